Source: an optimization exercise on an open RTL-to-GDS flow (aim: small area). Production flows keep margins and buffers that such runs may drop. Only simulation tests tie the RTL to the original design; equivalence was not proved. The runs stand in the order in which they began. Some may have run side by side, so a run need not build on the results above it, and the first need not be the original design. Not every run is shown, and edits may drop behaviour that the tests do not exercise. No activity file was given, so power comes from the tool's default toggle rates.

### design/flow/config.mk
export PLATFORM = sky130hd
export DESIGN_NAME = multi_cnt_obi
export DESIGN_NICKNAME = multi_cnt_obi
export VERILOG_FILES = /design/flow/design.v
export SDC_FILE = /design/flow/constraint.sdc
export NUM_CORES = 4
export LEC_CHECK = 0
export CAP_MARGIN = 20
export CORE_MARGIN = 2
export CORE_UTILIZATION = 40
export SLEW_MARGIN = 20
### design/flow/constraint.sdc
create_clock -name core_clock -period 6.0 [get_ports {clk_i}]
set_input_delay 1.2000 -clock core_clock [delete_from_list [all_inputs] [get_ports {clk_i}]]
set_output_delay 1.2000 -clock core_clock [all_outputs]
set_load 0.01 [all_outputs]
### design/flow/design.v
module multi_cnt_obi_ch #(
  parameter int CntWidth   = 32,
  parameter int PrescWidth = 8
) (
  input  logic        clk,
  input  logic        rst,
  input  logic        wr_ctrl,      
  input  logic        wr_ctrl_en,   
  input  logic        wr_thresh,
  input  logic        wr_value,
  input  logic        clr_hit,      
  input  logic [31:0] wdata,        
  output logic [31:0] ctrl_rd,
  output logic [31:0] thresh_rd,
  output logic [31:0] value_rd,
  output logic        hit,
  output logic        ie
);
  logic                  en, oneshot, down;
  logic [PrescWidth-1:0] presc, pcnt;
  logic [CntWidth-1:0]   thresh, value;
  logic                  tick, at_end, hw_hit;
  logic                  unused_wdata;
  assign unused_wdata = ^wdata;
  assign tick   = en && (pcnt == presc);
  assign at_end = down ? (value == '0) : (value == thresh);
  assign hw_hit = tick && at_end && !wr_value;
  always_ff @(posedge clk) begin
    if (rst) begin
      en      <= 1'b0;
      oneshot <= 1'b0;
      down    <= 1'b0;
      ie      <= 1'b0;
      presc   <= '0;
      pcnt    <= '0;
      thresh  <= '0;
      value   <= '0;
      hit     <= 1'b0;
    end else begin
      if (wr_ctrl) begin
        oneshot <= wdata[1];
        down    <= wdata[2];
        ie      <= wdata[3];
        presc   <= wdata[8 +: PrescWidth];
      end
      if (wr_ctrl_en)             en <= wdata[0];
      else if (hw_hit && oneshot) en <= 1'b0;
      if (wr_thresh) thresh <= wdata[CntWidth-1:0];
      if (wr_value || !en || tick) pcnt <= '0;
      else                         pcnt <= pcnt + 1'b1;
      if (wr_value) begin
        value <= wdata[CntWidth-1:0];
      end else if (tick) begin
        if (at_end) begin
          if (!oneshot) value <= down ? thresh : '0;
        end else begin
          value <= down ? value - 1'b1 : value + 1'b1;
        end
      end
      if (hw_hit)       hit <= 1'b1;
      else if (clr_hit) hit <= 1'b0;
    end
  end
  always_comb begin
    ctrl_rd                   = '0;
    ctrl_rd[0]                = en;
    ctrl_rd[1]                = oneshot;
    ctrl_rd[2]                = down;
    ctrl_rd[3]                = ie;
    ctrl_rd[8 +: PrescWidth]  = presc;
  end
  assign thresh_rd = 32'(thresh);
  assign value_rd  = 32'(value);
endmodule
module multi_cnt_obi #(
  parameter int NumCh      = 4,
  parameter int CntWidth   = 32,
  parameter int PrescWidth = 8
) (
  input  logic             clk_i,
  input  logic             rst_i,
  input  logic             req_i,
  output logic             gnt_o,
  input  logic [31:0]      addr_i,
  input  logic             we_i,
  input  logic [3:0]       be_i,
  input  logic [31:0]      wdata_i,
  output logic             rvalid_o,
  output logic [31:0]      rdata_o,
  output logic             intr_o,
  output logic [NumCh-1:0] ch_hit_o
);
  typedef struct packed {
    logic        we;
    logic [5:0]  ch;
    logic [1:0]  reg_sel;
    logic [3:0]  be;
    logic [31:0] wdata;
  } bus_req_t;
  localparam logic [7:0] IrqWord = 8'(NumCh * 4);
  bus_req_t               req;
  logic [7:0]             word;
  logic                   ch_ok, is_irq, wr;
  logic [31:0]            bmask, rd_word, merged;
  logic [NumCh-1:0][31:0] ctrl_rd, thresh_rd, value_rd;
  logic [NumCh-1:0]       hit, ie, irq_pend;
  logic [NumCh-1:0]       wr_ctrl, wr_ctrl_en, wr_thresh, wr_value, clr_hit;
  logic                   rvalid_q, intr_q;
  logic [31:0]            rdata_q;
  logic                   unused_addr;
  assign unused_addr = ^{addr_i[31:10], addr_i[1:0]};
  assign gnt_o = req_i;
  assign word  = addr_i[9:2];
  assign req.we      = we_i;
  assign req.ch      = word[7:2];
  assign req.reg_sel = word[1:0];
  assign req.be      = be_i;
  assign req.wdata   = wdata_i;
  assign ch_ok  = (int'(req.ch) < NumCh);
  assign is_irq = (word == IrqWord);
  assign wr     = req_i && req.we && (|req.be);
  assign irq_pend = hit & ie;
  always_comb begin
    bmask = '0;
    for (int b = 0; b < 4; b++) bmask[8*b +: 8] = {8{req.be[b]}};
  end
  always_comb begin
    rd_word = '0;
    if (ch_ok) begin
      for (int c = 0; c < NumCh; c++) begin
        if (req.ch == 6'(c)) begin
          case (req.reg_sel)
            2'd0:    rd_word = ctrl_rd[c];
            2'd1:    rd_word = thresh_rd[c];
            2'd2:    rd_word = value_rd[c];
            default: rd_word = {31'b0, hit[c]};
          endcase
        end
      end
    end else if (is_irq) begin
      rd_word = 32'(irq_pend);
    end
  end
  assign merged = (rd_word & ~bmask) | (req.wdata & bmask);
  always_comb begin
    wr_ctrl    = '0;
    wr_ctrl_en = '0;
    wr_thresh  = '0;
    wr_value   = '0;
    clr_hit    = '0;
    for (int c = 0; c < NumCh; c++) begin
      if (wr && ch_ok && req.ch == 6'(c)) begin
        wr_ctrl[c]    = (req.reg_sel == 2'd0);
        wr_ctrl_en[c] = (req.reg_sel == 2'd0) && req.be[0];
        wr_thresh[c]  = (req.reg_sel == 2'd1);
        wr_value[c]   = (req.reg_sel == 2'd2);
        clr_hit[c]    = (req.reg_sel == 2'd3) && req.be[0] && req.wdata[0];
      end
    end
  end
  for (genvar c = 0; c < NumCh; c++) begin : g_ch
    multi_cnt_obi_ch #(
      .CntWidth   (CntWidth),
      .PrescWidth (PrescWidth)
    ) u_ch (
      .clk        (clk_i),
      .rst        (rst_i),
      .wr_ctrl    (wr_ctrl[c]),
      .wr_ctrl_en (wr_ctrl_en[c]),
      .wr_thresh  (wr_thresh[c]),
      .wr_value   (wr_value[c]),
      .clr_hit    (clr_hit[c]),
      .wdata      (merged),
      .ctrl_rd    (ctrl_rd[c]),
      .thresh_rd  (thresh_rd[c]),
      .value_rd   (value_rd[c]),
      .hit        (hit[c]),
      .ie         (ie[c])
    );
  end
  always_ff @(posedge clk_i) begin
    if (rst_i) begin
      rvalid_q <= 1'b0;
      rdata_q  <= '0;
      intr_q   <= 1'b0;
    end else begin
      rvalid_q <= req_i;
      rdata_q  <= (req_i && !req.we) ? rd_word : '0;
      intr_q   <= |irq_pend;
    end
  end
  assign rvalid_o = rvalid_q;
  assign rdata_o  = rdata_q;
  assign intr_o   = intr_q;
  assign ch_hit_o = hit;
endmodule
### design/flow/run.sh
#!/bin/bash
# synth_recipe.tcl (not shown) runs the flow's synth.tcl, then flattens the netlist and writes it again
# the make line also repeats each setting of config.mk as NAME=value (left out here)
make -C /OpenROAD-flow-scripts/flow DESIGN_CONFIG=/design/flow/config.mk WORK_HOME=/design/flow/orfs CLKGATE_MAP_FILE= SYNTH_SCRIPT=/design/flow/synth_recipe.tcl finish
==> flow_metrics.env, run 1 <==
export IMPL_status="finished clean"
export IMPL_grt_first_pass_wirelength_mm=158.1
export IMPL_yosysWarnings=2
export IMPL_grt_max_degree=152
export IMPL_ys_top_cells_by_count="421 x nor2_1, 374 x dfxtp_1, 350 x a21oi_1"
export IMPL_cts_root_buf="clkbuf_16"
export IMPL_multi_input_area_sq_um=17780
export IMPL_cts_sinks=374
export IMPL_reg2reg_depth=12
export IMPL_grt_use_total_pct=30.62
export IMPL_rsz0062_at_grt="no"
export IMPL_r2r_setup_slack_ps=2080
export IMPL_drive_above_1_share_pct=8.083
export IMPL_synth_main_ff_cell="dfxtp_1"
export IMPL_rows=94
export IMPL_dieArea_sq_um=67950
export IMPL_antenna_found_initial=2
export IMPL_wirelength_mm=107.1
export IMPL_initial_core_util_pct=40.23
export IMPL_final_hold_violation_count=0
export IMPL_timing_rr_end="g_ch[2].u_ch.value[31]"
export IMPL_tns_ps=0
export IMPL_dp_hpwl_mm=76.36
export IMPL_crit_path_end_kind="flop"
export IMPL_yosysTopAreaCell="dfxtp_1"
export IMPL_syn_inst=3370
export IMPL_hold_class="reg2reg"
export IMPL_synth_yosys_seq_area_share_pct=28.41
export IMPL_finalMaxSlewViolations=0
export IMPL_clk_pin_slew_ps=60
export IMPL_drt_wirelength_per_cell_microns=25.16
export IMPL_synth_edff_count=0
export IMPL_start_kind="input pin"
export IMPL_post_route_period_util_pct=74.63
export IMPL_firstDrtPassIters=6
export IMPL_cts_buffer_depth=3
export IMPL_yosysMostFrequentCell="nor2_1"
export IMPL_num_vias=26650
export IMPL_fin_worst_skew_ps=28.11
export IMPL_r2r_start="g_ch[2].u_ch.down"
export IMPL_antenna_left=0
export IMPL_synthesis_area_sq_um=26350
export IMPL_ys_ff_latch=374
export IMPL_crit_fanout=13
export IMPL_synth_top_area_share_pct=28.41
export IMPL_regArea_sq_um=7490
export IMPL_cap_violations=0
export IMPL_place_gp_congestion=1.005
export IMPL_cp_required_ps=6460
export IMPL_power_leakage_nw=11.32
export IMPL_cts_setup_buffers=0
export IMPL_clk_latency_ps=610
export IMPL_p_per_area_nw_per_um2=206.1
export IMPL_min_to="g_ch[0].u_ch.pcnt[0]"
export IMPL_nets=3554
export IMPL_hold_buffers=0
export IMPL_core_area_sq_um=65510
export IMPL_synth_avg_cell_area_sq_um=7.820
export IMPL_antenna_cells=0
export IMPL_cts_tree="built"
export IMPL_ios=111
export IMPL_holdPathStages=1
export IMPL_fp_dieW_microns=260.7
export IMPL_async_flop_share_pct=0
export IMPL_globalRouteOverflowTotal=0
export IMPL_cts_made_buffers=45
export IMPL_worst_hold_startpoint="g_ch[0].u_ch.pcnt[0]"
export IMPL_h_tree_depth=2
export IMPL_period_needed_ps=4478
export IMPL_setup_violations=0
export IMPL_ys_types=101
export IMPL_fmax_ghz=0.2233
export IMPL_die_y_microns=260.7
export IMPL_drt_initial_drc_count=3164
export IMPL_port_buffers=86
export IMPL_final_cells=4254
export IMPL_cts_resized=0
export IMPL_ys_top_cells_by_area="dfxtp_1 28%, a21oi_1 6.6%, nor2_1 6.0%"
export IMPL_cp_data_arrival_time_ps=4940
export IMPL_peakVddDrop_v=0.0001594
export IMPL_fillers=6539
export IMPL_syn_num_nets=3570
export IMPL_slew_headroom_pct=18.65
export IMPL_tightest_slew_ps=1220
export IMPL_placed_cells=4169
export IMPL_drc_errors=0
export IMPL_viasPerCell=6.264
export IMPL_grt_pass1_vias=24170
export IMPL_crit_type="in2reg"
export IMPL_area_growth_syn_to_layout_pct=12.83
==> where the power goes <==
group / switching [mW] / leakage [nW] / internal (mW) / total, mW
Combinational: 0.349 / 7.48 / 0.119 / 0.468
Sequential: 0.00342 / 3.01 / 2.49 / 2.49
Clock: 1.21 / 0.834 / 1.96 / 3.17
==> logic make-up (layout without fill, tap and decap cells) <==
family	after synthesis	count (layout)	synth area share, %
flip-flops	374	374	28.41
AND/OR/NAND/NOR	1120	1120	19.78
multiplexers	80	80	3.419
adder cells (fa/ha/maj)	128	128	6.191
buffers and inverters	273	293	4.700
XOR/XNOR	284	284	9.439
AO/OA/AOI/OAI	1111	1111	28.06
==> state kept, by name (all words and copies together), names as in the netlist <==
| signal | cells |
|---|---|
| g_ch.u_ch.thresh | 128 |
| g_ch.u_ch.value | 128 |
| g_ch.u_ch.pcnt | 32 |
| g_ch.u_ch.presc | 32 |
| rdata_q | 32 |
| g_ch.u_ch.down | 4 |
| g_ch.u_ch.en | 4 |
| g_ch.u_ch.hit | 4 |
| g_ch.u_ch.ie | 4 |
| g_ch.u_ch.oneshot | 4 |
| intr_q | 1 |
| rvalid_q | 1 |
==> layout make-up <==
cell class,instances,share of cell area (%)
Inverter,39,0.4923
Timing Repair Buffer,171,5.214
Multi-Input combinational cell,2723,59.81
Clock inverter,23,1.271
Sequential cell,374,25.19
Tap cell,864,3.636
Clock buffer,60,4.389
==> placed cells by master (no fill, tap or decap), types with 86 or more instances in the layout <==
master,instances
a21oi_1,341
nor2_1,415
a211oi_1,190
xnor2_1,159
nand3_1,86
ha_1,124
xor2_1,125
nand2_1,292
o21ai_0,143
dfxtp_1,372
==> worst max path at each step <==
stage	depth (start not counted)	end	slack, ps	from
6_report	11	g_ch[3].u_ch.value[11]	1520	addr_i[4]
5_1_grt	11	g_ch[3].u_ch.value[11]	1460	addr_i[4]
4_1_cts	11	g_ch[3].u_ch.value[11]	1720	addr_i[4]
3_5_place_dp	11	g_ch[3].u_ch.value[11]	1110	addr_i[4]
3_3_place_gp	9	g_ch[2].u_ch.thresh[15]	1000	addr_i[4]
2_1_floorplan	11	g_ch[3].u_ch.value[28]	2630	g_ch[3].u_ch.down
==> critical path, stage by stage <==
cell and delay [ps]:
clkdlybuf4s50_1 940, nand2_1 490, a21oi_1 240, o21ai_0 390
nand4_1 380, nor2_1 80, a21oi_2 560, buf_4 340
nor2_1 70, a21oi_1 130, a21oi_1 80
==> stage by stage <==
stage               cell area, sq um  total power, mW  util (%)  worst slack (ps)  hold WS, ps
floorplan                      26350            2.761         -              2634        437.3
finish                         29730            6.127     45.39              1522        476.0
global route                   29730            6.241     45.39              1457        518.5
global placement               28020            2.990     42.78              1002        454.6
CTS                            29710            6.127     45.36              1724        489.1
detailed placement             28030            2.990     42.79              1109        476.4
==> per-layer routing <==
metal  up-vias  track usage (%)  share of wire (%)
li1      12410                -                  -
met1     12680            43.01                 44
met2      1322            44.20                 41
met3       230            7.498                 10
met4         4            13.17                4.9
met5         -                0              0.025
==> run 2, diff against run 1 <==
==> design/flow/design.v (replaced) <==
module multi_cnt_obi_ch #(
  parameter int CntWidth   = 32,
  parameter int PrescWidth = 8
) (
  input  logic                  clk,
  input  logic                  rst,
  input  logic                  sel,         
  input  logic [3:0]            wr_reg,      
  input  logic [3:0]            be,
  input  logic [31:0]           wd,          
  output logic                  en,
  output logic                  oneshot,
  output logic                  down,
  output logic                  ie,
  output logic [PrescWidth-1:0] presc,
  output logic [CntWidth-1:0]   thresh,
  output logic [CntWidth-1:0]   value,
  output logic                  hit
);
  logic [PrescWidth-1:0] pcnt;
  logic                  tick, at_end, wr_value, hw_hit, cnt, rld;
  logic [3:0]            ld_thr, ld_val;
  logic                  ld_ctrl0, ld_ctrl1;
  logic [CntWidth:0]     c;
  logic [CntWidth-1:0]   x;
  assign wr_value = sel & wr_reg[2];
  assign ld_ctrl0 = (sel & wr_reg[0] & be[0]) | rst;
  assign ld_ctrl1 = (sel & wr_reg[0] & be[1]) | rst;
  for (genvar b = 0; b < 4; b++) begin : g_ld
    assign ld_thr[b] = (sel & wr_reg[1] & be[b]) | rst;
    assign ld_val[b] = (wr_value & be[b]) | rst;
  end
  assign tick   = en && (pcnt == presc);
  assign x      = value ^ thresh;
  assign at_end = down ? (value == '0) : (x == '0);
  assign hw_hit = tick && at_end && !wr_value;
  assign cnt    = tick && !at_end && !wr_value;
  assign rld    = tick && at_end && !wr_value && !oneshot;
  assign c[0] = cnt;
  for (genvar i = 0; i < CntWidth; i++) begin : g_c
    assign c[i+1] = c[i] & (value[i] ^ down);
  end
  always_ff @(posedge clk) begin
    if (ld_ctrl0) begin
      oneshot <= wd[1];
      down    <= wd[2];
      ie      <= wd[3];
    end
    if (ld_ctrl1) presc <= wd[8 +: PrescWidth];
    if (ld_ctrl0)               en <= wd[0];
    else if (hw_hit && oneshot) en <= 1'b0;
    if (rst || wr_value || !en || tick) pcnt <= '0;
    else                                pcnt <= pcnt + 1'b1;
    for (int b = 0; b < 4; b++) begin
      if (ld_thr[b]) thresh[8*b +: 8] <= wd[8*b +: 8];
      if (ld_val[b])  value[8*b +: 8] <= wd[8*b +: 8];
      else if (rld)   value[8*b +: 8] <= x[8*b +: 8];
      else            value[8*b +: 8] <= value[8*b +: 8] ^ c[8*b +: 8];
    end
    if (rst)                                     hit <= 1'b0;
    else if (hw_hit)                             hit <= 1'b1;
    else if (sel & wr_reg[3] & be[0] & wd[0])    hit <= 1'b0;
  end
endmodule
module multi_cnt_obi #(
  parameter int NumCh      = 4,
  parameter int CntWidth   = 32,
  parameter int PrescWidth = 8
) (
  input  logic             clk_i,
  input  logic             rst_i,
  input  logic             req_i,
  output logic             gnt_o,
  input  logic [31:0]      addr_i,
  input  logic             we_i,
  input  logic [3:0]       be_i,
  input  logic [31:0]      wdata_i,
  output logic             rvalid_o,
  output logic [31:0]      rdata_o,
  output logic             intr_o,
  output logic [NumCh-1:0] ch_hit_o
);
  logic [7:0]                  word;
  logic                        ch_ok, is_irq, wr;
  logic [3:0]                  rs_dec;
  logic [31:0]                 wd, rd_word;
  logic [NumCh-1:0]            en, oneshot, down, ie, hit, irq_pend, ch_sel;
  logic [NumCh-1:0][PrescWidth-1:0] presc;
  logic [NumCh-1:0][CntWidth-1:0]   thresh, value;
  logic [NumCh-1:0][3:0]       rsel;
  logic                        rvalid_q, intr_q;
  logic [31:0]                 rdata_q;
  logic                        unused_addr;
  assign unused_addr = ^{addr_i[31:10], addr_i[1:0]};
  assign gnt_o  = req_i;
  assign word   = addr_i[9:2];
  assign ch_ok  = (word[7:4] == 4'd0);
  assign is_irq = (word == 8'(NumCh * 4));
  assign wr     = req_i && we_i && (|be_i) && !rst_i;
  assign wd = wdata_i & {32{!rst_i}};
  for (genvar r = 0; r < 4; r++) begin : g_rs
    assign rs_dec[r] = (word[1:0] == 2'(r));
  end
  assign irq_pend = hit & ie;
  for (genvar c = 0; c < NumCh; c++) begin : g_ch
    assign ch_sel[c] = wr && ch_ok && (word[3:2] == 2'(c));
    assign rsel[c]   = rs_dec & {4{ch_ok && (word[3:2] == 2'(c))}};
    multi_cnt_obi_ch #(
      .CntWidth   (CntWidth),
      .PrescWidth (PrescWidth)
    ) u_ch (
      .clk     (clk_i),
      .rst     (rst_i),
      .sel     (ch_sel[c]),
      .wr_reg  (rs_dec),
      .be      (be_i),
      .wd      (wd),
      .en      (en[c]),
      .oneshot (oneshot[c]),
      .down    (down[c]),
      .ie      (ie[c]),
      .presc   (presc[c]),
      .thresh  (thresh[c]),
      .value   (value[c]),
      .hit     (hit[c])
    );
  end
  always_comb begin
    rd_word = 32'(irq_pend & {NumCh{is_irq}});
    for (int c = 0; c < NumCh; c++) begin
      rd_word = rd_word
              | ({16'b0, presc[c], 4'b0, ie[c], down[c], oneshot[c], en[c]} & {32{rsel[c][0]}})
              | (thresh[c] & {32{rsel[c][1]}})
              | (value[c]  & {32{rsel[c][2]}})
              | (32'(hit[c]) & {32{rsel[c][3]}});
    end
  end
  always_ff @(posedge clk_i) begin
    rvalid_q <= req_i && !rst_i;
    intr_q   <= |irq_pend && !rst_i;
    rdata_q  <= rd_word;
  end
  assign rvalid_o = rvalid_q;
  assign rdata_o  = rdata_q;
  assign intr_o   = intr_q;
  assign ch_hit_o = hit;
endmodule
--- a/design/flow/config.mk
+++ b/design/flow/config.mk
@@ -9,3 +9,5 @@
 export CORE_MARGIN = 2
-export CORE_UTILIZATION = 40
+export CORE_UTILIZATION = 65
+export CTS_BUF_LIST = sky130_fd_sc_hd__clkbuf_2 sky130_fd_sc_hd__clkbuf_4
+export PLACE_DENSITY = 0.72
 export SLEW_MARGIN = 20
==> run 2 against run 1 <==
Effect of this change: critical path type is now reg2reg; worst hold slack improved by 27 ps; sequential cell count did not move; global-route usage is 20 points higher; synthesized area shrank 18%; synthesized cell count fell by 30%; still clean; utilization grew 28 points; sequential share of layout area up 13 points; routed wire length shrank 16%; count of clock-buffer cells in the layout increased by 83; clock power is 24% lower; die area down 49%; maximum frequency up 2.8%.
==> flow_metrics.env, run 2 <==
export IMPL_grt_max_degree=56
export IMPL_drt_initial_drc_count=4013
export IMPL_ios=111
export IMPL_ys_top_cells_by_area="edfxtp_1 24%, dfxtp_1 18%, xor2_1 6.9%"
export IMPL_yosysWarnings=2
export IMPL_num_vias=21470
export IMPL_ys_ff_latch=374
export IMPL_hold_class="reg2reg"
export IMPL_finish_instance_area_sq_um=23930
export IMPL_clk_pin_slew_ps=70
export IMPL_crit_type="reg2reg"
export IMPL_final_hold_violation_count=0
export IMPL_grt_use_total_pct=50.56
export IMPL_synth_avg_cell_area_sq_um=9.220
export IMPL_synth_main_ff_cell="dfxtp_1"
export IMPL_cp_cell_sequence="xor2_1, nor4_1, and4_1, nand4_1, nand2_1, nand3_1, o21ai_0, o22ai_1"
export IMPL_place_gp_congestion=1.092
export IMPL_yosysTopAreaCell="edfxtp_1"
export IMPL_globalRouteOverflowTotal=0
export IMPL_power_mw=5.883
export IMPL_cts_setup_buffers=0
export IMPL_core_area_sq_um=32620
export IMPL_synth_edff_count=176
export IMPL_grt_first_pass_wirelength_mm=129.8
export IMPL_cp_required_ps=6680
export IMPL_cts_tree="built"
export IMPL_p_sw_share_pct=28.12
export IMPL_fp_dieW_microns=186.3
export IMPL_drc_errors=0
export IMPL_yosysMostFrequentCell="nand2_1"
export IMPL_area_growth_syn_to_layout_pct=10.77
export IMPL_dp_hpwl_mm=65.64
export IMPL_pwr_share_comb_pct=9.0
export IMPL_final_common_cell="nand2_1"
export IMPL_crit_slowest_cell="dfxtp_1"
export IMPL_slew_headroom_pct=15.23
export IMPL_fin_worst_skew_ps=64.08
export IMPL_period_needed_ps=4354
export IMPL_cpPeakStageDelay_ps=700
export IMPL_dieArea_sq_um=34710
export IMPL_synth_mux_area_share_pct=1.413
export IMPL_synth_yosys_seq_area_share_pct=42.81
export IMPL_antenna_found_initial=2
export IMPL_port_buffers=86
export IMPL_status="finished clean"
export IMPL_synth_xor_area_share_pct=12.04
export IMPL_ys_top_cells_by_count="230 x nand2_1, 198 x dfxtp_1, 176 x edfxtp_1"
export IMPL_tightest_slew_ps=1269
export IMPL_cap_violations=0
export IMPL_final_cell_mix="230 x nand2_1, 198 x dfxtp_1, 176 x edfxtp_1, 171 x xor2_1, 143 x clkbuf_4"
export IMPL_hold_buffers=0
export IMPL_ys_types=82
export IMPL_firstDrtPassIters=10
export IMPL_p_per_area_nw_per_um2=245.8
export IMPL_antenna_left=0
export IMPL_syn_inst=2343
export IMPL_utilization_pct=73.36
export IMPL_wirelength_mm=89.67
export IMPL_placed_cells=2715
export IMPL_rsz0062_at_grt="no"
export IMPL_path_buf_inv=0
export IMPL_final_cells=2897
export IMPL_die_y_microns=186.3
export IMPL_hold_slack_ps=502.9
export IMPL_async_flop_share_pct=0
export IMPL_tns_ps=0
export IMPL_syn_num_nets=2419
export IMPL_power_leakage_nw=8.463
export IMPL_setup_violations=0
export IMPL_clk_latency_ps=880
export IMPL_initial_core_util_pct=66.23
export IMPL_crit_family="simple AND/OR/NAND/NOR gates"
export IMPL_place_ws_ps=1109
export IMPL_rows=66
export IMPL_start_kind="flop"
export IMPL_h_tree_depth=3
export IMPL_drt_wirelength_per_cell_microns=30.95
export IMPL_worst_slack_ps=1646
export IMPL_cts_made_buffers=97
export IMPL_crit_path_end_kind="flop"
export IMPL_cp_data_arrival_time_ps=5030
export IMPL_cts_resized=0
export IMPL_top_regs="g_ch.u_ch.thresh x128, g_ch.u_ch.value x128"
export IMPL_multi_input_area_sq_um=11450
export IMPL_viasPerCell=7.410
export IMPL_drive_above_1_share_pct=9.984
export IMPL_cts_buffer_depth=3
export IMPL_synthesis_area_sq_um=21600
export IMPL_regArea_sq_um=9249
export IMPL_p_int_mw=4.229
export IMPL_power_switching_mw=1.654
export IMPL_post_route_period_util_pct=72.57
export IMPL_fmax_ghz=0.2297
export IMPL_synth_fa_ha_area_share_pct=0.2317
export IMPL_power_frac_seq_pct=49.9
export IMPL_synth_top_area_share_pct=24.46
export IMPL_synth_comb_area_leader="simple AND/OR/NAND/NOR gates"
export IMPL_cts_root_buf="clkbuf_4"
export IMPL_crit_fanout=13
export IMPL_nets=2448
export IMPL_yosys_area_share_simple_pct=22.01
export IMPL_cts_sinks=374
export IMPL_fillers=2473
export IMPL_p_clk_share_pct=41.1
export IMPL_grt_pass1_vias=20090
export IMPL_peakVddDrop_v=0.0002489
export IMPL_placed_area_sq_um=22580
export IMPL_finalMaxSlewViolations=0
export IMPL_synth_compound_area_share_pct=17.05
-- run 2: changes by cell type in the layout (fill, tap and decap cells not counted), sizes merged, moves of 176 or more --
cell / previous run / this run
a211oi: 191 / 11
a21oi: 361 / 75
edfxtp: 0 / 176
nor2: 425 / 119
dfxtp: 374 / 198
-- run 2: path summary, 6_finish.rpt --
kind	startpoint	end	slack [ps]	depth (start not counted)
max	g_ch[2].u_ch.value[11]	g_ch[2].u_ch.value[22]	1650	8
max reg2reg	g_ch[2].u_ch.value[11]	g_ch[2].u_ch.value[22]	1650	8
min reg2reg	g_ch[3].u_ch.pcnt[0]	g_ch[3].u_ch.pcnt[0]	500	1
min	g_ch[3].u_ch.pcnt[0]	g_ch[3].u_ch.pcnt[0]	500	1
-- run 2: power by group through the flow --
stage	Combinational [mW]	Sequential, mW	Clock (mW)
final	0.529	2.94	2.42
after floorplan	0.296	2.91	0
after global placement	0.481	2.97	0
after global routing	0.541	2.93	2.53
after detailed placement	0.491	2.98	0
after CTS	0.495	2.92	2.40
-- run 2: final cells by class --
type	count	area share, %
clock buffer	143	4.486
clock inverter	38	1.093
tap	442	2.311
sequential	374	38.65
multi-input combinational	1732	47.86
antenna	1	0.01046
inverter	34	0.5333
timing repair buffer	133	5.061
-- run 2: cells by family (layout without fill, tap and decap cells) --
family | after synthesis | after routing
XOR/XNOR | 297 | 297
adder cells (fa/ha/maj) | 4 | 4
AND/OR/NAND/NOR | 900 | 900
other | 0 | 1
flip-flops | 374 | 374
multiplexers | 30 | 30
buffers and inverters | 237 | 348
AO/OA/AOI/OAI | 501 | 501
-- run 2: worst reg2reg max path, cell delays in order (launching register included) --
cell and delay (ps):
dfxtp_1 700, xor2_1 310, nor4_1 330, and4_1 300, nand4_1 510, nand2_1 700, nand3_1 500, o21ai_0 640
o22ai_1 180
-- run 2: layer usage --
| metal | part of all wire [%] | GRT usage, % | wire length [microns] |
|---|---|---|---|
| met5 | 0.012 | 0 | 11 |
| met4 | 11 | 41.88 | 9477 |
| met3 | 16 | 17.25 | 14080 |
| met2 | 40 | 71.93 | 36160 |
| met1 | 33 | 62.04 | 29940 |
==> run 3, diff against run 2 <==
--- a/design/flow/config.mk
+++ b/design/flow/config.mk
@@ -9,5 +9,3 @@
 export CORE_MARGIN = 2
-export CORE_UTILIZATION = 65
-export CTS_BUF_LIST = sky130_fd_sc_hd__clkbuf_2 sky130_fd_sc_hd__clkbuf_4
-export PLACE_DENSITY = 0.72
+export CORE_UTILIZATION = 40
 export SLEW_MARGIN = 20
==> run 3 against run 2 <==
Effect of this change: largest cell class unchanged; non-clock buffer count fell by 5; synthesized area did not move; critical path type is now in2reg; die area increased by 61%; count of clock-buffer cells in the layout shrank 79; maximum frequency decreased by 5.3%; largest power group unchanged; worst hold slack worse by 20 ps; sequential cell count is the same; global-route usage shrank 19 points; synthesized cell count stayed put; power is 8.0% higher; combinational power is 0.8% lower.
==> flow_metrics.env, run 3 <==
export IMPL_power_leakage_nw=8.421
export IMPL_r2r_start="g_ch[2].u_ch.value[11]"
export IMPL_crit_type="in2reg"
export IMPL_syn_inst=2343
export IMPL_ys_ff_latch=374
export IMPL_antenna_cells=0
export IMPL_cts_sinks=374
export IMPL_cap_violations=0
export IMPL_tns_ps=0
export IMPL_grt_max_degree=61
export IMPL_ios=111
export IMPL_fillers=5119
export IMPL_p_per_area_nw_per_um2=260.0
export IMPL_drive_above_1_share_pct=6.760
export IMPL_start_kind="input pin"
export IMPL_min_to="g_ch[3].u_ch.pcnt[0]"
export IMPL_h_tree_depth=2
export IMPL_port_buffers=86
export IMPL_clk_latency_ps=600
export IMPL_hold_class="reg2reg"
export IMPL_drc_errors=0
export IMPL_cp_required_ps=6470
export IMPL_ys_top_cells_by_count="230 x nand2_1, 198 x dfxtp_1, 176 x edfxtp_1"
export IMPL_viasPerCell=6.683
export IMPL_cts_root_buf="clkbuf_16"
export IMPL_cts_resized=0
export IMPL_firstDrtPassIters=10
export IMPL_rows=85
export IMPL_fmax_ghz=0.2174
export IMPL_synthesis_area_sq_um=21600
export IMPL_finalMaxSlewViolations=0
export IMPL_final_hold_violation_count=0
export IMPL_cts_made_buffers=45
export IMPL_peakVddDrop_v=0.0001867
export IMPL_synth_edff_count=176
export IMPL_drt_initial_drc_count=3262
export IMPL_syn_num_nets=2419
export IMPL_crit_fanout=6
export IMPL_worst_slack_ps=1401
export IMPL_grt_pass1_vias=18640
export IMPL_nets=2391
export IMPL_core_area_sq_um=53600
export IMPL_period_needed_ps=4599
export IMPL_hold_buffers=0
export IMPL_top_regs="g_ch.u_ch.thresh x128, g_ch.u_ch.value x128"
export IMPL_tightest_slew_ps=1179
export IMPL_wirelength_mm=91.88
export IMPL_grt_use_total_pct=31.80
export IMPL_status="finished clean"
export IMPL_ys_top_cells_by_area="edfxtp_1 24%, dfxtp_1 18%, xor2_1 6.9%"
export IMPL_final_cell_mix="230 x nand2_1, 198 x dfxtp_1, 176 x edfxtp_1, 171 x xor2_1, 126 x xnor2_1"
export IMPL_initial_core_util_pct=40.30
export IMPL_area_growth_syn_to_layout_pct=13.14
export IMPL_yosysWarnings=2
export IMPL_r2r_setup_slack_ps=1460
export IMPL_clk_pin_slew_ps=60
export IMPL_antenna_left=0
export IMPL_die_y_microns=236.4
export IMPL_dp_hpwl_mm=69.84
export IMPL_grt_first_pass_wirelength_mm=130.1
export IMPL_slew_headroom_pct=21.26
export IMPL_setup_violations=0
export IMPL_place_ws_ps=975.1
export IMPL_yosysTopAreaCell="edfxtp_1"
export IMPL_final_common_cell="nand2_1"
export IMPL_num_vias=20370
export IMPL_globalRouteOverflowTotal=0
export IMPL_worst_hold_startpoint="g_ch[3].u_ch.pcnt[0]"
export IMPL_cts_setup_buffers=0
export IMPL_yosysMostFrequentCell="nand2_1"
export IMPL_synth_main_ff_cell="dfxtp_1"
export IMPL_place_gp_congestion=1.048
export IMPL_post_route_period_util_pct=76.65
export IMPL_dieArea_sq_um=55880
export IMPL_synth_avg_cell_area_sq_um=9.220
export IMPL_fp_dieW_microns=236.4
export IMPL_holdPathStages=1
export IMPL_synth_yosys_seq_area_share_pct=42.81
export IMPL_cts_tree="built"
export IMPL_cts_buffer_depth=3
export IMPL_synth_top_area_share_pct=24.46
export IMPL_cp_data_arrival_time_ps=5070
export IMPL_crit_path_end_kind="flop"
export IMPL_rsz0062_at_grt="no"
export IMPL_timing_rr_end="g_ch[2].u_ch.value[21]"
export IMPL_reg2reg_depth=8
export IMPL_crit_start="be_i[1]"
export IMPL_async_flop_share_pct=0
export IMPL_ys_types=82
export IMPL_antenna_found_initial=3
export IMPL_drt_wirelength_per_cell_microns=30.15
export IMPL_fin_worst_skew_ps=21.53
## run 3: cell count changes in the layout (fill, tap and decap cells not counted), sizes merged
cell      before  now
clkinv        32   11
diode          1    0
buf           48   43
inv           35   38
clkbuf       143   64
clkinvlp       1    2
bufinv         4    3
## run 3: where the power goes
part           total (mW)  internal [mW]  switching, mW
clock                2.90           1.71           1.19
combinational       0.525          0.170          0.355
sequential           2.93           2.79          0.138
total                6.36           4.67           1.68
## run 3: metal layers
layer	wire, microns	global-route usage, %	vias up
met1	36150	41.65	9909
met5	13	0	-
li1	-	-	8754
met2	39760	48.39	1396
met3	9837	6.987	308
met4	6121	18.34	2
## run 3: how the worst max path moves through the flow
| stage | to | slack [ps] | cells after the start |
|---|---|---|---|
| floorplan | g_ch[2].u_ch.thresh[10] | 2250 | 9 |
| global placement | g_ch[2].u_ch.value[25] | 970 | 9 |
| detailed placement | g_ch[2].u_ch.value[25] | 980 | 9 |
| CTS | g_ch[2].u_ch.value[25] | 1570 | 9 |
| global route | g_ch[3].u_ch.value[20] | 1250 | 9 |
| finish | g_ch[3].u_ch.value[20] | 1400 | 9 |
## run 3: final cells by class
type | instances | area [sq um] | share of cell area (%)
inverters | 34 | 127.6 | 0.5222
flip-flops and latches | 374 | 9249 | 37.84
clock inverters | 20 | 220.2 | 0.9010
well taps | 696 | 870.8 | 3.563
multi-input cells | 1732 | 11450 | 46.87
repair buffers | 128 | 1174 | 4.802
clock buffers | 64 | 1345 | 5.503
## run 3: worst max-delay path: stages
cell             delay [ps]
clkdlybuf4s50_1         470
or4_1                   580
and2_0                  480
a2111oi_2               800
nand4_1                 470
nor3_1                  530
a21oi_1                 100
and3_1                  210
a211o_1                 220
## run 3: kinds of logic after synthesis
kind of cell    count (synthesis)  share of synthesized area (%)
compound gates                501                          17.05
xor+xnor                      297                          12.04
fa+ha+maj                       4                         0.2317
buf+inv                       237                          4.442
flops                         374                          42.81
mux                            30                          1.413
simple gates                  900                          22.01
## run 3: per-stage QoR
step           instances  instance area [sq um]  utilization, %  hold slack, ps  total power [mW]
2_1_floorplan       2343                  21600               -           436.6             3.203
3_3_place_gp        2964                  22870           42.66           461.0             3.472
3_5_place_dp        2964                  22880           42.68           471.5             3.477
4_1_cts             3048                  24440           45.60           493.2             6.348
5_1_grt             3048                  24440           45.60           518.1             6.498
6_report            3048                  24440           45.60           482.9             6.355
==> run 4, diff against run 3 <==
==> design/flow/flow/run.sh (new file) <==
#!/bin/bash
# Own layout flow: the standard ORFS flow (standard.sh) with these changes.
# 1. Synthesis maps the logic with an area-oriented ABC script
#    (flow/abc_area.script) in place of ORFS's speed script. Everything else in
#    synthesis -- registers, their names, flattening and renaming -- is the
#    standard synthesis, since only the script given to the abc call changes.
# 2. Port buffers are buf_1 cells.
# 3. Clock tree synthesis uses larger sink clusters, smaller clock buffers and
#    no dummy loads, which the 374-register tree does not need.
# Each tool's output goes to ORFS's own logs under orfs/logs; make's output is
# kept in flow_make.log.
set -euo pipefail
W=$(pwd)
STD_SYNTH=$(grep -o 'SYNTH_SCRIPT=[^ ]*' standard.sh | head -1 | cut -d= -f2)
cat > "$W/flow_synth.tcl" <<EOT
proc abc {args} {
  set i [lsearch -exact \$args -script]
  if {\$i >= 0} { set args [lreplace \$args [expr {\$i+1}] [expr {\$i+1}] $W/flow/abc_area.script] }
  yosys abc {*}\$args
}
source $STD_SYNTH
EOT
sed "s#SYNTH_SCRIPT=[^ ]*#SYNTH_SCRIPT=$W/flow_synth.tcl#" standard.sh > "$W/flow_standard.sh"
CTS="-sink_clustering_enable -repair_clock_nets -dont_use_dummy_load"
CTS="$CTS -sink_clustering_size 14 -sink_clustering_max_diameter 60"
CTS="$CTS -buf_list {sky130_fd_sc_hd__clkbuf_8}"
bash "$W/flow_standard.sh" "CTS_ARGS=$CTS" "BUFFER_PORTS_ARGS=-buffer_cell sky130_fd_sc_hd__buf_1" finish > "$W/flow_make.log" 2>&1
==> design/flow/flow/abc_area.script (new file) <==
&get -n
&st
&syn2
&dch -f
&nf -a
&st
&dch -f
&nf -a
&put
==> design/flow/standard.sh (new file) <==
#!/bin/bash
# synth_recipe.tcl (not shown) runs the flow's synth.tcl, then flattens the netlist and writes it again
# the make line also repeats each setting of config.mk as NAME=value (left out here)
make -C /OpenROAD-flow-scripts/flow DESIGN_CONFIG=/design/flow/config.mk WORK_HOME=/design/flow/orfs CLKGATE_MAP_FILE= SYNTH_SCRIPT=/design/flow/synth_recipe.tcl "${@:-finish}"
removed: design/flow/run.sh
==> run 4 against run 3 <==
Effect of this change: maximum frequency increased by 2.8%; clock skew increased by 73 ps; critical path depth increased by 1; global-route usage decreased by 1.7 points; sequential share of layout area increased by 4.9 points; utilization decreased by 1.1 points; routed wire length decreased by 16%; die area decreased by 9.0%; non-clock buffer count increased by 7; final cell count decreased by 11%; still clean on timing, DRC and antenna.
==> flow_metrics.env, run 4 <==
export IMPL_status="finished clean"
export IMPL_rows=81
export IMPL_initial_core_util_pct=40.34
export IMPL_hold_class="reg2reg"
export IMPL_area_growth_syn_to_layout_pct=10.39
export IMPL_yosysWarnings=2
export IMPL_cp_required_ps=6480
export IMPL_slew_headroom_pct=25.97
export IMPL_final_common_cell="xnor2_1"
export IMPL_finalMaxSlewViolations=0
export IMPL_p_sw_share_pct=27.45
export IMPL_final_hold_violation_count=0
export IMPL_yosysMostFrequentCell="xnor2_1"
export IMPL_cts_made_buffers=40
export IMPL_fillers=4757
export IMPL_final_cell_mix="211 x xnor2_1, 198 x dfxtp_1, 176 x edfxtp_1, 138 x nand2_1, 126 x xor2_1"
export IMPL_die_y_microns=225.5
export IMPL_clk_pin_slew_ps=90
export IMPL_power_frac_seq_pct=60.0
export IMPL_finish_instance_area_sq_um=21660
export IMPL_cts_root_buf="clkbuf_8"
export IMPL_synthesis_area_sq_um=19620
export IMPL_synth_yosys_seq_area_share_pct=47.13
export IMPL_dieArea_sq_um=50850
export IMPL_drive_above_1_share_pct=4.950
export IMPL_p_int_mw=3.521
export IMPL_worst_slack_ps=1524
export IMPL_core_area_sq_um=48650
export IMPL_ys_ff_latch=374
export IMPL_synth_edff_count=176
export IMPL_r2r_setup_slack_ps=1940
export IMPL_cts_setup_buffers=0
export IMPL_crit_type="in2reg"
export IMPL_utilization_pct=44.53
export IMPL_drc_errors=0
export IMPL_cts_resized=0
export IMPL_p_clk_share_pct=30.9
export IMPL_h_tree_depth=2
export IMPL_firstDrtPassIters=7
export IMPL_final_cells=2723
export IMPL_peakVddDrop_v=0.0001364
export IMPL_syn_num_nets=2007
export IMPL_p_per_area_nw_per_um2=224.0
export IMPL_async_flop_share_pct=0
export IMPL_drt_initial_drc_count=2375
export IMPL_tns_ps=0
export IMPL_ys_types=63
export IMPL_post_route_period_util_pct=74.60
export IMPL_cts_buffer_depth=3
export IMPL_fin_worst_skew_ps=94.36
export IMPL_grt_max_degree=37
export IMPL_antenna_left=0
export IMPL_crit_path_end_kind="flop"
export IMPL_holdPathStages=3
export IMPL_pwr_share_comb_pct=9.1
export IMPL_antenna_found_initial=2
export IMPL_start_kind="input pin"
export IMPL_drt_wirelength_per_cell_microns=28.46
export IMPL_power_leakage_nw=6.972
export IMPL_ios=111
export IMPL_place_ws_ps=1028
export IMPL_placed_area_sq_um=21110
export IMPL_crit_fanout=12
export IMPL_nets=2179
export IMPL_ys_top_cells_by_count="211 x xnor2_1, 198 x dfxtp_1, 176 x edfxtp_1"
export IMPL_setup_violations=0
export IMPL_top_regs="g_ch.u_ch.thresh x128, g_ch.u_ch.value x128"
export IMPL_cts_sinks=374
export IMPL_cap_violations=0
export IMPL_wirelength_mm=77.51
export IMPL_synth_avg_cell_area_sq_um=10.16
export IMPL_reg2reg_depth=10
export IMPL_yosysTopAreaCell="edfxtp_1"
export IMPL_hold_buffers=0
export IMPL_ys_top_cells_by_area="edfxtp_1 27%, dfxtp_1 20%, xnor2_1 9.4%"
export IMPL_synth_top_area_share_pct=26.93
export IMPL_globalRouteOverflowTotal=0
export IMPL_antenna_cells=0
export IMPL_dp_hpwl_mm=57.63
export IMPL_fp_dieW_microns=225.5
export IMPL_period_needed_ps=4476
export IMPL_clk_latency_ps=650
export IMPL_synth_main_ff_cell="dfxtp_1"
export IMPL_grt_first_pass_wirelength_mm=112.3
export IMPL_port_buffers=86
export IMPL_rsz0062_at_grt="no"
export IMPL_cts_tree="built"
export IMPL_place_gp_congestion=0.9605
export IMPL_viasPerCell=6.512
export IMPL_power_switching_mw=1.332
export IMPL_cp_data_arrival_time_ps=4950
export IMPL_grt_use_total_pct=30.13
export IMPL_num_vias=17730
export IMPL_tightest_slew_ps=1100
export IMPL_syn_inst=1931
export IMPL_placed_cells=2683
export IMPL_grt_pass1_vias=16590
export IMPL_fmax_ghz=0.2234
-- run 4: cell types whose count changed after synthesis, moves of 57 or more --
cell / before / now
clkbuf_1: 165 / 0
nand2_1: 230 / 138
xnor2_1: 126 / 211
nand2b_1: 18 / 95
clkinv_1: 1 / 69
nor3_1: 94 / 37
-- run 4: final cells by class --
class | instances | area (sq um) | share of cell area [%]
Clock buffer | 40 | 550.5 | 2.541
Sequential cell | 374 | 9249 | 42.69
Timing Repair Buffer | 135 | 691.9 | 3.194
Tap cell | 622 | 778.2 | 3.592
Inverter | 69 | 259.0 | 1.196
Multi-Input combinational cell | 1483 | 10130 | 46.78
-- run 4: critical path, cell delays in order --
cell      delay [ps]
buf_1            340
or4_1            670
nand3_1          400
nor3_1           130
or3_1            530
a2111o_1         430
nor3_1           750
a32oi_1          230
xor2_1           180
o22ai_1           80
-- run 4: logic make-up after synthesis --
family	after synthesis	synth area share, %
compound gates	543	19.52
xor+xnor	337	15.04
fa+ha+maj	4	0.2550
buf+inv	74	1.511
flops	374	47.13
mux	4	0.2040
simple gates	595	16.34
-- run 4: final timing paths --
| check | start | to |
|---|---|---|
| max | be_i[1] | g_ch[1].u_ch.value[18] |
| min | g_ch[1].u_ch.pcnt[6] | g_ch[1].u_ch.pcnt[7] |
| max reg2reg | g_ch[2].u_ch.down | g_ch[2].u_ch.value[31] |
| min reg2reg | g_ch[1].u_ch.pcnt[6] | g_ch[1].u_ch.pcnt[7] |
-- run 4: layer usage --
metal | track usage (%) | share of wire (%) | wire length (microns)
met5 | 0 | 0.017 | 13
met4 | 12.86 | 4.3 | 3348
met2 | 47.44 | 45 | 35070
met3 | 4.459 | 9.2 | 7117
met1 | 41.28 | 41 | 31950
-- run 4: power groups by stage --
stage                     sequential, mW  clock, mW  combinational [mW]
after floorplan                     2.93          0               0.242
after global routing                2.92       1.61               0.466
after detailed placement            2.97          0               0.429
after global placement              2.96          0               0.424
after CTS                           2.91       1.53               0.432
final                               2.91       1.50               0.441
-- run 4: per-stage QoR --
stage | hold slack (ps) | power (mW)
final | 491.6 | 4.854
after floorplan | 444.9 | 3.169
after detailed placement | 476.9 | 3.395
after global placement | 462.5 | 3.388
after global routing | 518.2 | 5.002
after CTS | 494.0 | 4.866
==> run 5, diff against run 4 <==
--- a/design/flow/config.mk
+++ b/design/flow/config.mk
@@ -7,5 +7,5 @@
 export LEC_CHECK = 0
-export CAP_MARGIN = 20
+export CAP_MARGIN = 5
 export CORE_MARGIN = 2
-export CORE_UTILIZATION = 40
-export SLEW_MARGIN = 20
+export CORE_UTILIZATION = 50
+export SLEW_MARGIN = 5
==> run 5 against run 4 <==
Effect of this change: clock skew down 25 ps; critical path depth up 4; die area fell by 20%; clock power shrank 3%; utilization is 11 points higher; register-to-register slack got worse by 350 ps; power down 0.98%; critical path type unchanged.
==> flow_metrics.env, run 5 <==
export IMPL_cp_data_arrival_time_ps=4920
export IMPL_slew_headroom_pct=19.30
export IMPL_yosys_area_share_simple_pct=16.34
export IMPL_synth_fa_ha_area_share_pct=0.2550
export IMPL_antenna_found_initial=1
export IMPL_synthesis_area_sq_um=19620
export IMPL_nets=2175
export IMPL_num_vias=17880
export IMPL_cp_required_ps=6470
export IMPL_drt_wirelength_per_cell_microns=29.28
export IMPL_ios=111
export IMPL_ys_types=63
export IMPL_drt_initial_drc_count=2568
export IMPL_crit_fanout=12
export IMPL_area_growth_syn_to_layout_pct=9.583
export IMPL_async_flop_share_pct=0
export IMPL_cts_sinks=374
export IMPL_yosysTopAreaCell="edfxtp_1"
export IMPL_final_common_cell="xnor2_1"
export IMPL_crit_end="g_ch[0].u_ch.value[31]"
export IMPL_cts_setup_buffers=0
export IMPL_tns_ps=0
export IMPL_port_buffers=86
export IMPL_ys_top_cells_by_count="211 x xnor2_1, 198 x dfxtp_1, 176 x edfxtp_1"
export IMPL_wirelength_mm=76.61
export IMPL_core_area_sq_um=38740
export IMPL_synth_yosys_seq_area_share_pct=47.13
export IMPL_setup_violations=0
export IMPL_cts_resized=0
export IMPL_finalMaxSlewViolations=0
export IMPL_ys_ff_latch=374
export IMPL_hold_class="reg2reg"
export IMPL_yosysWarnings=2
export IMPL_clk_pin_slew_ps=90
export IMPL_period_needed_ps=4454
export IMPL_syn_inst=1931
export IMPL_grt_pass1_vias=16520
export IMPL_r2r_setup_slack_ps=1590
export IMPL_rows=72
export IMPL_cts_made_buffers=38
export IMPL_crit_start="be_i[1]"
export IMPL_synth_main_ff_cell="dfxtp_1"
export IMPL_fmax_ghz=0.2245
export IMPL_grt_max_degree=82
export IMPL_top_regs="g_ch.u_ch.thresh x128, g_ch.u_ch.value x128"
export IMPL_final_hold_violation_count=0
export IMPL_p_per_area_nw_per_um2=223.5
export IMPL_fin_worst_skew_ps=69.81
export IMPL_power_leakage_nw=6.945
export IMPL_peakVddDrop_v=0.0001691
export IMPL_final_cells=2616
export IMPL_clk_latency_ps=650
export IMPL_cts_root_buf="clkbuf_8"
export IMPL_cap_violations=0
export IMPL_syn_num_nets=2007
export IMPL_synth_top_area_share_pct=26.93
export IMPL_crit_type="in2reg"
export IMPL_globalRouteOverflowTotal=0
export IMPL_fp_dieW_microns=202.1
export IMPL_status="finished clean"
export IMPL_r2r_start="g_ch[0].u_ch.thresh[27]"
export IMPL_synth_compound_area_share_pct=19.52
export IMPL_drc_errors=0
export IMPL_dieArea_sq_um=40850
export IMPL_grt_first_pass_wirelength_mm=111.2
export IMPL_final_cell_mix="211 x xnor2_1, 198 x dfxtp_1, 176 x edfxtp_1, 138 x nand2_1, 126 x xor2_1"
export IMPL_ys_top_cells_by_area="edfxtp_1 27%, dfxtp_1 20%, xnor2_1 9.4%"
export IMPL_drive_above_1_share_pct=4.864
export IMPL_synth_avg_cell_area_sq_um=10.16
export IMPL_dp_hpwl_mm=56.32
export IMPL_synth_xor_area_share_pct=15.04
export IMPL_cts_tree="built"
export IMPL_tightest_slew_ps=1199
export IMPL_h_tree_depth=2
export IMPL_firstDrtPassIters=8
export IMPL_timing_rr_end="g_ch[0].u_ch.value[22]"
export IMPL_synth_comb_area_leader="compound AO/OA/AOI/OAI gates"
export IMPL_power_mw=4.806
export IMPL_die_y_microns=202.1
export IMPL_hold_buffers=0
export IMPL_rsz0062_at_grt="no"
export IMPL_antenna_left=0
export IMPL_reg2reg_depth=10
export IMPL_synth_edff_count=176
export IMPL_crit_path_end_kind="flop"
export IMPL_viasPerCell=6.834
export IMPL_yosysMostFrequentCell="xnor2_1"
export IMPL_grt_use_total_pct=37.00
export IMPL_initial_core_util_pct=50.66
export IMPL_placed_cells=2577
export IMPL_start_kind="input pin"
export IMPL_cts_buffer_depth=3
export IMPL_synth_mux_area_share_pct=0.2040
export IMPL_place_gp_congestion=0.9946
export IMPL_post_route_period_util_pct=74.24
-- run 5: kinds of logic after synthesis --
| kind of cell | Yosys count |
|---|---|
| compound gates | 543 |
| fa+ha+maj | 4 |
| flops | 374 |
| simple gates | 595 |
| buf+inv | 74 |
| mux | 4 |
| xor+xnor | 337 |
-- run 5: layout make-up --
cell class	instances	area, sq um
fill	3515	17230
multi-input combinational	1483	10150
sequential	374	9249
timing repair buffer	133	676.9
tap	518	648.1
clock buffer	38	523.0
inverter	69	259.0
antenna	1	2.502
-- run 5: power breakdown --
group	total, mW	internal, mW	switching (mW)	leakage [nW]
clock	1.45	0.566	0.883	0.273
sequential	2.91	2.79	0.123	3.29
combinational	0.448	0.142	0.305	3.38
total	4.81	3.49	1.31	6.95
-- run 5: worst min path at each step --
| stage | cells past startpoint | slack (ps) | from | end |
|---|---|---|---|---|
| after detailed placement | 1 | 480 | g_ch[1].u_ch.pcnt[0] | g_ch[1].u_ch.pcnt[0] |
| after global placement | 1 | 470 | g_ch[3].u_ch.pcnt[0] | g_ch[3].u_ch.pcnt[0] |
| after global routing | 1 | 510 | g_ch[1].u_ch.pcnt[0] | g_ch[1].u_ch.pcnt[0] |
| final | 1 | 490 | g_ch[3].u_ch.pcnt[0] | g_ch[3].u_ch.pcnt[0] |
| after floorplan | 1 | 440 | g_ch[0].u_ch.pcnt[0] | g_ch[0].u_ch.pcnt[0] |
| after CTS | 1 | 490 | g_ch[1].u_ch.pcnt[0] | g_ch[1].u_ch.pcnt[0] |
-- run 5: critical path, stage by stage --
cell	delay, ps
buf_1	70
buf_4	200
or4_1	660
nand3_1	130
buf_4	200
nor3_1	80
buf_4	230
or3_1	450
a2111oi_2	270
buf_4	270
nand4_1	420
o31a_1	440
o31ai_1	180
o21ai_0	110
-- run 5: stage by stage --
| stage | hold slack, ps | cell area, sq um | util, % | worst slack, ps |
|---|---|---|---|---|
| 6_report | 492.2 | 21500 | 55.51 | 1546 |
| 5_1_grt | 513.6 | 21500 | 55.51 | 1478 |
| 4_1_cts | 492.6 | 21500 | 55.50 | 1704 |
| 3_5_place_dp | 478.3 | 20980 | 54.15 | 1060 |
| 3_3_place_gp | 471.2 | 20980 | 54.15 | 1117 |
| 2_1_floorplan | 444.9 | 19620 | - | 463.8 |
-- run 5: routing by layer --
metal | vias up | part of all wire (%) | GRT usage (%)
li1 | 7783 | - | -
met1 | 8717 | 40 | 51.31
met2 | 1176 | 45 | 57.18
met3 | 201 | 10 | 5.450
met4 | 0 | 4.9 | 17.47
met5 | - | 0 | 0
==> run 6, diff against run 5 <==
--- a/design/flow/flow/run.sh
+++ b/design/flow/flow/run.sh
@@ -24,4 +24,4 @@
 CTS="-sink_clustering_enable -repair_clock_nets -dont_use_dummy_load"
-CTS="$CTS -sink_clustering_size 14 -sink_clustering_max_diameter 60"
-CTS="$CTS -buf_list {sky130_fd_sc_hd__clkbuf_8}"
+CTS="$CTS -sink_clustering_size 24 -sink_clustering_max_diameter 80"
+CTS="$CTS -buf_list {sky130_fd_sc_hd__clkbuf_16}"
 bash "$W/flow_standard.sh" "CTS_ARGS=$CTS" "BUFFER_PORTS_ARGS=-buffer_cell sky130_fd_sc_hd__buf_1" finish > "$W/flow_make.log" 2>&1
==> design/flow/flow/abc_area.script (replaced) <==
&get -n
&st
&syn2
&dch -f
&nf -a
&st
&syn2
&dch -f
&nf -a
&st
&dch -f
&nf -a
&put
==> run 6 against run 5 <==
Effect of this change: clock skew down 29 ps; synthesized cell count up 0.26%; sequential share of layout area up 0.39 points; non-clock buffer count down 1; largest power group unchanged; worst hold slack better by 2.9 ps; clock power up 8%; critical path type unchanged; power up 2.5%; synthesized area down 1.2%; register-to-register slack better by 260 ps; global-route usage up 1.4 points; still clean; largest cell class unchanged.
==> flow_metrics.env, run 6 <==
export IMPL_viasPerCell=6.855
export IMPL_antenna_left=0
export IMPL_globalRouteOverflowTotal=0
export IMPL_yosysMostFrequentCell="dfxtp_1"
export IMPL_p_per_area_nw_per_um2=231.2
export IMPL_period_needed_ps=4469
export IMPL_synth_fa_ha_area_share_pct=0.2581
export IMPL_final_cell_mix="198 x dfxtp_1, 179 x nand2_1, 176 x edfxtp_1, 174 x xnor2_1, 158 x xor2_1"
export IMPL_crit_path_end_kind="flop"
export IMPL_cts_root_buf="clkbuf_16"
export IMPL_cap_violations=0
export IMPL_dp_hpwl_mm=58.87
export IMPL_yosysWarnings=2
export IMPL_cp_cell_sequence="buf_1, or4_1, and3_1, nand2_1, o2111ai_1, a21oi_1, and2_0, nand2_1, o31ai_1, xnor2_1, o22ai_1"
export IMPL_start_kind="input pin"
export IMPL_final_hold_violation_count=0
export IMPL_place_gp_congestion=0.9889
export IMPL_ys_types=59
export IMPL_synth_compound_area_share_pct=18.95
export IMPL_clk_latency_ps=570
export IMPL_syn_inst=1936
export IMPL_hold_buffers=0
export IMPL_rows=72
export IMPL_yosys_area_share_simple_pct=16.49
export IMPL_cp_required_ps=6400
export IMPL_async_flop_share_pct=0
export IMPL_place_ws_ps=1220
export IMPL_core_area_sq_um=38470
export IMPL_cts_setup_buffers=0
export IMPL_syn_num_nets=2012
export IMPL_status="finished clean"
export IMPL_cpPeakStageDelay_ps=720
export IMPL_area_growth_syn_to_layout_pct=9.925
export IMPL_ios=111
export IMPL_synth_mux_area_share_pct=0.1678
export IMPL_rsz0062_at_grt="no"
export IMPL_setup_violations=0
export IMPL_path_buf_inv=1
export IMPL_power_leakage_nw=7.097
export IMPL_fmax_ghz=0.2238
export IMPL_finalMaxSlewViolations=0
export IMPL_synth_avg_cell_area_sq_um=10.01
export IMPL_grt_use_total_pct=38.35
export IMPL_cts_buffer_depth=3
export IMPL_nets=2165
export IMPL_drt_initial_drc_count=2765
export IMPL_tightest_slew_ps=1177
export IMPL_synth_yosys_seq_area_share_pct=47.70
export IMPL_clk_pin_slew_ps=70
export IMPL_cp_common_cell="nand2_1"
export IMPL_synth_comb_area_leader="compound AO/OA/AOI/OAI gates"
export IMPL_die_y_microns=200.9
export IMPL_fin_worst_skew_ps=41.21
export IMPL_ys_top_cells_by_count="198 x dfxtp_1, 179 x nand2_1, 176 x edfxtp_1"
export IMPL_synth_main_ff_cell="dfxtp_1"
export IMPL_placed_area_sq_um=20710
export IMPL_hold_class="reg2reg"
export IMPL_port_buffers=86
export IMPL_num_vias=17860
export IMPL_grt_first_pass_wirelength_mm=114.2
export IMPL_crit_slowest_cell="a21oi_1"
export IMPL_antenna_cells=0
export IMPL_ys_ff_latch=374
export IMPL_initial_core_util_pct=50.40
export IMPL_crit_fanout=9
export IMPL_finish_instance_area_sq_um=21310
export IMPL_yosysTopAreaCell="edfxtp_1"
export IMPL_synth_top_area_share_pct=27.26
export IMPL_wirelength_mm=79.19
export IMPL_synth_edff_count=176
export IMPL_cp_data_arrival_time_ps=4870
export IMPL_antenna_found_initial=2
export IMPL_worst_slack_ps=1531
export IMPL_cts_made_buffers=24
export IMPL_drive_above_1_share_pct=4.073
export IMPL_synthesis_area_sq_um=19390
export IMPL_cts_resized=0
export IMPL_post_route_period_util_pct=74.48
export IMPL_dieArea_sq_um=40370
export IMPL_peakVddDrop_v=0.0001858
export IMPL_top_regs="g_ch.u_ch.thresh x128, g_ch.u_ch.value x128"
export IMPL_cts_tree="built"
export IMPL_drt_wirelength_per_cell_microns=30.40
export IMPL_ys_top_cells_by_area="edfxtp_1 27%, dfxtp_1 20%, xnor2_1 7.9%"
export IMPL_crit_family="simple AND/OR/NAND/NOR gates"
export IMPL_cts_sinks=374
export IMPL_firstDrtPassIters=6
export IMPL_fillers=3553
export IMPL_slew_headroom_pct=20.89
export IMPL_synth_xor_area_share_pct=15.00
export IMPL_h_tree_depth=1
export IMPL_grt_max_degree=44
export IMPL_final_common_cell="dfxtp_1"
export IMPL_drc_errors=0
export IMPL_crit_type="in2reg"
export IMPL_tns_ps=0
export IMPL_grt_pass1_vias=16570
export IMPL_fp_dieW_microns=200.9
-- run 6: power by group --
part           internal [mW]  total, mW  switching (mW)
Clock                  0.709       1.57           0.863
Sequential              2.79       2.93           0.139
Combinational          0.134      0.430           0.296
-- run 6: layout make-up --
class | count | area (sq um) | area share (%)
inverter | 64 | 240.2 | 1.127
multi-input combinational | 1493 | 9906 | 46.48
clock buffer | 24 | 600.6 | 2.818
tap | 518 | 648.1 | 3.041
timing repair buffer | 132 | 669.4 | 3.141
sequential | 374 | 9249 | 43.40
-- run 6: final timing paths --
path	start	end	slack [ps]	depth (start not counted)
setup / recovery	be_i[2]	g_ch[3].u_ch.value[21]	1530	11
hold / removal	g_ch[2].u_ch.pcnt[0]	g_ch[2].u_ch.pcnt[0]	500	1
setup reg to reg	g_ch[0].u_ch.value[12]	g_ch[0].u_ch.value[30]	1850	11
hold reg to reg	g_ch[2].u_ch.pcnt[0]	g_ch[2].u_ch.pcnt[0]	500	1
-- run 6: per-layer routing --
layer | vias to the layer above | global-route usage (%) | share of wire [%]
li1 | 7690 | - | -
met1 | 8711 | 50.68 | 38
met2 | 1198 | 59.29 | 44
met3 | 256 | 8.247 | 12
met4 | 2 | 20.00 | 6.5
met5 | - | 0 | 0.020
-- run 6: worst register-to-register path: cells and delay by family (launching register included) --
| family | cells | cell delay (ps) |
|---|---|---|
| AND/OR/NAND/NOR | 4 | 1670 |
| AO/OA/AOI/OAI | 5 | 1560 |
| flip-flops | 1 | 400 |
| buffers and inverters | 1 | 210 |
| XOR/XNOR | 1 | 180 |
-- run 6: cell families after synthesis --
kind of cell / Yosys count
AND/OR/NAND/NOR: 622
AO/OA/AOI/OAI: 532
flip-flops: 374
XOR/XNOR: 332
buffers and inverters: 69
adder cells (fa/ha/maj): 4
multiplexers: 3
-- run 6: through the flow --
step / hold slack (ps) / cells / power (mW) / util [%]
2_1_floorplan: 447.4 / 1936 / 3.152 / -
3_3_place_gp: 475.2 / 2581 / 3.385 / 53.84
3_5_place_dp: 479.4 / 2581 / 3.391 / 53.84
4_1_cts: 496.2 / 2605 / 4.915 / 55.41
5_1_grt: 524.5 / 2605 / 5.061 / 55.41
6_report: 495.0 / 2605 / 4.928 / 55.41
==> run 7, diff against run 6 <==
--- a/design/flow/flow/run.sh
+++ b/design/flow/flow/run.sh
@@ -24,4 +24,4 @@
 CTS="-sink_clustering_enable -repair_clock_nets -dont_use_dummy_load"
-CTS="$CTS -sink_clustering_size 24 -sink_clustering_max_diameter 80"
-CTS="$CTS -buf_list {sky130_fd_sc_hd__clkbuf_16}"
+CTS="$CTS -sink_clustering_size 8 -sink_clustering_max_diameter 40"
+CTS="$CTS -buf_list {sky130_fd_sc_hd__clkbuf_4}"
 bash "$W/flow_standard.sh" "CTS_ARGS=$CTS" "BUFFER_PORTS_ARGS=-buffer_cell sky130_fd_sc_hd__buf_1" finish > "$W/flow_make.log" 2>&1
==> run 7 against run 6 <==
Effect of this change: still clean; non-clock buffer count stayed put; combinational power hardly changed; utilization is 0.25 points lower; global-route usage is 0.58 points higher; final cell count is 1.7% higher; power is 3.0% lower; synthesized cell count stayed put; largest cell class unchanged; via count is 0.85% higher; clock power is 9.6% lower; largest power group unchanged.
==> flow_metrics.env, run 7 <==
export IMPL_crit_type="reg2reg"
export IMPL_p_clk_share_pct=29.8
export IMPL_cpPeakStageDelay_ps=840
export IMPL_clk_pin_slew_ps=90
export IMPL_synth_yosys_seq_area_share_pct=47.70
export IMPL_slew_headroom_pct=19.10
export IMPL_area_growth_syn_to_layout_pct=9.434
export IMPL_final_common_cell="dfxtp_1"
export IMPL_syn_inst=1936
export IMPL_p_sw_share_pct=28.17
export IMPL_setup_violations=0
export IMPL_rsz0062_at_grt="no"
export IMPL_drt_wirelength_per_cell_microns=30.10
export IMPL_use_met3_pct=9.318
export IMPL_yosysWarnings=2
export IMPL_power_switching_mw=1.346
export IMPL_num_vias=18010
export IMPL_core_area_sq_um=38470
export IMPL_final_hold_violation_count=0
export IMPL_synth_top_area_share_pct=27.26
export IMPL_cts_root_buf="clkbuf_4"
export IMPL_dieArea_sq_um=40370
export IMPL_synth_xor_area_share_pct=15.00
export IMPL_synth_compound_area_share_pct=18.95
export IMPL_synth_comb_area_leader="compound AO/OA/AOI/OAI gates"
export IMPL_drt_initial_drc_count=2952
export IMPL_clk_latency_ps=780
export IMPL_cts_setup_buffers=0
export IMPL_cp_required_ps=6610
export IMPL_power_leakage_nw=7.109
export IMPL_synth_mux_area_share_pct=0.1678
export IMPL_period_needed_ps=4295
export IMPL_cp_data_arrival_time_ps=4910
export IMPL_synth_fa_ha_area_share_pct=0.2581
export IMPL_wirelength_mm=79.73
export IMPL_hold_buffers=0
export IMPL_yosys_area_share_simple_pct=16.49
export IMPL_cp_cell_sequence="xnor2_1, nand4_1, nor4_1, a21oi_1, o211a_1, and2_0, and4_1, a22oi_1, xor2_1, o22ai_1"
export IMPL_globalRouteOverflowTotal=0
export IMPL_drive_above_1_share_pct=6.009
export IMPL_ys_types=59
export IMPL_cts_buffer_depth=3
export IMPL_fp_dieW_microns=200.9
export IMPL_grt_util_met2_pct=58.60
export IMPL_ios=111
export IMPL_ys_ff_latch=374
export IMPL_finalMaxSlewViolations=0
export IMPL_peakVddDrop_v=0.0001569
export IMPL_busiest_layer="met2"
export IMPL_rows=72
export IMPL_antenna_found_initial=4
export IMPL_power_mw=4.779
export IMPL_crit_slowest_cell="nor4_1"
export IMPL_cap_violations=0
export IMPL_use_met1_pct=50.58
export IMPL_ys_top_cells_by_count="198 x dfxtp_1, 179 x nand2_1, 176 x edfxtp_1"
export IMPL_cts_resized=0
export IMPL_synthesis_area_sq_um=19390
export IMPL_ys_top_cells_by_area="edfxtp_1 27%, dfxtp_1 20%, xnor2_1 7.9%"
export IMPL_antenna_left=0
export IMPL_top_regs="g_ch.u_ch.thresh x128, g_ch.u_ch.value x128"
export IMPL_cts_sinks=374
export IMPL_path_buf_inv=0
export IMPL_syn_num_nets=2012
export IMPL_tightest_slew_ps=1212
export IMPL_power_frac_seq_pct=61.2
export IMPL_post_route_period_util_pct=71.58
export IMPL_grt_first_pass_wirelength_mm=114.9
export IMPL_place_gp_congestion=0.9889
export IMPL_drc_errors=0
export IMPL_async_flop_share_pct=0
export IMPL_final_cell_mix="198 x dfxtp_1, 179 x nand2_1, 176 x edfxtp_1, 174 x xnor2_1, 158 x xor2_1"
export IMPL_grt_use_total_pct=38.94
export IMPL_crit_fanout=10
export IMPL_yosysTopAreaCell="edfxtp_1"
export IMPL_p_per_area_nw_per_um2=225.2
export IMPL_firstDrtPassIters=9
export IMPL_r2r_setup_slack_ps=1710
export IMPL_hold_class="reg2reg"
export IMPL_grt_pass1_vias=16900
export IMPL_initial_core_util_pct=50.40
export IMPL_die_y_microns=200.9
export IMPL_synth_main_ff_cell="dfxtp_1"
export IMPL_viasPerCell=6.798
export IMPL_synth_edff_count=176
export IMPL_cts_tree="built"
export IMPL_nets=2208
export IMPL_crit_path_end_kind="flop"
export IMPL_port_buffers=86
export IMPL_start_kind="flop"
export IMPL_cts_made_buffers=67
export IMPL_p_int_mw=3.433
export IMPL_yosysMostFrequentCell="dfxtp_1"
export IMPL_fin_worst_skew_ps=70.04
export IMPL_pwr_share_comb_pct=9.0
export IMPL_worst_slack_ps=1705
export IMPL_place_ws_ps=1220
export IMPL_h_tree_depth=3
export IMPL_dp_hpwl_mm=58.87
export IMPL_tns_ps=0
export IMPL_grt_max_degree=44
export IMPL_status="finished clean"
export IMPL_crit_family="simple AND/OR/NAND/NOR gates"
export IMPL_fmax_ghz=0.2328
export IMPL_synth_avg_cell_area_sq_um=10.01
[run 7: cells by family (layout without fill, tap and decap cells)]
group | Yosys count | count (layout)
AOI/OAI and AO/OA | 532 | 532
xor gates and xnor gates | 332 | 332
adders and majority gates | 4 | 4
buffers and inverters | 69 | 263
DFF | 374 | 374
muxes | 3 | 3
other | 0 | 1
and+or+nand+nor | 622 | 622
[run 7: worst paths after layout]
| kind | depth (start not counted) | endpoint | start |
|---|---|---|---|
| max | 10 | g_ch[0].u_ch.value[18] | g_ch[0].u_ch.thresh[12] |
| min | 1 | g_ch[2].u_ch.pcnt[0] | g_ch[2].u_ch.pcnt[0] |
| max reg2reg | 10 | g_ch[0].u_ch.value[18] | g_ch[0].u_ch.thresh[12] |
| min reg2reg | 1 | g_ch[2].u_ch.pcnt[0] | g_ch[2].u_ch.pcnt[0] |
[run 7: per-stage QoR]
stage	util (%)	cells	hold slack (ps)	area [sq um]
floorplan	-	1936	447.4	19390
detailed placement	53.84	2581	479.4	20710
CTS	55.15	2648	492.2	21220
finish	55.16	2649	494.5	21220
global placement	53.84	2581	475.2	20710
global route	55.16	2649	520.5	21220
[run 7: cell type report]
type / count / area, sq um
Tap cell: 518 / 648.1
Sequential cell: 374 / 9249
Multi-Input combinational cell: 1493 / 9906
Antenna cell: 1 / 2.502
Clock buffer: 67 / 503.0
Fill cell: 3594 / 17250
Inverter: 64 / 240.2
Timing Repair Buffer: 132 / 669.4
[run 7: layer usage]
metal / up-vias / part of all wire, %
met2: 1239 / 43
li1: 7783 / -
met3: 262 / 12
met4: 4 / 6.7
met5: - / 0.031
met1: 8720 / 38
[run 7: power groups by stage]
stage / Clock [mW] / Combinational [mW] / Sequential [mW]
4_1_cts: 1.44 / 0.416 / 2.92
2_1_floorplan: 0 / 0.227 / 2.92
3_5_place_dp: 0 / 0.413 / 2.98
3_3_place_gp: 0 / 0.409 / 2.98
6_report: 1.42 / 0.430 / 2.93
5_1_grt: 1.55 / 0.452 / 2.93
==> run 8, diff against run 7 <==
--- a/design/flow/flow/run.sh
+++ b/design/flow/flow/run.sh
@@ -7,4 +7,4 @@
 # 2. Port buffers are buf_1 cells.
-# 3. Clock tree synthesis uses larger sink clusters, smaller clock buffers and
-#    no dummy loads, which the 374-register tree does not need.
+# 3. Clock tree synthesis builds the tree from small clkbuf_4 buffers, each
+#    driving a cluster of at most 8 registers, and adds no dummy loads.
 # Each tool's output goes to ORFS's own logs under orfs/logs; make's output is
==> run 8 against run 7 <==
Effect of this change: global-route usage stayed put; critical path depth stayed put; synthesized area stayed put; final cell count stayed put; count of clock-buffer cells in the layout stayed put; synthesized cell count stayed put; maximum frequency stayed put; sequential power hardly changed; worst hold slack stayed put; utilization stayed put; die area stayed put; routed wire length stayed put; largest power group unchanged.
==> flow_metrics.env, run 8 <==
export IMPL_grt_pass1_vias=16900
export IMPL_place_ws_ps=1220
export IMPL_firstDrtPassIters=9
export IMPL_drt_initial_drc_count=2952
export IMPL_reg2reg_depth=10
export IMPL_place_gp_congestion=0.9889
export IMPL_power_leakage_nw=7.109
export IMPL_crit_slowest_cell="nor4_1"
export IMPL_crit_fanout=10
export IMPL_num_vias=18010
export IMPL_ys_top_cells_by_count="198 x dfxtp_1, 179 x nand2_1, 176 x edfxtp_1"
export IMPL_crit_type="reg2reg"
export IMPL_ys_ff_latch=374
export IMPL_cts_sinks=374
export IMPL_crit_end="g_ch[0].u_ch.value[18]"
export IMPL_rows=72
export IMPL_viasPerCell=6.798
export IMPL_synthesis_area_sq_um=19390
export IMPL_ios=111
export IMPL_dieArea_sq_um=40370
export IMPL_ys_types=59
export IMPL_antenna_left=0
export IMPL_synth_xor_area_share_pct=15.00
export IMPL_port_buffers=86
export IMPL_nets=2208
export IMPL_synth_comb_area_leader="compound AO/OA/AOI/OAI gates"
export IMPL_yosysMostFrequentCell="dfxtp_1"
export IMPL_syn_inst=1936
export IMPL_final_cell_mix="198 x dfxtp_1, 179 x nand2_1, 176 x edfxtp_1, 174 x xnor2_1, 158 x xor2_1"
export IMPL_core_area_sq_um=38470
export IMPL_peakVddDrop_v=0.0001569
export IMPL_drc_errors=0
export IMPL_yosys_area_share_simple_pct=16.49
export IMPL_crit_path_end_kind="flop"
export IMPL_p_per_area_nw_per_um2=225.2
export IMPL_wirelength_mm=79.73
export IMPL_dp_hpwl_mm=58.87
export IMPL_yosysWarnings=2
export IMPL_worst_slack_ps=1705
export IMPL_hold_class="reg2reg"
export IMPL_status="finished clean"
export IMPL_drive_above_1_share_pct=6.009
export IMPL_finish_instance_area_sq_um=21220
export IMPL_crit_start="g_ch[0].u_ch.thresh[12]"
export IMPL_grt_max_degree=44
export IMPL_cpPeakStageDelay_ps=840
export IMPL_power_mw=4.779
export IMPL_r2r_start="g_ch[0].u_ch.thresh[12]"
export IMPL_hold_buffers=0
export IMPL_rsz0062_at_grt="no"
export IMPL_drt_wirelength_per_cell_microns=30.10
export IMPL_cp_cell_sequence="xnor2_1, nand4_1, nor4_1, a21oi_1, o211a_1, and2_0, and4_1, a22oi_1, xor2_1, o22ai_1"
export IMPL_synth_main_ff_cell="dfxtp_1"
export IMPL_timing_rr_end="g_ch[0].u_ch.value[18]"
export IMPL_synth_avg_cell_area_sq_um=10.01
export IMPL_fmax_ghz=0.2328
export IMPL_grt_first_pass_wirelength_mm=114.9
export IMPL_cts_made_buffers=67
export IMPL_synth_yosys_seq_area_share_pct=47.70
export IMPL_tns_ps=0
export IMPL_synth_mux_area_share_pct=0.1678
export IMPL_r2r_setup_slack_ps=1710
export IMPL_slew_headroom_pct=19.10
export IMPL_die_y_microns=200.9
export IMPL_finalMaxSlewViolations=0
export IMPL_clk_pin_slew_ps=90
export IMPL_synth_compound_area_share_pct=18.95
export IMPL_tightest_slew_ps=1212
export IMPL_synth_top_area_share_pct=27.26
export IMPL_synth_edff_count=176
export IMPL_grt_use_total_pct=38.94
export IMPL_cts_resized=0
export IMPL_clk_latency_ps=780
export IMPL_yosysTopAreaCell="edfxtp_1"
export IMPL_fp_dieW_microns=200.9
export IMPL_top_regs="g_ch.u_ch.thresh x128, g_ch.u_ch.value x128"
export IMPL_setup_violations=0
export IMPL_antenna_found_initial=4
export IMPL_h_tree_depth=3
export IMPL_cts_root_buf="clkbuf_4"
export IMPL_cts_tree="built"
export IMPL_cts_buffer_depth=3
export IMPL_cap_violations=0
export IMPL_placed_cells=2581
export IMPL_cp_required_ps=6610
export IMPL_start_kind="flop"
export IMPL_syn_num_nets=2012
export IMPL_globalRouteOverflowTotal=0
export IMPL_period_needed_ps=4295
export IMPL_cts_setup_buffers=0
export IMPL_final_common_cell="dfxtp_1"
export IMPL_ys_top_cells_by_area="edfxtp_1 27%, dfxtp_1 20%, xnor2_1 7.9%"
export IMPL_final_hold_violation_count=0
export IMPL_fin_worst_skew_ps=70.04
export IMPL_async_flop_share_pct=0
export IMPL_post_route_period_util_pct=71.58
export IMPL_initial_core_util_pct=50.40
export IMPL_cp_data_arrival_time_ps=4910
export IMPL_synth_fa_ha_area_share_pct=0.2581
export IMPL_placed_area_sq_um=20710
export IMPL_final_cells=2649
export IMPL_area_growth_syn_to_layout_pct=9.434
-- run 8: critical path, delay by kind of cell (launching register included) --
kind | cells | cell delay [ps]
xor+xnor | 2 | 730
simple gates | 4 | 2070
flops | 1 | 460
compound gates | 4 | 860
-- run 8: per-layer routing --
layer  vias up  wire length, microns  track usage (%)
li1       7783                     -                -
met1      8720                 30080            50.58
met2      1239                 34450            58.60
met3       262                  9799            9.318
met4         4                  5379            24.37
met5         -                    25                0
-- run 8: power by group --
group | internal, mW | switching [mW]
clock | 0.512 | 0.911
sequential | 2.79 | 0.139
combinational | 0.134 | 0.296
total | 3.43 | 1.35
-- run 8: worst min-delay path by stage --
stage                               from              endpoint  depth (start not counted)  slack, ps
finish              g_ch[2].u_ch.pcnt[0]  g_ch[2].u_ch.pcnt[0]                          1        490
global route        g_ch[2].u_ch.pcnt[0]  g_ch[2].u_ch.pcnt[0]                          1        520
CTS                 g_ch[2].u_ch.pcnt[0]  g_ch[2].u_ch.pcnt[0]                          1        490
detailed placement  g_ch[2].u_ch.pcnt[0]  g_ch[2].u_ch.pcnt[0]                          1        480
global placement    g_ch[2].u_ch.pcnt[0]  g_ch[2].u_ch.pcnt[0]                          1        480
floorplan           g_ch[2].u_ch.pcnt[0]  g_ch[2].u_ch.pcnt[0]                          1        450
-- run 8: kinds of logic (layout without fill, tap and decap cells) --
| family | Yosys count | count (layout) |
|---|---|---|
| adders and majority gates | 4 | 4 |
| and+or+nand+nor | 622 | 622 |
| muxes | 3 | 3 |
| xor gates and xnor gates | 332 | 332 |
| other | 0 | 1 |
| buffers and inverters | 69 | 263 |
| AOI/OAI and AO/OA | 532 | 532 |
| DFF | 374 | 374 |
-- run 8: area by class of cell --
class,count,area (sq um)
Inverter,64,240.2
Multi-Input combinational cell,1493,9906
Sequential cell,374,9249
Tap cell,518,648.1
Clock buffer,67,503.0
Timing Repair Buffer,132,669.4
Antenna cell,1,2.502
Fill cell,3594,17250
-- run 8: through the flow --
stage                     hold slack (ps)  utilization (%)
after CTS                           492.2            55.15
after floorplan                     447.4                -
after global routing                520.5            55.16
after global placement              475.2            53.84
after detailed placement            479.4            53.84
final                               494.5            55.16
==> run 9, diff against run 8 <==
--- a/design/flow/flow/run.sh
+++ b/design/flow/flow/run.sh
@@ -26,2 +26,2 @@
 CTS="$CTS -buf_list {sky130_fd_sc_hd__clkbuf_4}"
-bash "$W/flow_standard.sh" "CTS_ARGS=$CTS" "BUFFER_PORTS_ARGS=-buffer_cell sky130_fd_sc_hd__buf_1" finish > "$W/flow_make.log" 2>&1
+bash "$W/flow_standard.sh" "CTS_ARGS=$CTS" "BUFFER_PORTS_ARGS=-buffer_cell sky130_fd_sc_hd__buf_1" RECOVER_POWER=100 finish > "$W/flow_make.log" 2>&1
==> run 9 against run 8 <==
Effect of this change: sequential share of layout area grew 0.062 points; count of clock-buffer cells in the layout is the same; cell area shrank 0.14%; maximum frequency shrank 13%; via count grew 0.31%; sequential power is essentially flat; global-route usage is the same; die area is the same; register-to-register slack lost 670 ps; final cell count is essentially flat; now fails the layout checks on max-capacitance violations, max-slew violations; setup slack lost 670 ps; critical path type unchanged; first-iteration DRC count shrank 3.4%.
==> flow_metrics.env, run 9 <==
export IMPL_synth_comb_area_leader="compound AO/OA/AOI/OAI gates"
export IMPL_r2r_start="g_ch[3].u_ch.value[26]"
export IMPL_period_needed_ps=4964
export IMPL_crit_start="g_ch[3].u_ch.value[26]"
export IMPL_hold_buffers=0
export IMPL_globalRouteOverflowTotal=0
export IMPL_synth_top_area_share_pct=27.26
export IMPL_ios=111
export IMPL_ys_top_cells_by_count="198 x dfxtp_1, 179 x nand2_1, 176 x edfxtp_1"
export IMPL_clk_pin_slew_ps=100
export IMPL_cpPeakStageDelay_ps=1420
export IMPL_fin_worst_skew_ps=60.78
export IMPL_cts_buffer_depth=3
export IMPL_cap_violations=3
export IMPL_final_hold_violation_count=0
export IMPL_synth_fa_ha_area_share_pct=0.2581
export IMPL_cts_tree="built"
export IMPL_drc_errors=0
export IMPL_place_gp_congestion=0.9889
export IMPL_top_regs="g_ch.u_ch.thresh x128, g_ch.u_ch.value x128"
export IMPL_grt_first_pass_wirelength_mm=114.9
export IMPL_met3WireLength_mm=9.323
export IMPL_port_buffers=86
export IMPL_top_layer="met5"
export IMPL_async_flop_share_pct=0
export IMPL_slew_headroom_pct=-66.46
export IMPL_crit_path_end_kind="flop"
export IMPL_rows=72
export IMPL_fp_dieW_microns=200.9
export IMPL_ys_ff_latch=374
export IMPL_worst_hold_startpoint="g_ch[2].u_ch.pcnt[0]"
export IMPL_post_route_period_util_pct=82.74
export IMPL_setup_violations=0
export IMPL_core_area_sq_um=38470
export IMPL_wirelength_mm=79.65
export IMPL_drive_above_1_share_pct=5.587
export IMPL_grt_pass1_vias=16900
export IMPL_final_cell_mix="198 x dfxtp_1, 179 x nand2_1, 176 x edfxtp_1, 174 x xnor2_1, 158 x xor2_1"
export IMPL_synthesis_area_sq_um=19390
export IMPL_firstDrtPassIters=8
export IMPL_dieArea_sq_um=40370
export IMPL_cts_root_buf="clkbuf_4"
export IMPL_crit_type="reg2reg"
export IMPL_initial_core_util_pct=50.40
export IMPL_syn_num_nets=2012
export IMPL_crit_fanout=17
export IMPL_synth_main_ff_cell="dfxtp_1"
export IMPL_p_per_area_nw_per_um2=225.6
export IMPL_viasPerCell=6.816
export IMPL_dp_hpwl_mm=58.87
export IMPL_fmax_ghz=0.2014
export IMPL_num_vias=18060
export IMPL_yosysWarnings=2
export IMPL_cts_sinks=374
export IMPL_crit_slowest_cell="nor4_1"
export IMPL_tightest_slew_ps=2497
export IMPL_rsz0062_at_grt="no"
export IMPL_synth_edff_count=176
export IMPL_synth_yosys_seq_area_share_pct=47.70
export IMPL_synth_avg_cell_area_sq_um=10.01
export IMPL_die_y_microns=200.9
export IMPL_antenna_found_initial=4
export IMPL_power_mw=4.780
export IMPL_ys_top_cells_by_area="edfxtp_1 27%, dfxtp_1 20%, xnor2_1 7.9%"
export IMPL_cts_resized=0
export IMPL_nets=2208
export IMPL_drt_wirelength_per_cell_microns=30.06
export IMPL_cp_cell_sequence="xor2_1, nor4_1, nand4_1, o21a_1, nor4_1, clkbuf_1, nor2_1, a22oi_1, xor2_1, o22ai_1"
export IMPL_cts_made_buffers=67
export IMPL_grt_max_degree=44
export IMPL_h_tree_depth=3
export IMPL_clk_latency_ps=780
export IMPL_synth_mux_area_share_pct=0.1678
export IMPL_peakVddDrop_v=0.0001568
export IMPL_status="failed layout checks"
export IMPL_start_kind="flop"
export IMPL_hold_class="reg2reg"
export IMPL_yosysMostFrequentCell="dfxtp_1"
export IMPL_cp_required_ps=6630
export IMPL_synth_compound_area_share_pct=18.95
export IMPL_area_growth_syn_to_layout_pct=9.280
export IMPL_cp_data_arrival_time_ps=5600
export IMPL_yosys_area_share_simple_pct=16.49
export IMPL_cts_setup_buffers=0
export IMPL_fillers=3604
export IMPL_final_common_cell="dfxtp_1"
export IMPL_drt_initial_drc_count=2851
export IMPL_met1_length_mm=30.48
export IMPL_met2_length_mm=34.25
export IMPL_antenna_left=0
export IMPL_finalMaxSlewViolations=83
export IMPL_yosysTopAreaCell="edfxtp_1"
export IMPL_tns_ps=0
export IMPL_ys_types=59
export IMPL_syn_inst=1936
export IMPL_violatedChecks="max-capacitance violations, max-slew violations"
export IMPL_grt_use_total_pct=38.94
export IMPL_synth_xor_area_share_pct=15.00
export IMPL_power_leakage_nw=7.081
[run 9: changes by cell type in the layout (fill, tap and decap cells not counted)]
cell	delta
buf_1	-1
buf_2	-1
buf_4	-6
clkbuf_1	+8
diode_2	+1
nor2_1	+1
nor2_2	-1
nor4_1	+1
nor4_2	-1
[run 9: cell families (layout without fill, tap and decap cells)]
kind of cell | Yosys count | after routing
AOI/OAI and AO/OA | 532 | 532
xor gates and xnor gates | 332 | 332
adders and majority gates | 4 | 4
buffers and inverters | 69 | 263
DFF | 374 | 374
muxes | 3 | 3
other | 0 | 2
and+or+nand+nor | 622 | 622
[run 9: critical path: cells and delay by family, from the launching register on]
family	cells	cell delay [ps]
AOI/OAI and AO/OA	3	560
xor gates and xnor gates	2	360
buffers and inverters	1	690
DFF	1	610
and+or+nand+nor	4	2600
[run 9: routing by layer]
layer	up-vias	global-route usage, %
li1	7794	-
met1	8763	50.58
met2	1227	58.60
met3	275	9.318
met4	4	24.37
met5	-	0
[run 9: stage by stage]
| step | instances | instance area, sq um | utilization [%] | setup WS (ps) | hold slack [ps] |
|---|---|---|---|---|---|
| 6_report | 2650 | 21190 | 55.08 | 1036 | 494.1 |
| 5_1_grt | 2650 | 21190 | 55.08 | 1011 | 520.5 |
| 4_1_cts | 2648 | 21220 | 55.15 | 2009 | 492.2 |
| 3_5_place_dp | 2581 | 20710 | 53.84 | 1220 | 479.4 |
| 3_3_place_gp | 2581 | 20710 | 53.84 | 1224 | 475.2 |
| 2_1_floorplan | 1936 | 19390 | - | 704.1 | 447.4 |
[run 9: path summary, 6_finish.rpt]
| kind | endpoint | slack, ps | cells past startpoint |
|---|---|---|---|
| worst max-delay path | g_ch[3].u_ch.value[31] | 1040 | 10 |
| worst max register to register | g_ch[3].u_ch.value[31] | 1040 | 10 |
| worst min-delay path | g_ch[2].u_ch.pcnt[0] | 490 | 1 |
| worst min register to register | g_ch[2].u_ch.pcnt[0] | 490 | 1 |
[run 9: where the power goes]
group / internal, mW / leakage (nW) / switching (mW) / total (mW)
Combinational: 0.134 / 3.48 / 0.296 / 0.430
Clock: 0.512 / 0.308 / 0.913 / 1.42
Sequential: 2.79 / 3.29 / 0.140 / 2.93
Total: 3.43 / 7.08 / 1.35 / 4.78
[run 9: cell type report]
type,instances,area (sq um),share of cell area (%)
Multi-Input combinational cell,1493,9897,46.71
Sequential cell,374,9249,43.65
Tap cell,518,648.1,3.059
Timing Repair Buffer,132,645.6,3.047
Clock buffer,67,503.0,2.374
Inverter,64,240.2,1.134
Antenna cell,2,5.005,0.02362
==> run 10, diff against run 9 <==
--- a/design/flow/config.mk
+++ b/design/flow/config.mk
@@ -10,2 +10,3 @@
 export CORE_UTILIZATION = 50
+export GPL_TIMING_DRIVEN = 0
 export SLEW_MARGIN = 5
==> run 10 against run 9 <==
Effect of this change: still fails the layout checks on max-capacitance violations, max-slew violations; global-route usage down 0.19 points; largest cell class unchanged; register-to-register slack got worse by 560 ps; final cell count down 0.72%; combinational power increased by 3%; utilization grew 0.49 points; power fell by 1.3%; sequential power barely moved; clock power shrank 5%; critical path depth increased by 2; synthesized cell count unchanged; sequential cell count did not move; non-clock buffer count down 11.
==> flow_metrics.env, run 10 <==
export IMPL_status="failed layout checks"
export IMPL_violatedChecks="max-capacitance violations, max-slew violations"
export IMPL_utilization_pct=55.57
export IMPL_cts_resized=0
export IMPL_die_y_microns=200.9
export IMPL_cap_violations=5
export IMPL_clk_latency_ps=850
export IMPL_firstDrtPassIters=8
export IMPL_slew_headroom_pct=-57.56
export IMPL_placed_cells=2570
export IMPL_viasPerCell=6.800
export IMPL_p_per_area_nw_per_um2=220.8
export IMPL_wirelength_mm=79.33
export IMPL_drt_wirelength_per_cell_microns=30.15
export IMPL_h_tree_depth=2
export IMPL_synth_main_ff_cell="dfxtp_1"
export IMPL_power_switching_mw=1.335
export IMPL_path_buf_inv=2
export IMPL_drive_above_1_share_pct=4.782
export IMPL_yosysMostFrequentCell="dfxtp_1"
export IMPL_cts_made_buffers=60
export IMPL_hold_class="reg2reg"
export IMPL_synth_avg_cell_area_sq_um=10.01
export IMPL_rows=72
export IMPL_fp_dieW_microns=200.9
export IMPL_place_gp_congestion=0.9865
export IMPL_port_buffers=86
export IMPL_fin_worst_skew_ps=49.07
export IMPL_cts_buffer_depth=3
export IMPL_synth_yosys_seq_area_share_pct=47.70
export IMPL_hold_slack_ps=491.6
export IMPL_cts_sinks=374
export IMPL_antenna_left=0
export IMPL_pwr_share_comb_pct=9.4
export IMPL_r2r_setup_slack_ps=480
export IMPL_ios=111
export IMPL_num_vias=17890
export IMPL_crit_path_end_kind="flop"
export IMPL_dieArea_sq_um=40370
export IMPL_timing_rr_end="g_ch[1].u_ch.value[31]"
export IMPL_grt_first_pass_wirelength_mm=114.4
export IMPL_p_clk_share_pct=28.6
export IMPL_globalRouteOverflowTotal=0
export IMPL_ys_top_cells_by_area="edfxtp_1 27%, dfxtp_1 20%, xnor2_1 7.9%"
export IMPL_min_to="g_ch[1].u_ch.pcnt[0]"
export IMPL_cp_required_ps=6720
export IMPL_cp_data_arrival_time_ps=6490
export IMPL_reg2reg_depth=10
export IMPL_drc_errors=0
export IMPL_yosysTopAreaCell="edfxtp_1"
export IMPL_ys_ff_latch=374
export IMPL_ys_types=59
export IMPL_p_int_mw=3.386
export IMPL_setup_violations=0
export IMPL_synth_top_area_share_pct=27.26
export IMPL_crit_slowest_cell="a21oi_1"
export IMPL_fmax_ghz=0.1733
export IMPL_syn_num_nets=2012
export IMPL_start_kind="input pin"
export IMPL_rsz0062_at_grt="no"
export IMPL_crit_fanout=17
export IMPL_top_regs="g_ch.u_ch.thresh x128, g_ch.u_ch.value x128"
export IMPL_peakVddDrop_v=0.0001474
export IMPL_tightest_slew_ps=2363
export IMPL_power_frac_seq_pct=62.0
export IMPL_final_common_cell="dfxtp_1"
export IMPL_post_route_period_util_pct=96.16
export IMPL_holdPathStages=1
export IMPL_final_cell_mix="198 x dfxtp_1, 179 x nand2_1, 176 x edfxtp_1, 174 x xnor2_1, 158 x xor2_1"
export IMPL_crit_type="in2reg"
export IMPL_area_growth_syn_to_layout_pct=10.25
export IMPL_syn_inst=1936
export IMPL_power_leakage_nw=7.089
export IMPL_synthesis_area_sq_um=19390
export IMPL_worst_hold_startpoint="g_ch[1].u_ch.pcnt[0]"
export IMPL_async_flop_share_pct=0
export IMPL_fillers=3566
export IMPL_crit_family="simple AND/OR/NAND/NOR gates"
export IMPL_yosysWarnings=2
export IMPL_cts_tree="built"
export IMPL_antenna_found_initial=3
export IMPL_cp_cell_sequence="clkbuf_1, or4_1, nand3_1, nor3_1, clkbuf_1, nand2b_1, a21oi_1, and2_0, nand2_1, o31a_1, xor2_1, o22ai_1"
export IMPL_hold_buffers=0
export IMPL_cp_common_cell="clkbuf_1"
export IMPL_grt_pass1_vias=16940
export IMPL_nets=2190
export IMPL_synth_edff_count=176
export IMPL_core_area_sq_um=38470
export IMPL_finalMaxSlewViolations=96
export IMPL_initial_core_util_pct=50.40
export IMPL_cpPeakStageDelay_ps=960
export IMPL_p_sw_share_pct=28.28
export IMPL_cts_setup_buffers=0
export IMPL_grt_max_degree=47
export IMPL_drt_initial_drc_count=2674
export IMPL_grt_use_total_pct=38.74
export IMPL_dp_hpwl_mm=59.37
export IMPL_final_cells=2631
export IMPL_period_needed_ps=5770
export IMPL_ys_top_cells_by_count="198 x dfxtp_1, 179 x nand2_1, 176 x edfxtp_1"
export IMPL_cts_root_buf="clkbuf_4"
export IMPL_r2r_start="g_ch[1].u_ch.presc[4]"
export IMPL_tns_ps=0
export IMPL_final_hold_violation_count=0
export IMPL_clk_pin_slew_ps=100
run 10: layer usage:
metal | global-route usage (%) | vias to the layer above | wire, microns
met4 | 24.21 | 4 | 5662
li1 | - | 7745 | -
met1 | 50.02 | 8665 | 30210
met3 | 9.594 | 285 | 9158
met5 | 0 | - | 23
met2 | 58.48 | 1192 | 34280
run 10: layout make-up:
class | count | area (sq um) | share of cell area [%]
tap | 518 | 648.1 | 3.032
buffer | 5 | 37.54 | 0.1756
sequential | 374 | 9249 | 43.27
antenna | 1 | 2.502 | 0.01171
timing repair buffer | 116 | 812.0 | 3.799
multi-input combinational | 1493 | 9937 | 46.49
inverter | 64 | 240.2 | 1.124
clock buffer | 60 | 450.4 | 2.107
run 10: worst max path at each step:
stage	startpoint	end	slack, ps	depth (start not counted)
after floorplan	be_i[1]	g_ch[3].u_ch.value[3]	700	9
after global placement	rst_i	g_ch[3].u_ch.value[4]	-5140	10
after detailed placement	be_i[1]	g_ch[2].u_ch.value[21]	-40	12
after CTS	be_i[1]	g_ch[2].u_ch.value[21]	840	12
after global routing	g_ch[1].u_ch.presc[4]	g_ch[1].u_ch.value[31]	300	10
final	be_i[1]	g_ch[2].u_ch.value[21]	230	12
run 10: cells by family (layout without fill, tap and decap cells):
family / after synthesis / in the layout / share of synthesized area [%]
and+or+nand+nor: 622 / 622 / 16.49
xor gates and xnor gates: 332 / 332 / 15.00
adders and majority gates: 4 / 4 / 0.2581
AOI/OAI and AO/OA: 532 / 532 / 18.95
muxes: 3 / 3 / 0.1678
DFF: 374 / 374 / 47.70
buffers and inverters: 69 / 245 / 1.433
other: 0 / 1 / 0
run 10: power by group through the flow:
stage	logic [mW]	clock network (mW)	registers (mW)
after floorplan	0.227	0	2.92
after global placement	0.384	0	3.00
after detailed placement	0.428	0	2.98
after CTS	0.430	1.36	2.92
after global routing	0.464	1.47	2.93
final	0.444	1.35	2.93
run 10: stage by stage:
step                      cell area [sq um]  power [mW]  setup slack (ps)
after detailed placement              21050       3.404            -44.68
after global placement                20360       3.380             -5142
after floorplan                       19390       3.152             704.1
after CTS                             21500       4.709             842.7
final                                 21380       4.721             230.1
after global routing                  21380       4.861             301.1
==> run 11, diff against run 10 <==
--- a/design/flow/flow/run.sh
+++ b/design/flow/flow/run.sh
@@ -7,4 +7,4 @@
 # 2. Port buffers are buf_1 cells.
-# 3. Clock tree synthesis builds the tree from small clkbuf_4 buffers, each
-#    driving a cluster of at most 8 registers, and adds no dummy loads.
+# 3. Clock tree synthesis builds the tree from clkbuf_8 buffers, each
+#    driving a cluster of at most 12 registers, and adds no dummy loads.
 # Each tool's output goes to ORFS's own logs under orfs/logs; make's output is
@@ -24,4 +24,4 @@
 CTS="-sink_clustering_enable -repair_clock_nets -dont_use_dummy_load"
-CTS="$CTS -sink_clustering_size 8 -sink_clustering_max_diameter 40"
-CTS="$CTS -buf_list {sky130_fd_sc_hd__clkbuf_4}"
-bash "$W/flow_standard.sh" "CTS_ARGS=$CTS" "BUFFER_PORTS_ARGS=-buffer_cell sky130_fd_sc_hd__buf_1" RECOVER_POWER=100 finish > "$W/flow_make.log" 2>&1
+CTS="$CTS -sink_clustering_size 12 -sink_clustering_max_diameter 50"
+CTS="$CTS -buf_list {sky130_fd_sc_hd__clkbuf_8}"
+bash "$W/flow_standard.sh" "CTS_ARGS=$CTS" "BUFFER_PORTS_ARGS=-buffer_cell sky130_fd_sc_hd__buf_1" finish > "$W/flow_make.log" 2>&1
==> design/flow/flow/abc_area.script (replaced) <==
&get -n
&st
&syn2
&dch -f
&nf -a -p -R 1000
&st
&syn2
&dch -f
&nf -a -p -R 1000
&st
&dch -f
&nf -a -p -R 1000
&put
--- a/design/flow/config.mk
+++ b/design/flow/config.mk
@@ -10,3 +10,2 @@
 export CORE_UTILIZATION = 50
-export GPL_TIMING_DRIVEN = 0
 export SLEW_MARGIN = 5
==> run 11 against run 10 <==
Effect of this change: the run now finishes clean; utilization decreased by 0.36 points; worst hold slack got worse by 5.0 ps; maximum frequency increased by 19%; final cell count increased by 0.23%; setup slack improved by 910 ps; sequential power about the same; register-to-register slack improved by 1100 ps; die area decreased by 0.18%; non-clock buffer count increased by 2; critical path depth increased by 3.
==> flow_metrics.env, run 11 <==
export IMPL_top_regs="g_ch.u_ch.thresh x128, g_ch.u_ch.value x128"
export IMPL_grt_first_pass_wirelength_mm=108.5
export IMPL_post_route_period_util_pct=81.05
export IMPL_synth_comb_area_leader="compound AO/OA/AOI/OAI gates"
export IMPL_crit_type="in2reg"
export IMPL_placed_area_sq_um=20620
export IMPL_tightest_slew_ps=1119
export IMPL_rsz0062_at_grt="no"
export IMPL_viasPerCell=6.535
export IMPL_place_gp_congestion=0.9838
export IMPL_area_growth_syn_to_layout_pct=9.737
export IMPL_hold_slack_ps=486.6
export IMPL_num_vias=17230
export IMPL_synth_yosys_seq_area_share_pct=47.79
export IMPL_setup_violations=0
export IMPL_synth_avg_cell_area_sq_um=9.894
export IMPL_crit_path_end_kind="flop"
export IMPL_final_hold_violation_count=0
export IMPL_hold_buffers=0
export IMPL_synth_xor_area_share_pct=14.98
export IMPL_crit_fanout=8
export IMPL_wirelength_mm=73.74
export IMPL_place_ws_ps=672.0
export IMPL_cts_setup_buffers=0
export IMPL_ys_types=57
export IMPL_rows=72
export IMPL_syn_num_nets=2032
export IMPL_drt_wirelength_per_cell_microns=27.96
export IMPL_period_needed_ps=4863
export IMPL_status="finished clean"
export IMPL_ys_top_cells_by_count="233 x xor2_1, 218 x nand2_1, 198 x dfxtp_1"
export IMPL_yosysMostFrequentCell="xor2_1"
export IMPL_final_common_cell="xor2_1"
export IMPL_grt_max_degree=52
export IMPL_fillers=3559
export IMPL_async_flop_share_pct=0
export IMPL_start_kind="input pin"
export IMPL_fmax_ghz=0.2056
export IMPL_clk_latency_ps=650
export IMPL_power_leakage_nw=7.549
export IMPL_slew_headroom_pct=25.01
export IMPL_cp_data_arrival_time_ps=5370
export IMPL_grt_pass1_vias=16350
export IMPL_synth_compound_area_share_pct=18.20
export IMPL_tns_ps=0
export IMPL_yosysTopAreaCell="edfxtp_1"
export IMPL_cts_sinks=374
export IMPL_antenna_found_initial=0
export IMPL_h_tree_depth=2
export IMPL_worst_slack_ps=1137
export IMPL_synth_mux_area_share_pct=0.1746
export IMPL_synthesis_area_sq_um=19350
export IMPL_cts_root_buf="clkbuf_8"
export IMPL_peakVddDrop_v=0.0001512
export IMPL_ys_ff_latch=374
export IMPL_dieArea_sq_um=40290
export IMPL_finalMaxSlewViolations=0
export IMPL_yosysWarnings=2
export IMPL_p_per_area_nw_per_um2=230.3
export IMPL_cts_made_buffers=45
export IMPL_synth_main_ff_cell="dfxtp_1"
export IMPL_antenna_cells=0
export IMPL_cap_violations=0
export IMPL_cp_required_ps=6500
export IMPL_die_y_microns=200.7
export IMPL_initial_core_util_pct=50.31
export IMPL_cts_resized=0
export IMPL_port_buffers=86
export IMPL_nets=2197
export IMPL_antenna_left=0
export IMPL_ios=111
export IMPL_core_area_sq_um=38470
export IMPL_final_cell_mix="233 x xor2_1, 218 x nand2_1, 198 x dfxtp_1, 176 x edfxtp_1, 139 x o21ai_0"
export IMPL_grt_use_total_pct=36.20
export IMPL_firstDrtPassIters=7
export IMPL_dp_hpwl_mm=55.30
export IMPL_synth_fa_ha_area_share_pct=0.2586
export IMPL_drc_errors=0
export IMPL_finish_instance_area_sq_um=21240
export IMPL_hold_class="reg2reg"
export IMPL_synth_top_area_share_pct=27.31
export IMPL_cts_buffer_depth=3
export IMPL_cts_tree="built"
export IMPL_syn_inst=1956
export IMPL_clk_pin_slew_ps=70
export IMPL_globalRouteOverflowTotal=0
export IMPL_yosys_area_share_simple_pct=17.28
export IMPL_ys_top_cells_by_area="edfxtp_1 27%, dfxtp_1 20%, xor2_1 11%"
export IMPL_drive_above_1_share_pct=4.672
export IMPL_fp_dieW_microns=200.7
export IMPL_synth_edff_count=176
export IMPL_drt_initial_drc_count=2690
export IMPL_fin_worst_skew_ps=80.88
-- run 11: path summary, 6_finish.rpt --
check / start / end / slack, ps / cells after the start
worst max-delay path: be_i[0] / g_ch[0].u_ch.value[30] / 1140 / 15
worst min-delay path: g_ch[0].u_ch.pcnt[0] / g_ch[0].u_ch.pcnt[0] / 490 / 1
worst max register to register: g_ch[3].u_ch.value[5] / g_ch[3].u_ch.value[30] / 1620 / 15
worst min register to register: g_ch[0].u_ch.pcnt[0] / g_ch[0].u_ch.pcnt[0] / 490 / 1
-- run 11: area by class of cell --
type,count,area (sq um),area share [%]
multi-input cells,1519,9901,46.62
flip-flops and latches,374,9249,43.55
well taps,518,648.1,3.052
clock buffers,45,619.3,2.916
repair buffers,123,601.8,2.834
inverters,58,217.7,1.025
-- run 11: critical path: stages --
cell and delay, ps:
buf_1 220, or4_1 670, nand3_1 340, buf_4 220, nor3_1 60, or2_0 270
nor2_1 310, and4_1 530, and3_1 380, and3_1 410, o211a_1 310, a22oi_1 130
xnor2_1 150, nand2_1 70, o21ai_0 70
-- run 11: logic make-up (layout without fill, tap and decap cells) --
family | after synthesis | after routing
adders and majority gates | 4 | 4
muxes | 3 | 3
buffers and inverters | 63 | 226
xor gates and xnor gates | 331 | 331
AOI/OAI and AO/OA | 521 | 521
DFF | 374 | 374
and+or+nand+nor | 660 | 660
-- run 11: report_power, final --
group | switching, mW | total, mW | internal, mW
Clock | 0.903 | 1.57 | 0.665
Combinational | 0.277 | 0.398 | 0.121
Sequential | 0.137 | 2.92 | 2.79
Total | 1.32 | 4.89 | 3.57
-- run 11: routing by layer --
| metal | up-vias | routed length (microns) | global-route usage, % | share of wire, % |
|---|---|---|---|---|
| li1 | 7675 | - | - | - |
| met4 | 0 | 3140 | 14.37 | 4.3 |
| met3 | 165 | 8813 | 7.776 | 12 |
| met2 | 1075 | 31680 | 54.59 | 43 |
| met5 | - | 0 | 0 | 0 |
| met1 | 8317 | 30110 | 50.87 | 41 |
-- run 11: per-stage QoR --
step | power (mW) | util [%] | std cells
floorplan | 3.134 | - | 1956
global placement | 3.352 | 53.60 | 2592
detailed placement | 3.356 | 53.60 | 2592
CTS | 4.888 | 55.21 | 2637
global route | 5.028 | 55.21 | 2637
finish | 4.890 | 55.21 | 2637
==> run 12, diff against run 11 <==
--- a/design/flow/flow/run.sh
+++ b/design/flow/flow/run.sh
@@ -6,5 +6,6 @@
 #    standard synthesis, since only the script given to the abc call changes.
-# 2. Port buffers are buf_1 cells.
-# 3. Clock tree synthesis builds the tree from clkbuf_8 buffers, each
-#    driving a cluster of at most 12 registers, and adds no dummy loads.
+# 2. Port buffers are buf_1 cells, and repair buffers are at most buf_2
+#    (the larger buf_N cells are added to the don't-use list).
+# 3. Clock tree synthesis builds the tree from small clkbuf_4 buffers, each
+#    driving a cluster of at most 8 registers, and adds no dummy loads.
 # Each tool's output goes to ORFS's own logs under orfs/logs; make's output is
@@ -24,4 +25,6 @@
 CTS="-sink_clustering_enable -repair_clock_nets -dont_use_dummy_load"
-CTS="$CTS -sink_clustering_size 12 -sink_clustering_max_diameter 50"
-CTS="$CTS -buf_list {sky130_fd_sc_hd__clkbuf_8}"
-bash "$W/flow_standard.sh" "CTS_ARGS=$CTS" "BUFFER_PORTS_ARGS=-buffer_cell sky130_fd_sc_hd__buf_1" finish > "$W/flow_make.log" 2>&1
+CTS="$CTS -sink_clustering_size 8 -sink_clustering_max_diameter 40"
+CTS="$CTS -buf_list {sky130_fd_sc_hd__clkbuf_4}"
+# The platform's config.mk appends its own don't-use list to this one.
+export DONT_USE_CELLS="sky130_fd_sc_hd__buf_4 sky130_fd_sc_hd__buf_6 sky130_fd_sc_hd__buf_8 sky130_fd_sc_hd__buf_12 sky130_fd_sc_hd__buf_16"
+bash "$W/flow_standard.sh" "CTS_ARGS=$CTS" "MIN_BUF_CELL_AND_PORTS=sky130_fd_sc_hd__buf_2 A X" "BUFFER_PORTS_ARGS=-buffer_cell sky130_fd_sc_hd__buf_1" finish > "$W/flow_make.log" 2>&1
==> design/flow/flow/abc_area.script (replaced) <==
&get -n
&st
&syn2
&dch -f
&nf -a
&st
&syn2
&dch -f
&nf -a
&st
&dch -f
&nf -a
&put
==> run 12 against run 11 <==
Effect of this change: still clean on timing, DRC and antenna; final cell count is 0.34% higher; routed wire length is 8.2% higher; synthesized cell count is 1.0% lower; first-iteration DRC count is 5.2% lower; global-route usage is 3.0 points higher; via count is 3.0% higher; worst hold slack better by 7.6 ps; utilization is 0.12 points lower; sequential power hardly changed; count of clock-buffer cells in the layout is 16 higher; non-clock buffer count is 8 higher; cell area is 0.22% lower; critical endpoint is now g_ch[0].u_ch.value[18].
==> flow_metrics.env, run 12 <==
export IMPL_power_switching_mw=1.335
export IMPL_worst_hold_startpoint="g_ch[2].u_ch.pcnt[0]"
export IMPL_synth_avg_cell_area_sq_um=10.01
export IMPL_cap_violations=0
export IMPL_die_y_microns=200.9
export IMPL_final_common_cell="dfxtp_1"
export IMPL_wirelength_mm=79.80
export IMPL_antenna_left=0
export IMPL_cts_buffer_depth=3
export IMPL_synthesis_area_sq_um=19380
export IMPL_crit_type="reg2reg"
export IMPL_ys_ff_latch=374
export IMPL_tightest_slew_ps=1204
export IMPL_grt_pass1_vias=16630
export IMPL_fin_worst_skew_ps=113.0
export IMPL_async_flop_share_pct=0
export IMPL_fillers=3585
export IMPL_synth_main_ff_cell="dfxtp_1"
export IMPL_rows=72
export IMPL_synth_edff_count=176
export IMPL_grt_use_total_pct=39.17
export IMPL_ios=111
export IMPL_clk_latency_ps=920
export IMPL_syn_inst=1936
export IMPL_yosysTopAreaCell="edfxtp_1"
export IMPL_syn_num_nets=2012
export IMPL_peakVddDrop_v=0.0001779
export IMPL_setup_violations=0
export IMPL_final_cell_mix="198 x dfxtp_1, 179 x nand2_1, 176 x edfxtp_1, 174 x xnor2_1, 158 x xor2_1"
export IMPL_crit_path_end_kind="flop"
export IMPL_core_area_sq_um=38470
export IMPL_cts_tree="built"
export IMPL_reg2reg_depth=10
export IMPL_power_leakage_nw=7.074
export IMPL_r2r_setup_slack_ps=1730
export IMPL_p_per_area_nw_per_um2=222.6
export IMPL_port_buffers=86
export IMPL_grt_max_degree=43
export IMPL_cp_data_arrival_time_ps=5020
export IMPL_ys_top_cells_by_area="edfxtp_1 27%, dfxtp_1 20%, xnor2_1 7.9%"
export IMPL_slew_headroom_pct=19.65
export IMPL_rsz0062_at_grt="no"
export IMPL_cts_setup_buffers=0
export IMPL_ys_top_cells_by_count="198 x dfxtp_1, 179 x nand2_1, 176 x edfxtp_1"
export IMPL_timing_rr_end="g_ch[0].u_ch.value[18]"
export IMPL_r2r_start="g_ch[0].u_ch.thresh[12]"
export IMPL_final_hold_violation_count=0
export IMPL_initial_core_util_pct=50.37
export IMPL_globalRouteOverflowTotal=0
export IMPL_drc_errors=0
export IMPL_p_clk_share_pct=28.7
export IMPL_fmax_ghz=0.2341
export IMPL_period_needed_ps=4271
export IMPL_p_sw_share_pct=28.31
export IMPL_cts_root_buf="clkbuf_4"
export IMPL_status="finished clean"
export IMPL_top_regs="g_ch.u_ch.thresh x128, g_ch.u_ch.value x128"
export IMPL_pwr_share_comb_pct=9.1
export IMPL_h_tree_depth=2
export IMPL_holdPathStages=1
export IMPL_drt_initial_drc_count=2549
export IMPL_grt_first_pass_wirelength_mm=115.4
export IMPL_firstDrtPassIters=8
export IMPL_post_route_period_util_pct=71.18
export IMPL_ys_types=59
export IMPL_yosysMostFrequentCell="dfxtp_1"
export IMPL_nets=2201
export IMPL_hold_slack_ps=494.2
export IMPL_cts_made_buffers=61
export IMPL_cts_sinks=374
export IMPL_synth_yosys_seq_area_share_pct=47.73
export IMPL_crit_fanout=10
export IMPL_finalMaxSlewViolations=0
export IMPL_dieArea_sq_um=40340
export IMPL_hold_class="reg2reg"
export IMPL_place_gp_congestion=0.9949
export IMPL_viasPerCell=6.705
export IMPL_num_vias=17740
export IMPL_p_int_mw=3.382
export IMPL_synth_top_area_share_pct=27.28
export IMPL_tns_ps=0
export IMPL_antenna_found_initial=3
export IMPL_cts_resized=0
export IMPL_hold_buffers=0
export IMPL_power_frac_seq_pct=62.1
export IMPL_clk_pin_slew_ps=90
export IMPL_min_to="g_ch[2].u_ch.pcnt[0]"
export IMPL_fp_dieW_microns=200.9
export IMPL_drt_wirelength_per_cell_microns=30.16
export IMPL_start_kind="flop"
export IMPL_cp_required_ps=6750
export IMPL_drive_above_1_share_pct=5.794
export IMPL_area_growth_syn_to_layout_pct=9.363
export IMPL_dp_hpwl_mm=59.65
export IMPL_yosysWarnings=2
run 12: cell types whose count changed after synthesis, sizes merged, moves of 7 or more:
cell / change
a22oi: -29
nand3b: -13
nor2: -12
o22ai: +48
a21boi: +12
o21ai: -38
a21oi: -7
nand4: +16
nand2: -39
xnor2: +76
xor2: -75
run 12: through the flow:
stage / area, sq um / cells / power, mW / worst slack (ps) / utilization [%]
after CTS: 21170 / 2641 / 4.723 / 1930 / 55.04
after global routing: 21190 / 2646 / 4.871 / 1527 / 55.09
after floorplan: 19380 / 1936 / 3.152 / 704.1 / -
after global placement: 20710 / 2580 / 3.391 / 1140 / 53.85
after detailed placement: 20710 / 2580 / 3.397 / 1049 / 53.85
final: 21190 / 2646 / 4.717 / 1729 / 55.09
run 12: how the worst max path moves through the flow:
stage	startpoint	to	slack, ps	cells past startpoint
floorplan	be_i[1]	g_ch[3].u_ch.value[3]	700	9
global placement	be_i[1]	g_ch[3].u_ch.value[21]	1140	12
detailed placement	be_i[1]	g_ch[3].u_ch.value[21]	1050	12
CTS	g_ch[0].u_ch.thresh[12]	g_ch[0].u_ch.value[18]	1930	10
global route	g_ch[0].u_ch.thresh[12]	g_ch[0].u_ch.value[18]	1530	10
finish	g_ch[0].u_ch.thresh[12]	g_ch[0].u_ch.value[18]	1730	10
run 12: logic make-up (layout without fill, tap and decap cells):
family                     Yosys count  count (layout)  synth area share [%]
muxes                                3               3                0.1679
AOI/OAI and AO/OA                  532             532                 18.96
other                                0               5                     0
DFF                                374             374                 47.73
buffers and inverters               69             256                 1.369
xor gates and xnor gates           332             332                 15.01
and+or+nand+nor                    622             622                 16.51
adders and majority gates            4               4                0.2583
run 12: layout make-up:
cell class                      count  area, sq um  area share (%)
Antenna cell                        5        12.51         0.05905
Clock buffer                       61        457.9           2.161
Inverter                           64        240.2           1.134
Multi-Input combinational cell   1493         9921           46.82
Sequential cell                   374         9249           43.65
Tap cell                          518        648.1           3.059
Timing Repair Buffer              131        661.9           3.124
run 12: critical path: stages, from the launching register on:
cell	delay (ps)
edfxtp_1	460
xnor2_1	510
nand4_1	420
nor4_1	890
a21oi_1	130
o211a_1	390
and2_0	540
and4_1	350
a22oi_1	180
xor2_1	160
o22ai_1	70
run 12: power groups by stage:
stage	sequential (mW)	clock, mW	combinational, mW
CTS	2.92	1.38	0.418
finish	2.93	1.35	0.431
floorplan	2.92	0	0.227
detailed placement	2.98	0	0.415
global placement	2.98	0	0.411
global route	2.94	1.48	0.455
run 12: routing by layer:
| metal | GRT usage (%) | wire, microns |
|---|---|---|
| met1 | 51.86 | 31240 |
| met2 | 60.53 | 35170 |
| met3 | 8.620 | 8562 |
| met4 | 20.08 | 4821 |
| met5 | 0 | 14 |
==> run 13, diff against run 12 <==
--- a/design/flow/flow/run.sh
+++ b/design/flow/flow/run.sh
@@ -6,4 +6,3 @@
 #    standard synthesis, since only the script given to the abc call changes.
-# 2. Port buffers are buf_1 cells, and repair buffers are at most buf_2
-#    (the larger buf_N cells are added to the don't-use list).
+# 2. Port buffers are buf_1 cells.
 # 3. Clock tree synthesis builds the tree from small clkbuf_4 buffers, each
@@ -27,4 +26,2 @@
 CTS="$CTS -buf_list {sky130_fd_sc_hd__clkbuf_4}"
-# The platform's config.mk appends its own don't-use list to this one.
-export DONT_USE_CELLS="sky130_fd_sc_hd__buf_4 sky130_fd_sc_hd__buf_6 sky130_fd_sc_hd__buf_8 sky130_fd_sc_hd__buf_12 sky130_fd_sc_hd__buf_16"
-bash "$W/flow_standard.sh" "CTS_ARGS=$CTS" "MIN_BUF_CELL_AND_PORTS=sky130_fd_sc_hd__buf_2 A X" "BUFFER_PORTS_ARGS=-buffer_cell sky130_fd_sc_hd__buf_1" finish > "$W/flow_make.log" 2>&1
+bash "$W/flow_standard.sh" "CTS_ARGS=$CTS" "BUFFER_PORTS_ARGS=-buffer_cell sky130_fd_sc_hd__buf_1" finish > "$W/flow_make.log" 2>&1
==> design/flow/flow/abc_area.script (replaced) <==
&get -n
&st
&syn2
&dch -f
&nf -a -p -R 1000
&st
&syn2
&dch -f
&nf -a -p -R 1000
&st
&dch -f
&nf -a -p -R 1000
&put
==> run 13 against run 12 <==
Effect of this change: first-iteration DRC count rose by 6.8%; die area down 0.12%; setup slack got worse by 440 ps; routed wire length shrank 7.5%; sequential power about the same; utilization fell by 0.19 points; register-to-register slack about the same; combinational power is 7.7% lower; power up 0.15%; synthesized cell count up 1.0%; critical endpoint is now g_ch[0].u_ch.value[30].
==> flow_metrics.env, run 13 <==
export IMPL_status="finished clean"
export IMPL_clk_pin_slew_ps=70
export IMPL_cts_buffer_depth=3
export IMPL_viasPerCell=6.578
export IMPL_cts_tree="built"
export IMPL_cp_common_cell="and3_1"
export IMPL_rows=72
export IMPL_cp_cell_sequence="buf_1, or4_1, nand3_1, buf_4, nor3_1, or2_0, nor2_1, and4_1, and3_1, and3_1, o211a_1, a22oi_1, xnor2_1, nand2_1, o21ai_0"
export IMPL_synth_main_ff_cell="dfxtp_1"
export IMPL_grt_use_total_pct=36.26
export IMPL_clk_latency_ps=790
export IMPL_path_buf_inv=2
export IMPL_port_buffers=86
export IMPL_placed_cells=2592
export IMPL_async_flop_share_pct=0
export IMPL_syn_inst=1956
export IMPL_tns_ps=0
export IMPL_p_int_mw=3.412
export IMPL_h_tree_depth=3
export IMPL_start_kind="input pin"
export IMPL_regArea_sq_um=9249
export IMPL_drt_wirelength_per_cell_microns=27.74
export IMPL_dieArea_sq_um=40290
export IMPL_fmax_ghz=0.2123
export IMPL_cts_sinks=374
export IMPL_p_clk_share_pct=29.7
export IMPL_p_per_area_nw_per_um2=223.7
export IMPL_grt_pass1_vias=16400
export IMPL_synth_yosys_seq_area_share_pct=47.79
export IMPL_fp_dieW_microns=200.7
export IMPL_initial_core_util_pct=50.31
export IMPL_slew_headroom_pct=20.86
export IMPL_crit_start="be_i[0]"
export IMPL_ios=111
export IMPL_power_switching_mw=1.312
export IMPL_ys_top_cells_by_area="edfxtp_1 27%, dfxtp_1 20%, xor2_1 11%"
export IMPL_crit_type="in2reg"
export IMPL_power_leakage_nw=7.529
export IMPL_final_cell_mix="233 x xor2_1, 218 x nand2_1, 198 x dfxtp_1, 176 x edfxtp_1, 139 x o21ai_0"
export IMPL_utilization_pct=54.90
export IMPL_peakVddDrop_v=0.0001399
export IMPL_nets=2218
export IMPL_crit_fanout=8
export IMPL_drc_errors=0
export IMPL_tightest_slew_ps=1181
export IMPL_post_route_period_util_pct=78.52
export IMPL_globalRouteOverflowTotal=0
export IMPL_yosysMostFrequentCell="xor2_1"
export IMPL_grt_max_degree=52
export IMPL_num_vias=17500
export IMPL_r2r_start="g_ch[0].u_ch.presc[5]"
export IMPL_area_growth_syn_to_layout_pct=9.123
export IMPL_synth_edff_count=176
export IMPL_yosysWarnings=2
export IMPL_core_area_sq_um=38470
export IMPL_power_mw=4.724
export IMPL_antenna_found_initial=4
export IMPL_fin_worst_skew_ps=92.83
export IMPL_ys_top_cells_by_count="233 x xor2_1, 218 x nand2_1, 198 x dfxtp_1"
export IMPL_rsz0062_at_grt="no"
export IMPL_synth_avg_cell_area_sq_um=9.894
export IMPL_drive_above_1_share_pct=5.607
export IMPL_cts_setup_buffers=0
export IMPL_cap_violations=0
export IMPL_synthesis_area_sq_um=19350
export IMPL_firstDrtPassIters=13
export IMPL_grt_first_pass_wirelength_mm=108.6
export IMPL_die_y_microns=200.7
export IMPL_antenna_left=0
export IMPL_cp_data_arrival_time_ps=5340
export IMPL_cts_made_buffers=66
export IMPL_syn_num_nets=2032
export IMPL_final_common_cell="xor2_1"
export IMPL_pwr_share_comb_pct=8.4
export IMPL_drt_initial_drc_count=2722
export IMPL_setup_violations=0
export IMPL_top_regs="g_ch.u_ch.thresh x128, g_ch.u_ch.value x128"
export IMPL_worst_hold_startpoint="g_ch[0].u_ch.pcnt[0]"
export IMPL_fillers=3576
export IMPL_final_cells=2660
export IMPL_dp_hpwl_mm=55.30
export IMPL_synth_top_area_share_pct=27.31
export IMPL_finalMaxSlewViolations=0
export IMPL_cpPeakStageDelay_ps=670
export IMPL_multi_input_area_sq_um=9901
export IMPL_yosysTopAreaCell="edfxtp_1"
export IMPL_hold_buffers=0
export IMPL_p_sw_share_pct=27.77
export IMPL_cts_resized=0
export IMPL_crit_path_end_kind="flop"
export IMPL_place_gp_congestion=0.9838
export IMPL_wirelength_mm=73.79
export IMPL_cp_required_ps=6630
export IMPL_cts_root_buf="clkbuf_4"
export IMPL_period_needed_ps=4711
export IMPL_hold_class="reg2reg"
export IMPL_ys_types=57
export IMPL_ys_ff_latch=374
export IMPL_crit_slowest_cell="or4_1"
export IMPL_final_hold_violation_count=0
export IMPL_crit_family="simple AND/OR/NAND/NOR gates"
export IMPL_power_frac_seq_pct=61.9
[run 13: final cells by class]
class                           instances  area share [%]
Antenna cell                            2         0.02370
Clock buffer                           66           2.346
Inverter                               58           1.031
Multi-Input combinational cell       1519           46.88
Sequential cell                       374           43.80
Tap cell                              518           3.069
Timing Repair Buffer                  123           2.850
[run 13: worst reg2reg max path, cell delays in order, from the launching register on]
cell	delay (ps)
edfxtp_1	470
xnor2_1	170
o2111ai_1	110
a2111oi_0	390
nand3_1	290
or2_0	340
nor2_1	320
and4_1	550
and3_1	380
and3_1	400
o211a_1	310
a22oi_1	130
xnor2_1	150
nand2_1	70
o21ai_0	80
[run 13: power by group through the flow]
stage                     Combinational (mW)  Sequential, mW  Clock, mW
after floorplan                        0.209            2.93          0
after global placement                 0.381            2.97          0
after detailed placement               0.384            2.97          0
after CTS                              0.387            2.91       1.42
after global routing                   0.422            2.93       1.53
final                                  0.398            2.92       1.40
[run 13: worst paths after layout]
path / endpoint / slack, ps / cells after the start
max: g_ch[0].u_ch.value[30] / 1290 / 15
min: g_ch[0].u_ch.pcnt[0] / 490 / 1
max reg2reg: g_ch[0].u_ch.value[30] / 1730 / 14
min reg2reg: g_ch[0].u_ch.pcnt[0] / 490 / 1
[run 13: per-stage QoR]
step | hold slack, ps | instance area (sq um) | setup slack [ps]
after floorplan | 447.4 | 19350 | 1414
after global placement | 474.9 | 20620 | 642.9
final | 488.0 | 21120 | 1289
after CTS | 495.5 | 21110 | 1449
after global routing | 527.4 | 21120 | 1116
after detailed placement | 477.0 | 20620 | 672.0
[run 13: cells by family (layout without fill, tap and decap cells)]
logic type	Yosys count	in the layout	synth area share [%]
AO/OA/AOI/OAI	521	521	18.20
flip-flops	374	374	47.79
buffers and inverters	63	247	1.319
AND/OR/NAND/NOR	660	660	17.28
other	0	2	0
XOR/XNOR	331	331	14.98
multiplexers	3	3	0.1746
adder cells (fa/ha/maj)	4	4	0.2586
[run 13: routing by layer]
metal	routed length (microns)	share of wire, %	GRT usage (%)
met3	9273	13	8.847
met5	78	0.11	0
met1	29690	40	50.59
met2	32310	44	55.08
met4	2434	3.3	12.72
==> run 14, diff against run 13 <==
==> design/flow/flow/abc_area.script (replaced) <==
&get -n
&st
&syn2
&dch -f
&nf -a -p
&st
&syn2
&dch -f
&nf -a -p
&st
&dch -f
&nf -a -p
&put
==> run 14 against run 13 <==
Effect of this change: still clean on timing, DRC and antenna; synthesized area hardly changed; critical path depth is 4 lower; clock power hardly changed; count of clock-buffer cells in the layout is 1 higher; die area hardly changed; sequential power hardly changed; power is 0.90% higher; sequential cell count stayed put; critical path type is now reg2reg; largest cell class unchanged.
==> flow_metrics.env, run 14 <==
export IMPL_status="finished clean"
export IMPL_crit_family="simple AND/OR/NAND/NOR gates"
export IMPL_path_buf_inv=1
export IMPL_hold_buffers=0
export IMPL_dp_hpwl_mm=58.99
export IMPL_yosysTopAreaCell="edfxtp_1"
export IMPL_globalRouteOverflowTotal=0
export IMPL_grt_max_degree=48
export IMPL_cts_root_buf="clkbuf_4"
export IMPL_cp_common_cell="a21oi_1"
export IMPL_h_tree_depth=3
export IMPL_nets=2205
export IMPL_top_layer="met5"
export IMPL_finalMaxSlewViolations=0
export IMPL_rows=72
export IMPL_multi_input_area_sq_um=9926
export IMPL_crit_slowest_cell="nor4_1"
export IMPL_grt_first_pass_wirelength_mm=114.9
export IMPL_crit_path_end_kind="flop"
export IMPL_drt_wirelength_per_cell_microns=29.93
export IMPL_cpPeakStageDelay_ps=1050
export IMPL_ys_top_cells_by_count="198 x dfxtp_1, 196 x xnor2_1, 191 x nand2_1"
export IMPL_grt_use_total_pct=39.14
export IMPL_crit_type="reg2reg"
export IMPL_placed_area_sq_um=20660
export IMPL_peakVddDrop_v=0.0001494
export IMPL_port_buffers=86
export IMPL_place_gp_congestion=0.9870
export IMPL_async_flop_share_pct=0
export IMPL_num_vias=17750
export IMPL_cts_made_buffers=67
export IMPL_clk_pin_slew_ps=100
export IMPL_synth_main_ff_cell="dfxtp_1"
export IMPL_finish_instance_area_sq_um=21180
export IMPL_crit_fanout=34
export IMPL_drive_above_1_share_pct=5.877
export IMPL_drt_initial_drc_count=2836
export IMPL_final_cells=2648
export IMPL_synth_yosys_seq_area_share_pct=47.76
export IMPL_syn_inst=1937
export IMPL_cap_violations=0
export IMPL_ios=111
export IMPL_tns_ps=0
export IMPL_wirelength_mm=79.26
export IMPL_tightest_slew_ps=1306
export IMPL_fmax_ghz=0.2332
export IMPL_met3WireLength_mm=9.506
export IMPL_synthesis_area_sq_um=19370
export IMPL_hold_class="reg2reg"
export IMPL_placed_cells=2578
export IMPL_drc_errors=0
export IMPL_initial_core_util_pct=50.34
export IMPL_synth_top_area_share_pct=27.29
export IMPL_start_kind="flop"
export IMPL_grt_pass1_vias=16630
export IMPL_cts_tree="built"
export IMPL_power_mw=4.767
export IMPL_cts_setup_buffers=0
export IMPL_post_route_period_util_pct=71.47
export IMPL_synth_edff_count=176
export IMPL_cp_data_arrival_time_ps=4910
export IMPL_antenna_found_initial=5
export IMPL_dieArea_sq_um=40320
export IMPL_fin_worst_skew_ps=73.28
export IMPL_cts_sinks=374
export IMPL_ys_ff_latch=374
export IMPL_period_needed_ps=4288
export IMPL_cp_cell_sequence="xnor2_1, nand4_1, nor4_1, a21oi_1, nand4b_1, nor2_2, buf_4, nor3_1, a21oi_1, xor2_1, o22ai_1"
export IMPL_ys_types=54
export IMPL_p_per_area_nw_per_um2=225.1
export IMPL_final_common_cell="dfxtp_1"
export IMPL_clk_latency_ps=790
export IMPL_final_hold_violation_count=0
export IMPL_ys_top_cells_by_area="edfxtp_1 27%, dfxtp_1 20%, xnor2_1 8.9%"
export IMPL_cts_resized=0
export IMPL_slew_headroom_pct=12.11
export IMPL_area_growth_syn_to_layout_pct=9.342
export IMPL_setup_violations=0
export IMPL_met2_length_mm=33.73
export IMPL_final_cell_mix="198 x dfxtp_1, 196 x xnor2_1, 191 x nand2_1, 176 x edfxtp_1, 132 x xor2_1"
export IMPL_regArea_sq_um=9249
export IMPL_top_regs="g_ch.u_ch.thresh x128, g_ch.u_ch.value x128"
export IMPL_firstDrtPassIters=8
export IMPL_place_ws_ps=1133
export IMPL_fp_dieW_microns=200.8
export IMPL_rsz0062_at_grt="no"
export IMPL_fillers=3613
export IMPL_worst_slack_ps=1712
export IMPL_yosysWarnings=2
export IMPL_cts_buffer_depth=3
export IMPL_core_area_sq_um=38470
export IMPL_antenna_left=0
export IMPL_met1_length_mm=31.15
export IMPL_syn_num_nets=2013
export IMPL_cp_required_ps=6620
export IMPL_die_y_microns=200.8
export IMPL_synth_avg_cell_area_sq_um=9.998
export IMPL_viasPerCell=6.704
export IMPL_yosysMostFrequentCell="dfxtp_1"
export IMPL_power_leakage_nw=6.992
run 14: final cells by class:
class | count | area share, %
inverter | 54 | 0.9572
sequential | 374 | 43.68
clock buffer | 67 | 2.375
timing repair buffer | 128 | 3.019
tap | 518 | 3.061
antenna | 3 | 0.03545
multi-input combinational | 1504 | 46.87
run 14: worst reg2reg max path, delay by kind of cell (launching register included):
| family | cells | cell delay (ps) |
|---|---|---|
| flops | 1 | 460 |
| compound gates | 3 | 410 |
| buf+inv | 1 | 440 |
| simple gates | 5 | 2120 |
| xor+xnor | 2 | 690 |
run 14: path summary, 6_finish.rpt:
check	startpoint	to	slack, ps	cells past startpoint
worst max-delay path	g_ch[0].u_ch.thresh[12]	g_ch[0].u_ch.value[21]	1710	11
worst min-delay path	g_ch[1].u_ch.pcnt[0]	g_ch[1].u_ch.pcnt[0]	500	1
worst max register to register	g_ch[0].u_ch.thresh[12]	g_ch[0].u_ch.value[21]	1710	11
worst min register to register	g_ch[1].u_ch.pcnt[0]	g_ch[1].u_ch.pcnt[0]	500	1
run 14: metrics by stage:
stage	utilization, %	hold WS (ps)
global route	55.05	527.1
finish	55.05	504.4
floorplan	-	447.4
CTS	55.03	505.0
detailed placement	53.72	484.3
global placement	53.72	477.6
run 14: layer usage:
metal | track usage (%) | up-vias
li1 | - | 7750
met1 | 53.88 | 8552
met2 | 58.01 | 1207
met3 | 8.701 | 239
met4 | 20.05 | 4
met5 | 0 | -
run 14: power by group:
group | internal, mW | leakage [nW] | switching [mW] | total [mW]
clock network | 0.512 | 0.308 | 0.908 | 1.42
logic | 0.137 | 3.39 | 0.297 | 0.434
registers | 2.79 | 3.29 | 0.126 | 2.91
run 14: cell families (layout without fill, tap and decap cells):
| family | count (synthesis) | after routing | synth area share, % |
|---|---|---|---|
| simple gates | 651 | 651 | 17.47 |
| xor+xnor | 328 | 328 | 14.83 |
| buf+inv | 59 | 249 | 1.240 |
| other cells | 0 | 3 | 0 |
| flops | 374 | 374 | 47.76 |
| mux | 2 | 2 | 0.1098 |
| compound gates | 519 | 519 | 18.33 |
| fa+ha+maj | 4 | 4 | 0.2584 |
==> run 15, diff against run 14 <==
==> design/flow/flow/abc_area.script (replaced) <==
&get -n
&st
&syn2
&dch -f
&nf -a -p -R 1000
&st
&syn2
&dch -f
&nf -a -p -R 1000
&st
&dch -f
&nf -a -p -R 1000
&put
--- a/design/flow/config.mk
+++ b/design/flow/config.mk
@@ -9,3 +9,4 @@
 export CORE_MARGIN = 2
-export CORE_UTILIZATION = 50
+export CORE_UTILIZATION = 60
+export PLACE_DENSITY = 0.7
 export SLEW_MARGIN = 5
==> run 15 against run 14 <==
Effect of this change: routed wire length is 11% lower; still clean on timing, DRC and antenna; highest routed layer is now met4; cell area decreased by 1.3%; die area down 16%; critical endpoint is now g_ch[0].u_ch.value[30]; worst hold slack better by 4.2 ps; final cell count fell by 4.3%; combinational power decreased by 11%; synthesized cell count is 0.98% higher; utilization up 11 points; via count shrank 0.56%.
==> flow_metrics.env, run 15 <==
export IMPL_fmax_ghz=0.2200
export IMPL_clk_pin_slew_ps=90
export IMPL_pwr_share_comb_pct=8.4
export IMPL_grt_max_degree=43
export IMPL_tns_ps=0
export IMPL_place_ws_ps=765.4
export IMPL_power_leakage_nw=7.484
export IMPL_crit_slowest_cell="or4_1"
export IMPL_p_int_mw=3.345
export IMPL_met2_length_mm=30.06
export IMPL_final_cell_mix="233 x xor2_1, 218 x nand2_1, 198 x dfxtp_1, 176 x edfxtp_1, 139 x o21ai_0"
export IMPL_yosysWarnings=2
export IMPL_status="finished clean"
export IMPL_yosysTopAreaCell="edfxtp_1"
export IMPL_path_buf_inv=1
export IMPL_cp_cell_sequence="buf_1, or4_1, nand3_1, nor3_1, or2_0, nor2_1, and4_1, and3_1, and3_1, o211a_1, a22oi_1, xnor2_1, nand2_1, o21ai_0"
export IMPL_p_sw_share_pct=27.80
export IMPL_cp_data_arrival_time_ps=5260
export IMPL_synth_main_ff_cell="dfxtp_1"
export IMPL_multi_input_area_sq_um=9906
export IMPL_cts_made_buffers=58
export IMPL_power_frac_seq_pct=63.2
export IMPL_cp_common_cell="and3_1"
export IMPL_synth_avg_cell_area_sq_um=9.894
export IMPL_dieArea_sq_um=33710
export IMPL_grt_first_pass_wirelength_mm=103.9
export IMPL_cp_required_ps=6710
export IMPL_cap_violations=0
export IMPL_syn_inst=1956
export IMPL_cts_setup_buffers=0
export IMPL_antenna_left=0
export IMPL_drt_initial_drc_count=2839
export IMPL_period_needed_ps=4546
export IMPL_nets=2208
export IMPL_ys_types=57
export IMPL_grt_pass1_vias=16380
export IMPL_cts_resized=0
export IMPL_num_vias=17650
export IMPL_hold_buffers=0
export IMPL_drt_wirelength_per_cell_microns=27.82
export IMPL_dp_hpwl_mm=53.30
export IMPL_crit_type="in2reg"
export IMPL_met3WireLength_mm=10.45
export IMPL_fillers=2663
export IMPL_viasPerCell=6.966
export IMPL_start_kind="input pin"
export IMPL_ys_top_cells_by_area="edfxtp_1 27%, dfxtp_1 20%, xor2_1 11%"
export IMPL_initial_core_util_pct=61.17
export IMPL_regArea_sq_um=9249
export IMPL_top_layer="met4"
export IMPL_antenna_found_initial=5
export IMPL_hold_class="reg2reg"
export IMPL_clk_latency_ps=870
export IMPL_top_regs="g_ch.u_ch.thresh x128, g_ch.u_ch.value x128"
export IMPL_synthesis_area_sq_um=19350
export IMPL_rows=65
export IMPL_final_hold_violation_count=0
export IMPL_firstDrtPassIters=10
export IMPL_cts_sinks=374
export IMPL_power_switching_mw=1.288
export IMPL_syn_num_nets=2032
export IMPL_met1_length_mm=26.42
export IMPL_peakVddDrop_v=0.0001650
export IMPL_p_per_area_nw_per_um2=221.6
export IMPL_tightest_slew_ps=1322
export IMPL_ys_ff_latch=374
export IMPL_finalMaxSlewViolations=0
export IMPL_rsz0062_at_grt="no"
export IMPL_h_tree_depth=2
export IMPL_synth_top_area_share_pct=27.31
export IMPL_finish_instance_area_sq_um=20900
export IMPL_crit_path_end_kind="flop"
export IMPL_synth_yosys_seq_area_share_pct=47.79
export IMPL_area_growth_syn_to_layout_pct=8.010
export IMPL_fp_dieW_microns=183.6
export IMPL_wirelength_mm=70.50
export IMPL_async_flop_share_pct=0
export IMPL_ios=111
export IMPL_setup_violations=0
export IMPL_cts_buffer_depth=3
export IMPL_synth_edff_count=176
export IMPL_placed_area_sq_um=20460
export IMPL_worst_slack_ps=1454
export IMPL_cts_root_buf="clkbuf_4"
export IMPL_drive_above_1_share_pct=5.211
export IMPL_die_y_microns=183.6
export IMPL_grt_use_total_pct=42.04
export IMPL_final_common_cell="xor2_1"
export IMPL_p_clk_share_pct=28.4
export IMPL_globalRouteOverflowTotal=0
export IMPL_crit_fanout=12
export IMPL_cts_tree="built"
export IMPL_port_buffers=86
export IMPL_crit_family="simple AND/OR/NAND/NOR gates"
export IMPL_drc_errors=0
export IMPL_fin_worst_skew_ps=94.95
export IMPL_place_gp_congestion=1.024
export IMPL_ys_top_cells_by_count="233 x xor2_1, 218 x nand2_1, 198 x dfxtp_1"
export IMPL_slew_headroom_pct=11.75
export IMPL_post_route_period_util_pct=75.76
export IMPL_yosysMostFrequentCell="xor2_1"
export IMPL_core_area_sq_um=31640
export IMPL_cpPeakStageDelay_ps=650
-- run 15: power by group through the flow --
stage	logic, mW	clock network (mW)	registers, mW
2_1_floorplan	0.209	0	2.93
3_3_place_gp	0.364	0	2.97
3_5_place_dp	0.371	0	2.97
4_1_cts	0.374	1.32	2.92
5_1_grt	0.409	1.41	2.93
6_report	0.388	1.32	2.93
-- run 15: layout make-up --
type	count	share of cell area, %
multi-input cells	1519	47.39
clock buffers	58	2.083
inverters	58	1.042
diodes	2	0.02394
repair buffers	121	2.807
flip-flops and latches	374	44.25
well taps	402	2.406
-- run 15: final timing paths --
path,start,endpoint,slack (ps),cells past startpoint
worst min register to register,g_ch[0].u_ch.pcnt[0],g_ch[0].u_ch.pcnt[0],510,1
worst max-delay path,be_i[0],g_ch[0].u_ch.value[30],1450,14
worst min-delay path,g_ch[0].u_ch.pcnt[0],g_ch[0].u_ch.pcnt[0],510,1
worst max register to register,g_ch[2].u_ch.down,g_ch[2].u_ch.value[31],1710,11
-- run 15: logic make-up (layout without fill, tap and decap cells) --
group,after synthesis,in the layout,synth area share [%]
AND/OR/NAND/NOR,660,660,17.28
XOR/XNOR,331,331,14.98
adder cells (fa/ha/maj),4,4,0.2586
buffers and inverters,63,237,1.319
AO/OA/AOI/OAI,521,521,18.20
flip-flops,374,374,47.79
other,0,2,0
multiplexers,3,3,0.1746
-- run 15: routing by layer --
metal,track usage [%],vias up
met5,0,-
met4,19.20,0
met3,12.72,220
met2,62.94,1347
met1,56.23,8351
li1,-,7734
-- run 15: through the flow --
| step | util, % | power [mW] | instances | hold slack, ps |
|---|---|---|---|---|
| final | 66.07 | 4.632 | 2534 | 508.6 |
| after CTS | 66.05 | 4.607 | 2532 | 514.9 |
| after detailed placement | 64.68 | 3.344 | 2474 | 490.8 |
| after global routing | 66.06 | 4.749 | 2533 | 539.7 |
| after global placement | 64.68 | 3.338 | 2474 | 477.0 |
| after floorplan | - | 3.134 | 1956 | 447.4 |
==> run 16, diff against run 15 <==
--- a/design/flow/flow/run.sh
+++ b/design/flow/flow/run.sh
@@ -8,3 +8,3 @@
 # 3. Clock tree synthesis builds the tree from small clkbuf_4 buffers, each
-#    driving a cluster of at most 8 registers, and adds no dummy loads.
+#    driving a cluster of at most 9 registers, and adds no dummy loads.
 # Each tool's output goes to ORFS's own logs under orfs/logs; make's output is
@@ -24,3 +24,3 @@
 CTS="-sink_clustering_enable -repair_clock_nets -dont_use_dummy_load"
-CTS="$CTS -sink_clustering_size 8 -sink_clustering_max_diameter 40"
+CTS="$CTS -sink_clustering_size 9 -sink_clustering_max_diameter 45"
 CTS="$CTS -buf_list {sky130_fd_sc_hd__clkbuf_4}"
--- a/design/flow/config.mk
+++ b/design/flow/config.mk
@@ -9,4 +9,3 @@
 export CORE_MARGIN = 2
-export CORE_UTILIZATION = 60
-export PLACE_DENSITY = 0.7
+export CORE_UTILIZATION = 50
 export SLEW_MARGIN = 5
==> run 16 against run 15 <==
Effect of this change: critical path depth grew 1; non-clock buffer count grew 2; largest power group unchanged; largest cell class unchanged; via count shrank 1.5%; still clean on timing, DRC and antenna; critical path type unchanged; final cell count grew 4.6%; highest routed layer is now met5; synthesized cell count is the same; die area grew 20%; critical endpoint unchanged; combinational power grew 3%.
==> flow_metrics.env, run 16 <==
export IMPL_post_route_period_util_pct=75.90
export IMPL_ys_top_cells_by_count="233 x xor2_1, 218 x nand2_1, 198 x dfxtp_1"
export IMPL_dp_hpwl_mm=55.30
export IMPL_grt_max_degree=52
export IMPL_rows=72
export IMPL_synth_compound_area_share_pct=18.20
export IMPL_setup_violations=0
export IMPL_h_tree_depth=2
export IMPL_place_gp_congestion=0.9838
export IMPL_final_cell_mix="233 x xor2_1, 218 x nand2_1, 198 x dfxtp_1, 176 x edfxtp_1, 139 x o21ai_0"
export IMPL_reg2reg_depth=15
export IMPL_peakVddDrop_v=0.0001499
export IMPL_final_common_cell="xor2_1"
export IMPL_place_ws_ps=672.0
export IMPL_tightest_slew_ps=1118
export IMPL_yosysTopAreaCell="edfxtp_1"
export IMPL_synth_xor_area_share_pct=14.98
export IMPL_initial_core_util_pct=50.31
export IMPL_top_regs="g_ch.u_ch.thresh x128, g_ch.u_ch.value x128"
export IMPL_drc_errors=0
export IMPL_fp_dieW_microns=200.7
export IMPL_antenna_left=0
export IMPL_drive_above_1_share_pct=5.120
export IMPL_ios=111
export IMPL_drt_wirelength_per_cell_microns=27.89
export IMPL_wirelength_mm=73.93
export IMPL_worst_slack_ps=1446
export IMPL_synth_main_ff_cell="dfxtp_1"
export IMPL_cap_violations=0
export IMPL_fmax_ghz=0.2196
export IMPL_final_cells=2651
export IMPL_holdPathStages=1
export IMPL_port_buffers=86
export IMPL_hold_buffers=0
export IMPL_hold_slack_ps=484.8
export IMPL_p_per_area_nw_per_um2=219.8
export IMPL_power_mw=4.624
export IMPL_placed_area_sq_um=20620
export IMPL_synth_mux_area_share_pct=0.1746
export IMPL_yosys_area_share_simple_pct=17.28
export IMPL_yosysMostFrequentCell="xor2_1"
export IMPL_synth_avg_cell_area_sq_um=9.894
export IMPL_ys_types=57
export IMPL_core_area_sq_um=38470
export IMPL_crit_type="in2reg"
export IMPL_ys_top_cells_by_area="edfxtp_1 27%, dfxtp_1 20%, xor2_1 11%"
export IMPL_period_needed_ps=4554
export IMPL_hold_class="reg2reg"
export IMPL_syn_inst=1956
export IMPL_yosysWarnings=2
export IMPL_async_flop_share_pct=0
export IMPL_antenna_found_initial=4
export IMPL_area_growth_syn_to_layout_pct=8.722
export IMPL_finalMaxSlewViolations=0
export IMPL_nets=2207
export IMPL_synth_comb_area_leader="compound AO/OA/AOI/OAI gates"
export IMPL_cts_root_buf="clkbuf_4"
export IMPL_tns_ps=0
export IMPL_ys_ff_latch=374
export IMPL_grt_first_pass_wirelength_mm=108.6
export IMPL_status="finished clean"
export IMPL_utilization_pct=54.70
export IMPL_dieArea_sq_um=40290
export IMPL_cts_made_buffers=55
export IMPL_clk_pin_slew_ps=70
export IMPL_final_hold_violation_count=0
export IMPL_cts_tree="built"
export IMPL_placed_cells=2592
export IMPL_start_kind="input pin"
export IMPL_grt_pass1_vias=16310
export IMPL_finish_instance_area_sq_um=21040
export IMPL_grt_use_total_pct=36.22
export IMPL_synth_fa_ha_area_share_pct=0.2586
export IMPL_synth_top_area_share_pct=27.31
export IMPL_firstDrtPassIters=10
export IMPL_die_y_microns=200.7
export IMPL_globalRouteOverflowTotal=0
export IMPL_cts_resized=0
export IMPL_cts_buffer_depth=3
export IMPL_cts_sinks=374
export IMPL_cp_required_ps=6720
export IMPL_fin_worst_skew_ps=113.3
export IMPL_slew_headroom_pct=25.06
export IMPL_drt_initial_drc_count=2548
export IMPL_rsz0062_at_grt="no"
export IMPL_synth_edff_count=176
export IMPL_syn_num_nets=2032
export IMPL_cp_data_arrival_time_ps=5270
export IMPL_crit_path_end_kind="flop"
export IMPL_power_leakage_nw=7.479
export IMPL_cts_setup_buffers=0
export IMPL_clk_latency_ps=880
export IMPL_viasPerCell=6.562
export IMPL_synthesis_area_sq_um=19350
export IMPL_synth_yosys_seq_area_share_pct=47.79
export IMPL_crit_fanout=8
export IMPL_num_vias=17400
[run 16: cell counts after synthesis]
Identical to the previous run, type by type.
[run 16: critical path: stages]
cell,delay [ps]
buf_1,200
or4_1,670
nand3_1,330
buf_4,210
nor3_1,60
or2_0,270
nor2_1,310
and4_1,510
and3_1,380
and3_1,400
o211a_1,300
a22oi_1,120
xnor2_1,150
nand2_1,70
o21ai_0,70
[run 16: cell type report]
cell class                      count  area, sq um
Antenna cell                        4        10.01
Clock buffer                       55        412.9
Fill cell                        3584        17430
Inverter                           58        217.7
Multi-Input combinational cell   1519         9901
Sequential cell                   374         9249
Tap cell                          518        648.1
Timing Repair Buffer              123        601.8
[run 16: final timing paths]
kind / from / end / slack, ps
setup reg to reg: g_ch[3].u_ch.value[5] / g_ch[3].u_ch.value[30] / 1710
hold reg to reg: g_ch[0].u_ch.pcnt[0] / g_ch[0].u_ch.pcnt[0] / 480
hold / removal: g_ch[0].u_ch.pcnt[0] / g_ch[0].u_ch.pcnt[0] / 480
setup / recovery: be_i[0] / g_ch[0].u_ch.value[30] / 1450
[run 16: per-layer routing]
layer,track usage [%],up-vias,part of all wire (%)
li1,-,7726,-
met1,50.47,8409,41
met2,54.80,1091,43
met3,9.221,165,12
met4,12.75,4,3.9
met5,0,-,0.041
[run 16: power by group]
group | total, mW | switching [mW] | leakage [nW] | internal, mW
registers | 2.92 | 0.138 | 3.29 | 2.79
logic | 0.398 | 0.277 | 3.93 | 0.121
clock network | 1.30 | 0.887 | 0.253 | 0.416
[run 16: cells by family (layout without fill, tap and decap cells)]
family,count (synthesis),count (layout)
flops,374,374
fa+ha+maj,4,4
mux,3,3
simple gates,660,660
other cells,0,4
xor+xnor,331,331
compound gates,521,521
buf+inv,63,236
==> run 17, diff against run 16 <==
--- a/design/flow/config.mk
+++ b/design/flow/config.mk
@@ -9,3 +9,4 @@
 export CORE_MARGIN = 2
-export CORE_UTILIZATION = 50
+export CORE_UTILIZATION = 60
+export PLACE_DENSITY = 0.7
 export SLEW_MARGIN = 5
==> run 17 against run 16 <==
Effect of this change: clock skew down 19 ps; sequential power about the same; sequential cell count unchanged; largest cell class unchanged; highest routed layer is now met4; worst hold slack better by 18 ps; synthesized cell count unchanged; largest power group unchanged; still clean on timing, DRC and antenna; critical endpoint unchanged; first-iteration DRC count up 0.59%; utilization up 11 points.
==> flow_metrics.env, run 17 <==
export IMPL_status="finished clean"
export IMPL_worst_hold_startpoint="g_ch[0].u_ch.pcnt[0]"
export IMPL_area_growth_syn_to_layout_pct=7.752
export IMPL_final_common_cell="xor2_1"
export IMPL_cts_root_buf="clkbuf_4"
export IMPL_cts_made_buffers=51
export IMPL_ys_top_cells_by_count="233 x xor2_1, 218 x nand2_1, 198 x dfxtp_1"
export IMPL_drt_initial_drc_count=2563
export IMPL_async_flop_share_pct=0
export IMPL_final_hold_violation_count=0
export IMPL_num_vias=17570
export IMPL_ys_types=57
export IMPL_cts_sinks=374
export IMPL_h_tree_depth=2
export IMPL_syn_inst=1956
export IMPL_cp_common_cell="and3_1"
export IMPL_syn_num_nets=2032
export IMPL_p_per_area_nw_per_um2=218.6
export IMPL_crit_slowest_cell="or4_1"
export IMPL_finalMaxSlewViolations=0
export IMPL_ios=111
export IMPL_setup_violations=0
export IMPL_power_leakage_nw=7.452
export IMPL_dp_hpwl_mm=53.30
export IMPL_drive_above_1_share_pct=4.899
export IMPL_drt_wirelength_per_cell_microns=27.86
export IMPL_utilization_pct=65.91
export IMPL_yosysWarnings=2
export IMPL_min_to="g_ch[0].u_ch.pcnt[0]"
export IMPL_cp_data_arrival_time_ps=5220
export IMPL_yosysTopAreaCell="edfxtp_1"
export IMPL_cts_buffer_depth=3
export IMPL_clk_pin_slew_ps=110
export IMPL_hold_buffers=0
export IMPL_die_y_microns=183.6
export IMPL_nets=2201
export IMPL_dieArea_sq_um=33710
export IMPL_slew_headroom_pct=9.705
export IMPL_antenna_found_initial=5
export IMPL_cts_resized=0
export IMPL_yosysMostFrequentCell="xor2_1"
export IMPL_core_area_sq_um=31640
export IMPL_viasPerCell=6.952
export IMPL_r2r_start="g_ch[2].u_ch.down"
export IMPL_firstDrtPassIters=9
export IMPL_cp_cell_sequence="buf_1, or4_1, nand3_1, nor3_1, or2_0, nor2_1, and4_1, and3_1, and3_1, o211a_1, a22oi_1, xnor2_1, nand2_1, o21ai_0"
export IMPL_power_mw=4.559
export IMPL_fp_dieW_microns=183.6
export IMPL_grt_max_degree=43
export IMPL_ys_top_cells_by_area="edfxtp_1 27%, dfxtp_1 20%, xor2_1 11%"
export IMPL_grt_use_total_pct=41.89
export IMPL_synth_main_ff_cell="dfxtp_1"
export IMPL_wirelength_mm=70.43
export IMPL_rsz0062_at_grt="no"
export IMPL_tns_ps=0
export IMPL_rows=65
export IMPL_initial_core_util_pct=61.17
export IMPL_tightest_slew_ps=1353
export IMPL_cts_setup_buffers=0
export IMPL_final_cell_mix="233 x xor2_1, 218 x nand2_1, 198 x dfxtp_1, 176 x edfxtp_1, 139 x o21ai_0"
export IMPL_crit_type="in2reg"
export IMPL_ys_ff_latch=374
export IMPL_holdPathStages=1
export IMPL_antenna_left=0
export IMPL_hold_class="reg2reg"
export IMPL_timing_rr_end="g_ch[2].u_ch.value[30]"
export IMPL_synth_avg_cell_area_sq_um=9.894
export IMPL_r2r_setup_slack_ps=1700
export IMPL_port_buffers=86
export IMPL_crit_fanout=12
export IMPL_drc_errors=0
export IMPL_synthesis_area_sq_um=19350
export IMPL_cap_violations=0
export IMPL_synth_edff_count=176
export IMPL_period_needed_ps=4535
export IMPL_fmax_ghz=0.2205
export IMPL_fillers=2648
export IMPL_globalRouteOverflowTotal=0
export IMPL_synth_top_area_share_pct=27.31
export IMPL_multi_input_area_sq_um=9906
export IMPL_fin_worst_skew_ps=94.26
export IMPL_grt_first_pass_wirelength_mm=103.5
export IMPL_grt_pass1_vias=16300
export IMPL_reg2reg_depth=11
export IMPL_cpPeakStageDelay_ps=650
export IMPL_synth_yosys_seq_area_share_pct=47.79
export IMPL_peakVddDrop_v=0.0002071
export IMPL_post_route_period_util_pct=75.59
export IMPL_top_regs="g_ch.u_ch.thresh x128, g_ch.u_ch.value x128"
export IMPL_hold_slack_ps=503.2
export IMPL_crit_path_end_kind="flop"
export IMPL_regArea_sq_um=9249
export IMPL_place_gp_congestion=1.024
export IMPL_clk_latency_ps=860
export IMPL_start_kind="input pin"
export IMPL_cts_tree="built"
export IMPL_cp_required_ps=6690
-- run 17: cell counts after synthesis --
No cell type changed its count.
-- run 17: how the worst max path moves through the flow --
stage / from / endpoint / slack, ps
after global routing: be_i[0] / g_ch[0].u_ch.value[30] / 1330
after detailed placement: be_i[0] / g_ch[0].u_ch.value[30] / 770
after CTS: be_i[0] / g_ch[0].u_ch.value[30] / 1600
final: be_i[0] / g_ch[0].u_ch.value[30] / 1460
after global placement: be_i[0] / g_ch[0].u_ch.value[30] / 810
after floorplan: be_i[1] / g_ch[3].u_ch.value[9] / 1410
-- run 17: per-layer routing --
layer	wire length (microns)	global-route usage, %	vias up	part of all wire, %
met1	26260	56.10	8282	37
met5	0	0	-	0
met2	29900	62.90	1355	42
met3	10630	12.32	230	15
li1	-	-	7707	-
met4	3637	19.10	0	5.2
-- run 17: through the flow --
| step | instance area (sq um) | cells | setup slack (ps) |
|---|---|---|---|
| floorplan | 19350 | 1956 | 1414 |
| CTS | 20850 | 2525 | 1597 |
| global placement | 20460 | 2474 | 810.7 |
| global route | 20850 | 2526 | 1333 |
| detailed placement | 20460 | 2474 | 765.4 |
| finish | 20850 | 2528 | 1465 |
-- run 17: worst max-delay path, delay by kind of cell --
family / cells / cell delay [ps]
buffers and inverters: 1 / 190
AND/OR/NAND/NOR: 9 / 3180
XOR/XNOR: 1 / 160
AO/OA/AOI/OAI: 3 / 480
-- run 17: kinds of logic (layout without fill, tap and decap cells) --
logic type	count (synthesis)	after routing	share of synthesized area (%)
flip-flops	374	374	47.79
buffers and inverters	63	230	1.319
AND/OR/NAND/NOR	660	660	17.28
XOR/XNOR	331	331	14.98
other	0	3	0
adder cells (fa/ha/maj)	4	4	0.2586
multiplexers	3	3	0.1746
AO/OA/AOI/OAI	521	521	18.20
-- run 17: final cells by class --
type / count / area share, %
repair buffers: 121 / 2.814
diodes: 3 / 0.03600
flip-flops and latches: 374 / 44.35
inverters: 58 / 1.044
multi-input cells: 1519 / 47.50
well taps: 402 / 2.412
clock buffers: 51 / 1.836
-- run 17: report_power, final --
group / internal, mW / total, mW / switching [mW]
Clock: 0.388 / 1.24 / 0.857
Combinational: 0.120 / 0.387 / 0.267
Sequential: 2.79 / 2.93 / 0.142
Total: 3.29 / 4.56 / 1.27

## afterwards: timing with drivers on the ports
In the flow no input, the clock included, has a driving cell. The finished layouts below were timed again as built, in two steps.
Step 1 sets driving cells, clkbuf_16 on the clock port and buf_2 on the other inputs (assumed; they add their load-dependent delay and slew).
Step 2 times the ports against the registers' clock, not the clock port: input delays grow and output delays shrink by t, the midpoint of the rising clock arrivals with the driver on.
a / b / c = ideal ports / drivers / drivers and shift; a / b = the first two.
run | shift t [ns] | setup WS [ns] | hold WS [ns] | worst slew at a driven data input, ns | pins driven straight from the clock port
run 1 | 0.658 | 1.522 / 1.555 / 0.897 | 0.476 / 0.476 / 0.476 | 0.05 | 1
run 2 | 0.895 | 1.646 / 1.646 / 0.909 | 0.503 / 0.503 / 0.503 | 0.06 | 1
run 3 | 0.650 | 1.401 / 1.442 / 0.792 | 0.483 / 0.483 / 0.483 | 0.04 | 1
run 4 | 0.661 | 1.524 / 1.550 / 0.889 | 0.492 / 0.492 / 0.492 | 0.04 | 1
run 5 | 0.670 | 1.546 / 1.581 / 0.911 | 0.492 / 0.492 / 0.492 | 0.04 | 1
run 6 | 0.605 | 1.531 / 1.534 / 0.929 | 0.495 / 0.495 / 0.495 | 0.07 | 1
run 7 | 0.800 | 1.705 / 1.705 / 0.989 | 0.495 / 0.495 / 0.495 | 0.06 | 1
run 8 | 0.800 | 1.705 / 1.705 / 0.989 | 0.495 / 0.495 / 0.495 | 0.06 | 1
run 9 | 0.805 | 1.036 / 1.036 / 0.357 | 0.494 / 0.494 / 0.494 | 0.06 | 1
run 10 | 0.880 | 0.230 / 0.261 / -0.619 | 0.492 / 0.492 / 0.492 | 0.05 | 1
run 11 | 0.664 | 1.137 / 1.166 / 0.502 | 0.487 / 0.487 / 0.487 | 0.03 | 1
run 12 | 0.919 | 1.729 / 1.729 / 0.952 | 0.494 / 0.494 / 0.494 | 0.04 | 1
run 13 | 0.789 | 1.289 / 1.313 / 0.524 | 0.488 / 0.488 / 0.488 | 0.03 | 1
run 14 | 0.814 | 1.712 / 1.712 / 0.938 | 0.504 / 0.504 / 0.504 | 0.06 | 1
run 15 | 0.875 | 1.454 / 1.477 / 0.602 | 0.509 / 0.509 / 0.509 | 0.04 | 1
run 16 | 0.871 | 1.446 / 1.471 / 0.600 | 0.485 / 0.485 / 0.485 | 0.03 | 1
run 17 | 0.862 | 1.465 / 1.487 / 0.625 | 0.503 / 0.503 / 0.503 | 0.04 | 1
For run 15, which loses most, drivers alone change the setup slack by +0.023 ns; drivers and shift together by -0.852 ns.
